This is an optimization exercise on Yosys and OpenROAD, whose aim is small area, not a production implementation.
RTL that was checked went through simulation tests only; none was proved equivalent to the original.
Order is by start time. A run may have started before the one above it ended, and the first run may already hold edits.
Some runs may be left out. An edit can pass the tests and still lose a function that they never use.
Function not checked in run 8: the RTL went through the layout flow alone.

==> constraint.sdc <==
create_clock -name core_clock -period 6.0 [get_ports {core_clk}]
set_input_delay 1.2000 -clock core_clock [delete_from_list [all_inputs] [get_ports {core_clk}]]
set_output_delay 1.2000 -clock core_clock [all_outputs]
set_load 0.01 [all_outputs]
==> design.v <==
package fpga_rt_pkg;
    typedef logic [31:0] addr_t;       
    typedef logic [31:0] data_t;
    typedef logic [3:0]  strb_t;
    typedef logic [1:0]  resp_t;
    typedef logic [7:0]  log_char_t;
    typedef logic [3:0]  nibble_t;     
    localparam resp_t RESP_OKAY   = 2'b00;
    localparam resp_t RESP_SLVERR = 2'b10;
    localparam addr_t CTRL_OFS              = 32'h00;
    localparam addr_t STATUS_OFS            = 32'h04;
    localparam addr_t GENERIC_INPUT_OFS     = 32'h08;
    localparam addr_t GENERIC_OUTPUT_OFS    = 32'h0C;
    localparam addr_t ITRNG_DIVISOR_OFS     = 32'h10;
    localparam addr_t CYCLE_COUNT_OFS       = 32'h14;
    localparam addr_t LOG_FIFO_DATA_OFS     = 32'h18;   
    localparam addr_t LOG_FIFO_STATUS_OFS   = 32'h1C;
    localparam addr_t ITRNG_FIFO_DATA_OFS   = 32'h20;   
    localparam addr_t ITRNG_STATUS_OFS      = 32'h24;
    localparam int LOG_FIFO_DEPTH = 16;
    localparam int LOG_PTR_W      = $clog2(LOG_FIFO_DEPTH);
    localparam int LOG_CNT_W      = $clog2(LOG_FIFO_DEPTH + 1);
    localparam int ITRNG_FIFO_DEPTH = 8;
    localparam int ITRNG_PTR_W      = $clog2(ITRNG_FIFO_DEPTH);
    localparam int ITRNG_CNT_W      = $clog2(ITRNG_FIFO_DEPTH + 1);
    localparam int NIBBLES_PER_WORD = 8;
    localparam int NIBBLE_IDX_W     = $clog2(NIBBLES_PER_WORD);
endpackage
module fpga_rt_regs (
    input  logic                     core_clk,
    input  logic                     hwif_out,
    input  logic                     awvalid,
    output logic                     awready,
    input  fpga_rt_pkg::addr_t       awaddr,
    input  logic                     wvalid,
    output logic                     wready,
    input  fpga_rt_pkg::data_t       wdata,
    input  fpga_rt_pkg::strb_t       wstrb,
    output logic                     bvalid,
    input  logic                     bready,
    output fpga_rt_pkg::resp_t       bresp,
    input  logic                     arvalid,
    output logic                     arready,
    input  fpga_rt_pkg::addr_t       araddr,
    output logic                     rvalid,
    input  logic                     rready,
    output fpga_rt_pkg::data_t       rdata,
    output fpga_rt_pkg::resp_t       rresp,
    output logic                     core_pwrgood,
    output logic                     core_rst_b,
    output fpga_rt_pkg::data_t       generic_input,
    input  logic [7:0]               core_status,
    input  fpga_rt_pkg::data_t       generic_output,
    output logic                     log_pop,
    input  fpga_rt_pkg::log_char_t   log_head,
    input  logic                     log_empty,
    input  logic                     log_full,
    output logic                     itrng_push,
    output fpga_rt_pkg::data_t       itrng_word,
    output logic                     itrng_fifo_reset,
    output fpga_rt_pkg::data_t       itrng_divisor,
    input  logic                     itrng_empty,
    input  logic                     itrng_full
);
    logic               ready_en;    
    logic               wr_accept;
    logic               rd_accept;
    fpga_rt_pkg::addr_t wr_addr;
    fpga_rt_pkg::addr_t rd_addr;
    fpga_rt_pkg::data_t rd_value;
    fpga_rt_pkg::data_t cycle_count;
    function automatic logic is_mapped(input logic [31:0] addr);
        case (addr)
            fpga_rt_pkg::CTRL_OFS,
            fpga_rt_pkg::STATUS_OFS,
            fpga_rt_pkg::GENERIC_INPUT_OFS,
            fpga_rt_pkg::GENERIC_OUTPUT_OFS,
            fpga_rt_pkg::ITRNG_DIVISOR_OFS,
            fpga_rt_pkg::CYCLE_COUNT_OFS,
            fpga_rt_pkg::LOG_FIFO_DATA_OFS,
            fpga_rt_pkg::LOG_FIFO_STATUS_OFS,
            fpga_rt_pkg::ITRNG_FIFO_DATA_OFS,
            fpga_rt_pkg::ITRNG_STATUS_OFS: is_mapped = 1'b1;
            default:                       is_mapped = 1'b0;
        endcase
    endfunction
    function automatic logic [31:0] merge_bytes(
        input logic [31:0] old_val,
        input logic [31:0] new_val,
        input logic [3:0]  strb
    );
        logic [31:0] merged;
        merged = old_val;
        for (int i = 0; i < 4; i++) begin
            if (strb[i]) merged[8*i +: 8] = new_val[8*i +: 8];
        end
        merge_bytes = merged;
    endfunction
    assign wr_addr = {awaddr[31:2], 2'b00};
    assign rd_addr = {araddr[31:2], 2'b00};
    assign wr_accept = ready_en & awvalid & wvalid & ~bvalid;
    assign awready   = wr_accept;
    assign wready    = wr_accept;
    assign arready   = ready_en & ~rvalid;
    assign rd_accept = arvalid & arready;
    assign log_pop   = rd_accept && (rd_addr == fpga_rt_pkg::LOG_FIFO_DATA_OFS);
    always_comb begin
        case (rd_addr)
            fpga_rt_pkg::CTRL_OFS:            rd_value = {30'b0, core_rst_b, core_pwrgood};
            fpga_rt_pkg::STATUS_OFS:          rd_value = {24'b0, core_status};
            fpga_rt_pkg::GENERIC_INPUT_OFS:   rd_value = generic_input;
            fpga_rt_pkg::GENERIC_OUTPUT_OFS:  rd_value = generic_output;
            fpga_rt_pkg::ITRNG_DIVISOR_OFS:   rd_value = itrng_divisor;
            fpga_rt_pkg::CYCLE_COUNT_OFS:     rd_value = cycle_count;
            fpga_rt_pkg::LOG_FIFO_DATA_OFS:   rd_value = {23'b0, ~log_empty, log_head};
            fpga_rt_pkg::LOG_FIFO_STATUS_OFS: rd_value = {30'b0, log_full, log_empty};
            fpga_rt_pkg::ITRNG_STATUS_OFS:
                rd_value = {29'b0, itrng_fifo_reset, itrng_full, itrng_empty};
            default:                          rd_value = '0;   
        endcase
    end
    always_ff @(posedge core_clk or negedge hwif_out) begin
        if (!hwif_out) begin
            ready_en <= 1'b0;
            bvalid   <= 1'b0;
            bresp    <= fpga_rt_pkg::RESP_OKAY;
            rvalid   <= 1'b0;
            rdata    <= '0;
            rresp    <= fpga_rt_pkg::RESP_OKAY;
        end else begin
            ready_en <= 1'b1;
            if (wr_accept) begin
                bvalid <= 1'b1;
                bresp  <= is_mapped(wr_addr) ? fpga_rt_pkg::RESP_OKAY : fpga_rt_pkg::RESP_SLVERR;
            end else if (bready) begin
                bvalid <= 1'b0;
            end
            if (rd_accept) begin
                rvalid <= 1'b1;
                rdata  <= rd_value;    
                rresp  <= is_mapped(rd_addr) ? fpga_rt_pkg::RESP_OKAY : fpga_rt_pkg::RESP_SLVERR;
            end else if (rready) begin
                rvalid <= 1'b0;
            end
        end
    end
    always_ff @(posedge core_clk or negedge hwif_out) begin
        if (!hwif_out) begin
            core_pwrgood     <= 1'b0;
            core_rst_b       <= 1'b0;
            generic_input    <= '0;
            itrng_divisor    <= '0;
            itrng_fifo_reset <= 1'b0;
            itrng_push       <= 1'b0;
        end else begin
            itrng_push <= wr_accept && (wr_addr == fpga_rt_pkg::ITRNG_FIFO_DATA_OFS);
            if (wr_accept) begin
                case (wr_addr)
                    fpga_rt_pkg::CTRL_OFS: begin
                        if (wstrb[0]) begin
                            core_pwrgood <= wdata[0];
                            core_rst_b   <= wdata[1];
                        end
                    end
                    fpga_rt_pkg::GENERIC_INPUT_OFS:
                        generic_input <= merge_bytes(generic_input, wdata, wstrb);
                    fpga_rt_pkg::ITRNG_DIVISOR_OFS:
                        itrng_divisor <= merge_bytes(itrng_divisor, wdata, wstrb);
                    fpga_rt_pkg::ITRNG_STATUS_OFS: begin
                        if (wstrb[0]) itrng_fifo_reset <= wdata[2];   
                    end
                    default: ;
                endcase
            end
        end
    end
    always_ff @(posedge core_clk) begin
        if (wr_accept && (wr_addr == fpga_rt_pkg::ITRNG_FIFO_DATA_OFS)) begin
            itrng_word <= wdata;
        end
    end
    always_ff @(posedge core_clk or negedge hwif_out) begin
        if (!hwif_out) begin
            cycle_count <= '0;
        end else if (!core_rst_b) begin
            cycle_count <= '0;
        end else begin
            cycle_count <= cycle_count + 1'b1;
        end
    end
endmodule
module log_fifo (
    input  logic                   core_clk,
    input  logic                   hwif_out,
    input  logic                   log_char_valid,
    input  fpga_rt_pkg::log_char_t log_char,
    input  logic                   log_pop,
    output fpga_rt_pkg::log_char_t log_head,
    output logic                   log_empty,
    output logic                   log_full
);
    fpga_rt_pkg::log_char_t              mem [fpga_rt_pkg::LOG_FIFO_DEPTH];
    logic [fpga_rt_pkg::LOG_PTR_W-1:0]   wr_ptr;
    logic [fpga_rt_pkg::LOG_PTR_W-1:0]   rd_ptr;
    logic [fpga_rt_pkg::LOG_CNT_W-1:0]   count;
    logic                                push_ok;
    logic                                pop_ok;
    localparam logic [fpga_rt_pkg::LOG_PTR_W-1:0] LAST_IDX =
        (fpga_rt_pkg::LOG_PTR_W)'(fpga_rt_pkg::LOG_FIFO_DEPTH - 1);
    assign push_ok   = log_char_valid & ~log_full;
    assign pop_ok    = log_pop & ~log_empty;
    assign log_empty = (count == '0);
    assign log_full  = (count == (fpga_rt_pkg::LOG_CNT_W)'(fpga_rt_pkg::LOG_FIFO_DEPTH));
    assign log_head  = mem[rd_ptr];    
    always_ff @(posedge core_clk or negedge hwif_out) begin
        if (!hwif_out) begin
            wr_ptr <= '0;
            rd_ptr <= '0;
            count  <= '0;
        end else begin
            if (push_ok) begin
                wr_ptr <= (wr_ptr == LAST_IDX) ? '0 : wr_ptr + 1'b1;
            end
            if (pop_ok) begin
                rd_ptr <= (rd_ptr == LAST_IDX) ? '0 : rd_ptr + 1'b1;
            end
            case ({push_ok, pop_ok})
                2'b10:   count <= count + 1'b1;
                2'b01:   count <= count - 1'b1;
                default: ;    
            endcase
        end
    end
    always_ff @(posedge core_clk) begin
        if (push_ok) begin
            mem[wr_ptr] <= log_char;
        end
    end
endmodule
module itrng_feeder (
    input  logic                 core_clk,
    input  logic                 hwif_out,
    input  logic                 itrng_push,
    input  fpga_rt_pkg::data_t   itrng_word,
    input  logic                 itrng_fifo_reset,
    input  fpga_rt_pkg::data_t   itrng_divisor,
    input  logic                 etrng_req,
    output logic                 itrng_empty,
    output logic                 itrng_full,
    output fpga_rt_pkg::nibble_t itrng_data,
    output logic                 itrng_valid
);
    fpga_rt_pkg::data_t                   mem [fpga_rt_pkg::ITRNG_FIFO_DEPTH];
    logic [fpga_rt_pkg::ITRNG_PTR_W-1:0]  wr_ptr;
    logic [fpga_rt_pkg::ITRNG_PTR_W-1:0]  rd_ptr;
    logic [fpga_rt_pkg::ITRNG_CNT_W-1:0]  count;
    logic [fpga_rt_pkg::NIBBLE_IDX_W-1:0] nib_idx;
    fpga_rt_pkg::data_t                   head_word;
    fpga_rt_pkg::data_t                   throttle_cnt;
    logic                                 req_strobe;
    logic                                 push_ok;
    logic                                 take;
    logic                                 word_done;
    localparam logic [fpga_rt_pkg::ITRNG_PTR_W-1:0] LAST_PTR =
        (fpga_rt_pkg::ITRNG_PTR_W)'(fpga_rt_pkg::ITRNG_FIFO_DEPTH - 1);
    localparam logic [fpga_rt_pkg::NIBBLE_IDX_W-1:0] LAST_NIB =
        (fpga_rt_pkg::NIBBLE_IDX_W)'(fpga_rt_pkg::NIBBLES_PER_WORD - 1);
    assign itrng_empty = (count == '0);
    assign itrng_full  = (count == (fpga_rt_pkg::ITRNG_CNT_W)'(fpga_rt_pkg::ITRNG_FIFO_DEPTH));
    assign head_word   = mem[rd_ptr];
    assign push_ok     = itrng_push & ~itrng_full & ~itrng_fifo_reset;
    assign take        = req_strobe & ~itrng_empty & ~itrng_fifo_reset;
    assign word_done   = take && (nib_idx == LAST_NIB);    
    always_ff @(posedge core_clk or negedge hwif_out) begin
        if (!hwif_out) begin
            throttle_cnt <= '0;
            req_strobe   <= 1'b0;
        end else if (throttle_cnt == '0) begin
            throttle_cnt <= itrng_divisor;
            req_strobe   <= etrng_req;
        end else begin
            throttle_cnt <= throttle_cnt - 1'b1;
            req_strobe   <= 1'b0;
        end
    end
    always_ff @(posedge core_clk or negedge hwif_out) begin
        if (!hwif_out) begin
            wr_ptr      <= '0;
            rd_ptr      <= '0;
            count       <= '0;
            nib_idx     <= '0;
            itrng_valid <= 1'b0;
        end else if (itrng_fifo_reset) begin
            wr_ptr      <= '0;    
            rd_ptr      <= '0;
            count       <= '0;
            nib_idx     <= '0;
            itrng_valid <= 1'b0;
        end else begin
            itrng_valid <= take;
            if (take) begin
                nib_idx <= word_done ? '0 : nib_idx + 1'b1;
            end
            if (push_ok) begin
                wr_ptr <= (wr_ptr == LAST_PTR) ? '0 : wr_ptr + 1'b1;
            end
            if (word_done) begin
                rd_ptr <= (rd_ptr == LAST_PTR) ? '0 : rd_ptr + 1'b1;
            end
            case ({push_ok, word_done})
                2'b10:   count <= count + 1'b1;
                2'b01:   count <= count - 1'b1;
                default: ;
            endcase
        end
    end
    always_ff @(posedge core_clk) begin
        if (push_ok) begin
            mem[wr_ptr] <= itrng_word;
        end
        if (take) begin
            itrng_data <= head_word[{nib_idx, 2'b00} +: 4];
        end
    end
endmodule
module fpga_rt_wrapper (
    input  logic                   core_clk,
    input  logic                   hwif_out,
    input  logic                   awvalid,
    output logic                   awready,
    input  fpga_rt_pkg::addr_t     awaddr,
    input  logic                   wvalid,
    output logic                   wready,
    input  fpga_rt_pkg::data_t     wdata,
    input  fpga_rt_pkg::strb_t     wstrb,
    output logic                   bvalid,
    input  logic                   bready,
    output fpga_rt_pkg::resp_t     bresp,
    input  logic                   arvalid,
    output logic                   arready,
    input  fpga_rt_pkg::addr_t     araddr,
    output logic                   rvalid,
    input  logic                   rready,
    output fpga_rt_pkg::data_t     rdata,
    output fpga_rt_pkg::resp_t     rresp,
    output logic                   core_pwrgood,
    output logic                   core_rst_b,
    output fpga_rt_pkg::data_t     generic_input,
    input  logic [7:0]             core_status,
    input  fpga_rt_pkg::data_t     generic_output,
    input  logic                   log_char_valid,
    input  fpga_rt_pkg::log_char_t log_char,
    input  logic                   etrng_req,
    output fpga_rt_pkg::nibble_t   itrng_data,
    output logic                   itrng_valid
);
    logic                   log_pop;
    fpga_rt_pkg::log_char_t log_head;
    logic                   log_empty;
    logic                   log_full;
    logic                   itrng_push;
    fpga_rt_pkg::data_t     itrng_word;
    logic                   itrng_fifo_reset;
    fpga_rt_pkg::data_t     itrng_divisor;
    logic                   itrng_empty;
    logic                   itrng_full;
    fpga_rt_regs regs_i (
        .core_clk, .hwif_out,
        .awvalid, .awready, .awaddr, .wvalid, .wready, .wdata, .wstrb,
        .bvalid, .bready, .bresp,
        .arvalid, .arready, .araddr, .rvalid, .rready, .rdata, .rresp,
        .core_pwrgood, .core_rst_b, .generic_input, .core_status, .generic_output,
        .log_pop, .log_head, .log_empty, .log_full,
        .itrng_push, .itrng_word, .itrng_fifo_reset, .itrng_divisor,
        .itrng_empty, .itrng_full
    );
    log_fifo log_fifo_i (
        .core_clk, .hwif_out,
        .log_char_valid, .log_char,
        .log_pop, .log_head, .log_empty, .log_full
    );
    itrng_feeder itrng_feeder_i (
        .core_clk, .hwif_out,
        .itrng_push, .itrng_word, .itrng_fifo_reset, .itrng_divisor,
        .etrng_req, .itrng_empty, .itrng_full,
        .itrng_data, .itrng_valid
    );
endmodule
==> config.mk <==
export PLATFORM = sky130hd
export DESIGN_NAME = fpga_rt_wrapper
export DESIGN_NICKNAME = fpga_rt_wrapper
export VERILOG_FILES = /design/flow/design.v
export SDC_FILE = /design/flow/constraint.sdc
export NUM_CORES = 4
export LEC_CHECK = 0
export CAP_MARGIN = 20
export CORE_MARGIN = 2
export CORE_UTILIZATION = 40
export SLEW_MARGIN = 20
==> run.sh <==
#!/bin/bash
# synth_recipe.tcl (not shown) runs the flow's synth.tcl, then flattens the netlist and writes it again
# the make line also repeats each setting of config.mk as NAME=value (left out here)
make -C /OpenROAD-flow-scripts/flow DESIGN_CONFIG=/design/flow/config.mk WORK_HOME=/design/flow/orfs CLKGATE_MAP_FILE= SYNTH_SCRIPT=/design/flow/synth_recipe.tcl finish
==> reports/qor.csv, run 1 <==
stage;metric;value;unit
worst_setup_path;critical path peak fanout;22;
sta;post-route clock period utilization;72.5;%
placed_design;GP Congestion;0.873;
finish;commonest cells after routing, fill and taps aside;420 x edfxtp_1, 229 x clkdlybuf4s50_1, 193 x dfrtp_1;
finish;share of post-route cells with drive strength above 1;17.5;%
logic_synthesis;Synth Warn #;3;
logic_synthesis;dominant synthesized flop cell;edfxtp_1;
clock_tree;post-CTS sizing;0;
worst_setup_path;WP data arrival;4.86;ns
worst_setup_path;worst endpoint required time;6.51;ns
run_status;status;finished clean;
grt;initial antenna violation count;4;
floorplanning;Cell Rows;93;
logic_synthesis;Post-synth EDFFs;420;
route;Vias;15700;
route;DRC errors left;0;
worst_setup_path;R2R Path Start;log_fifo_i.count[1]$_DFFE_PN0P_;
clock_tree;number of CTS-inserted buffers;66;
sta;Fin. Hold Viols;0;
sta;fmax;230;MHz
floorplanning;io pins;237;
clock_tree;Clock Root Buffer;clkbuf_16;
clock_tree;Reg clk slew, reported paths;0.06;ns
logic_synthesis;dominant cells by area after synthesis;edfxtp_1 49%, dfrtp_1 19%, mux4_2 8.0%;
sta;min cycle time layout;4.35;ns
floorplanning;die area;0.0666;mm^2
route;vias per cell;5.63;
finish;Final nets;2059;
clock_tree;clk sinks;617;
clock_tree;Setup Buffers After CTS;0;
logic_synthesis;Yosys cell types;70;
finish;# fillers;5326;
placed_design;post-detail-place hpwl;44.0;mm
clock_tree;clock tree buffer depth;3;
logic_synthesis;post-synth top area cell;edfxtp_1;
floorplanning;core area;0.0641;mm^2
sta;Least-Margin Pin Slew;1.17;ns
placed_design;PortBufs;230;
worst_setup_path;Startpoint Class;input pin;
floorplanning;initial core utilization;40.2;%
floorplanning;Die H;258;um
finish;area grow syn2layout;21.8;%
route;Iter 0 DRT Violations;1525;
route;first-pass iteration count of the detailed router;9;
sta;final-report setup violation count;0;
grt;first-pass GRT wire length;99.7;mm
hold_path;Hold Startpoint;regs_i.rdata[14]$_DFFE_PN0P_;
logic_synthesis;FFs w/ async S/R, synth;31.9;%
grt;vias in the first global route;15900;
sta;setup slack after layout;1.65;ns
sta;relative slew slack;22.2;%
route;drt wl/cell;23.8;um
logic_synthesis;flops & latches, synth;617;
finish;commonest non-fill, non-tap cell in the layout;edfxtp_1;
sta;Clock Skews;0.0368;ns
floorplanning;DIE WIDTH;258;um
clock_tree;worst skew pair latency;0.62;ns
logic_synthesis;cell count after synthesis;1649;
hold_path;Hold/Removal Path Class;register to register;
route;post-route ant nets;0;
worst_setup_path;Crit Path Category;input pin to register;
grt;Tot GR Track Use;20.0;%
sta;Slew Viols, Final;0;
finish;Post-Layout Cell Count;2793;
route;Detailed Route WL;66.4;mm
clock_tree;CTS tree;done;
clock_tree;H-tree levels;3;
logic_synthesis;post-synthesis sequential area ratio;68.0;%
placed_design;DP Cell Count;2669;
sta;Setup TNS;0;ns
logic_synthesis;post-synth top area share;48.9;%
worst_setup_path;Worst Setup End Kind;register;
flow_run;maxcap violations;0;
grt;final global-route overflow total;0;
grt;largest net degree at the start of global routing;123;
worst_setup_path;CP Launch Point;araddr[3];
logic_synthesis;Avg Inst Size Synth;15.6;um^2
sta;RSZ-0062 raised after global routing;false;
placed_design;pre-CTS setup slack;1.10;ns
logic_synthesis;Syn Std Cell Area;0.0258;mm^2
clock_tree;cts hold-fix bufs;0;
==> synthesized netlist by cell type, types with 5 or more instances <==
library cell and n:
nor2_1 94, nand4_1 25, nand2_1 70, nor3_1 32
o221ai_1 7, a31oi_1 7, a2bb2oi_1 25, a21oi_1 40
a21o_1 9, a222oi_1 24, nor2b_1 15, o211ai_1 5
nand2b_1 14, o31ai_1 7, mux2_2 78, xnor2_1 42
buf_2 12, and3_1 11, clkbuf_1 70, and2_1 29
o21ai_0 58, or4_1 6, o22ai_1 9, mux4_2 92
ha_1 19, nor4_1 27, or3_1 9, a22oi_1 38
edfxtp_1 420, nand3_1 32, mux2i_1 22, a22o_1 6
xor2_1 13, inv_1 18, buf_6 5, dfrtp_1 197
==> through the flow <==
stage          utilization, %  area (um^2)  hold slack [ns]
2_1_floorplan               -        25800            0.467
3_3_place_gp             45.3        29100            0.467
3_5_place_dp             45.4        29100            0.473
4_1_cts                  49.0        31400            0.486
5_1_grt                  49.0        31400            0.519
6_report                 49.0        31400            0.487
==> layer usage <==
layer	vias up	GRT usage (%)	wire length (um)
met5	-	0	10
met4	2	6.98	1810
met3	98	3.65	4440
met2	565	31.7	31300
met1	8105	27.8	28800
li1	6954	-	-
==> kinds of logic (layout without fill, tap and decap cells) <==
logic type                 Yosys count  count (layout)  share of synthesized area [%]
DFF                                617             617                           68.0
muxes                              192             192                           12.3
xor gates and xnor gates            55              55                           1.87
other                                2               5                         0.0291
buffers and inverters              112             398                           1.88
AOI/OAI and AO/OA                  265             265                           7.26
and+or+nand+nor                    386             386                           7.70
adders and majority gates           20              20                          0.999
==> worst max-delay path, stage by stage <==
cell             delay, ns
clkdlybuf4s50_1       0.46
buf_4                 0.30
nor2b_1               0.17
buf_4                 0.17
nand2_1               0.14
nor4_1                0.40
buf_4                 0.21
and2_1                0.24
ha_1                  0.41
xor2_1                0.19
ha_1                  0.21
o21a_1                0.11
o21ai_0               0.07
o21bai_1              0.17
mux2i_1               0.25
xnor2_1               0.13
==> cell type report <==
cell class / instances / area, um^2 / share of cell area (%)
diodes: 2 / 5.00 / 0.0159
clock buffers: 88 / 1870 / 5.94
clock inverters: 34 / 474 / 1.51
inverters: 18 / 67.6 / 0.215
multi-input cells: 921 / 7870 / 25.0
flip-flops and latches: 617 / 17600 / 55.8
well taps: 855 / 1070 / 3.40
repair buffers: 258 / 2530 / 8.05
==> registers in the layout (all words and copies together) (netlist names), 3 cells and up <==
name and cells:
log_fifo_i.mem 128, itrng_feeder_i.nib_idx 3, itrng_feeder_i.itrng_data 4, log_fifo_i.count 5, regs_i.generic_input 32, regs_i.itrng_word 32
itrng_feeder_i.count 4, regs_i.cycle_count 32, regs_i.itrng_divisor 32, itrng_feeder_i.throttle_cnt 32, itrng_feeder_i.mem 256, regs_i.rdata 32
itrng_feeder_i.wr_ptr 3, log_fifo_i.wr_ptr 4, log_fifo_i.rd_ptr 4, itrng_feeder_i.rd_ptr 3
==> final timing paths <==
kind	to	slack, ns	cells after the start
min in group asynchronous	itrng_feeder_i.itrng_valid$_DFF_PN0_	0.60	1
max in group asynchronous	itrng_feeder_i.rd_ptr[0]$_DFFE_PN0P_	4.07	2
min reg2reg	regs_i.rdata[14]$_DFFE_PN0P_	0.49	2
min	regs_i.rdata[14]$_DFFE_PN0P_	0.49	2
max reg2reg	log_fifo_i.count[4]$_DFFE_PN0P_	2.45	12
max	log_fifo_i.count[4]$_DFFE_PN0P_	1.65	16
Power of run 1 is not shown: the default activity estimate is doubtful for this run.
==> run 2, diff against run 1 <==
==> design.v (replaced) <==
package fpga_rt_pkg;
    typedef logic [31:0] addr_t;       
    typedef logic [31:0] data_t;
    typedef logic [3:0]  strb_t;
    typedef logic [1:0]  resp_t;
    typedef logic [7:0]  log_char_t;
    typedef logic [3:0]  nibble_t;     
    localparam resp_t RESP_OKAY   = 2'b00;
    localparam resp_t RESP_SLVERR = 2'b10;
    localparam addr_t CTRL_OFS              = 32'h00;
    localparam addr_t STATUS_OFS            = 32'h04;
    localparam addr_t GENERIC_INPUT_OFS     = 32'h08;
    localparam addr_t GENERIC_OUTPUT_OFS    = 32'h0C;
    localparam addr_t ITRNG_DIVISOR_OFS     = 32'h10;
    localparam addr_t CYCLE_COUNT_OFS       = 32'h14;
    localparam addr_t LOG_FIFO_DATA_OFS     = 32'h18;   
    localparam addr_t LOG_FIFO_STATUS_OFS   = 32'h1C;
    localparam addr_t ITRNG_FIFO_DATA_OFS   = 32'h20;   
    localparam addr_t ITRNG_STATUS_OFS      = 32'h24;
    localparam int LOG_FIFO_DEPTH = 16;
    localparam int LOG_PTR_W      = $clog2(LOG_FIFO_DEPTH);
    localparam int LOG_CNT_W      = $clog2(LOG_FIFO_DEPTH + 1);
    localparam int ITRNG_FIFO_DEPTH = 8;
    localparam int ITRNG_PTR_W      = $clog2(ITRNG_FIFO_DEPTH);
    localparam int ITRNG_CNT_W      = $clog2(ITRNG_FIFO_DEPTH + 1);
    localparam int NIBBLES_PER_WORD = 8;
    localparam int NIBBLE_IDX_W     = $clog2(NIBBLES_PER_WORD);
endpackage
module fpga_rt_regs (
    input  logic                     core_clk,
    input  logic                     hwif_out,
    input  logic                     awvalid,
    output logic                     awready,
    input  fpga_rt_pkg::addr_t       awaddr,
    input  logic                     wvalid,
    output logic                     wready,
    input  fpga_rt_pkg::data_t       wdata,
    input  fpga_rt_pkg::strb_t       wstrb,
    output logic                     bvalid,
    input  logic                     bready,
    output fpga_rt_pkg::resp_t       bresp,
    input  logic                     arvalid,
    output logic                     arready,
    input  fpga_rt_pkg::addr_t       araddr,
    output logic                     rvalid,
    input  logic                     rready,
    output fpga_rt_pkg::data_t       rdata,
    output fpga_rt_pkg::resp_t       rresp,
    output logic                     core_pwrgood,
    output logic                     core_rst_b,
    output fpga_rt_pkg::data_t       generic_input,
    input  logic [7:0]               core_status,
    input  fpga_rt_pkg::data_t       generic_output,
    output logic                     log_pop,
    input  fpga_rt_pkg::log_char_t   log_head,
    input  logic                     log_empty,
    input  logic                     log_full,
    output logic                     itrng_wr,
    output logic                     itrng_push,
    output logic                     itrng_fifo_reset,
    output fpga_rt_pkg::data_t       itrng_divisor,
    input  logic                     itrng_empty,
    input  logic                     itrng_full
);
    logic               ready_en;    
    logic               wr_accept;
    logic               rd_accept;
    logic               wr_low;      
    logic               rd_low;
    logic [9:0]         wr_sel;      
    logic [9:0]         rd_sel;
    fpga_rt_pkg::data_t rd_value;
    fpga_rt_pkg::data_t cycle_count;
    logic               bresp_err;
    logic               rresp_err;
    assign wr_low = (awaddr[31:6] == '0);
    assign rd_low = (araddr[31:6] == '0);
    always_comb begin
        for (int i = 0; i < 10; i++) begin
            wr_sel[i] = wr_low & (awaddr[5:2] == 4'(i));
            rd_sel[i] = rd_low & (araddr[5:2] == 4'(i));
        end
    end
    assign wr_accept = ready_en & awvalid & wvalid & ~bvalid;
    assign awready   = wr_accept;
    assign wready    = wr_accept;
    assign arready   = ready_en & ~rvalid;
    assign rd_accept = arvalid & arready;
    assign log_pop   = rd_accept & rd_sel[6];
    assign itrng_wr  = wr_accept & wr_sel[8];
    always_comb begin
        rd_value = '0;    
        if (rd_sel[0]) rd_value[1:0] = {core_rst_b, core_pwrgood};
        if (rd_sel[1]) rd_value[7:0] = rd_value[7:0] | core_status;
        if (rd_sel[2]) rd_value = rd_value | generic_input;
        if (rd_sel[3]) rd_value = rd_value | generic_output;
        if (rd_sel[4]) rd_value = rd_value | itrng_divisor;
        if (rd_sel[5]) rd_value = rd_value | cycle_count;
        if (rd_sel[6]) rd_value[8:0] = rd_value[8:0] | {~log_empty, log_head};
        if (rd_sel[7]) rd_value[1:0] = rd_value[1:0] | {log_full, log_empty};
        if (rd_sel[9]) rd_value[2:0] = rd_value[2:0] | {itrng_fifo_reset, itrng_full, itrng_empty};
    end
    assign bresp = {bresp_err, 1'b0};
    assign rresp = {rresp_err, 1'b0};
    always_ff @(posedge core_clk or negedge hwif_out) begin
        if (!hwif_out) begin
            ready_en <= 1'b0;
            bvalid   <= 1'b0;
            rvalid   <= 1'b0;
        end else begin
            ready_en <= 1'b1;
            if (wr_accept)   bvalid <= 1'b1;
            else if (bready) bvalid <= 1'b0;
            if (rd_accept)   rvalid <= 1'b1;
            else if (rready) rvalid <= 1'b0;
        end
    end
    always_ff @(posedge core_clk) begin
        if (!bvalid) bresp_err <= ~|wr_sel;
        if (!rvalid) begin
            rresp_err <= ~|rd_sel;
            rdata     <= rd_value;    
        end
    end
    always_ff @(posedge core_clk or negedge hwif_out) begin
        if (!hwif_out) begin
            core_pwrgood     <= 1'b0;
            core_rst_b       <= 1'b0;
            generic_input    <= '0;
            itrng_divisor    <= '0;
            itrng_fifo_reset <= 1'b0;
            itrng_push       <= 1'b0;
        end else begin
            itrng_push <= itrng_wr;
            if (wr_accept) begin
                if (wr_sel[0] & wstrb[0]) begin
                    core_pwrgood <= wdata[0];
                    core_rst_b   <= wdata[1];
                end
                for (int i = 0; i < 4; i++) begin
                    if (wr_sel[2] & wstrb[i]) generic_input[8*i +: 8] <= wdata[8*i +: 8];
                    if (wr_sel[4] & wstrb[i]) itrng_divisor[8*i +: 8] <= wdata[8*i +: 8];
                end
                if (wr_sel[9] & wstrb[0]) itrng_fifo_reset <= wdata[2];   
            end
        end
    end
    always_ff @(posedge core_clk) begin
        if (!core_rst_b) cycle_count <= '0;
        else             cycle_count <= cycle_count + 1'b1;
    end
endmodule
module log_fifo (
    input  logic                   core_clk,
    input  logic                   hwif_out,
    input  logic                   log_char_valid,
    input  fpga_rt_pkg::log_char_t log_char,
    input  logic                   log_pop,
    output fpga_rt_pkg::log_char_t log_head,
    output logic                   log_empty,
    output logic                   log_full
);
    fpga_rt_pkg::log_char_t            mem [fpga_rt_pkg::LOG_FIFO_DEPTH];
    logic [fpga_rt_pkg::LOG_PTR_W:0]   wr_ptr;    
    logic [fpga_rt_pkg::LOG_PTR_W:0]   rd_ptr;
    logic                              push_ok;
    logic                              pop_ok;
    logic                              same_slot;
    assign same_slot = (wr_ptr[fpga_rt_pkg::LOG_PTR_W-1:0] == rd_ptr[fpga_rt_pkg::LOG_PTR_W-1:0]);
    assign log_empty = same_slot & (wr_ptr[fpga_rt_pkg::LOG_PTR_W] == rd_ptr[fpga_rt_pkg::LOG_PTR_W]);
    assign log_full  = same_slot & (wr_ptr[fpga_rt_pkg::LOG_PTR_W] != rd_ptr[fpga_rt_pkg::LOG_PTR_W]);
    assign push_ok   = log_char_valid & ~log_full;
    assign pop_ok    = log_pop & ~log_empty;
    assign log_head  = mem[rd_ptr[fpga_rt_pkg::LOG_PTR_W-1:0]];
    always_ff @(posedge core_clk or negedge hwif_out) begin
        if (!hwif_out) begin
            wr_ptr <= '0;
            rd_ptr <= '0;
        end else begin
            if (push_ok) wr_ptr <= wr_ptr + 1'b1;
            if (pop_ok)  rd_ptr <= rd_ptr + 1'b1;
        end
    end
    always_ff @(posedge core_clk) begin
        if (push_ok) begin
            mem[wr_ptr[fpga_rt_pkg::LOG_PTR_W-1:0]] <= log_char;
        end
    end
endmodule
module itrng_feeder (
    input  logic                 core_clk,
    input  logic                 hwif_out,
    input  logic                 itrng_wr,           
    input  logic                 itrng_push,         
    input  fpga_rt_pkg::data_t   itrng_word,         
    input  logic                 itrng_fifo_reset,
    input  fpga_rt_pkg::data_t   itrng_divisor,
    input  logic                 etrng_req,
    output logic                 itrng_empty,
    output logic                 itrng_full,
    output fpga_rt_pkg::nibble_t itrng_data,
    output logic                 itrng_valid
);
    localparam int PW = fpga_rt_pkg::ITRNG_PTR_W;
    localparam int NW = fpga_rt_pkg::NIBBLE_IDX_W;
    fpga_rt_pkg::data_t  mem [fpga_rt_pkg::ITRNG_FIFO_DEPTH];
    logic [PW:0]         wr_ptr;
    logic [PW+NW:0]      rd_ptr;           
    fpga_rt_pkg::data_t  head_word;
    fpga_rt_pkg::data_t  throttle_cnt;
    logic                req_strobe;
    logic                same_slot;
    logic                push_ok;
    logic                take;
    logic                word_done;
    assign same_slot   = (wr_ptr[PW-1:0] == rd_ptr[PW+NW-1:NW]);
    assign itrng_empty = same_slot & (wr_ptr[PW] == rd_ptr[PW+NW]);
    assign itrng_full  = same_slot & (wr_ptr[PW] != rd_ptr[PW+NW]);
    assign head_word   = mem[rd_ptr[PW+NW-1:NW]];
    assign push_ok     = itrng_push & ~itrng_full & ~itrng_fifo_reset;
    assign take        = req_strobe & ~itrng_empty & ~itrng_fifo_reset;
    assign word_done   = take & (&rd_ptr[NW-1:0]);    
    always_ff @(posedge core_clk or negedge hwif_out) begin
        if (!hwif_out) begin
            throttle_cnt <= '0;
            req_strobe   <= 1'b0;
        end else if (throttle_cnt == '0) begin
            throttle_cnt <= itrng_divisor;
            req_strobe   <= etrng_req;
        end else begin
            throttle_cnt <= throttle_cnt - 1'b1;
            req_strobe   <= 1'b0;
        end
    end
    always_ff @(posedge core_clk or negedge hwif_out) begin
        if (!hwif_out) begin
            wr_ptr      <= '0;
            rd_ptr      <= '0;
            itrng_valid <= 1'b0;
        end else if (itrng_fifo_reset) begin
            wr_ptr      <= '0;    
            rd_ptr      <= '0;
            itrng_valid <= 1'b0;
        end else begin
            itrng_valid <= take;
            if (take)    rd_ptr <= rd_ptr + 1'b1;
            if (push_ok) wr_ptr <= wr_ptr + 1'b1;
        end
    end
    always_ff @(posedge core_clk) begin
        if (itrng_wr & (~itrng_full | word_done)) begin
            mem[wr_ptr[PW-1:0]] <= itrng_word;
        end
    end
    always_ff @(posedge core_clk) begin
        itrng_data <= head_word[{rd_ptr[NW-1:0], 2'b00} +: 4];
    end
endmodule
module fpga_rt_wrapper (
    input  logic                   core_clk,
    input  logic                   hwif_out,
    input  logic                   awvalid,
    output logic                   awready,
    input  fpga_rt_pkg::addr_t     awaddr,
    input  logic                   wvalid,
    output logic                   wready,
    input  fpga_rt_pkg::data_t     wdata,
    input  fpga_rt_pkg::strb_t     wstrb,
    output logic                   bvalid,
    input  logic                   bready,
    output fpga_rt_pkg::resp_t     bresp,
    input  logic                   arvalid,
    output logic                   arready,
    input  fpga_rt_pkg::addr_t     araddr,
    output logic                   rvalid,
    input  logic                   rready,
    output fpga_rt_pkg::data_t     rdata,
    output fpga_rt_pkg::resp_t     rresp,
    output logic                   core_pwrgood,
    output logic                   core_rst_b,
    output fpga_rt_pkg::data_t     generic_input,
    input  logic [7:0]             core_status,
    input  fpga_rt_pkg::data_t     generic_output,
    input  logic                   log_char_valid,
    input  fpga_rt_pkg::log_char_t log_char,
    input  logic                   etrng_req,
    output fpga_rt_pkg::nibble_t   itrng_data,
    output logic                   itrng_valid
);
    logic                   log_pop;
    fpga_rt_pkg::log_char_t log_head;
    logic                   log_empty;
    logic                   log_full;
    logic                   itrng_wr;
    logic                   itrng_push;
    logic                   itrng_fifo_reset;
    fpga_rt_pkg::data_t     itrng_divisor;
    logic                   itrng_empty;
    logic                   itrng_full;
    fpga_rt_regs regs_i (
        .core_clk, .hwif_out,
        .awvalid, .awready, .awaddr, .wvalid, .wready, .wdata, .wstrb,
        .bvalid, .bready, .bresp,
        .arvalid, .arready, .araddr, .rvalid, .rready, .rdata, .rresp,
        .core_pwrgood, .core_rst_b, .generic_input, .core_status, .generic_output,
        .log_pop, .log_head, .log_empty, .log_full,
        .itrng_wr, .itrng_push, .itrng_fifo_reset, .itrng_divisor,
        .itrng_empty, .itrng_full
    );
    log_fifo log_fifo_i (
        .core_clk, .hwif_out,
        .log_char_valid, .log_char,
        .log_pop, .log_head, .log_empty, .log_full
    );
    itrng_feeder itrng_feeder_i (
        .core_clk, .hwif_out,
        .itrng_wr, .itrng_push, .itrng_word(wdata), .itrng_fifo_reset, .itrng_divisor,
        .etrng_req, .itrng_empty, .itrng_full,
        .itrng_data, .itrng_valid
    );
endmodule
==> reports/qor.csv, run 2 <==
stage;metric;value;unit;change
finish;max reg flops;256;;unchanged
hold_path;Hold/Removal Path Class;register to register;;
clock_tree;clk sinks;580;;-6.0%
floorplanning;Die H;250;um;-3.0%
finish;Antenna diodes;0;;-2
flow_run;maxcap violations;0;;unchanged
clock_tree;Clock Root Buffer;clkbuf_16;;
logic_synthesis;FFs w/ async S/R, synth;21.7;%;-10 points
finish;Final nets;1918;;-6.8%
logic_synthesis;Synth Warn #;3;;unchanged
clock_tree;worst skew pair latency;0.63;ns;about the same
route;drt wl/cell;25.2;um;+6.0%
floorplanning;Cell Rows;90;;-3.2%
floorplanning;initial core utilization;40.3;%;+0.077 points
route;vias per cell;5.57;;-1.0%
grt;largest net degree at the start of global routing;68;;-45%
route;Iter 0 DRT Violations;983;;-36%
placed_design;area of placed instances;0.0274;mm^2;-5.6%
placed_design;PortBufs;230;;unchanged
logic_synthesis;flops & latches, synth;580;;-6.0%
logic_synthesis;dominant synthesized flop cell;edfxtp_1;;
logic_synthesis;post-synth top area share;51.8;%;+2.9 points
worst_setup_path;Startpoint Class;input pin;;
finish;Post-Layout Cell Count;2582;;-7.6%
logic_synthesis;top cells by count, synth;418 x edfxtp_1, 126 x dfrtp_1, 105 x nor2_1;;
logic_synthesis;Post-synth EDFFs;418;;-0.48%
grt;first-pass GRT wire length;96.2;mm;-3.6%
clock_tree;H-tree levels;2;;-1
sta;fmax;264;MHz;+15%
logic_synthesis;count leader, synth;edfxtp_1;;
sta;post-route clock period utilization;63.1;%;-9.4 points
placed_design;post-detail-place hpwl;43.6;mm;-0.81%
sta;min cycle time layout;3.79;ns;-0.562 ns
sta;Least-Margin Pin Slew;1.09;ns;-0.0756 ns
logic_synthesis;post-synthesis sequential area ratio;67.7;%;-0.24 points
logic_synthesis;post-synth top area cell;edfxtp_1;;
route;post-route ant nets;0;;unchanged
sta;RSZ-0062 raised after global routing;false;;
clock_tree;Reg clk slew, reported paths;0.06;ns;about the same
sta;relative slew slack;27.3;%;+5.0 points
clock_tree;post-CTS sizing;0;;unchanged
sta;setup slack after layout;2.21;ns;+0.562 ns
worst_setup_path;worst endpoint required time;6.26;ns;-0.25 ns
finish;share of post-route cells with drive strength above 1;18.2;%;+0.71 points
clock_tree;Setup Buffers After CTS;0;;unchanged
logic_synthesis;Avg Inst Size Synth;16.0;um^2;+2.4%
logic_synthesis;Yosys cell types;68;;-2.9%
clock_tree;clock tree buffer depth;3;;unchanged
worst_setup_path;Worst Setup End Kind;register;;
worst_setup_path;critical path peak fanout;26;;+18%
worst_setup_path;WP data arrival;4.05;ns;-0.81 ns
floorplanning;die area;0.0626;mm^2;-5.9%
finish;# fillers;5204;;-2.3%
placed_design;pre-CTS setup slack;1.53;ns;+0.430 ns
clock_tree;number of CTS-inserted buffers;59;;-11%
grt;final global-route overflow total;0;;unchanged
clock_tree;CTS tree;done;;
finish;design area;0.0294;mm^2;-6.5%
logic_synthesis;Syn Std Cell Area;0.0242;mm^2;-6.0%
route;Detailed Route WL;65.0;mm;-2.0%
grt;vias in the first global route;14600;;-7.9%
sta;Slew Viols, Final;0;;unchanged
sta;Setup TNS;0;ns;unchanged
placed_design;DP Cell Count;2471;;-7.4%
run_status;status;finished clean;;
route;Vias;14400;;-8.5%
route;DRC errors left;0;;unchanged
worst_setup_path;r2r setup slk;2.35;ns;-0.10 ns
logic_synthesis;cell count after synthesis;1513;;-8.2%
floorplanning;io pins;237;;unchanged
clock_tree;cts hold-fix bufs;0;;unchanged
finish;commonest cells after routing, fill and taps aside;418 x edfxtp_1, 229 x clkdlybuf4s50_1, 123 x dfrtp_1;;
sta;Clock Skews;0.0234;ns;-0.0134 ns
sta;Fin. Hold Viols;0;;unchanged
sta;final-report setup violation count;0;;unchanged
placed_design;GP Congestion;0.822;;-5.8%
floorplanning;core area;0.0601;mm^2;-6.2%
floorplanning;DIE WIDTH;250;um;-3.0%
grt;initial antenna violation count;8;;+4
route;first-pass iteration count of the detailed router;5;;-4
worst_setup_path;Crit Path Category;input pin to register;;
finish;commonest non-fill, non-tap cell in the layout;edfxtp_1;;
grt;Tot GR Track Use;20.7;%;+0.75 points
logic_synthesis;dominant cells by area after synthesis;edfxtp_1 52%, dfrtp_1 13%, mux4_2 9.4%;;
finish;area grow syn2layout;21.2;%;
-- run 2: cell count changes after synthesis, sizes merged, moves of 20 or more --
cell     change
a221o       +22
a222oi      -21
a2bb2oi     -23
buf         +20
clkbuf      -30
dfrtp       -71
dfxtp       +36
nand2       -29
o21ai       -42
-- run 2: path summary, 6_finish.rpt --
| check | from | end | cells after the start |
|---|---|---|---|
| worst max-delay path | awaddr[8] | itrng_feeder_i.mem[2][30]$_DFFE_PP_ | 8 |
| worst min-delay path | itrng_feeder_i.throttle_cnt[30]$_DFF_PN0_ | itrng_feeder_i.throttle_cnt[30]$_DFF_PN0_ | 1 |
| worst max register to register | itrng_feeder_i.rd_ptr[3]$_DFFE_PN0P_ | itrng_feeder_i.mem[2][30]$_DFFE_PP_ | 6 |
| worst min register to register | itrng_feeder_i.throttle_cnt[30]$_DFF_PN0_ | itrng_feeder_i.throttle_cnt[30]$_DFF_PN0_ | 1 |
| max in group asynchronous | hwif_out | regs_i.generic_input[25]$_DFFE_PN0P_ | 2 |
| min in group asynchronous | hwif_out | regs_i.ready_en$_DFF_PN0_ | 1 |
-- run 2: kinds of logic (layout without fill, tap and decap cells) --
kind of cell	count (synthesis)	after routing	share of synthesized area (%)
XOR/XNOR	74	74	2.67
AND/OR/NAND/NOR	366	366	8.19
buffers and inverters	107	393	1.95
adder cells (fa/ha/maj)	11	11	0.568
AO/OA/AOI/OAI	184	184	5.46
flip-flops	580	580	67.7
other	2	3	0.0310
multiplexers	189	189	13.4
-- run 2: critical path, cell delays in order --
cell and delay [ns]:
clkdlybuf4s50_1 0.40, nor4_1 0.33, nand4_1 0.23, nor4_1 0.44, buf_4 0.21, nand3b_1 0.20
nor2_2 0.48, buf_4 0.52
-- run 2: metrics by stage --
stage / utilization [%] / hold slack (ns)
after floorplan: - / 0.447
after global routing: 48.9 / 0.524
after detailed placement: 45.6 / 0.481
after global placement: 45.6 / 0.474
final: 48.9 / 0.490
after CTS: 48.9 / 0.491
-- run 2: layout make-up --
cell class                      count  area [um^2]  share of cell area, %
Sequential cell                   580        16400                   55.9
Multi-Input combinational cell    827         7420                   25.3
Timing Repair Buffer              259         2520                   8.59
Clock buffer                       90         1710                   5.83
Tap cell                          782          978                   3.33
Clock inverter                     21          220                  0.750
Inverter                           23         86.3                  0.294
-- run 2: per-layer routing --
| metal | track usage [%] | share of wire [%] |
|---|---|---|
| met5 | 0 | 0.052 |
| met4 | 5.41 | 1.9 |
| met3 | 4.07 | 6.5 |
| met2 | 34.8 | 49 |
| met1 | 27.8 | 43 |
Power of run 2 is not shown: the default activity estimate is doubtful for this run.
==> run 3, diff against run 2 <==
--- a/design.v
+++ b/design.v
@@ -206,7 +206,6 @@
     fpga_rt_pkg::data_t  mem [fpga_rt_pkg::ITRNG_FIFO_DEPTH];
     logic [PW:0]         wr_ptr;
     logic [PW+NW:0]      rd_ptr;           
-    fpga_rt_pkg::data_t  head_word;
     fpga_rt_pkg::data_t  throttle_cnt;
     logic                req_strobe;
     logic                same_slot;
@@ -216,7 +215,8 @@
     assign same_slot   = (wr_ptr[PW-1:0] == rd_ptr[PW+NW-1:NW]);
     assign itrng_empty = same_slot & (wr_ptr[PW] == rd_ptr[PW+NW]);
     assign itrng_full  = same_slot & (wr_ptr[PW] != rd_ptr[PW+NW]);
-    assign head_word   = mem[rd_ptr[PW+NW-1:NW]];
+    logic [fpga_rt_pkg::ITRNG_FIFO_DEPTH*32-1:0] mem_flat;
+    always_comb for (int i = 0; i < fpga_rt_pkg::ITRNG_FIFO_DEPTH; i++) mem_flat[32*i +: 32] = mem[i];
     assign push_ok     = itrng_push & ~itrng_full & ~itrng_fifo_reset;
     assign take        = req_strobe & ~itrng_empty & ~itrng_fifo_reset;
     assign word_done   = take & (&rd_ptr[NW-1:0]);    
@@ -253,7 +253,7 @@
         end
     end
     always_ff @(posedge core_clk) begin
-        itrng_data <= head_word[{rd_ptr[NW-1:0], 2'b00} +: 4];
+        itrng_data <= mem_flat[{rd_ptr[PW+NW-1:0], 2'b00} +: 4];
     end
 endmodule
 module fpga_rt_wrapper (
--- a/config.mk
+++ b/config.mk
@@ -8,4 +8,5 @@
 export CAP_MARGIN = 20
 export CORE_MARGIN = 2
 export CORE_UTILIZATION = 40
+export CTS_BUF_LIST = sky130_fd_sc_hd__clkbuf_4
 export SLEW_MARGIN = 20
==> reports/qor.csv, run 3 <==
stage;metric;value;unit;change
clock_tree;Setup Buffers After CTS;0;;unchanged
logic_synthesis;top cells by count, synth;418 x edfxtp_1, 126 x dfrtp_1, 88 x nor2_1;;
floorplanning;die area;0.0624;mm^2;-0.28%
sta;post-route clock period utilization;63.1;%;about the same
worst_setup_path;Startpoint Class;input pin;;
worst_setup_path;WP data arrival;2.59;ns;-1.46 ns
logic_synthesis;mux contribution to synthesized area;12.9;%;-0.46 points
clock_tree;H-tree levels;4;;+2
logic_synthesis;flops & latches, synth;580;;unchanged
clock_tree;clk sinks;580;;unchanged
finish;Final nets;2023;;+5.5%
floorplanning;initial core utilization;40.3;%;about the same
flow_run;maxcap violations;0;;unchanged
sta;RSZ-0062 raised after global routing;false;;
clock_tree;cts hold-fix bufs;0;;unchanged
clock_tree;CTS tree;done;;
finish;commonest non-fill, non-tap cell in the layout;edfxtp_1;;
route;DRC errors left;0;;unchanged
worst_setup_path;Worst Setup End Kind;primary output;;
floorplanning;Die H;250;um;-0.14%
worst_setup_path;r2r setup slk;2.52;ns;+0.17 ns
finish;commonest cells after routing, fill and taps aside;418 x edfxtp_1, 244 x clkbuf_4, 229 x clkdlybuf4s50_1;;
sta;Setup TNS;0;ns;unchanged
logic_synthesis;simple-gate portion of the synthesized area;8.35;%;+0.16 points
worst_setup_path;Crit Path Category;input pin to primary output;;
placed_design;PortBufs;230;;unchanged
logic_synthesis;largest family of logic cells by synthesized area;multiplexers;;
logic_synthesis;post-synth top area cell;edfxtp_1;;
finish;area grow syn2layout;21.9;%;
route;vias per cell;5.45;;-2.2%
grt;Tot GR Track Use;21.1;%;+0.36 points
finish;max reg flops;256;;unchanged
sta;relative slew slack;26.1;%;-1.2 points
logic_synthesis;count leader, synth;edfxtp_1;;
worst_setup_path;critical path peak fanout;7;;-73%
sta;final-report setup violation count;0;;unchanged
logic_synthesis;Post-synth EDFFs;418;;unchanged
route;post-route ant nets;0;;unchanged
logic_synthesis;cell count after synthesis;1520;;+0.46%
sta;final hold slack;0.189;ns;-0.301 ns
logic_synthesis;post-synthesis sequential area ratio;67.9;%;+0.19 points
logic_synthesis;post-synthesis compound-gate area fraction;5.82;%;+0.36 points
logic_synthesis;Yosys cell types;65;;-4.4%
worst_setup_path;max incr delay on CP;0.59;ns;+0.07 ns
worst_setup_path;Buf/Inv on CP;2;;-1
clock_tree;number of CTS-inserted buffers;154;;+160%
sta;Fin. Hold Viols;0;;unchanged
route;Vias;15000;;+4.6%
grt;largest net degree at the start of global routing;67;;-1.5%
route;drt wl/cell;23.6;um;-6.2%
sta;Slew Viols, Final;0;;unchanged
sta;fmax;264;MHz;about the same
grt;vias in the first global route;15800;;+8.2%
logic_synthesis;dominant synthesized flop cell;edfxtp_1;;
floorplanning;core area;0.0600;mm^2;-0.19%
worst_setup_path;CP max-delay cell;clkdlybuf4s50_1;;
grt;initial antenna violation count;4;;-4
logic_synthesis;adder-cell share of the synthesized area;0.569;%;+0.0016 points
sta;Least-Margin Pin Slew;1.10;ns;+0.0152 ns
worst_setup_path;Critical Path Most Common Cell;clkdlybuf4s50_1;;
logic_synthesis;dominant cells by area after synthesis;edfxtp_1 52%, dfrtp_1 13%, mux4_2 7.4%;;
grt;first-pass GRT wire length;97.5;mm;+1.4%
route;Iter 0 DRT Violations;1043;;+6.1%
logic_synthesis;post-synth top area share;51.9;%;+0.15 points
worst_setup_path;CP Cell Sequence;clkdlybuf4s50_1 -> and4b_1 -> clkdlybuf4s50_1;;
finish;# fillers;5174;;-0.58%
floorplanning;Cell Rows;90;;unchanged
floorplanning;io pins;237;;unchanged
route;first-pass iteration count of the detailed router;6;;+1
worst_setup_path;Top delay family on crit path;buffers and inverters;;
clock_tree;Reg clk slew, reported paths;0.06;ns;about the same
sta;min cycle time layout;3.79;ns;+0.000940 ns
run_status;status;finished clean;;
placed_design;post-detail-place hpwl;43.8;mm;+0.34%
grt;final global-route overflow total;0;;unchanged
hold_path;Hold/Removal Path Class;input pin to async pin;;
clock_tree;post-CTS sizing;0;;unchanged
logic_synthesis;FFs w/ async S/R, synth;21.7;%;unchanged
route;Detailed Route WL;65.3;mm;+0.36%
logic_synthesis;Avg Inst Size Synth;15.9;um^2;-0.74%
finish;fin util;49.1;%;+0.26 points
clock_tree;Clock Root Buffer;clkbuf_4;;
placed_design;GP Congestion;0.908;;+10%
clock_tree;clock tree buffer depth;3;;unchanged
floorplanning;DIE WIDTH;250;um;-0.14%
worst_setup_path;worst endpoint required time;4.80;ns;-1.46 ns
finish;share of post-route cells with drive strength above 1;24.5;%;+6.3 points
sta;Clock Skews;0.0592;ns;+0.0358 ns
logic_synthesis;post-synthesis xor/xnor area fraction;2.72;%;+0.044 points
clock_tree;worst skew pair latency;0.98;ns;+0.35 ns
logic_synthesis;Synth Warn #;3;;unchanged
logic_synthesis;Syn Std Cell Area;0.0242;mm^2;-0.28%
## run 3: per-layer routing
metal	GRT usage, %	share of wire (%)	vias to the layer above
met5	0	0	-
met2	35.1	50	534
met4	7.88	2.8	0
met1	26.4	41	7655
li1	-	-	6737
met3	5.63	6.7	117
## run 3: per-stage QoR
step	instance area, um^2	setup slack, ns	cells
after global placement	27400	1.32	2480
after global routing	29500	2.14	2761
after detailed placement	27400	1.26	2480
after floorplan	24200	0.910	1521
after CTS	29500	2.16	2756
final	29500	2.21	2761
## run 3: path summary, 6_finish.rpt
kind	startpoint	end	depth (start not counted)
worst min register to register	regs_i.cycle_count[31]$_SDFF_PN0_	regs_i.cycle_count[31]$_SDFF_PN0_	2
min in group core_clock	regs_i.cycle_count[31]$_SDFF_PN0_	regs_i.cycle_count[31]$_SDFF_PN0_	2
max in group asynchronous	hwif_out	log_fifo_i.rd_ptr[0]$_DFFE_PN0P_	2
worst min-delay path	hwif_out	regs_i.bvalid$_DFFE_PN0P_	1
worst max register to register	log_fifo_i.rd_ptr[2]$_DFFE_PN0P_	log_fifo_i.mem[13][4]$_DFFE_PP_	5
worst max-delay path	awvalid	wready	3
## run 3: final cells by class
| type | instances | area [um^2] | area share [%] |
|---|---|---|---|
| Timing Repair Buffer | 256 | 2510 | 8.53 |
| Clock inverter | 32 | 263 | 0.891 |
| Tap cell | 782 | 978 | 3.32 |
| Multi-Input combinational cell | 851 | 7400 | 25.1 |
| Antenna cell | 4 | 10.0 | 0.0340 |
| Sequential cell | 580 | 16400 | 55.7 |
| Inverter | 12 | 45.0 | 0.153 |
| Clock buffer | 244 | 1830 | 6.21 |
## run 3: cells by family (layout without fill, tap and decap cells)
family,Yosys count,count (layout)
AO/OA/AOI/OAI,192,192
XOR/XNOR,75,75
adder cells (fa/ha/maj),11,11
buffers and inverters,90,544
flip-flops,580,580
multiplexers,204,204
other,2,7
AND/OR/NAND/NOR,366,366
Power of run 3 is not shown: the default activity estimate is doubtful for this run.
==> run 4, diff against run 3 <==
==> flow/run.sh (new file) <==
#!/bin/bash
# Standard layout, with smaller port buffers and a clock tree without
# dummy loads. Each tool's output goes to a log file of its own here.
set -euo pipefail
export BUFFER_PORTS_ARGS="-buffer_cell sky130_fd_sc_hd__buf_1"
export CTS_ARGS="-sink_clustering_enable -repair_clock_nets -dont_use_dummy_load -buf_list sky130_fd_sc_hd__clkbuf_4"
bash standard.sh synth > synth.log 2>&1
bash standard.sh finish > layout.log 2>&1
==> standard.sh (new file) <==
#!/bin/bash
# synth_recipe.tcl (not shown) runs the flow's synth.tcl, then flattens the netlist and writes it again
# the make line also repeats each setting of config.mk as NAME=value (left out here)
make -C /OpenROAD-flow-scripts/flow DESIGN_CONFIG=/design/flow/config.mk WORK_HOME=/design/flow/orfs CLKGATE_MAP_FILE= SYNTH_SCRIPT=/design/flow/synth_recipe.tcl "${@:-finish}"
--- a/config.mk
+++ b/config.mk
@@ -8,5 +8,4 @@
 export CAP_MARGIN = 20
 export CORE_MARGIN = 2
 export CORE_UTILIZATION = 40
-export CTS_BUF_LIST = sky130_fd_sc_hd__clkbuf_4
 export SLEW_MARGIN = 20
removed: run.sh
==> reports/qor.csv, run 4 <==
stage;metric;value;unit;change
sta;final-report setup violation count;0;;unchanged
clock_tree;Reg clk slew, reported paths;0.06;ns;about the same
floorplanning;io pins;237;;unchanged
worst_setup_path;Worst Setup End Kind;register;;
logic_synthesis;post-synthesis compound-gate area fraction;5.82;%;unchanged
logic_synthesis;FFs w/ async S/R, synth;21.7;%;unchanged
logic_synthesis;cell count after synthesis;1520;;unchanged
worst_setup_path;Startpoint Class;input pin;;
finish;area grow syn2layout;12.0;%;
grt;first-pass GRT wire length;94.5;mm;-3.1%
route;Vias;14800;;-1.4%
route;drt wl/cell;23.9;um;+1.2%
placed_design;post-detail-place hpwl;43.1;mm;-1.7%
grt;Tot GR Track Use;20.5;%;-0.62 points
logic_synthesis;post-synth top area share;51.9;%;unchanged
logic_synthesis;flops & latches, synth;580;;unchanged
run_status;status;finished clean;;
logic_synthesis;Yosys cell types;65;;unchanged
finish;Final nets;2019;;-0.20%
logic_synthesis;post-synth top area cell;edfxtp_1;;
logic_synthesis;Avg Inst Size Synth;15.9;um^2;unchanged
route;vias per cell;5.64;;+3.4%
floorplanning;core area;0.0600;mm^2;unchanged
grt;final global-route overflow total;0;;unchanged
route;Detailed Route WL;63.0;mm;-3.5%
logic_synthesis;top cells by count, synth;418 x edfxtp_1, 126 x dfrtp_1, 88 x nor2_1;;
logic_synthesis;Synth Warn #;3;;unchanged
grt;vias in the first global route;15200;;-3.7%
finish;commonest cells after routing, fill and taps aside;418 x edfxtp_1, 229 x buf_1, 155 x clkbuf_4;;
sta;relative slew slack;27.0;%;+0.93 points
clock_tree;worst skew pair latency;0.91;ns;-0.07 ns
placed_design;GP Congestion;0.868;;-4.4%
finish;design area;0.0271;mm^2;-8.1%
logic_synthesis;post-synthesis sequential area ratio;67.9;%;unchanged
logic_synthesis;Syn Std Cell Area;0.0242;mm^2;unchanged
clock_tree;H-tree levels;4;;unchanged
sta;Clock Skews;0.0977;ns;+0.0384 ns
clock_tree;Setup Buffers After CTS;0;;unchanged
worst_setup_path;WP data arrival;4.09;ns;+1.50 ns
worst_setup_path;critical path peak fanout;32;;+25
sta;Slew Viols, Final;0;;unchanged
route;first-pass iteration count of the detailed router;6;;unchanged
logic_synthesis;count leader, synth;edfxtp_1;;
logic_synthesis;simple-gate portion of the synthesized area;8.35;%;unchanged
route;Iter 0 DRT Violations;1010;;-3.2%
logic_synthesis;largest family of logic cells by synthesized area;multiplexers;;
placed_design;area of placed instances;0.0259;mm^2;-5.3%
route;DRC errors left;0;;unchanged
sta;Least-Margin Pin Slew;1.09;ns;-0.0139 ns
floorplanning;die area;0.0624;mm^2;unchanged
logic_synthesis;mux contribution to synthesized area;12.9;%;unchanged
route;post-route ant nets;0;;unchanged
floorplanning;Cell Rows;90;;unchanged
sta;fmax;276;MHz;+4.7%
finish;max reg flops;256;;unchanged
worst_setup_path;Crit Path Category;input pin to register;;
finish;share of post-route cells with drive strength above 1;20.2;%;-4.3 points
grt;initial antenna violation count;2;;-2
logic_synthesis;post-synthesis xor/xnor area fraction;2.72;%;unchanged
clock_tree;CTS tree;done;;
clock_tree;cts hold-fix bufs;0;;unchanged
clock_tree;post-CTS sizing;0;;unchanged
sta;post-route clock period utilization;60.3;%;-2.9 points
clock_tree;number of CTS-inserted buffers;154;;unchanged
floorplanning;Die H;250;um;unchanged
clock_tree;clock tree buffer depth;3;;unchanged
sta;RSZ-0062 raised after global routing;false;;
floorplanning;initial core utilization;40.3;%;unchanged
sta;Setup TNS;0;ns;unchanged
sta;min cycle time layout;3.62;ns;-0.172 ns
worst_setup_path;worst endpoint required time;6.47;ns;+1.67 ns
finish;commonest non-fill, non-tap cell in the layout;edfxtp_1;;
sta;Fin. Hold Viols;0;;unchanged
logic_synthesis;Post-synth EDFFs;418;;unchanged
floorplanning;DIE WIDTH;250;um;unchanged
logic_synthesis;dominant cells by area after synthesis;edfxtp_1 52%, dfrtp_1 13%, mux4_2 7.4%;;
logic_synthesis;adder-cell share of the synthesized area;0.569;%;unchanged
hold_path;Hold/Removal Path Class;input pin to async pin;;
grt;largest net degree at the start of global routing;47;;-30%
logic_synthesis;dominant synthesized flop cell;edfxtp_1;;
flow_run;maxcap violations;0;;unchanged
clock_tree;clk sinks;580;;unchanged
placed_design;PortBufs;230;;unchanged
clock_tree;Clock Root Buffer;clkbuf_4;;
-- run 4: cell counts after synthesis --
Identical to the previous run, type by type.
-- run 4: kinds of logic (layout without fill, tap and decap cells) --
kind of cell	Yosys count	in the layout
flip-flops	580	580
AND/OR/NAND/NOR	366	366
multiplexers	204	204
AO/OA/AOI/OAI	192	192
buffers and inverters	90	418
XOR/XNOR	75	75
adder cells (fa/ha/maj)	11	11
other	2	5
-- run 4: final cells by class --
cell class	count	area, um^2
Inverter	12	45.0
Timing Repair Buffer	252	1040
Multi-Input combinational cell	851	7430
Fill cell	5372	32900
Antenna cell	2	5.00
Clock buffer	154	1160
Sequential cell	580	16400
Tap cell	782	978
-- run 4: critical path, stage by stage --
cell	delay, ns
buf_1	0.07
nor4_1	0.29
nand4_1	0.35
nor4_1	0.80
nand3_1	0.47
nor2_4	0.89
-- run 4: routing by layer --
| layer | routed length, um | vias up | track usage (%) |
|---|---|---|---|
| met5 | 0 | - | 0 |
| met1 | 25900 | 7641 | 25.8 |
| met3 | 4180 | 94 | 5.24 |
| li1 | - | 6615 | - |
| met2 | 31500 | 488 | 33.7 |
| met4 | 1420 | 0 | 8.67 |
-- run 4: per-stage QoR --
stage / worst slack [ns] / std cells / utilization, % / hold WS (ns)
2_1_floorplan: 0.910 / 1521 / - / 0.448
3_3_place_gp: 1.55 / 2476 / 43.2 / 0.481
3_5_place_dp: 1.50 / 2476 / 43.2 / 0.491
4_1_cts: 2.49 / 2630 / 45.1 / 0.215
5_1_grt: 2.28 / 2633 / 45.1 / 0.299
6_report: 2.38 / 2633 / 45.1 / 0.340
-- run 4: path summary, 6_finish.rpt --
path                       slack (ns)  depth (start not counted)                                startpoint                                       end
setup reg to reg                 2.56                          5                 regs_i.ready_en$_DFF_PN0_       itrng_feeder_i.mem[5][23]$_DFFE_PP_
hold / removal                   0.34                          1                                  hwif_out      regs_i.generic_input[30]$_DFFE_PN0P_
max in group asynchronous        4.58                          2                                  hwif_out  itrng_feeder_i.throttle_cnt[8]$_DFF_PN0_
min in group core_clock          0.50                          1  itrng_feeder_i.throttle_cnt[0]$_DFF_PN0_  itrng_feeder_i.throttle_cnt[0]$_DFF_PN0_
hold reg to reg                  0.50                          1  itrng_feeder_i.throttle_cnt[0]$_DFF_PN0_  itrng_feeder_i.throttle_cnt[0]$_DFF_PN0_
setup / recovery                 2.38                          6                                 awaddr[7]       itrng_feeder_i.mem[5][23]$_DFFE_PP_
Power of run 4 is not shown: the default activity estimate is doubtful for this run.
==> run 5, diff against run 4 <==
==> flow/run.sh (replaced) <==
#!/bin/bash
# Standard synthesis with an area-oriented ABC script in place of ORFS's
# speed script (registers are untouched), then the standard layout with
# small port buffers and a clock tree of fewer, larger sink clusters and
# no dummy loads. Each tool's output goes to a log file of its own here.
set -euo pipefail
rm -rf scripts_abc
cp -r "$FLOW_HOME/scripts" scripts_abc
cp flow/abc_area.script scripts_abc/abc_speed.script
bash standard.sh synth SCRIPTS_DIR="$PWD/scripts_abc" > synth.log 2>&1
export BUFFER_PORTS_ARGS="-buffer_cell sky130_fd_sc_hd__buf_1"
export CTS_ARGS="-sink_clustering_enable -repair_clock_nets -dont_use_dummy_load -buf_list sky130_fd_sc_hd__clkbuf_8 -sink_clustering_size 16 -sink_clustering_max_diameter 60"
bash standard.sh finish > layout.log 2>&1
==> flow/abc_area.script (new file) <==
strash
balance
rewrite
refactor
balance
rewrite
rewrite -z
balance
refactor -z
rewrite -z
balance
balance
rewrite
refactor
balance
rewrite
rewrite -z
balance
refactor -z
rewrite -z
balance
dch
amap -F 10 -A 30
topo
--- a/config.mk
+++ b/config.mk
@@ -7,5 +7,5 @@
 export LEC_CHECK = 0
 export CAP_MARGIN = 20
 export CORE_MARGIN = 2
-export CORE_UTILIZATION = 40
+export CORE_UTILIZATION = 60
 export SLEW_MARGIN = 20
==> reports/qor.csv, run 5 <==
stage;metric;value;unit;change
worst_setup_path;critical path peak fanout;24;;-25%
placed_design;post-detail-place hpwl;40.9;mm;-5.0%
clock_tree;Setup Buffers After CTS;0;;unchanged
route;first-pass iteration count of the detailed router;6;;unchanged
route;post-route ant nets;0;;unchanged
finish;commonest cells after routing, fill and taps aside;418 x edfxtp_1, 229 x buf_1, 191 x clkinv_1;;
logic_synthesis;Syn Std Cell Area;0.0232;mm^2;-4.2%
logic_synthesis;post-synth top area share;54.2;%;+2.3 points
clock_tree;Clock Root Buffer;clkbuf_8;;
route;drt wl/cell;24.6;um;+2.8%
floorplanning;DIE WIDTH;200;um;-20%
grt;initial antenna violation count;0;;-2
route;Detailed Route WL;62.0;mm;-1.5%
sta;setup slack after layout;1.84;ns;-0.539 ns
logic_synthesis;Post-synth EDFFs;418;;unchanged
flow_run;maxcap violations;0;;unchanged
placed_design;DP Cell Count;2480;;+0.16%
floorplanning;Cell Rows;71;;-21%
logic_synthesis;cell count after synthesis;1707;;+12%
grt;largest net degree at the start of global routing;87;;+85%
logic_synthesis;dominant cells by area after synthesis;edfxtp_1 54%, dfrtp_1 14%, o221ai_1 6.4%;;
hold_path;Hold Startpoint;regs_i.cycle_count[0]$_SDFF_PN0_;;
floorplanning;io pins;237;;unchanged
clock_tree;clock tree buffer depth;3;;unchanged
finish;share of post-route cells with drive strength above 1;4.82;%;-15 points
logic_synthesis;dominant synthesized flop cell;edfxtp_1;;
finish;area grow syn2layout;10.5;%;
worst_setup_path;reg-to-reg endpoint;itrng_feeder_i.mem[2][24]$_DFFE_PP_;;
sta;relative slew slack;30.0;%;+3.0 points
worst_setup_path;WP data arrival;4.47;ns;+0.38 ns
worst_setup_path;worst endpoint required time;6.32;ns;-0.15 ns
grt;Tot GR Track Use;30.8;%;+10 points
route;vias per cell;6.64;;+18%
floorplanning;initial core utilization;61.2;%;+21 points
sta;Least-Margin Pin Slew;1.05;ns;-0.0450 ns
finish;# fillers;2886;;-46%
logic_synthesis;post-synth top area cell;edfxtp_1;;
sta;RSZ-0062 raised after global routing;false;;
grt;final global-route overflow total;0;;unchanged
run_status;status;finished clean;;
sta;Slew Viols, Final;0;;unchanged
sta;Setup TNS;0;ns;unchanged
worst_setup_path;Startpoint Class;register;;
sta;final-report setup violation count;0;;unchanged
finish;Post-Layout Cell Count;2523;;-4.2%
route;Iter 0 DRT Violations;1734;;+72%
sta;Fin. Hold Viols;0;;unchanged
sta;post-route clock period utilization;69.3;%;+9.0 points
worst_setup_path;R2R Path Start;itrng_feeder_i.wr_ptr[2]$_DFFE_PN0P_;;
floorplanning;Die H;200;um;-20%
logic_synthesis;flops & latches, synth;580;;unchanged
clock_tree;number of CTS-inserted buffers;43;;-72%
worst_setup_path;r2r setup slk;1.84;ns;-0.72 ns
worst_setup_path;Worst Setup End Kind;register;;
placed_design;PortBufs;230;;unchanged
clock_tree;worst skew pair latency;0.65;ns;-0.26 ns
hold_path;Hold/Removal Path Class;register to register;;
logic_synthesis;Avg Inst Size Synth;13.6;um^2;-15%
route;DRC errors left;0;;unchanged
sta;Clock Skews;0.0575;ns;-0.0402 ns
logic_synthesis;FFs w/ async S/R, synth;21.7;%;unchanged
finish;Antenna diodes;0;;-2
clock_tree;Reg clk slew, reported paths;0.10;ns;+0.04 ns
logic_synthesis;Synth Warn #;3;;unchanged
placed_design;GP Congestion;0.902;;+4.0%
hold_path;worst hold endpoint;regs_i.cycle_count[0]$_SDFF_PN0_;;
logic_synthesis;top cells by count, synth;418 x edfxtp_1, 192 x clkinv_1, 169 x o221ai_1;;
hold_path;Hold Path Cell Cnt;1;;
clock_tree;H-tree levels;2;;-2
sta;fmax;241;MHz;-13%
logic_synthesis;post-synthesis sequential area ratio;70.9;%;+3.0 points
clock_tree;clk sinks;580;;unchanged
logic_synthesis;Yosys cell types;44;;-32%
floorplanning;core area;0.0378;mm^2;-37%
worst_setup_path;Crit Path Category;register to register;;
finish;Final nets;2182;;+8.1%
clock_tree;CTS tree;done;;
floorplanning;die area;0.0402;mm^2;-36%
route;Vias;16800;;+13%
clock_tree;post-CTS sizing;0;;unchanged
logic_synthesis;count leader, synth;edfxtp_1;;
grt;vias in the first global route;16000;;+4.7%
placed_design;area of placed instances;0.0250;mm^2;-3.5%
placed_design;pre-CTS setup slack;1.40;ns;-0.0946 ns
worst_setup_path;worst reg2reg path depth;13;;+8
grt;first-pass GRT wire length;94.8;mm;+0.31%
finish;commonest non-fill, non-tap cell in the layout;edfxtp_1;;
finish;max reg flops;256;;unchanged
finish;design area;0.0256;mm^2;-5.5%
sta;min cycle time layout;4.16;ns;+0.539 ns
clock_tree;cts hold-fix bufs;0;;unchanged
run 5: cell count changes after synthesis, moves of 33 or more:
cell and delta:
nand3_1 +68, o221ai_1 +156, a221oi_1 +34, mux2i_1 -50, xnor2_1 -56, o22ai_1 +75
mux4_2 -79, and2_1 -33, clkinv_1 +192, o21ai_0 +36, mux2_2 -75, clkbuf_1 -43
run 5: area by class of cell:
type                       count  area (um^2)  area share, %
inverter                     192          722           2.82
sequential                   580        16400           64.2
tap                          511          639           2.50
multi-input combinational    931         6050           23.7
timing repair buffer         266         1150           4.49
clock buffer                  43          592           2.31
run 5: metal layers:
metal  vias to the layer above  track usage (%)  share of wire [%]
li1                       7537                -                  -
met1                      8272             44.8                 41
met2                       858             49.4                 48
met3                        97             5.11                9.0
met4                         0             7.14                2.0
met5                         -                0                  0
run 5: metrics by stage:
stage,utilization [%],hold slack (ns)
after global routing,67.6,0.498
after floorplan,-,0.426
after detailed placement,66.1,0.447
final,67.6,0.476
after global placement,66.1,0.447
after CTS,67.6,0.472
run 5: critical path: stages, from the launching register on:
cell and delay (ns):
dfrtp_1 0.50, clkinv_1 0.32, o22ai_1 0.25, a221oi_1 0.07, o221ai_1 0.14, or2_0 0.30, nand2_1 0.16, nor2_1 0.27
clkinv_1 0.21, nor2b_1 0.14, o21ai_0 0.10, or2_0 0.35, nor3_2 0.71, buf_12 0.28
run 5: worst max path at each step:
stage	cells past startpoint	end	from	slack, ns
3_5_place_dp	10	itrng_feeder_i.mem[2][0]$_DFFE_PP_	awaddr[28]	1.40
2_1_floorplan	8	itrng_feeder_i.mem[0][0]$_DFFE_PP_	awaddr[28]	0.61
3_3_place_gp	10	itrng_feeder_i.mem[2][16]$_DFFE_PP_	awaddr[28]	1.49
4_1_cts	13	itrng_feeder_i.mem[2][24]$_DFFE_PP_	itrng_feeder_i.wr_ptr[2]$_DFFE_PN0P_	1.86
5_1_grt	13	itrng_feeder_i.mem[2][9]$_DFFE_PP_	itrng_feeder_i.wr_ptr[2]$_DFFE_PN0P_	1.48
6_report	13	itrng_feeder_i.mem[2][24]$_DFFE_PP_	itrng_feeder_i.wr_ptr[2]$_DFFE_PN0P_	1.84
run 5: logic make-up after synthesis:
| logic type | Yosys count | synth area share (%) |
|---|---|---|
| AOI/OAI and AO/OA | 537 | 17.3 |
| xor gates and xnor gates | 1 | 0.0378 |
| adders and majority gates | 11 | 0.594 |
| buffers and inverters | 197 | 3.27 |
| DFF | 580 | 70.9 |
| other | 2 | 0.0324 |
| and+or+nand+nor | 379 | 7.80 |
Power of run 5 is not shown: the default activity estimate is doubtful for this run.
==> run 6, diff against run 5 <==
--- a/config.mk
+++ b/config.mk
@@ -7,5 +7,5 @@
 export LEC_CHECK = 0
 export CAP_MARGIN = 20
 export CORE_MARGIN = 2
-export CORE_UTILIZATION = 60
+export CORE_UTILIZATION = 40
 export SLEW_MARGIN = 20
==> reports/qor.csv, run 6 <==
stage;metric;value;unit;change
grt;first-pass GRT wire length;99.1;mm;+4.6%
finish;share of post-route cells with drive strength above 1;4.77;%;-0.050 points
logic_synthesis;post-synth top area cell;edfxtp_1;;
clock_tree;number of CTS-inserted buffers;46;;+7.0%
sta;Slew Viols, Final;0;;unchanged
worst_setup_path;WP data arrival;4.34;ns;-0.13 ns
finish;commonest non-fill, non-tap cell in the layout;edfxtp_1;;
logic_synthesis;flops & latches, synth;580;;unchanged
clock_tree;Setup Buffers After CTS;0;;unchanged
logic_synthesis;post-synthesis sequential area ratio;70.9;%;unchanged
clock_tree;CTS tree;done;;
floorplanning;die area;0.0599;mm^2;+49%
route;vias per cell;5.94;;-11%
logic_synthesis;Yosys cell types;44;;unchanged
grt;initial antenna violation count;3;;+3
logic_synthesis;Avg Inst Size Synth;13.6;um^2;unchanged
floorplanning;DIE WIDTH;245;um;+22%
logic_synthesis;simple-gate portion of the synthesized area;7.80;%;unchanged
finish;commonest cells after routing, fill and taps aside;418 x edfxtp_1, 229 x buf_1, 191 x clkinv_1;;
grt;Tot GR Track Use;22.0;%;-8.8 points
logic_synthesis;Syn Std Cell Area;0.0232;mm^2;unchanged
logic_synthesis;post-synthesis xor/xnor area fraction;0.0378;%;unchanged
finish;area grow syn2layout;11.9;%;
run_status;status;finished clean;;
worst_setup_path;r2r setup slk;1.88;ns;+0.04 ns
finish;Final nets;2182;;unchanged
clock_tree;cts hold-fix bufs;0;;unchanged
route;first-pass iteration count of the detailed router;5;;-1
finish;# fillers;5258;;+82%
logic_synthesis;mux contribution to synthesized area;0;%;unchanged
worst_setup_path;worst endpoint required time;6.22;ns;-0.10 ns
clock_tree;clk sinks;580;;unchanged
logic_synthesis;count leader, synth;edfxtp_1;;
sta;relative slew slack;28.5;%;-1.5 points
clock_tree;Reg clk slew, reported paths;0.10;ns;about the same
sta;Fin. Hold Viols;0;;unchanged
sta;min cycle time layout;4.12;ns;-0.0358 ns
floorplanning;core area;0.0575;mm^2;+52%
floorplanning;Cell Rows;88;;+24%
sta;post-route clock period utilization;68.7;%;-0.60 points
clock_tree;post-CTS sizing;0;;unchanged
grt;final global-route overflow total;0;;unchanged
route;Iter 0 DRT Violations;1554;;-10%
logic_synthesis;Post-synth EDFFs;418;;unchanged
logic_synthesis;dominant synthesized flop cell;edfxtp_1;;
floorplanning;io pins;237;;unchanged
clock_tree;Clock Root Buffer;clkbuf_8;;
grt;largest net degree at the start of global routing;69;;-21%
route;DRC errors left;0;;unchanged
logic_synthesis;dominant cells by area after synthesis;edfxtp_1 54%, dfrtp_1 14%, o221ai_1 6.4%;;
floorplanning;Die H;245;um;+22%
route;Detailed Route WL;67.0;mm;+8.1%
sta;Clock Skews;0.116;ns;+0.0590 ns
worst_setup_path;Crit Path Category;register to register;;
logic_synthesis;post-synthesis compound-gate area fraction;17.3;%;unchanged
route;drt wl/cell;24.1;um;-1.9%
sta;Least-Margin Pin Slew;1.06;ns;+0.0185 ns
logic_synthesis;FFs w/ async S/R, synth;21.7;%;unchanged
sta;RSZ-0062 raised after global routing;false;;
logic_synthesis;post-synth top area share;54.2;%;unchanged
placed_design;PortBufs;230;;unchanged
placed_design;post-detail-place hpwl;44.1;mm;+7.8%
logic_synthesis;top cells by count, synth;418 x edfxtp_1, 192 x clkinv_1, 169 x o221ai_1;;
logic_synthesis;largest family of logic cells by synthesized area;compound AO/OA/AOI/OAI gates;;
sta;final-report setup violation count;0;;unchanged
floorplanning;initial core utilization;40.3;%;-21 points
finish;max reg flops;256;;unchanged
flow_run;maxcap violations;0;;unchanged
clock_tree;worst skew pair latency;0.69;ns;+0.04 ns
logic_synthesis;adder-cell share of the synthesized area;0.594;%;unchanged
worst_setup_path;critical path peak fanout;32;;+33%
hold_path;Hold/Removal Path Class;register to register;;
grt;vias in the first global route;16000;;+0.12%
clock_tree;clock tree buffer depth;3;;unchanged
clock_tree;H-tree levels;2;;unchanged
sta;fmax;243;MHz;+0.87%
logic_synthesis;Synth Warn #;3;;unchanged
worst_setup_path;Worst Setup End Kind;register;;
route;post-route ant nets;0;;unchanged
route;Vias;16500;;-1.5%
worst_setup_path;Startpoint Class;register;;
placed_design;GP Congestion;0.891;;-1.2%
sta;Setup TNS;0;ns;unchanged
logic_synthesis;cell count after synthesis;1707;;unchanged
run 6: final timing paths:
kind / end / startpoint / depth (start not counted)
worst max-delay path: itrng_feeder_i.mem[5][7]$_DFFE_PP_ / itrng_feeder_i.rd_ptr[3]$_DFFE_PN0P_ / 11
worst min-delay path: regs_i.cycle_count[0]$_SDFF_PN0_ / regs_i.cycle_count[0]$_SDFF_PN0_ / 1
worst max register to register: itrng_feeder_i.mem[5][7]$_DFFE_PP_ / itrng_feeder_i.rd_ptr[3]$_DFFE_PN0P_ / 11
worst min register to register: regs_i.cycle_count[0]$_SDFF_PN0_ / regs_i.cycle_count[0]$_SDFF_PN0_ / 1
max in group asynchronous: itrng_feeder_i.rd_ptr[1]$_DFFE_PN0P_ / hwif_out / 2
min in group asynchronous: regs_i.generic_input[26]$_DFFE_PN0P_ / hwif_out / 1
run 6: cell families (layout without fill, tap and decap cells):
family,after synthesis,after routing
flip-flops,580,580
AO/OA/AOI/OAI,537,537
AND/OR/NAND/NOR,379,379
buffers and inverters,197,501
adder cells (fa/ha/maj),11,11
other,2,6
XOR/XNOR,1,1
run 6: cell type report:
type,count,area [um^2],area share [%]
timing repair buffer,263,1110,4.30
sequential,580,16400,63.4
tap,765,957,3.69
multi-input combinational,931,6050,23.4
clock buffer,46,633,2.44
antenna,3,7.51,0.0290
inverter,192,722,2.79
run 6: layer usage:
metal	GRT usage (%)	vias up	wire, um
li1	-	7517	-
met1	29.0	8307	27300
met2	36.7	595	33000
met3	4.80	97	5040
met4	6.10	0	1710
met5	0	-	0
run 6: stage by stage:
stage / setup WS [ns] / cells / area [um^2] / hold WS [ns] / util, %
6_report: 1.88 / 2780 / 25900 / 0.476 / 45.1
2_1_floorplan: 0.605 / 1708 / 23200 / 0.426 / -
3_3_place_gp: 1.33 / 2731 / 25300 / 0.447 / 44.0
5_1_grt: 1.47 / 2778 / 25900 / 0.499 / 45.1
3_5_place_dp: 1.25 / 2731 / 25300 / 0.457 / 44.0
4_1_cts: 1.84 / 2777 / 25900 / 0.478 / 45.1
run 6: worst max-delay path, stage by stage, from the launching register on:
cell      delay (ns)
dfrtp_1         1.02
clkinv_1        0.22
o221ai_1        0.25
or2_0           0.26
nand2_1         0.14
nor2_1          0.30
clkinv_1        0.20
nor2b_1         0.14
o21ai_0         0.10
or2_0           0.36
nor3_2          0.15
buf_4           0.45
Power of run 6 is not shown: the default activity estimate is doubtful for this run.
==> run 7, diff against run 6 <==
--- a/config.mk
+++ b/config.mk
@@ -5,7 +5,8 @@
 export SDC_FILE = /design/flow/constraint.sdc
 export NUM_CORES = 4
 export LEC_CHECK = 0
-export CAP_MARGIN = 20
+export CAP_MARGIN = 0
 export CORE_MARGIN = 2
 export CORE_UTILIZATION = 40
-export SLEW_MARGIN = 20
+export GPL_TIMING_DRIVEN = 0
+export SLEW_MARGIN = 0
==> reports/qor.csv, run 7 <==
stage;metric;value;unit;change
sta;RSZ-0062 raised after global routing;false;;
logic_synthesis;dominant cells by area after synthesis;edfxtp_1 54%, dfrtp_1 14%, o221ai_1 6.4%;;
floorplanning;Die H;245;um;unchanged
finish;area grow syn2layout;13.5;%;
grt;initial antenna violation count;3;;unchanged
sta;post-route clock period utilization;91.0;%;+22 points
floorplanning;DIE WIDTH;245;um;unchanged
finish;commonest non-fill, non-tap cell in the layout;edfxtp_1;;
worst_setup_path;WP data arrival;5.78;ns;+1.44 ns
sta;fmax;183;MHz;-25%
logic_synthesis;FFs w/ async S/R, synth;21.7;%;unchanged
worst_setup_path;CP max-delay cell;dfrtp_1;;
placed_design;DP Cell Count;2744;;+0.48%
floorplanning;Cell Rows;88;;unchanged
logic_synthesis;cell count after synthesis;1707;;unchanged
worst_setup_path;Top delay family on crit path;simple AND/OR/NAND/NOR gates;;
floorplanning;initial core utilization;40.3;%;unchanged
placed_design;GP Congestion;0.860;;-3.5%
placed_design;pre-CTS setup slack;0.419;ns;-0.829 ns
worst_setup_path;worst endpoint required time;6.32;ns;+0.10 ns
floorplanning;die area;0.0599;mm^2;unchanged
logic_synthesis;count leader, synth;edfxtp_1;;
floorplanning;io pins;237;;unchanged
sta;Clock Skews;0.0849;ns;-0.0315 ns
sta;Fin. Hold Viols;0;;unchanged
finish;Post-Layout Cell Count;2791;;+0.40%
worst_setup_path;Worst Setup End Kind;register;;
clock_tree;clock tree buffer depth;3;;unchanged
clock_tree;Reg clk slew, reported paths;0.10;ns;about the same
sta;Least-Margin Pin Slew;1.35;ns;+0.290 ns
clock_tree;H-tree levels;2;;unchanged
finish;Final nets;2194;;+0.55%
worst_setup_path;r2r setup slk;0.54;ns;-1.34 ns
grt;largest net degree at the start of global routing;116;;+68%
clock_tree;clk sinks;580;;unchanged
logic_synthesis;Avg Inst Size Synth;13.6;um^2;unchanged
run_status;status;finished clean;;
floorplanning;core area;0.0575;mm^2;unchanged
sta;final-report setup violation count;0;;unchanged
clock_tree;number of CTS-inserted buffers;45;;-2.2%
hold_path;Hold/Removal Path Class;register to register;;
worst_setup_path;max incr delay on CP;1.07;ns;+0.05 ns
route;Vias;16700;;+0.93%
worst_setup_path;Startpoint Class;register;;
logic_synthesis;Synth Warn #;3;;unchanged
logic_synthesis;dominant synthesized flop cell;edfxtp_1;;
route;vias per cell;5.97;;+0.53%
route;drt wl/cell;23.9;um;-0.99%
logic_synthesis;flops & latches, synth;580;;unchanged
logic_synthesis;Post-synth EDFFs;418;;unchanged
logic_synthesis;post-synthesis sequential area ratio;70.9;%;unchanged
worst_setup_path;CP Cell Sequence;clkinvlp_4 -> o221ai_1 -> or2_0 -> nand2_1 -> nor2_1 -> clkinv_1 -> nor2b_1 -> o21ai_0 -> or2_0 -> nor3_2 -> buf_6 -> buf_6;;
flow_run;maxcap violations;0;;unchanged
route;Iter 0 DRT Violations;1526;;-1.8%
clock_tree;Clock Root Buffer;clkbuf_8;;
grt;Tot GR Track Use;22.0;%;+0.069 points
route;Detailed Route WL;66.6;mm;-0.60%
worst_setup_path;Crit Path Category;register to register;;
sta;Slew Viols, Final;0;;unchanged
finish;commonest cells after routing, fill and taps aside;418 x edfxtp_1, 229 x buf_1, 188 x clkinv_1;;
placed_design;post-detail-place hpwl;45.1;mm;+2.3%
logic_synthesis;top cells by count, synth;418 x edfxtp_1, 192 x clkinv_1, 169 x o221ai_1;;
clock_tree;worst skew pair latency;0.67;ns;-0.02 ns
sta;setup slack after layout;0.539;ns;-1.34 ns
logic_synthesis;post-synth top area cell;edfxtp_1;;
logic_synthesis;Syn Std Cell Area;0.0232;mm^2;unchanged
sta;min cycle time layout;5.46;ns;+1.34 ns
finish;fin util;45.8;%;+0.66 points
worst_setup_path;Buf/Inv on CP;4;;+1
sta;relative slew slack;8.98;%;-20 points
placed_design;PortBufs;230;;unchanged
route;first-pass iteration count of the detailed router;5;;unchanged
clock_tree;CTS tree;done;;
grt;vias in the first global route;16600;;+3.5%
finish;share of post-route cells with drive strength above 1;5.63;%;+0.86 points
sta;Setup TNS;0;ns;unchanged
finish;max reg flops;256;;unchanged
logic_synthesis;post-synth top area share;54.2;%;unchanged
route;post-route ant nets;0;;unchanged
grt;final global-route overflow total;0;;unchanged
grt;first-pass GRT wire length;100;mm;+1.3%
worst_setup_path;critical path peak fanout;21;;-34%
logic_synthesis;Yosys cell types;44;;unchanged
route;DRC errors left;0;;unchanged
[run 7: cell counts after synthesis]
Identical to the previous run, type by type.
[run 7: layout make-up]
type / instances / area, um^2
tap: 765 / 957
antenna: 2 / 5.00
buffer: 5 / 37.5
clock buffer: 45 / 619
multi-input combinational: 931 / 6060
inverter: 192 / 732
sequential: 580 / 16400
fill: 5222 / 31200
timing repair buffer: 271 / 1450
[run 7: repair_timing]
| action | in CTS | in global routing |
|---|---|---|
| setup buffers | 0 | 0 |
| gates resized for setup | 0 | 1 |
| setup endpoints to repair | 0 | 14 |
| hold buffers | 0 | 0 |
[run 7: per-layer routing]
layer  global-route usage, %  vias to the layer above  routed length (um)
li1                        -                     7562                   -
met1                    29.7                     8362               27700
met2                    36.8                      621               32600
met3                    3.53                      122                4400
met4                    6.67                        2                1980
met5                       0                        -                  13
[run 7: path summary, 6_finish.rpt]
| path | start | end | depth (start not counted) |
|---|---|---|---|
| worst max-delay path | itrng_feeder_i.rd_ptr[3]$_DFFE_PN0P_ | itrng_feeder_i.mem[6][20]$_DFFE_PP_ | 12 |
| worst min-delay path | regs_i.cycle_count[0]$_SDFF_PN0_ | regs_i.cycle_count[0]$_SDFF_PN0_ | 1 |
| worst max register to register | itrng_feeder_i.rd_ptr[3]$_DFFE_PN0P_ | itrng_feeder_i.mem[6][20]$_DFFE_PP_ | 12 |
| worst min register to register | regs_i.cycle_count[0]$_SDFF_PN0_ | regs_i.cycle_count[0]$_SDFF_PN0_ | 1 |
| max in group asynchronous | hwif_out | regs_i.generic_input[9]$_DFFE_PN0P_ | 3 |
| min in group asynchronous | hwif_out | regs_i.generic_input[25]$_DFFE_PN0P_ | 1 |
[run 7: metrics by stage]
step | area [um^2] | hold WS (ns)
after floorplan | 23200 | 0.426
after global placement | 25000 | 0.448
after detailed placement | 25700 | 0.455
after CTS | 26300 | 0.478
after global routing | 26300 | 0.510
final | 26300 | 0.477
[run 7: cell families after synthesis]
group | share of synthesized area, %
simple gates | 7.80
flops | 70.9
buf+inv | 3.27
compound gates | 17.3
xor+xnor | 0.0378
other cells | 0.0324
fa+ha+maj | 0.594
Power of run 7 is not shown: the default activity estimate is doubtful for this run.
==> run 8, diff against run 7 <==
--- a/design.v
+++ b/design.v
@@ -89,16 +89,19 @@
     assign log_pop   = rd_accept & rd_sel[6];
     assign itrng_wr  = wr_accept & wr_sel[8];
     always_comb begin
-        rd_value = '0;    
-        if (rd_sel[0]) rd_value[1:0] = {core_rst_b, core_pwrgood};
-        if (rd_sel[1]) rd_value[7:0] = rd_value[7:0] | core_status;
-        if (rd_sel[2]) rd_value = rd_value | generic_input;
-        if (rd_sel[3]) rd_value = rd_value | generic_output;
-        if (rd_sel[4]) rd_value = rd_value | itrng_divisor;
-        if (rd_sel[5]) rd_value = rd_value | cycle_count;
-        if (rd_sel[6]) rd_value[8:0] = rd_value[8:0] | {~log_empty, log_head};
-        if (rd_sel[7]) rd_value[1:0] = rd_value[1:0] | {log_full, log_empty};
-        if (rd_sel[9]) rd_value[2:0] = rd_value[2:0] | {itrng_fifo_reset, itrng_full, itrng_empty};
+        case (araddr[5:2])
+            4'd0:    rd_value = {30'b0, core_rst_b, core_pwrgood};
+            4'd1:    rd_value = {24'b0, core_status};
+            4'd2:    rd_value = generic_input;
+            4'd3:    rd_value = generic_output;
+            4'd4:    rd_value = itrng_divisor;
+            4'd5:    rd_value = cycle_count;
+            4'd6:    rd_value = {23'b0, ~log_empty, log_head};
+            4'd7:    rd_value = {30'b0, log_full, log_empty};
+            4'd9:    rd_value = {29'b0, itrng_fifo_reset, itrng_full, itrng_empty};
+            default: rd_value = '0;    
+        endcase
+        if (!rd_low) rd_value = '0;
     end
     assign bresp = {bresp_err, 1'b0};
     assign rresp = {rresp_err, 1'b0};
@@ -116,9 +119,9 @@
         end
     end
     always_ff @(posedge core_clk) begin
-        if (!bvalid) bresp_err <= ~|wr_sel;
+        if (!bvalid) bresp_err <= ~wr_low | (awaddr[5:2] > 4'd9);
         if (!rvalid) begin
-            rresp_err <= ~|rd_sel;
+            rresp_err <= ~rd_low | (araddr[5:2] > 4'd9);
             rdata     <= rd_value;    
         end
     end
@@ -145,9 +148,13 @@
             end
         end
     end
+    logic [32:0] carry;
+    always_comb begin
+        carry[0] = 1'b1;
+        for (int i = 0; i < 32; i++) carry[i+1] = carry[i] & cycle_count[i];
+    end
     always_ff @(posedge core_clk) begin
-        if (!core_rst_b) cycle_count <= '0;
-        else             cycle_count <= cycle_count + 1'b1;
+        cycle_count <= (cycle_count ^ carry[31:0]) & {32{core_rst_b}};
     end
 endmodule
 module log_fifo (
@@ -171,7 +178,12 @@
     assign log_full  = same_slot & (wr_ptr[fpga_rt_pkg::LOG_PTR_W] != rd_ptr[fpga_rt_pkg::LOG_PTR_W]);
     assign push_ok   = log_char_valid & ~log_full;
     assign pop_ok    = log_pop & ~log_empty;
-    assign log_head  = mem[rd_ptr[fpga_rt_pkg::LOG_PTR_W-1:0]];
+    always_comb begin
+        log_head = '0;
+        for (int i = 0; i < fpga_rt_pkg::LOG_FIFO_DEPTH; i++)
+            if (rd_ptr[fpga_rt_pkg::LOG_PTR_W-1:0] == fpga_rt_pkg::LOG_PTR_W'(i))
+                log_head = log_head | mem[i];
+    end
     always_ff @(posedge core_clk or negedge hwif_out) begin
         if (!hwif_out) begin
             wr_ptr <= '0;
@@ -220,15 +232,20 @@
     assign push_ok     = itrng_push & ~itrng_full & ~itrng_fifo_reset;
     assign take        = req_strobe & ~itrng_empty & ~itrng_fifo_reset;
     assign word_done   = take & (&rd_ptr[NW-1:0]);    
+    logic [32:0] borrow;
+    always_comb begin
+        borrow[0] = 1'b1;
+        for (int i = 0; i < 32; i++) borrow[i+1] = borrow[i] & ~throttle_cnt[i];
+    end
     always_ff @(posedge core_clk or negedge hwif_out) begin
         if (!hwif_out) begin
             throttle_cnt <= '0;
             req_strobe   <= 1'b0;
-        end else if (throttle_cnt == '0) begin
+        end else if (borrow[32]) begin
             throttle_cnt <= itrng_divisor;
             req_strobe   <= etrng_req;
         end else begin
-            throttle_cnt <= throttle_cnt - 1'b1;
+            throttle_cnt <= throttle_cnt ^ borrow[31:0];
             req_strobe   <= 1'b0;
         end
     end
@@ -252,8 +269,14 @@
             mem[wr_ptr[PW-1:0]] <= itrng_word;
         end
     end
+    logic [3:0] head_nib;
+    always_comb begin
+        head_nib = '0;
+        for (int i = 0; i < 64; i++)
+            if (rd_ptr[5:0] == 6'(i)) head_nib = head_nib | mem_flat[4*i +: 4];
+    end
     always_ff @(posedge core_clk) begin
-        itrng_data <= mem_flat[{rd_ptr[PW+NW-1:0], 2'b00} +: 4];
+        itrng_data <= head_nib;
     end
 endmodule
 module fpga_rt_wrapper (
--- a/config.mk
+++ b/config.mk
@@ -5,8 +5,7 @@
 export SDC_FILE = /design/flow/constraint.sdc
 export NUM_CORES = 4
 export LEC_CHECK = 0
-export CAP_MARGIN = 0
+export CAP_MARGIN = 20
 export CORE_MARGIN = 2
 export CORE_UTILIZATION = 40
-export GPL_TIMING_DRIVEN = 0
-export SLEW_MARGIN = 0
+export SLEW_MARGIN = 20
==> reports/qor.csv, run 8 <==
stage;metric;value;unit;change
route;vias per cell;5.74;;-4.0%
route;Iter 0 DRT Violations;1764;;+16%
clock_tree;Reg clk slew, reported paths;0.11;ns;about the same
sta;Slew Viols, Final;0;;unchanged
finish;share of post-route cells with drive strength above 1;8.50;%;+2.9 points
logic_synthesis;dominant cells by area after synthesis;edfxtp_1 55%, dfrtp_1 14%, ha_1 4.1%;;
grt;final global-route overflow total;0;;unchanged
floorplanning;initial core utilization;40.3;%;about the same
worst_setup_path;worst endpoint required time;6.54;ns;+0.22 ns
logic_synthesis;Synth Warn #;3;;unchanged
sta;Clock Skews;0.123;ns;+0.0383 ns
worst_setup_path;Worst Setup End Kind;register;;
finish;commonest non-fill, non-tap cell in the layout;edfxtp_1;;
sta;relative slew slack;27.6;%;+19 points
logic_synthesis;flops & latches, synth;580;;unchanged
hold_path;Hold Startpoint;regs_i.cycle_count[31]$_DFF_P_;;
floorplanning;io pins;237;;unchanged
worst_setup_path;reg-to-reg endpoint;itrng_feeder_i.throttle_cnt[10]$_DFF_PN0_;;
grt;Tot GR Track Use;21.9;%;-0.091 points
logic_synthesis;Avg Inst Size Synth;14.3;um^2;+5.3%
grt;first-pass GRT wire length;96.3;mm;-4.1%
grt;largest net degree at the start of global routing;53;;-54%
route;M1 WL;26.9;mm;-2.6%
worst_setup_path;worst reg2reg path depth;35;;+23
grt;initial antenna violation count;2;;-1
hold_path;Hold Path Cell Cnt;1;;unchanged
worst_setup_path;critical path peak fanout;5;;-76%
floorplanning;die area;0.0585;mm^2;-2.3%
clock_tree;H-tree levels;2;;unchanged
worst_setup_path;max incr delay on CP;0.38;ns;-0.69 ns
worst_setup_path;Crit Path Category;register to register;;
route;met2 wire length;30.6;mm;-6.1%
run_status;status;finished clean;;
worst_setup_path;WP data arrival;6.41;ns;+0.63 ns
placed_design;GP Congestion;0.864;;+0.45%
logic_synthesis;count leader, synth;edfxtp_1;;
hold_path;worst hold endpoint;regs_i.cycle_count[31]$_DFF_P_;;
floorplanning;DIE WIDTH;242;um;-1.2%
floorplanning;core area;0.0562;mm^2;-2.3%
grt;vias in the first global route;15300;;-7.7%
logic_synthesis;post-synth top area share;55.5;%;+1.3 points
logic_synthesis;Syn Std Cell Area;0.0226;mm^2;-2.3%
route;Met3 Wirelength;5.52;mm;+25%
worst_setup_path;r2r setup slk;0.14;ns;-0.40 ns
placed_design;pre-CTS setup slack;-0.271;ns;-0.690 ns
placed_design;post-detail-place hpwl;44.1;mm;-2.3%
sta;setup slack after layout;0.138;ns;-0.401 ns
clock_tree;worst skew pair latency;0.72;ns;+0.05 ns
logic_synthesis;top cells by count, synth;418 x edfxtp_1, 153 x clkinv_1, 135 x nor2_1;;
finish;max reg flops;256;;unchanged
floorplanning;Cell Rows;87;;-1.1%
logic_synthesis;FFs w/ async S/R, synth;21.7;%;unchanged
sta;Least-Margin Pin Slew;1.08;ns;-0.277 ns
route;Vias;15300;;-8.4%
logic_synthesis;post-synthesis sequential area ratio;72.6;%;+1.7 points
clock_tree;clk sinks;580;;unchanged
clock_tree;number of CTS-inserted buffers;48;;+6.7%
logic_synthesis;dominant synthesized flop cell;edfxtp_1;;
floorplanning;Die H;242;um;-1.2%
sta;post-route clock period utilization;97.7;%;+6.7 points
route;first-pass iteration count of the detailed router;6;;+1
route;Detailed Route WL;65.3;mm;-2.1%
clock_tree;CTS tree;done;;
route;post-route ant nets;0;;unchanged
sta;Fin. Hold Viols;0;;unchanged
flow_run;maxcap violations;0;;unchanged
route;DRC errors left;0;;unchanged
clock_tree;cts hold-fix bufs;0;;unchanged
finish;area grow syn2layout;15.2;%;
clock_tree;clock tree buffer depth;3;;unchanged
worst_setup_path;Startpoint Class;register;;
sta;final-report setup violation count;0;;unchanged
finish;# fillers;5029;;-3.7%
finish;Final nets;2139;;-2.5%
sta;final hold slack;0.494;ns;+0.0163 ns
route;max layer used;met4;;
clock_tree;Clock Root Buffer;clkbuf_8;;
worst_setup_path;Critical Path Most Common Cell;ha_4;;
sta;min cycle time layout;5.86;ns;+0.401 ns
worst_setup_path;CP max-delay cell;dfrtp_1;;
finish;commonest cells after routing, fill and taps aside;418 x edfxtp_1, 229 x buf_1, 150 x clkinv_1;;
hold_path;Hold/Removal Path Class;register to register;;
logic_synthesis;cell count after synthesis;1584;;-7.2%
logic_synthesis;Post-synth EDFFs;418;;unchanged
sta;fmax;171;MHz;-6.8%
worst_setup_path;R2R Path Start;itrng_feeder_i.throttle_cnt[0]$_DFF_PN0_;;
logic_synthesis;Yosys cell types;40;;-9.1%
logic_synthesis;post-synth top area cell;edfxtp_1;;
placed_design;PortBufs;230;;unchanged
finish;Antenna diodes;0;;-2
route;drt wl/cell;24.5;um;+2.7%
## run 8: stage by stage
stage	instance area [um^2]	cells	TNS, ns	utilization [%]
global route	26100	2662	-0.110	46.4
detailed placement	24900	2607	-8.74	44.3
finish	26100	2662	0	46.4
floorplan	22700	1585	-52.44	-
CTS	25900	2662	0	46.1
global placement	24900	2607	-7.13	44.3
## run 8: cell families after synthesis
logic type	share of synthesized area (%)
adder cells (fa/ha/maj)	4.09
flip-flops	72.6
other	0.0332
buffers and inverters	2.70
AND/OR/NAND/NOR	8.15
AO/OA/AOI/OAI	12.4
## run 8: repair_timing
action                                  CTS  global route
setup buffers                             4             0
endpoints found under the setup margin   36            35
pin swaps                                 8             3
resized for setup                        45            24
gates cloned                              3             0
## run 8: worst max path at each step
| stage | slack [ns] | to | cells past startpoint | startpoint |
|---|---|---|---|---|
| after floorplan | -0.23 | itrng_feeder_i.mem[0][0]$_DFFE_PP_ | 6 | awaddr[28] |
| after global placement | -0.22 | itrng_feeder_i.throttle_cnt[10]$_DFF_PN0_ | 34 | itrng_feeder_i.throttle_cnt[0]$_DFF_PN0_ |
| after detailed placement | -0.27 | itrng_feeder_i.throttle_cnt[12]$_DFF_PN0_ | 34 | itrng_feeder_i.throttle_cnt[0]$_DFF_PN0_ |
| after CTS | 0.004 | regs_i.cycle_count[30]$_DFF_P_ | 31 | regs_i.cycle_count[1]$_DFF_P_ |
| after global routing | -0.03 | itrng_feeder_i.throttle_cnt[17]$_DFF_PN0_ | 35 | itrng_feeder_i.throttle_cnt[0]$_DFF_PN0_ |
| final | 0.14 | itrng_feeder_i.throttle_cnt[10]$_DFF_PN0_ | 35 | itrng_feeder_i.throttle_cnt[0]$_DFF_PN0_ |
## run 8: critical path: cells and delay by family, from the launching register on
| kind | cells | cell delay, ns |
|---|---|---|
| fa+ha+maj | 30 | 4.85 |
| buf+inv | 3 | 0.40 |
| flops | 1 | 0.38 |
| simple gates | 1 | 0.09 |
| compound gates | 1 | 0.07 |
## run 8: layout make-up
type                    count  area, um^2  area share [%]
repair buffers            278        1370            5.25
multi-input cells         847        6060            23.3
flip-flops and latches    580       16400            63.0
well taps                 756         946            3.63
inverters                 153         602            2.31
clock buffers              48         661            2.53
## run 8: routing by layer
layer  track usage [%]  vias up
met5                 0        -
met4              7.64        0
met3              3.74      134
met2              35.4      684
met1              30.1     7618
li1                  -     6834
Power of run 8 is not shown: the default activity estimate is doubtful for this run.
==> run 9, diff against run 8 <==
--- a/design.v
+++ b/design.v
@@ -148,13 +148,19 @@
             end
         end
     end
-    logic [32:0] carry;
+    logic [31:0] carry;
+    logic [8:0]  grp_carry;
     always_comb begin
-        carry[0] = 1'b1;
-        for (int i = 0; i < 32; i++) carry[i+1] = carry[i] & cycle_count[i];
+        grp_carry[0] = 1'b1;
+        for (int g = 0; g < 8; g++)
+            grp_carry[g+1] = grp_carry[g] & &cycle_count[4*g +: 4];
+        for (int i = 0; i < 32; i++) begin
+            carry[i] = grp_carry[i/4];
+            for (int j = 4*(i/4); j < i; j++) carry[i] = carry[i] & cycle_count[j];
+        end
     end
     always_ff @(posedge core_clk) begin
-        cycle_count <= (cycle_count ^ carry[31:0]) & {32{core_rst_b}};
+        cycle_count <= (cycle_count ^ carry) & {32{core_rst_b}};
     end
 endmodule
 module log_fifo (
@@ -232,20 +238,26 @@
     assign push_ok     = itrng_push & ~itrng_full & ~itrng_fifo_reset;
     assign take        = req_strobe & ~itrng_empty & ~itrng_fifo_reset;
     assign word_done   = take & (&rd_ptr[NW-1:0]);    
-    logic [32:0] borrow;
+    logic [31:0] borrow;
+    logic [8:0]  grp_borrow;
     always_comb begin
-        borrow[0] = 1'b1;
-        for (int i = 0; i < 32; i++) borrow[i+1] = borrow[i] & ~throttle_cnt[i];
+        grp_borrow[0] = 1'b1;
+        for (int g = 0; g < 8; g++)
+            grp_borrow[g+1] = grp_borrow[g] & ~|throttle_cnt[4*g +: 4];
+        for (int i = 0; i < 32; i++) begin
+            borrow[i] = grp_borrow[i/4];
+            for (int j = 4*(i/4); j < i; j++) borrow[i] = borrow[i] & ~throttle_cnt[j];
+        end
     end
     always_ff @(posedge core_clk or negedge hwif_out) begin
         if (!hwif_out) begin
             throttle_cnt <= '0;
             req_strobe   <= 1'b0;
-        end else if (borrow[32]) begin
+        end else if (throttle_cnt == '0) begin
             throttle_cnt <= itrng_divisor;
             req_strobe   <= etrng_req;
         end else begin
-            throttle_cnt <= throttle_cnt ^ borrow[31:0];
+            throttle_cnt <= throttle_cnt ^ borrow;
             req_strobe   <= 1'b0;
         end
     end
--- a/flow/run.sh
+++ b/flow/run.sh
@@ -9,5 +9,5 @@
 cp flow/abc_area.script scripts_abc/abc_speed.script
 bash standard.sh synth SCRIPTS_DIR="$PWD/scripts_abc" > synth.log 2>&1
 export BUFFER_PORTS_ARGS="-buffer_cell sky130_fd_sc_hd__buf_1"
-export CTS_ARGS="-sink_clustering_enable -repair_clock_nets -dont_use_dummy_load -buf_list sky130_fd_sc_hd__clkbuf_8 -sink_clustering_size 16 -sink_clustering_max_diameter 60"
+export CTS_ARGS="-sink_clustering_enable -repair_clock_nets -dont_use_dummy_load -buf_list sky130_fd_sc_hd__clkbuf_8 -sink_clustering_size 17 -sink_clustering_max_diameter 80"
 bash standard.sh finish > layout.log 2>&1
--- a/config.mk
+++ b/config.mk
@@ -5,7 +5,7 @@
 export SDC_FILE = /design/flow/constraint.sdc
 export NUM_CORES = 4
 export LEC_CHECK = 0
-export CAP_MARGIN = 20
+export CAP_MARGIN = 0
 export CORE_MARGIN = 2
 export CORE_UTILIZATION = 40
-export SLEW_MARGIN = 20
+export SLEW_MARGIN = 0
==> reports/qor.csv, run 9 <==
stage;metric;value;unit;change
sta;Least-Margin Pin Slew;1.17;ns;+0.0933 ns
placed_design;PortBufs;230;;unchanged
grt;vias in the first global route;15200;;-0.29%
logic_synthesis;Syn Std Cell Area;0.0227;mm^2;+0.29%
logic_synthesis;Avg Inst Size Synth;14.2;um^2;-0.78%
logic_synthesis;post-synthesis sequential area ratio;72.4;%;-0.21 points
worst_setup_path;CP max-delay cell;nor2_1;;
logic_synthesis;count leader, synth;edfxtp_1;;
sta;final-report setup violation count;0;;unchanged
route;drt wl/cell;24.9;um;+1.8%
logic_synthesis;FFs w/ async S/R, synth;21.7;%;unchanged
floorplanning;die area;0.0586;mm^2;+0.28%
logic_synthesis;dominant cells by area after synthesis;edfxtp_1 55%, dfrtp_1 14%, a222oi_1 3.7%;;
logic_synthesis;cell count after synthesis;1601;;+1.1%
floorplanning;initial core utilization;40.3;%;about the same
hold_path;Hold/Removal Path Class;register to register;;
grt;final global-route overflow total;0;;unchanged
logic_synthesis;flops & latches, synth;580;;unchanged
worst_setup_path;Startpoint Class;input pin;;
route;post-route ant nets;0;;unchanged
finish;share of post-route cells with drive strength above 1;4.43;%;-4.1 points
floorplanning;io pins;237;;unchanged
logic_synthesis;top cells by count, synth;418 x edfxtp_1, 141 x nor2_1, 127 x clkinv_1;;
route;DRC errors left;0;;unchanged
clock_tree;cts hold-fix bufs;0;;unchanged
route;Detailed Route WL;66.2;mm;+1.5%
clock_tree;Reg clk slew, reported paths;0.10;ns;about the same
sta;post-route clock period utilization;64.2;%;-34 points
floorplanning;Cell Rows;87;;unchanged
floorplanning;Die H;242;um;+0.14%
route;Iter 0 DRT Violations;2104;;+19%
finish;commonest non-fill, non-tap cell in the layout;edfxtp_1;;
clock_tree;CTS tree;done;;
clock_tree;clk sinks;580;;unchanged
grt;first-pass GRT wire length;97.7;mm;+1.5%
grt;largest net degree at the start of global routing;53;;unchanged
floorplanning;core area;0.0563;mm^2;+0.19%
finish;max reg flops;256;;unchanged
finish;design area;0.0253;mm^2;-2.8%
logic_synthesis;Synth Warn #;3;;unchanged
placed_design;GP Congestion;0.916;;+6.0%
clock_tree;number of CTS-inserted buffers;42;;-13%
sta;Slew Viols, Final;0;;unchanged
clock_tree;Clock Root Buffer;clkbuf_8;;
sta;Clock Skews;0.0899;ns;-0.0333 ns
grt;initial antenna violation count;5;;+3
logic_synthesis;Yosys cell types;40;;unchanged
worst_setup_path;Buf/Inv on CP;3;;unchanged
logic_synthesis;dominant synthesized flop cell;edfxtp_1;;
worst_setup_path;Top delay family on crit path;simple AND/OR/NAND/NOR gates;;
logic_synthesis;Post-synth EDFFs;418;;unchanged
route;Vias;15500;;+1.4%
flow_run;maxcap violations;0;;unchanged
sta;min cycle time layout;3.85;ns;-2.01 ns
worst_setup_path;max incr delay on CP;0.70;ns;+0.32 ns
sta;fmax;260;MHz;+52%
clock_tree;Setup Buffers After CTS;0;;-4
clock_tree;clock tree buffer depth;3;;unchanged
sta;RSZ-0062 raised after global routing;false;;
placed_design;pre-CTS setup slack;1.53;ns;+1.80 ns
sta;relative slew slack;22.0;%;-5.7 points
logic_synthesis;post-synth top area share;55.3;%;-0.16 points
finish;area grow syn2layout;11.6;%;
floorplanning;DIE WIDTH;242;um;+0.14%
placed_design;area of placed instances;0.0248;mm^2;-0.59%
clock_tree;worst skew pair latency;0.65;ns;-0.07 ns
grt;Tot GR Track Use;22.2;%;+0.24 points
worst_setup_path;WP data arrival;4.36;ns;-2.05 ns
worst_setup_path;Worst Setup End Kind;register;;
worst_setup_path;critical path peak fanout;15;;+10
route;vias per cell;5.83;;+1.7%
placed_design;post-detail-place hpwl;44.4;mm;+0.79%
worst_setup_path;Crit Path Category;input pin to register;;
finish;Final nets;2116;;-1.1%
run_status;status;finished clean;;
worst_setup_path;CP Cell Sequence;buf_1 -> or4_1 -> nor3_1 -> clkinv_1 -> or3_1 -> or3_1 -> nor2_1 -> clkinv_1 -> o22ai_1;;
finish;commonest cells after routing, fill and taps aside;418 x edfxtp_1, 229 x buf_1, 140 x nor2_1;;
clock_tree;H-tree levels;2;;unchanged
logic_synthesis;post-synth top area cell;edfxtp_1;;
clock_tree;post-CTS sizing;0;;-100%
worst_setup_path;worst endpoint required time;6.51;ns;-0.03 ns
sta;Fin. Hold Viols;0;;unchanged
sta;setup slack after layout;2.15;ns;+2.01 ns
route;first-pass iteration count of the detailed router;9;;+3
## run 9: changes by cell type in the layout (fill, tap and decap cells not counted), sizes merged, moves of 9 or more
| cell | delta |
|---|---|
| buf | -19 |
| clkinv | -25 |
| nand3 | +9 |
| o22ai | -47 |
| a222oi | +18 |
| nand2 | +21 |
| a22oi | -14 |
| ha | -14 |
| a21oi | +20 |
| a22o | +18 |
| nor3 | +9 |
| o21ai | +17 |
## run 9: area by class of cell
type                       instances  area (um^2)
timing repair buffer             258         1080
antenna                            1         2.50
tap                              756          946
multi-input combinational        890         5820
sequential                       580        16400
fill                            5182        30900
inverter                         127          477
clock buffer                      42          578
## run 9: worst register-to-register path: stages (launching register included)
cell,delay (ns)
dfrtp_1,0.40
clkinv_1,0.05
ha_1,0.17
nand3_1,0.14
nor4_1,0.33
nand3_1,0.19
nor3_1,0.28
nand3_1,0.16
nor3_1,0.33
nand3_1,0.20
nor3_2,0.17
clkinv_1,0.76
o22ai_1,0.48
## run 9: layer usage
metal	vias up	global-route usage [%]	routed length, um
li1	6874	-	-
met1	7787	32.4	28500
met2	731	34.7	30500
met3	91	3.45	5730
met4	0	5.79	1520
met5	-	0	0
## run 9: logic make-up after synthesis
group / after synthesis / share of synthesized area (%)
and+or+nand+nor: 433 / 8.87
DFF: 580 / 72.4
adders and majority gates: 60 / 3.31
other: 2 / 0.0331
xor gates and xnor gates: 5 / 0.193
buffers and inverters: 132 / 2.27
AOI/OAI and AO/OA: 389 / 12.9
## run 9: path summary, 6_finish.rpt
path / startpoint / end / slack, ns / cells after the start
min: regs_i.cycle_count[0]$_DFF_P_ / regs_i.cycle_count[0]$_DFF_P_ / 0.46 / 1
min reg2reg: regs_i.cycle_count[0]$_DFF_P_ / regs_i.cycle_count[0]$_DFF_P_ / 0.46 / 1
max in group asynchronous: hwif_out / regs_i.bvalid$_DFFE_PN0P_ / 4.13 / 2
max: awaddr[28] / regs_i.itrng_divisor[0]$_DFFE_PN0P_ / 2.15 / 9
min in group asynchronous: hwif_out / regs_i.generic_input[21]$_DFFE_PN0P_ / 0.61 / 1
max reg2reg: itrng_feeder_i.throttle_cnt[0]$_DFF_PN0_ / itrng_feeder_i.throttle_cnt[30]$_DFF_PN0_ / 2.19 / 12
## run 9: per-stage QoR
step	setup TNS, ns	instances	hold WS [ns]	utilization (%)
3_5_place_dp	0	2611	0.439	44.0
2_1_floorplan	-31.70	1602	0.402	-
5_1_grt	0	2654	0.477	45.0
3_3_place_gp	0	2611	0.425	44.0
6_report	0	2654	0.455	45.0
4_1_cts	0	2653	0.450	45.0
Power of run 9 is not shown: the default activity estimate is doubtful for this run.
==> run 10, diff against run 9 <==
--- a/config.mk
+++ b/config.mk
@@ -5,7 +5,7 @@
 export SDC_FILE = /design/flow/constraint.sdc
 export NUM_CORES = 4
 export LEC_CHECK = 0
-export CAP_MARGIN = 0
+export CAP_MARGIN = 20
 export CORE_MARGIN = 2
 export CORE_UTILIZATION = 40
-export SLEW_MARGIN = 0
+export SLEW_MARGIN = 20
==> reports/qor.csv, run 10 <==
stage;metric;value;unit;change
route;first-pass iteration count of the detailed router;9;;unchanged
worst_setup_path;critical path peak fanout;15;;unchanged
finish;commonest non-fill, non-tap cell in the layout;edfxtp_1;;
sta;setup slack after layout;2.15;ns;unchanged
floorplanning;io pins;237;;unchanged
finish;area grow syn2layout;11.6;%;unchanged
logic_synthesis;cell count after synthesis;1601;;unchanged
worst_setup_path;worst endpoint required time;6.51;ns;about the same
clock_tree;Clock Root Buffer;clkbuf_8;;
route;post-route ant nets;0;;unchanged
logic_synthesis;Synth Warn #;3;;unchanged
route;DRC errors left;0;;unchanged
finish;design area;0.0253;mm^2;unchanged
clock_tree;CTS tree;done;;
worst_setup_path;Crit Path Category;input pin to register;;
floorplanning;Cell Rows;87;;unchanged
finish;Final nets;2116;;unchanged
logic_synthesis;Syn Std Cell Area;0.0227;mm^2;unchanged
worst_setup_path;WP data arrival;4.36;ns;about the same
logic_synthesis;count leader, synth;edfxtp_1;;
clock_tree;cts hold-fix bufs;0;;unchanged
sta;Clock Skews;0.0899;ns;unchanged
worst_setup_path;Startpoint Class;input pin;;
sta;final-report setup violation count;0;;unchanged
grt;vias in the first global route;15200;;unchanged
finish;share of post-route cells with drive strength above 1;4.43;%;unchanged
route;Vias;15500;;unchanged
placed_design;GP Congestion;0.916;;unchanged
run_status;status;finished clean;;
logic_synthesis;post-synth top area share;55.3;%;unchanged
grt;largest net degree at the start of global routing;53;;unchanged
floorplanning;initial core utilization;40.3;%;unchanged
grt;Tot GR Track Use;22.2;%;unchanged
sta;Fin. Hold Viols;0;;unchanged
clock_tree;Setup Buffers After CTS;0;;unchanged
finish;max reg flops;256;;unchanged
finish;fin util;45.0;%;unchanged
floorplanning;Die H;242;um;unchanged
sta;fmax;260;MHz;unchanged
floorplanning;DIE WIDTH;242;um;unchanged
clock_tree;worst skew pair latency;0.65;ns;about the same
grt;initial antenna violation count;5;;unchanged
logic_synthesis;flops & latches, synth;580;;unchanged
placed_design;PortBufs;230;;unchanged
route;Iter 0 DRT Violations;2104;;unchanged
sta;post-route clock period utilization;64.2;%;unchanged
finish;register cell area after layout;0.0164;mm^2;unchanged
hold_path;Hold/Removal Path Class;register to register;;
placed_design;area of placed instances;0.0248;mm^2;unchanged
logic_synthesis;post-synthesis sequential area ratio;72.4;%;unchanged
finish;Multi-input gate area;0.00582;mm^2;unchanged
sta;relative slew slack;22.0;%;unchanged
sta;min cycle time layout;3.85;ns;unchanged
logic_synthesis;dominant synthesized flop cell;edfxtp_1;;
logic_synthesis;post-synth top area cell;edfxtp_1;;
route;Detailed Route WL;66.2;mm;unchanged
finish;# fillers;5182;;unchanged
sta;RSZ-0062 raised after global routing;false;;
logic_synthesis;FFs w/ async S/R, synth;21.7;%;unchanged
grt;first-pass GRT wire length;97.7;mm;unchanged
flow_run;maxcap violations;0;;unchanged
clock_tree;clock tree buffer depth;3;;unchanged
placed_design;post-detail-place hpwl;44.4;mm;unchanged
logic_synthesis;Post-synth EDFFs;418;;unchanged
placed_design;pre-CTS setup slack;1.53;ns;unchanged
finish;commonest cells after routing, fill and taps aside;418 x edfxtp_1, 229 x buf_1, 140 x nor2_1;;
logic_synthesis;top cells by count, synth;418 x edfxtp_1, 141 x nor2_1, 127 x clkinv_1;;
logic_synthesis;Avg Inst Size Synth;14.2;um^2;unchanged
clock_tree;clk sinks;580;;unchanged
clock_tree;H-tree levels;2;;unchanged
clock_tree;post-CTS sizing;0;;unchanged
clock_tree;number of CTS-inserted buffers;42;;unchanged
sta;Least-Margin Pin Slew;1.17;ns;unchanged
clock_tree;Reg clk slew, reported paths;0.10;ns;about the same
floorplanning;core area;0.0563;mm^2;unchanged
route;vias per cell;5.83;;unchanged
logic_synthesis;Yosys cell types;40;;unchanged
grt;final global-route overflow total;0;;unchanged
route;drt wl/cell;24.9;um;unchanged
logic_synthesis;dominant cells by area after synthesis;edfxtp_1 55%, dfrtp_1 14%, a222oi_1 3.7%;;
floorplanning;die area;0.0586;mm^2;unchanged
sta;Slew Viols, Final;0;;unchanged
worst_setup_path;Worst Setup End Kind;register;;
[run 10: cell counts after synthesis]
No cell type changed its count.
[run 10: critical path, stage by stage]
cell	delay, ns
buf_1	0.06
or4_1	0.53
nor3_1	0.39
clkinv_1	0.15
or3_1	0.38
or3_1	0.51
nor2_1	0.70
clkinv_1	0.22
o22ai_1	0.21
[run 10: final timing paths]
kind / startpoint / endpoint / slack, ns / depth (start not counted)
worst max register to register: itrng_feeder_i.throttle_cnt[0]$_DFF_PN0_ / itrng_feeder_i.throttle_cnt[30]$_DFF_PN0_ / 2.19 / 12
worst min-delay path: regs_i.cycle_count[0]$_DFF_P_ / regs_i.cycle_count[0]$_DFF_P_ / 0.46 / 1
min in group asynchronous: hwif_out / regs_i.generic_input[21]$_DFFE_PN0P_ / 0.61 / 1
worst min register to register: regs_i.cycle_count[0]$_DFF_P_ / regs_i.cycle_count[0]$_DFF_P_ / 0.46 / 1
max in group asynchronous: hwif_out / regs_i.bvalid$_DFFE_PN0P_ / 4.13 / 2
worst max-delay path: awaddr[28] / regs_i.itrng_divisor[0]$_DFFE_PN0P_ / 2.15 / 9
[run 10: layout make-up]
class | count | area share [%]
Tap cell | 756 | 3.73
Sequential cell | 580 | 64.8
Antenna cell | 1 | 0.00988
Multi-Input combinational cell | 890 | 23.0
Timing Repair Buffer | 258 | 4.25
Inverter | 127 | 1.88
Clock buffer | 42 | 2.28
[run 10: cell families after synthesis]
family	synth area share, %
flops	72.4
simple gates	8.87
compound gates	12.9
buf+inv	2.27
fa+ha+maj	3.31
xor+xnor	0.193
other cells	0.0331
[run 10: stage by stage]
stage                     cells  setup TNS, ns  hold slack [ns]
final                      2654              0            0.455
after global routing       2654              0            0.477
after CTS                  2653              0            0.450
after detailed placement   2611              0            0.439
after global placement     2611              0            0.425
after floorplan            1602         -31.70            0.402
[run 10: layer usage]
| layer | vias to the layer above | global-route usage (%) | share of wire (%) |
|---|---|---|---|
| li1 | 6874 | - | - |
| met2 | 731 | 34.7 | 46 |
| met1 | 7787 | 32.4 | 43 |
| met3 | 91 | 3.45 | 8.7 |
| met4 | 0 | 5.79 | 2.3 |
| met5 | - | 0 | 0 |
Power of run 10 is not shown: the default activity estimate is doubtful for this run.
==> run 11, diff against run 10 <==
--- a/design.v
+++ b/design.v
@@ -253,12 +253,9 @@
         if (!hwif_out) begin
             throttle_cnt <= '0;
             req_strobe   <= 1'b0;
-        end else if (throttle_cnt == '0) begin
-            throttle_cnt <= itrng_divisor;
-            req_strobe   <= etrng_req;
         end else begin
-            throttle_cnt <= throttle_cnt ^ borrow;
-            req_strobe   <= 1'b0;
+            throttle_cnt <= (throttle_cnt ^ borrow) & (itrng_divisor | {32{~grp_borrow[8]}});
+            req_strobe   <= grp_borrow[8] & etrng_req;
         end
     end
     always_ff @(posedge core_clk or negedge hwif_out) begin
==> reports/qor.csv, run 11 <==
stage;metric;value;unit;change
run_status;status;finished clean;;
worst_setup_path;CP Launch Point;awaddr[28];;
grt;met1 global-route usage;30.9;%;-1.5 points
grt;initial antenna violation count;2;;-3
logic_synthesis;post-synth top area share;55.5;%;+0.14 points
floorplanning;io pins;237;;unchanged
sta;RSZ-0062 raised after global routing;false;;
grt;largest net degree at the start of global routing;57;;+7.5%
flow_run;maxcap violations;0;;unchanged
worst_setup_path;R2R Path Start;itrng_feeder_i.rd_ptr[3]$_DFFE_PN0P_;;
placed_design;GP Congestion;0.861;;-6.0%
route;post-route ant nets;0;;unchanged
finish;max reg flops;256;;unchanged
logic_synthesis;count leader, synth;edfxtp_1;;
worst_setup_path;CP Capture Point;regs_i.generic_input[10]$_DFFE_PN0P_;;
grt;gr busiest metal;met2;;
clock_tree;number of CTS-inserted buffers;42;;unchanged
worst_setup_path;Crit Path Category;input pin to register;;
logic_synthesis;top cells by count, synth;418 x edfxtp_1, 151 x nor2_1, 128 x clkinv_1;;
finish;share of post-route cells with drive strength above 1;4.35;%;-0.083 points
logic_synthesis;Post-synth EDFFs;418;;unchanged
grt;Tot GR Track Use;22.0;%;-0.20 points
sta;final-report setup violation count;0;;unchanged
worst_setup_path;r2r setup slk;2.37;ns;+0.18 ns
logic_synthesis;FFs w/ async S/R, synth;21.7;%;unchanged
floorplanning;DIE WIDTH;242;um;-0.12%
finish;area grow syn2layout;11.6;%;about the same
grt;vias in the first global route;15200;;-0.49%
finish;commonest cells after routing, fill and taps aside;418 x edfxtp_1, 229 x buf_1, 150 x nor2_1;;
worst_setup_path;reg-to-reg endpoint;itrng_feeder_i.mem[1][18]$_DFFE_PP_;;
sta;Slew Viols, Final;0;;unchanged
clock_tree;Reg clk slew, reported paths;0.10;ns;about the same
floorplanning;initial core utilization;40.3;%;about the same
grt;met3 Usage GRT;3.31;%;-0.14 points
placed_design;DP Cell Count;2601;;-0.38%
logic_synthesis;post-synthesis sequential area ratio;72.6;%;+0.18 points
clock_tree;Setup Buffers After CTS;0;;unchanged
logic_synthesis;dominant cells by area after synthesis;edfxtp_1 55%, dfrtp_1 14%, a222oi_1 3.4%;;
floorplanning;Cell Rows;87;;unchanged
finish;Final nets;2106;;-0.47%
sta;Clock Skews;0.0598;ns;-0.0301 ns
floorplanning;die area;0.0585;mm^2;-0.24%
finish;Antenna diodes;0;;-1
route;vias per cell;5.78;;-0.95%
logic_synthesis;Yosys cell types;38;;-5.0%
logic_synthesis;dominant synthesized flop cell;edfxtp_1;;
clock_tree;cts hold-fix bufs;0;;unchanged
grt;met2 Usage GRT;35.8;%;+1.1 points
worst_setup_path;worst reg2reg path depth;10;;-2
worst_setup_path;worst endpoint required time;6.51;ns;about the same
sta;min cycle time layout;4.06;ns;+0.204 ns
finish;design area;0.0253;mm^2;-0.29%
route;Vias;15300;;-1.4%
logic_synthesis;post-synth top area cell;edfxtp_1;;
logic_synthesis;Syn Std Cell Area;0.0226;mm^2;-0.25%
finish;Post-Layout Cell Count;2643;;-0.41%
route;Iter 0 DRT Violations;1811;;-14%
clock_tree;clock tree buffer depth;3;;unchanged
sta;Fin. Hold Viols;0;;unchanged
hold_path;Hold/Removal Path Class;register to register;;
sta;Least-Margin Pin Slew;1.19;ns;+0.0242 ns
worst_setup_path;WP data arrival;4.57;ns;+0.21 ns
sta;post-route clock period utilization;67.6;%;+3.4 points
grt;final global-route overflow total;0;;unchanged
placed_design;area of placed instances;0.0247;mm^2;-0.29%
clock_tree;clk sinks;580;;unchanged
placed_design;post-detail-place hpwl;44.2;mm;-0.61%
clock_tree;worst skew pair latency;0.65;ns;about the same
route;DRC errors left;0;;unchanged
clock_tree;Clock Root Buffer;clkbuf_8;;
logic_synthesis;Synth Warn #;3;;unchanged
logic_synthesis;cell count after synthesis;1593;;-0.50%
placed_design;PortBufs;230;;unchanged
floorplanning;core area;0.0562;mm^2;-0.19%
sta;relative slew slack;20.3;%;-1.6 points
route;drt wl/cell;24.6;um;-1.5%
clock_tree;H-tree levels;2;;unchanged
clock_tree;post-CTS sizing;0;;unchanged
finish;commonest non-fill, non-tap cell in the layout;edfxtp_1;;
floorplanning;Die H;242;um;-0.12%
worst_setup_path;critical path peak fanout;9;;-6
logic_synthesis;Avg Inst Size Synth;14.2;um^2;+0.25%
worst_setup_path;Worst Setup End Kind;register;;
logic_synthesis;flops & latches, synth;580;;unchanged
grt;first-pass GRT wire length;96.6;mm;-1.1%
sta;fmax;247;MHz;-5.0%
route;first-pass iteration count of the detailed router;7;;-2
route;Detailed Route WL;65.0;mm;-1.9%
sta;final hold slack;0.439;ns;-0.0166 ns
clock_tree;CTS tree;done;;
worst_setup_path;Startpoint Class;input pin;;
run 11: changes by cell type after synthesis, moves of 7 or more:
cell / before / now
o22ai_1: 38 / 24
a21oi_1: 35 / 47
a221oi_1: 10 / 22
nor2_1: 141 / 151
a222oi_1: 85 / 76
nand2_1: 120 / 113
nand3_1: 38 / 31
run 11: kinds of logic after synthesis:
logic type               count (synthesis)  share of synthesized area (%)
adder cells (fa/ha/maj)                 60                           3.32
buffers and inverters                  133                           2.29
flip-flops                             580                           72.6
AND/OR/NAND/NOR                        433                           8.97
AO/OA/AOI/OAI                          385                           12.8
other                                    2                         0.0332
run 11: metrics by stage:
stage / utilization, % / setup TNS (ns) / setup slack, ns
3_3_place_gp: 43.9 / 0 / 1.40
4_1_cts: 45.0 / 0 / 1.94
2_1_floorplan: - / -31.70 / -0.142
6_report: 45.0 / 0 / 1.94
5_1_grt: 45.0 / 0 / 1.63
3_5_place_dp: 43.9 / 0 / 1.30
run 11: routing by layer:
metal / up-vias / share of wire, %
li1: 6833 / -
met1: 7688 / 43
met2: 668 / 47
met3: 84 / 7.8
met4: 0 / 2.1
met5: - / 0
run 11: worst min-delay path by stage:
stage                                             start                                        to  cells past startpoint
5_1_grt        itrng_feeder_i.throttle_cnt[0]$_DFF_PN0_  itrng_feeder_i.throttle_cnt[0]$_DFF_PN0_                      1
3_5_place_dp              regs_i.cycle_count[0]$_DFF_P_             regs_i.cycle_count[0]$_DFF_P_                      1
6_report       itrng_feeder_i.throttle_cnt[0]$_DFF_PN0_  itrng_feeder_i.throttle_cnt[0]$_DFF_PN0_                      1
3_3_place_gp              regs_i.cycle_count[0]$_DFF_P_             regs_i.cycle_count[0]$_DFF_P_                      1
2_1_floorplan             regs_i.cycle_count[0]$_DFF_P_             regs_i.cycle_count[0]$_DFF_P_                      1
4_1_cts        itrng_feeder_i.throttle_cnt[0]$_DFF_PN0_  itrng_feeder_i.throttle_cnt[0]$_DFF_PN0_                      1
run 11: layout make-up:
class | count | area, um^2
fillers | 5137 | 30900
multi-input cells | 881 | 5760
flip-flops and latches | 580 | 16400
repair buffers | 256 | 1060
clock buffers | 42 | 578
well taps | 756 | 946
inverters | 128 | 480
run 11: worst max-delay path, stage by stage:
cell	delay, ns
buf_1	0.07
or4_1	0.51
nor3_1	0.44
nand2_1	0.14
nand4b_1	0.53
nor3_1	0.90
clkinv_1	0.46
a22o_1	0.32
Power of run 11 is not shown: the default activity estimate is doubtful for this run.
==> run 12, diff against run 11 <==
--- a/flow/abc_area.script
+++ b/flow/abc_area.script
@@ -19,6 +19,6 @@
 refactor -z
 rewrite -z
 balance
-dch
+dch -f
 amap -F 10 -A 30
 topo
==> reports/qor.csv, run 12 <==
stage;metric;value;unit;change
run_status;status;finished clean;;
floorplanning;Cell Rows;87;;unchanged
grt;met1 global-route usage;32.1;%;+1.1 points
worst_setup_path;R2R Path Start;itrng_feeder_i.rd_ptr[3]$_DFFE_PN0P_;;
finish;# fillers;5083;;-1.1%
logic_synthesis;flops & latches, synth;580;;unchanged
logic_synthesis;Yosys cell types;38;;unchanged
hold_path;Hold/Removal Path Class;register to register;;
finish;commonest cells after routing, fill and taps aside;418 x edfxtp_1, 229 x buf_1, 195 x nor2_1;;
clock_tree;clock tree buffer depth;3;;unchanged
logic_synthesis;post-synth top area cell;edfxtp_1;;
worst_setup_path;critical path peak fanout;9;;unchanged
route;first-pass iteration count of the detailed router;7;;unchanged
finish;area grow syn2layout;11.6;%;about the same
grt;initial antenna violation count;2;;unchanged
clock_tree;worst skew pair latency;0.67;ns;+0.02 ns
sta;setup slack after layout;1.82;ns;-0.122 ns
sta;relative slew slack;23.9;%;+3.5 points
logic_synthesis;post-synth top area share;55.7;%;+0.23 points
clock_tree;Reg clk slew, reported paths;0.10;ns;about the same
placed_design;PortBufs;230;;unchanged
worst_setup_path;Crit Path Category;input pin to register;;
route;DRC errors left;0;;unchanged
placed_design;post-detail-place hpwl;43.7;mm;-1.0%
worst_setup_path;reg-to-reg endpoint;itrng_feeder_i.mem[5][2]$_DFFE_PP_;;
finish;Multi-input gate area;0.00580;mm^2;+0.65%
grt;met3 Usage GRT;3.94;%;+0.64 points
worst_setup_path;worst reg2reg path depth;12;;+2
logic_synthesis;top cells by count, synth;418 x edfxtp_1, 196 x nor2_1, 126 x dfrtp_1;;
clock_tree;clk sinks;580;;unchanged
worst_setup_path;r2r setup slk;2.27;ns;-0.10 ns
logic_synthesis;count leader, synth;edfxtp_1;;
route;post-route ant nets;0;;unchanged
worst_setup_path;WP data arrival;4.66;ns;+0.09 ns
finish;max reg flops;256;;unchanged
placed_design;pre-CTS setup slack;1.12;ns;-0.178 ns
grt;Tot GR Track Use;22.1;%;+0.15 points
finish;commonest non-fill, non-tap cell in the layout;edfxtp_1;;
hold_path;Hold Startpoint;itrng_feeder_i.throttle_cnt[0]$_DFF_PN0_;;
clock_tree;cts hold-fix bufs;0;;unchanged
logic_synthesis;dominant synthesized flop cell;edfxtp_1;;
floorplanning;Die H;241;um;-0.20%
grt;met2 Usage GRT;34.0;%;-1.8 points
sta;Clock Skews;0.0868;ns;+0.0270 ns
clock_tree;number of CTS-inserted buffers;42;;unchanged
sta;Setup TNS;0;ns;unchanged
hold_path;Hold Path Cell Cnt;1;;unchanged
clock_tree;Clock Root Buffer;clkbuf_8;;
floorplanning;io pins;237;;unchanged
route;drt wl/cell;24.9;um;+1.1%
placed_design;area of placed instances;0.0246;mm^2;-0.43%
logic_synthesis;Post-synth EDFFs;418;;unchanged
grt;largest net degree at the start of global routing;68;;+19%
clock_tree;H-tree levels;2;;unchanged
logic_synthesis;dominant cells by area after synthesis;edfxtp_1 56%, dfrtp_1 14%, a222oi_1 4.1%;;
logic_synthesis;FFs w/ async S/R, synth;21.7;%;unchanged
route;Iter 0 DRT Violations;1893;;+4.5%
floorplanning;initial core utilization;40.2;%;-0.087 points
sta;min cycle time layout;4.18;ns;+0.122 ns
sta;Slew Viols, Final;0;;unchanged
route;vias per cell;5.86;;+1.4%
floorplanning;die area;0.0583;mm^2;-0.40%
worst_setup_path;Startpoint Class;input pin;;
clock_tree;CTS tree;done;;
logic_synthesis;Syn Std Cell Area;0.0225;mm^2;-0.41%
grt;final global-route overflow total;0;;unchanged
finish;Final nets;2073;;-1.6%
grt;vias in the first global route;14800;;-2.7%
worst_setup_path;Worst Setup End Kind;register;;
finish;share of post-route cells with drive strength above 1;4.37;%;+0.023 points
sta;Fin. Hold Viols;0;;unchanged
logic_synthesis;Avg Inst Size Synth;14.4;um^2;+1.6%
floorplanning;DIE WIDTH;241;um;-0.20%
sta;fmax;239;MHz;-2.9%
sta;RSZ-0062 raised after global routing;false;;
logic_synthesis;cell count after synthesis;1561;;-2.0%
flow_run;maxcap violations;0;;unchanged
sta;Least-Margin Pin Slew;1.14;ns;-0.0527 ns
grt;gr busiest metal;met2;;
route;Detailed Route WL;64.9;mm;about the same
placed_design;GP Congestion;0.965;;+12%
route;Vias;15300;;+0.26%
hold_path;worst hold endpoint;itrng_feeder_i.throttle_cnt[0]$_DFF_PN0_;;
floorplanning;core area;0.0561;mm^2;-0.19%
worst_setup_path;worst endpoint required time;6.48;ns;-0.03 ns
finish;design area;0.0252;mm^2;-0.39%
clock_tree;Setup Buffers After CTS;0;;unchanged
sta;post-route clock period utilization;69.6;%;+2.0 points
sta;final-report setup violation count;0;;unchanged
logic_synthesis;post-synthesis sequential area ratio;72.9;%;+0.30 points
clock_tree;post-CTS sizing;0;;unchanged
finish;register cell area after layout;0.0164;mm^2;unchanged
grt;first-pass GRT wire length;94.3;mm;-2.4%
logic_synthesis;Synth Warn #;3;;unchanged
-- run 12: changes by cell type after synthesis, sizes merged, moves of 3 or more --
cell and change:
a21oi -6, a221oi -11, a222oi +17, a22o -38, a22oi -6, clkinv -36, nand2 -13, nand4 +9
nor2 +45, o21ai -29, o22a +57, o22ai -16, or4 -3
-- run 12: how the worst max path moves through the flow --
stage	from	endpoint	cells past startpoint
floorplan	awaddr[28]	itrng_feeder_i.mem[0][0]$_DFFE_PP_	6
global placement	awaddr[28]	regs_i.itrng_divisor[8]$_DFFE_PN0P_	9
detailed placement	awaddr[28]	regs_i.generic_input[9]$_DFFE_PN0P_	8
CTS	awaddr[28]	regs_i.generic_input[13]$_DFFE_PN0P_	8
global route	awaddr[28]	regs_i.generic_input[11]$_DFFE_PN0P_	8
finish	awaddr[28]	regs_i.generic_input[13]$_DFFE_PN0P_	8
-- run 12: worst max-delay path: stages --
cell	delay [ns]
buf_1	0.07
or4_1	0.50
nor3_1	0.41
nand2_1	0.12
nand4b_1	0.62
nor3_1	0.98
clkinv_1	0.48
o22a_1	0.27
-- run 12: cell families (layout without fill, tap and decap cells) --
group           count (synthesis)  after routing  share of synthesized area [%]
fa+ha+maj                      60             60                           3.33
other cells                     2              6                         0.0333
buf+inv                        97            389                           1.70
flops                         580            580                           72.9
compound gates                355            355                           12.6
simple gates                  467            467                           9.47
-- run 12: area by class of cell --
| cell class | instances | area share [%] |
|---|---|---|
| inverter | 92 | 1.37 |
| timing repair buffer | 255 | 4.19 |
| clock buffer | 42 | 2.30 |
| sequential | 580 | 65.3 |
| antenna | 3 | 0.0298 |
| tap | 756 | 3.76 |
| multi-input combinational | 885 | 23.1 |
-- run 12: through the flow --
step,hold slack [ns],utilization [%],std cells
after global routing,0.487,44.9,2611
after CTS,0.447,44.9,2610
after floorplan,0.402,-,1562
after global placement,0.416,43.8,2568
after detailed placement,0.432,43.8,2568
final,0.443,44.9,2613
-- run 12: layer usage --
metal | share of wire (%) | vias to the layer above
met1 | 43 | 7730
met3 | 8.8 | 110
li1 | - | 6757
met2 | 46 | 716
met4 | 2.8 | 0
met5 | 0 | -
Power of run 12 is not shown: the default activity estimate is doubtful for this run.
==> run 13, diff against run 12 <==
--- a/config.mk
+++ b/config.mk
@@ -7,5 +7,6 @@
 export LEC_CHECK = 0
 export CAP_MARGIN = 20
 export CORE_MARGIN = 2
-export CORE_UTILIZATION = 40
+export CORE_UTILIZATION = 65
+export PLACE_DENSITY = 0.85
 export SLEW_MARGIN = 20
==> reports/qor.csv, run 13 <==
stage;metric;value;unit;change
clock_tree;clk sinks;580;;unchanged
logic_synthesis;dominant synthesized flop cell;edfxtp_1;;
clock_tree;number of CTS-inserted buffers;40;;-4.8%
sta;fmax;237;MHz;-0.84%
finish;area grow syn2layout;9.68;%;
finish;commonest cells after routing, fill and taps aside;418 x edfxtp_1, 229 x buf_1, 195 x nor2_1;;
finish;Final nets;2067;;-0.29%
grt;first-pass GRT wire length;90.9;mm;-3.7%
finish;# fillers;2214;;-56%
finish;max reg flops;256;;unchanged
logic_synthesis;top cells by count, synth;418 x edfxtp_1, 196 x nor2_1, 126 x dfrtp_1;;
grt;largest net degree at the start of global routing;73;;+7.4%
logic_synthesis;Synth Warn #;3;;unchanged
clock_tree;Reg clk slew, reported paths;0.10;ns;about the same
worst_setup_path;Startpoint Class;input pin;;
route;first-pass iteration count of the detailed router;8;;+1
worst_setup_path;Crit Path Category;input pin to register;;
route;DRC errors left;0;;unchanged
clock_tree;post-CTS sizing;0;;unchanged
grt;vias in the first global route;15600;;+5.8%
logic_synthesis;Yosys cell types;38;;unchanged
logic_synthesis;post-synthesis sequential area ratio;72.9;%;unchanged
finish;Post-Layout Cell Count;2305;;-12%
sta;min cycle time layout;4.21;ns;+0.0355 ns
clock_tree;clock tree buffer depth;3;;unchanged
sta;Slew Viols, Final;0;;unchanged
logic_synthesis;post-synth top area share;55.7;%;unchanged
floorplanning;Cell Rows;68;;-22%
worst_setup_path;reg-to-reg endpoint;itrng_feeder_i.mem[0][8]$_DFFE_PP_;;
hold_path;Hold Path Cell Cnt;1;;unchanged
finish;share of post-route cells with drive strength above 1;4.06;%;-0.31 points
placed_design;area of placed instances;0.0242;mm^2;-1.7%
hold_path;Hold Startpoint;itrng_feeder_i.throttle_cnt[0]$_DFF_PN0_;;
logic_synthesis;post-synth top area cell;edfxtp_1;;
hold_path;worst hold endpoint;itrng_feeder_i.throttle_cnt[0]$_DFF_PN0_;;
logic_synthesis;Post-synth EDFFs;418;;unchanged
sta;Fin. Hold Viols;0;;unchanged
clock_tree;worst skew pair latency;0.60;ns;-0.07 ns
floorplanning;DIE WIDTH;190;um;-21%
sta;final-report setup violation count;0;;unchanged
logic_synthesis;flops & latches, synth;580;;unchanged
sta;RSZ-0062 raised after global routing;false;;
logic_synthesis;Avg Inst Size Synth;14.4;um^2;unchanged
clock_tree;CTS tree;done;;
placed_design;GP Congestion;0.913;;-5.3%
finish;commonest non-fill, non-tap cell in the layout;edfxtp_1;;
logic_synthesis;dominant cells by area after synthesis;edfxtp_1 56%, dfrtp_1 14%, a222oi_1 4.1%;;
worst_setup_path;worst reg2reg path depth;11;;-1
worst_setup_path;critical path peak fanout;10;;+1
floorplanning;die area;0.0362;mm^2;-38%
route;post-route ant nets;0;;unchanged
floorplanning;initial core utilization;65.6;%;+25 points
route;drt wl/cell;26.4;um;+6.4%
placed_design;post-detail-place hpwl;41.7;mm;-4.6%
sta;post-route clock period utilization;70.2;%;+0.59 points
logic_synthesis;cell count after synthesis;1561;;unchanged
logic_synthesis;count leader, synth;edfxtp_1;;
grt;initial antenna violation count;1;;-1
clock_tree;Clock Root Buffer;clkbuf_8;;
floorplanning;io pins;237;;unchanged
flow_run;maxcap violations;0;;unchanged
route;Vias;15800;;+2.9%
run_status;status;finished clean;;
placed_design;DP Cell Count;2263;;-12%
sta;Clock Skews;0.0624;ns;-0.0244 ns
floorplanning;core area;0.0344;mm^2;-39%
route;Iter 0 DRT Violations;2284;;+21%
hold_path;Hold/Removal Path Class;register to register;;
placed_design;PortBufs;230;;unchanged
route;vias per cell;6.84;;+17%
logic_synthesis;FFs w/ async S/R, synth;21.7;%;unchanged
grt;final global-route overflow total;0;;unchanged
floorplanning;Die H;190;um;-21%
clock_tree;Setup Buffers After CTS;0;;unchanged
sta;relative slew slack;22.0;%;-1.9 points
worst_setup_path;r2r setup slk;2.22;ns;-0.05 ns
worst_setup_path;Worst Setup End Kind;register;;
route;Detailed Route WL;61.0;mm;-6.1%
logic_synthesis;Syn Std Cell Area;0.0225;mm^2;unchanged
sta;Setup TNS;0;ns;unchanged
sta;Least-Margin Pin Slew;1.17;ns;+0.0284 ns
finish;design area;0.0247;mm^2;-1.7%
worst_setup_path;worst endpoint required time;6.48;ns;about the same
worst_setup_path;WP data arrival;4.69;ns;+0.03 ns
worst_setup_path;R2R Path Start;itrng_feeder_i.rd_ptr[3]$_DFFE_PN0P_;;
clock_tree;H-tree levels;2;;unchanged
grt;Tot GR Track Use;34.0;%;+12 points
clock_tree;cts hold-fix bufs;0;;unchanged
-- run 13: cell counts after synthesis --
Identical to the previous run, type by type.
-- run 13: layout make-up --
cell class	instances	area, um^2	share of cell area (%)
Antenna cell	2	5.00	0.0202
Inverter	92	345	1.40
Timing Repair Buffer	251	1020	4.14
Multi-Input combinational cell	885	5800	23.5
Sequential cell	580	16400	66.4
Clock buffer	40	551	2.23
Tap cell	455	569	2.30
-- run 13: critical path, stage by stage --
cell and delay [ns]:
buf_1 0.06, or4_1 0.51, nor3_1 0.33, clkinv_1 0.14
or3_1 0.39, or3_1 0.54, nor3_1 0.73, clkinv_1 0.49
o22a_1 0.28
-- run 13: cell families (layout without fill, tap and decap cells) --
kind of cell               count (synthesis)  count (layout)  share of synthesized area (%)
adders and majority gates                 60              60                           3.33
DFF                                      580             580                           72.9
other                                      2               5                         0.0333
AOI/OAI and AO/OA                        355             355                           12.6
buffers and inverters                     97             383                           1.70
and+or+nand+nor                          467             467                           9.47
-- run 13: how the worst max path moves through the flow --
stage	from	endpoint	slack, ns
2_1_floorplan	awaddr[28]	itrng_feeder_i.mem[0][0]$_DFFE_PP_	-0.14
3_3_place_gp	awaddr[28]	regs_i.itrng_divisor[26]$_DFFE_PN0P_	1.41
3_5_place_dp	awaddr[28]	regs_i.itrng_divisor[14]$_DFFE_PN0P_	1.24
4_1_cts	awaddr[28]	regs_i.itrng_divisor[14]$_DFFE_PN0P_	1.87
5_1_grt	awaddr[28]	regs_i.itrng_divisor[31]$_DFFE_PN0P_	1.55
6_report	awaddr[28]	regs_i.itrng_divisor[14]$_DFFE_PN0P_	1.79
-- run 13: per-stage QoR --
step           utilization (%)  hold WS (ns)  setup WS, ns
2_1_floorplan                -         0.402        -0.142
3_3_place_gp              70.3         0.413          1.41
3_5_place_dp              70.3         0.428          1.24
4_1_cts                   71.9         0.454          1.87
5_1_grt                   71.9         0.475          1.55
6_report                  71.9         0.458          1.79
-- run 13: metal layers --
layer	routed length (um)	GRT usage, %
met5	0	0
met2	28900	53.9
met4	2580	15.2
met1	21800	46.1
met3	7680	7.14
Power of run 13 is not shown: the default activity estimate is doubtful for this run.
==> run 14, diff against run 13 <==
--- a/design.v
+++ b/design.v
@@ -233,8 +233,6 @@
     assign same_slot   = (wr_ptr[PW-1:0] == rd_ptr[PW+NW-1:NW]);
     assign itrng_empty = same_slot & (wr_ptr[PW] == rd_ptr[PW+NW]);
     assign itrng_full  = same_slot & (wr_ptr[PW] != rd_ptr[PW+NW]);
-    logic [fpga_rt_pkg::ITRNG_FIFO_DEPTH*32-1:0] mem_flat;
-    always_comb for (int i = 0; i < fpga_rt_pkg::ITRNG_FIFO_DEPTH; i++) mem_flat[32*i +: 32] = mem[i];
     assign push_ok     = itrng_push & ~itrng_full & ~itrng_fifo_reset;
     assign take        = req_strobe & ~itrng_empty & ~itrng_fifo_reset;
     assign word_done   = take & (&rd_ptr[NW-1:0]);    
@@ -278,11 +276,15 @@
             mem[wr_ptr[PW-1:0]] <= itrng_word;
         end
     end
-    logic [3:0] head_nib;
+    logic [31:0] head_word;
+    logic [3:0]  head_nib;
     always_comb begin
+        head_word = '0;
+        for (int w = 0; w < fpga_rt_pkg::ITRNG_FIFO_DEPTH; w++)
+            if (rd_ptr[PW+NW-1:NW] == PW'(w)) head_word = head_word | mem[w];
         head_nib = '0;
-        for (int i = 0; i < 64; i++)
-            if (rd_ptr[5:0] == 6'(i)) head_nib = head_nib | mem_flat[4*i +: 4];
+        for (int n = 0; n < fpga_rt_pkg::NIBBLES_PER_WORD; n++)
+            if (rd_ptr[NW-1:0] == NW'(n)) head_nib = head_nib | head_word[4*n +: 4];
     end
     always_ff @(posedge core_clk) begin
         itrng_data <= head_nib;
--- a/config.mk
+++ b/config.mk
@@ -7,6 +7,5 @@
 export LEC_CHECK = 0
 export CAP_MARGIN = 20
 export CORE_MARGIN = 2
-export CORE_UTILIZATION = 65
-export PLACE_DENSITY = 0.85
+export CORE_UTILIZATION = 40
 export SLEW_MARGIN = 20
==> reports/qor.csv, run 14 <==
stage;metric;value;unit;change
finish;commonest cells after routing, fill and taps aside;418 x edfxtp_1, 229 x buf_1, 137 x nor2_1;;
logic_synthesis;post-synth top area cell;edfxtp_1;;
clock_tree;cts hold-fix bufs;0;;unchanged
sta;Least-Margin Pin Slew;1.07;ns;-0.0965 ns
finish;Final nets;1997;;-3.4%
finish;area grow syn2layout;12.0;%;
logic_synthesis;count leader, synth;edfxtp_1;;
clock_tree;post-CTS sizing;0;;unchanged
finish;max reg flops;256;;unchanged
logic_synthesis;Avg Inst Size Synth;15.1;um^2;+4.5%
logic_synthesis;dominant synthesized flop cell;edfxtp_1;;
worst_setup_path;Startpoint Class;register;;
logic_synthesis;FFs w/ async S/R, synth;21.7;%;unchanged
grt;first-pass GRT wire length;91.3;mm;+0.47%
grt;largest net degree at the start of global routing;50;;-32%
clock_tree;CTS tree;done;;
logic_synthesis;dominant cells by area after synthesis;edfxtp_1 56%, dfrtp_1 14%, a222oi_1 4.6%;;
grt;initial antenna violation count;2;;+1
sta;Clock Skews;0.131;ns;+0.0682 ns
floorplanning;io pins;237;;unchanged
logic_synthesis;Yosys cell types;41;;+7.9%
worst_setup_path;Crit Path Category;register to register;;
sta;Slew Viols, Final;0;;unchanged
hold_path;Hold Startpoint;regs_i.cycle_count[0]$_DFF_P_;;
sta;final-report setup violation count;0;;unchanged
logic_synthesis;post-synthesis sequential area ratio;73.6;%;+0.75 points
floorplanning;Die H;240;um;+26%
clock_tree;worst skew pair latency;0.67;ns;+0.07 ns
flow_run;maxcap violations;0;;unchanged
logic_synthesis;flops & latches, synth;580;;unchanged
sta;RSZ-0062 raised after global routing;false;;
grt;Tot GR Track Use;21.6;%;-12 points
sta;relative slew slack;28.1;%;+6.2 points
placed_design;GP Congestion;0.866;;-5.2%
floorplanning;initial core utilization;40.5;%;-25 points
worst_setup_path;worst endpoint required time;6.50;ns;+0.02 ns
route;Detailed Route WL;62.6;mm;+2.7%
route;drt wl/cell;24.8;um;-6.3%
finish;Post-Layout Cell Count;2528;;+9.7%
placed_design;area of placed instances;0.0244;mm^2;+1.1%
route;Vias;14800;;-6.4%
finish;commonest non-fill, non-tap cell in the layout;edfxtp_1;;
route;DRC errors left;0;;unchanged
floorplanning;die area;0.0577;mm^2;+59%
floorplanning;DIE WIDTH;240;um;+26%
placed_design;post-detail-place hpwl;41.7;mm;about the same
finish;share of post-route cells with drive strength above 1;5.29;%;+1.2 points
hold_path;Hold/Removal Path Class;register to register;;
placed_design;DP Cell Count;2484;;+9.8%
logic_synthesis;Synth Warn #;3;;unchanged
worst_setup_path;WP data arrival;4.62;ns;-0.07 ns
logic_synthesis;cell count after synthesis;1478;;-5.3%
placed_design;PortBufs;230;;unchanged
logic_synthesis;Syn Std Cell Area;0.0223;mm^2;-1.0%
logic_synthesis;Post-synth EDFFs;418;;unchanged
route;post-route ant nets;0;;unchanged
worst_setup_path;R2R Path Start;itrng_feeder_i.throttle_cnt[0]$_DFF_PN0_;;
clock_tree;clock tree buffer depth;3;;unchanged
sta;Fin. Hold Viols;0;;unchanged
route;Iter 0 DRT Violations;1500;;-34%
clock_tree;Reg clk slew, reported paths;0.11;ns;about the same
finish;design area;0.0250;mm^2;+1.1%
floorplanning;core area;0.0551;mm^2;+60%
clock_tree;Setup Buffers After CTS;0;;unchanged
sta;post-route clock period utilization;68.8;%;-1.5 points
route;first-pass iteration count of the detailed router;6;;-2
clock_tree;H-tree levels;2;;unchanged
run_status;status;finished clean;;
grt;vias in the first global route;14100;;-9.6%
logic_synthesis;post-synth top area share;56.3;%;+0.57 points
worst_setup_path;Worst Setup End Kind;register;;
route;vias per cell;5.84;;-15%
worst_setup_path;CP Launch Point;itrng_feeder_i.throttle_cnt[0]$_DFF_PN0_;;
clock_tree;number of CTS-inserted buffers;41;;+2.5%
sta;min cycle time layout;4.13;ns;-0.0871 ns
clock_tree;clk sinks;580;;unchanged
sta;fmax;242;MHz;+2.1%
grt;final global-route overflow total;0;;unchanged
worst_setup_path;critical path peak fanout;27;;+17
clock_tree;Clock Root Buffer;clkbuf_8;;
logic_synthesis;top cells by count, synth;418 x edfxtp_1, 140 x nor2_1, 126 x dfrtp_1;;
floorplanning;Cell Rows;86;;+26%
==> run 14: changes by cell type after synthesis, moves of 3 or more <==
cell,delta
a222oi_1,+9
nor4_1,-3
a221oi_1,-4
a22oi_1,-8
nand2_1,-21
a31oi_1,+17
a41o_1,+4
nor2_1,-56
a21oi_1,+6
a41oi_1,+10
nand3_1,-21
nand4_1,-19
==> run 14: worst max-delay path: stages (launching register included) <==
cell and delay, ns:
dfrtp_1 0.40, clkinv_1 0.05, ha_1 0.15, nand2_1 0.06, nor2_1 0.15, nor4b_1 0.54, nand3_1 0.20, nor3_1 0.35
nand4_1 0.18, nor3_1 0.26, nand4_1 0.20, nor3_1 0.25, clkinv_1 0.71, o221a_1 0.48
==> run 14: area by class of cell <==
type | count | area [um^2]
flip-flops and latches | 580 | 16400
diodes | 3 | 7.51
fillers | 4989 | 30100
repair buffers | 262 | 1110
clock buffers | 41 | 564
well taps | 748 | 936
inverters | 91 | 342
multi-input cells | 803 | 5620
==> run 14: final timing paths <==
path | to | slack, ns | cells after the start
worst max-delay path | itrng_feeder_i.throttle_cnt[3]$_DFF_PN0_ | 1.87 | 13
worst min-delay path | regs_i.cycle_count[0]$_DFF_P_ | 0.45 | 1
worst max register to register | itrng_feeder_i.throttle_cnt[3]$_DFF_PN0_ | 1.87 | 13
worst min register to register | regs_i.cycle_count[0]$_DFF_P_ | 0.45 | 1
max in group asynchronous | regs_i.generic_input[2]$_DFFE_PN0P_ | 4.19 | 2
min in group asynchronous | regs_i.generic_input[31]$_DFFE_PN0P_ | 0.57 | 1
==> run 14: cells by family (layout without fill, tap and decap cells) <==
kind of cell | Yosys count | count (layout) | share of synthesized area (%)
flip-flops | 580 | 580 | 73.6
other | 2 | 6 | 0.0337
AND/OR/NAND/NOR | 347 | 347 | 7.21
buffers and inverters | 96 | 394 | 1.70
AO/OA/AOI/OAI | 392 | 392 | 14.0
adder cells (fa/ha/maj) | 61 | 61 | 3.42
==> run 14: metal layers <==
layer  vias up  GRT usage [%]  wire, um
li1       6565              -         -
met5         -              0        13
met3       100           3.73      4970
met2       623           34.4     29700
met1      7465           30.2     26200
met4         2           6.91      1760
==> run 14: through the flow <==
stage	setup slack, ns	hold WS (ns)	util (%)	setup TNS, ns
3_3_place_gp	1.32	0.412	44.3	0
3_5_place_dp	1.23	0.428	44.3	0
2_1_floorplan	-0.275	0.402	-	-61.66
5_1_grt	1.32	0.474	45.4	0
6_report	1.87	0.451	45.4	0
4_1_cts	1.71	0.452	45.4	0
Power of run 14 is not shown: the default activity estimate is doubtful for this run.
==> run 15, diff against run 14 <==
--- a/design.v
+++ b/design.v
@@ -55,6 +55,7 @@
     input  fpga_rt_pkg::log_char_t   log_head,
     input  logic                     log_empty,
     input  logic                     log_full,
+    output logic                     ready_en,       
     output logic                     itrng_wr,
     output logic                     itrng_push,
     output logic                     itrng_fifo_reset,
@@ -62,7 +63,6 @@
     input  logic                     itrng_empty,
     input  logic                     itrng_full
 );
-    logic               ready_en;    
     logic               wr_accept;
     logic               rd_accept;
     logic               wr_low;      
@@ -208,6 +208,7 @@
 module itrng_feeder (
     input  logic                 core_clk,
     input  logic                 hwif_out,
+    input  logic                 ready_en,           
     input  logic                 itrng_wr,           
     input  logic                 itrng_push,         
     input  fpga_rt_pkg::data_t   itrng_word,         
@@ -247,30 +248,28 @@
             for (int j = 4*(i/4); j < i; j++) borrow[i] = borrow[i] & ~throttle_cnt[j];
         end
     end
-    always_ff @(posedge core_clk or negedge hwif_out) begin
-        if (!hwif_out) begin
-            throttle_cnt <= '0;
-            req_strobe   <= 1'b0;
-        end else begin
-            throttle_cnt <= (throttle_cnt ^ borrow) & (itrng_divisor | {32{~grp_borrow[8]}});
-            req_strobe   <= grp_borrow[8] & etrng_req;
-        end
+    logic thr_zero;
+    assign thr_zero = grp_borrow[8] | ~ready_en;
+    always_ff @(posedge core_clk) begin
+        throttle_cnt <= (throttle_cnt ^ borrow) & (itrng_divisor | {32{~thr_zero}});
     end
     always_ff @(posedge core_clk or negedge hwif_out) begin
-        if (!hwif_out) begin
-            wr_ptr      <= '0;
-            rd_ptr      <= '0;
-            itrng_valid <= 1'b0;
-        end else if (itrng_fifo_reset) begin
-            wr_ptr      <= '0;    
-            rd_ptr      <= '0;
-            itrng_valid <= 1'b0;
+        if (!hwif_out) req_strobe <= 1'b0;
+        else           req_strobe <= thr_zero & etrng_req;
+    end
+    always_ff @(posedge core_clk) begin
+        if (itrng_fifo_reset | ~ready_en) begin
+            wr_ptr <= '0;    
+            rd_ptr <= '0;
         end else begin
-            itrng_valid <= take;
             if (take)    rd_ptr <= rd_ptr + 1'b1;
             if (push_ok) wr_ptr <= wr_ptr + 1'b1;
         end
     end
+    always_ff @(posedge core_clk or negedge hwif_out) begin
+        if (!hwif_out) itrng_valid <= 1'b0;
+        else           itrng_valid <= take;
+    end
     always_ff @(posedge core_clk) begin
         if (itrng_wr & (~itrng_full | word_done)) begin
             mem[wr_ptr[PW-1:0]] <= itrng_word;
@@ -325,6 +324,7 @@
     fpga_rt_pkg::log_char_t log_head;
     logic                   log_empty;
     logic                   log_full;
+    logic                   ready_en;
     logic                   itrng_wr;
     logic                   itrng_push;
     logic                   itrng_fifo_reset;
@@ -338,7 +338,7 @@
         .arvalid, .arready, .araddr, .rvalid, .rready, .rdata, .rresp,
         .core_pwrgood, .core_rst_b, .generic_input, .core_status, .generic_output,
         .log_pop, .log_head, .log_empty, .log_full,
-        .itrng_wr, .itrng_push, .itrng_fifo_reset, .itrng_divisor,
+        .ready_en, .itrng_wr, .itrng_push, .itrng_fifo_reset, .itrng_divisor,
         .itrng_empty, .itrng_full
     );
     log_fifo log_fifo_i (
@@ -348,7 +348,7 @@
     );
     itrng_feeder itrng_feeder_i (
         .core_clk, .hwif_out,
-        .itrng_wr, .itrng_push, .itrng_word(wdata), .itrng_fifo_reset, .itrng_divisor,
+        .ready_en, .itrng_wr, .itrng_push, .itrng_word(wdata), .itrng_fifo_reset, .itrng_divisor,
         .etrng_req, .itrng_empty, .itrng_full,
         .itrng_data, .itrng_valid
     );
--- a/config.mk
+++ b/config.mk
@@ -7,5 +7,6 @@
 export LEC_CHECK = 0
 export CAP_MARGIN = 20
 export CORE_MARGIN = 2
-export CORE_UTILIZATION = 40
+export CORE_UTILIZATION = 65
+export PLACE_DENSITY = 0.85
 export SLEW_MARGIN = 20
==> reports/qor.csv, run 15 <==
stage;metric;value;unit;change
floorplanning;core area;0.0335;mm^2;-39%
sta;Setup TNS;0;ns;unchanged
logic_synthesis;Synth Warn #;3;;unchanged
floorplanning;io pins;237;;unchanged
route;Iter 0 DRT Violations;2749;;+83%
worst_setup_path;CP Launch Point;itrng_feeder_i.throttle_cnt[0]$_DFF_P_;;
logic_synthesis;FFs w/ async S/R, synth;14.3;%;-7.4 points
hold_path;Hold Startpoint;itrng_feeder_i.throttle_cnt[0]$_DFF_P_;;
placed_design;GP Congestion;0.995;;+15%
finish;fin util;72.8;%;+27 points
sta;Fin. Hold Viols;0;;unchanged
hold_path;worst hold endpoint;itrng_feeder_i.throttle_cnt[0]$_DFF_P_;;
placed_design;post-detail-place hpwl;39.0;mm;-6.3%
floorplanning;initial core utilization;66.0;%;+25 points
logic_synthesis;count leader, synth;edfxtp_1;;
grt;vias in the first global route;15000;;+6.2%
clock_tree;clk sinks;580;;unchanged
finish;share of post-route cells with drive strength above 1;5.10;%;-0.19 points
logic_synthesis;post-synthesis sequential area ratio;73.3;%;-0.34 points
grt;first-pass GRT wire length;87.1;mm;-4.6%
route;vias per cell;6.86;;+18%
worst_setup_path;worst reg2reg path depth;14;;+1
hold_path;Hold/Removal Path Class;register to register;;
worst_setup_path;worst endpoint required time;6.44;ns;-0.06 ns
logic_synthesis;dominant synthesized flop cell;edfxtp_1;;
logic_synthesis;cell count after synthesis;1489;;+0.74%
logic_synthesis;flops & latches, synth;580;;unchanged
route;first-pass iteration count of the detailed router;10;;+4
hold_path;Hold Path Cell Cnt;1;;unchanged
grt;largest net degree at the start of global routing;52;;+4.0%
route;Detailed Route WL;57.7;mm;-7.9%
logic_synthesis;post-synth top area cell;edfxtp_1;;
floorplanning;Cell Rows;67;;-22%
finish;commonest non-fill, non-tap cell in the layout;edfxtp_1;;
floorplanning;DIE WIDTH;188;um;-22%
worst_setup_path;Worst Setup End Kind;register;;
worst_setup_path;r2r setup slk;1.73;ns;-0.15 ns
sta;RSZ-0062 raised after global routing;false;;
clock_tree;Setup Buffers After CTS;0;;unchanged
worst_setup_path;critical path peak fanout;15;;-44%
clock_tree;Reg clk slew, reported paths;0.10;ns;about the same
sta;relative slew slack;22.4;%;-5.7 points
clock_tree;H-tree levels;2;;unchanged
finish;max reg flops;256;;unchanged
finish;commonest cells after routing, fill and taps aside;418 x edfxtp_1, 229 x buf_1, 136 x nor2_1;;
floorplanning;die area;0.0355;mm^2;-38%
worst_setup_path;R2R Path Start;itrng_feeder_i.throttle_cnt[0]$_DFF_P_;;
logic_synthesis;dominant cells by area after synthesis;edfxtp_1 57%, dfrtp_1 9.4%, dfxtp_1 7.1%;;
floorplanning;Die H;188;um;-22%
logic_synthesis;top cells by count, synth;418 x edfxtp_1, 136 x nor2_1, 103 x a222oi_1;;
sta;Least-Margin Pin Slew;1.15;ns;+0.0731 ns
clock_tree;number of CTS-inserted buffers;40;;-2.4%
worst_setup_path;Crit Path Category;register to register;;
run_status;status;finished clean;;
clock_tree;cts hold-fix bufs;0;;unchanged
grt;Tot GR Track Use;32.4;%;+11 points
clock_tree;clock tree buffer depth;3;;unchanged
route;drt wl/cell;25.8;um;+4.3%
route;DRC errors left;0;;unchanged
worst_setup_path;Startpoint Class;register;;
worst_setup_path;WP data arrival;4.71;ns;+0.09 ns
sta;Slew Viols, Final;0;;unchanged
logic_synthesis;Post-synth EDFFs;418;;unchanged
sta;fmax;234;MHz;-3.4%
route;Vias;15300;;+3.8%
sta;post-route clock period utilization;71.2;%;+2.4 points
clock_tree;Clock Root Buffer;clkbuf_8;;
logic_synthesis;Avg Inst Size Synth;14.9;um^2;-1.6%
sta;Clock Skews;0.0556;ns;-0.0749 ns
logic_synthesis;post-synth top area share;56.7;%;+0.49 points
clock_tree;CTS tree;done;;
placed_design;PortBufs;230;;unchanged
route;post-route ant nets;0;;unchanged
worst_setup_path;reg-to-reg endpoint;itrng_feeder_i.throttle_cnt[31]$_DFF_P_;;
finish;area grow syn2layout;10.4;%;
clock_tree;worst skew pair latency;0.59;ns;-0.08 ns
sta;final-report setup violation count;0;;unchanged
grt;initial antenna violation count;1;;-1
clock_tree;post-CTS sizing;0;;unchanged
logic_synthesis;Yosys cell types;43;;+4.9%
grt;final global-route overflow total;0;;unchanged
finish;Final nets;2004;;+0.35%
flow_run;maxcap violations;0;;unchanged
logic_synthesis;Syn Std Cell Area;0.0221;mm^2;-0.86%
sta;min cycle time layout;4.27;ns;+0.147 ns
-- run 15: per-layer routing --
layer  GRT usage (%)  up-vias  part of all wire, %
met3            6.61      180                   13
met5               0        -                    0
met4            12.2        0                  4.3
met2            51.9     1190                   48
met1            44.6     7368                   35
li1                -     6578                    -
-- run 15: cell families (layout without fill, tap and decap cells) --
logic type,count (synthesis),after routing,share of synthesized area [%]
AND/OR/NAND/NOR,363,363,7.55
adder cells (fa/ha/maj),61,61,3.45
buffers and inverters,97,391,1.73
other,2,4,0.0340
AO/OA/AOI/OAI,386,386,13.9
flip-flops,580,580,73.3
-- run 15: cell type report --
class,instances,area [um^2]
fill,2157,9120
timing repair buffer,259,1100
sequential,580,16200
clock buffer,40,551
antenna,1,2.50
tap,448,561
inverter,92,345
multi-input combinational,813,5640
-- run 15: worst max-delay path: stages, from the launching register on --
cell and delay [ns]:
dfxtp_1 0.33, clkinv_1 0.05, ha_1 0.18, nand2_1 0.06
nor2_1 0.16, nor4b_1 0.94, nand3_1 0.24, nor3_1 0.30
nand4_1 0.19, nor3_1 0.29, nor3b_1 0.36, a41oi_2 0.41
buf_4 0.35, clkinv_1 0.16, a221oi_1 0.11
-- run 15: worst max-delay path by stage --
stage | end | cells past startpoint
floorplan | itrng_feeder_i.mem[0][0]$_DFFE_PP_ | 7
global route | itrng_feeder_i.throttle_cnt[31]$_DFF_P_ | 14
detailed placement | regs_i.generic_input[18]$_DFFE_PN0P_ | 7
global placement | regs_i.generic_input[17]$_DFFE_PN0P_ | 7
CTS | itrng_feeder_i.throttle_cnt[31]$_DFF_P_ | 14
finish | itrng_feeder_i.throttle_cnt[31]$_DFF_P_ | 14
-- run 15: stage by stage --
stage / hold WS [ns] / setup slack, ns / cells / instance area [um^2]
3_3_place_gp: 0.411 / 1.65 / 2191 / 23800
6_report: 0.448 / 1.73 / 2233 / 24400
5_1_grt: 0.480 / 1.35 / 2233 / 24400
3_5_place_dp: 0.434 / 1.38 / 2191 / 23800
2_1_floorplan: 0.400 / 0.582 / 1490 / 22100
4_1_cts: 0.456 / 1.71 / 2231 / 24400
Power of run 15 is not shown: the default activity estimate is doubtful for this run.
==> run 16, diff against run 15 <==
--- a/config.mk
+++ b/config.mk
@@ -7,6 +7,5 @@
 export LEC_CHECK = 0
 export CAP_MARGIN = 20
 export CORE_MARGIN = 2
-export CORE_UTILIZATION = 65
-export PLACE_DENSITY = 0.85
+export CORE_UTILIZATION = 40
 export SLEW_MARGIN = 20
==> reports/qor.csv, run 16 <==
stage;metric;value;unit;change
clock_tree;clock tree buffer depth;3;;unchanged
clock_tree;Clock Root Buffer;clkbuf_8;;
route;first-pass iteration count of the detailed router;6;;-4
logic_synthesis;flops & latches, synth;580;;unchanged
worst_setup_path;worst endpoint required time;6.31;ns;-0.13 ns
grt;vias in the first global route;14400;;-4.1%
clock_tree;cts hold-fix bufs;0;;unchanged
route;Detailed Route WL;62.8;mm;+8.9%
logic_synthesis;count leader, synth;edfxtp_1;;
clock_tree;number of CTS-inserted buffers;40;;unchanged
floorplanning;io pins;237;;unchanged
hold_path;Hold/Removal Path Class;input pin to async pin;;
finish;max reg flops;256;;unchanged
worst_setup_path;Crit Path Category;input pin to register;;
finish;Antenna diodes;0;;-1
sta;post-route clock period utilization;66.8;%;-4.4 points
placed_design;area of placed instances;0.0242;mm^2;+1.6%
route;DRC errors left;0;;unchanged
route;Vias;14600;;-4.4%
route;Iter 0 DRT Violations;1658;;-40%
sta;Slew Viols, Final;0;;unchanged
sta;Setup TNS;0;ns;unchanged
clock_tree;worst skew pair latency;0.65;ns;+0.06 ns
logic_synthesis;dominant synthesized flop cell;edfxtp_1;;
floorplanning;DIE WIDTH;239;um;+27%
clock_tree;Reg clk slew, reported paths;0.11;ns;about the same
sta;Clock Skews;0.0715;ns;+0.0159 ns
finish;commonest cells after routing, fill and taps aside;418 x edfxtp_1, 229 x buf_1, 136 x nor2_1;;
route;vias per cell;5.86;;-15%
flow_run;maxcap violations;0;;unchanged
sta;fmax;249;MHz;+6.5%
placed_design;GP Congestion;0.858;;-14%
grt;Tot GR Track Use;21.8;%;-11 points
clock_tree;Setup Buffers After CTS;0;;unchanged
logic_synthesis;post-synth top area cell;edfxtp_1;;
floorplanning;initial core utilization;40.3;%;-26 points
sta;relative slew slack;20.8;%;-1.7 points
finish;Final nets;2013;;+0.45%
sta;min cycle time layout;4.01;ns;-0.262 ns
route;drt wl/cell;25.2;um;-2.6%
finish;design area;0.0248;mm^2;+1.6%
clock_tree;clk sinks;580;;unchanged
worst_setup_path;WP data arrival;4.32;ns;-0.39 ns
grt;first-pass GRT wire length;92.0;mm;+5.7%
logic_synthesis;Syn Std Cell Area;0.0221;mm^2;unchanged
floorplanning;Cell Rows;86;;+28%
clock_tree;H-tree levels;2;;unchanged
logic_synthesis;top cells by count, synth;418 x edfxtp_1, 136 x nor2_1, 103 x a222oi_1;;
logic_synthesis;post-synth top area share;56.7;%;unchanged
grt;largest net degree at the start of global routing;72;;+38%
floorplanning;die area;0.0572;mm^2;+61%
worst_setup_path;critical path peak fanout;13;;-2
clock_tree;CTS tree;done;;
finish;area grow syn2layout;12.2;%;
finish;# fillers;5036;;+130%
logic_synthesis;Post-synth EDFFs;418;;unchanged
logic_synthesis;post-synthesis sequential area ratio;73.3;%;unchanged
logic_synthesis;cell count after synthesis;1489;;unchanged
sta;RSZ-0062 raised after global routing;false;;
placed_design;post-detail-place hpwl;43.6;mm;+12%
clock_tree;post-CTS sizing;0;;unchanged
floorplanning;Die H;239;um;+27%
finish;commonest non-fill, non-tap cell in the layout;edfxtp_1;;
sta;Least-Margin Pin Slew;1.18;ns;+0.0319 ns
sta;final-report setup violation count;0;;unchanged
worst_setup_path;Startpoint Class;input pin;;
run_status;status;finished clean;;
logic_synthesis;FFs w/ async S/R, synth;14.3;%;unchanged
route;post-route ant nets;0;;unchanged
placed_design;PortBufs;230;;unchanged
sta;Fin. Hold Viols;0;;unchanged
logic_synthesis;dominant cells by area after synthesis;edfxtp_1 57%, dfrtp_1 9.4%, dfxtp_1 7.1%;;
worst_setup_path;Worst Setup End Kind;register;;
grt;initial antenna violation count;1;;unchanged
logic_synthesis;Synth Warn #;3;;unchanged
grt;final global-route overflow total;0;;unchanged
finish;share of post-route cells with drive strength above 1;5.58;%;+0.48 points
logic_synthesis;Yosys cell types;43;;unchanged
floorplanning;core area;0.0549;mm^2;+64%
logic_synthesis;Avg Inst Size Synth;14.9;um^2;unchanged
run 16: final cells by class:
| class | count | area [um^2] | share of cell area, % |
|---|---|---|---|
| sequential | 580 | 16200 | 65.3 |
| multi-input combinational | 813 | 5640 | 22.7 |
| timing repair buffer | 268 | 1190 | 4.80 |
| tap | 704 | 881 | 3.55 |
| clock buffer | 40 | 551 | 2.22 |
| inverter | 92 | 345 | 1.39 |
run 16: logic make-up after synthesis:
kind of cell               Yosys count  share of synthesized area [%]
adders and majority gates           61                           3.45
other                                2                         0.0340
DFF                                580                           73.3
AOI/OAI and AO/OA                  386                           13.9
buffers and inverters               97                           1.73
and+or+nand+nor                    363                           7.55
run 16: path summary, 6_finish.rpt:
kind / from / endpoint / slack (ns) / depth (start not counted)
min reg2reg: itrng_feeder_i.throttle_cnt[0]$_DFF_P_ / itrng_feeder_i.throttle_cnt[0]$_DFF_P_ / 0.44 / 1
max: awaddr[28] / itrng_feeder_i.mem[4][9]$_DFFE_PP_ / 1.99 / 9
min: hwif_out / regs_i.generic_input[20]$_DFFE_PN0P_ / 0.40 / 1
max in group asynchronous: hwif_out / log_fifo_i.wr_ptr[4]$_DFFE_PN0P_ / 4.62 / 3
min in group core_clock: itrng_feeder_i.throttle_cnt[0]$_DFF_P_ / itrng_feeder_i.throttle_cnt[0]$_DFF_P_ / 0.44 / 1
max reg2reg: itrng_feeder_i.throttle_cnt[0]$_DFF_P_ / itrng_feeder_i.throttle_cnt[31]$_DFF_P_ / 2.33 / 14
run 16: per-stage QoR:
stage               setup slack [ns]  hold slack (ns)  util [%]  cells
floorplan                      0.582            0.400         -   1490
global placement                1.27            0.409      44.1   2455
detailed placement              1.20            0.418      44.1   2455
CTS                             1.89            0.354      45.1   2495
global route                    1.69            0.376      45.2   2497
finish                          1.99            0.402      45.2   2497
run 16: layer usage:
metal | part of all wire (%) | global-route usage, % | vias to the layer above
met5 | 0 | 0 | -
met4 | 2.8 | 6.86 | 0
met3 | 8.4 | 5.13 | 90
met2 | 47 | 34.6 | 569
met1 | 42 | 29.9 | 7389
li1 | - | - | 6588
run 16: critical path: stages:
cell and delay [ns]:
buf_1 0.06, or4_1 0.52, nor3_1 0.58, nand3_1 0.19, nor3_1 0.21, o21ai_0 0.14
or2_0 0.32, nor3_2 0.73, buf_4 0.37
Power of run 16 is not shown: the default activity estimate is doubtful for this run.
==> run 17, diff against run 16 <==
--- a/flow/run.sh
+++ b/flow/run.sh
@@ -9,5 +9,6 @@
 cp flow/abc_area.script scripts_abc/abc_speed.script
 bash standard.sh synth SCRIPTS_DIR="$PWD/scripts_abc" > synth.log 2>&1
 export BUFFER_PORTS_ARGS="-buffer_cell sky130_fd_sc_hd__buf_1"
+export RECOVER_POWER=100
 export CTS_ARGS="-sink_clustering_enable -repair_clock_nets -dont_use_dummy_load -buf_list sky130_fd_sc_hd__clkbuf_8 -sink_clustering_size 17 -sink_clustering_max_diameter 80"
 bash standard.sh finish > layout.log 2>&1
--- a/config.mk
+++ b/config.mk
@@ -7,5 +7,6 @@
 export LEC_CHECK = 0
 export CAP_MARGIN = 20
 export CORE_MARGIN = 2
-export CORE_UTILIZATION = 40
+export CORE_UTILIZATION = 65
+export PLACE_DENSITY = 0.85
 export SLEW_MARGIN = 20
==> reports/qor.csv, run 17 <==
stage;metric;value;unit;change
route;post-route ant nets;0;;unchanged
logic_synthesis;dominant cells by area after synthesis;edfxtp_1 57%, dfrtp_1 9.4%, dfxtp_1 7.1%;;
grt;Tot GR Track Use;32.4;%;+11 points
route;first-pass iteration count of the detailed router;10;;+4
clock_tree;CTS tree;done;;
clock_tree;cts hold-fix bufs;0;;unchanged
logic_synthesis;count leader, synth;edfxtp_1;;
sta;Fin. Hold Viols;0;;unchanged
placed_design;pre-CTS setup slack;1.38;ns;+0.170 ns
logic_synthesis;Avg Inst Size Synth;14.9;um^2;unchanged
floorplanning;DIE WIDTH;188;um;-21%
clock_tree;worst skew pair latency;0.60;ns;-0.05 ns
sta;final-report setup violation count;0;;unchanged
sta;Setup TNS;0;ns;unchanged
logic_synthesis;Syn Std Cell Area;0.0221;mm^2;unchanged
finish;commonest non-fill, non-tap cell in the layout;edfxtp_1;;
floorplanning;initial core utilization;66.0;%;+26 points
sta;fmax;201;MHz;-20%
grt;vias in the first global route;15000;;+4.3%
worst_setup_path;WP data arrival;5.13;ns;+0.81 ns
route;vias per cell;6.84;;+17%
clock_tree;Setup Buffers After CTS;0;;unchanged
sta;Clock Skews;0.0538;ns;-0.0177 ns
route;Iter 0 DRT Violations;2699;;+63%
finish;area grow syn2layout;9.85;%;
sta;post-route clock period utilization;83.1;%;+16 points
logic_synthesis;dominant synthesized flop cell;edfxtp_1;;
flow_run;maxcap violations;13;;+13
finish;fin util;72.5;%;+27 points
clock_tree;Clock Root Buffer;clkbuf_8;;
logic_synthesis;cell count after synthesis;1489;;unchanged
sta;setup slack after layout;1.01;ns;-0.975 ns
floorplanning;Cell Rows;67;;-22%
finish;Final nets;2004;;-0.45%
logic_synthesis;top cells by count, synth;418 x edfxtp_1, 136 x nor2_1, 103 x a222oi_1;;
logic_synthesis;Yosys cell types;43;;unchanged
route;Detailed Route WL;57.8;mm;-8.0%
clock_tree;Reg clk slew, reported paths;0.10;ns;about the same
logic_synthesis;Synth Warn #;3;;unchanged
worst_setup_path;Startpoint Class;input pin;;
floorplanning;die area;0.0355;mm^2;-38%
sta;relative slew slack;-57.2;%;-78 points
logic_synthesis;post-synthesis sequential area ratio;73.3;%;unchanged
grt;largest net degree at the start of global routing;52;;-28%
floorplanning;io pins;237;;unchanged
hold_path;Hold/Removal Path Class;register to register;;
clock_tree;clock tree buffer depth;3;;unchanged
grt;initial antenna violation count;1;;unchanged
run_status;Failed Checks;capacitance limit, slew limit;;
floorplanning;Die H;188;um;-21%
sta;RSZ-0062 raised after global routing;false;;
clock_tree;number of CTS-inserted buffers;40;;unchanged
worst_setup_path;critical path peak fanout;32;;+19
logic_synthesis;Post-synth EDFFs;418;;unchanged
worst_setup_path;worst endpoint required time;6.15;ns;-0.16 ns
route;DRC errors left;0;;unchanged
finish;max reg flops;256;;unchanged
placed_design;PortBufs;230;;unchanged
sta;Least-Margin Pin Slew;2.36;ns;+1.18 ns
grt;first-pass GRT wire length;87.1;mm;-5.4%
finish;commonest cells after routing, fill and taps aside;418 x edfxtp_1, 188 x buf_1, 136 x nor2_1;;
finish;share of post-route cells with drive strength above 1;3.64;%;-1.9 points
route;drt wl/cell;25.9;um;+2.9%
run_status;status;complete, but fails checks;;
logic_synthesis;flops & latches, synth;580;;unchanged
placed_design;post-detail-place hpwl;39.0;mm;-10%
clock_tree;H-tree levels;2;;unchanged
sta;min cycle time layout;4.99;ns;+0.975 ns
clock_tree;clk sinks;580;;unchanged
worst_setup_path;Worst Setup End Kind;register;;
logic_synthesis;post-synth top area cell;edfxtp_1;;
route;Vias;15300;;+4.4%
sta;Slew Viols, Final;404;;+404
logic_synthesis;FFs w/ async S/R, synth;14.3;%;unchanged
floorplanning;core area;0.0335;mm^2;-39%
worst_setup_path;Crit Path Category;input pin to register;;
grt;final global-route overflow total;0;;unchanged
placed_design;GP Congestion;0.995;;+16%
clock_tree;post-CTS sizing;0;;unchanged
logic_synthesis;post-synth top area share;56.7;%;unchanged
run 17: cell count changes in the layout (fill, tap and decap cells not counted), sizes merged:
cell    previous run  this run
buf              266       200
clkbuf            42        99
diode              0         1
run 17: critical path, stage by stage:
cell and delay [ns]:
buf_1 0.09, or4_1 0.51, nor3_1 0.45, nand3_1 0.18
nor3_1 0.27, o21ai_0 0.18, or2_0 0.33, nor3_1 0.23
clkbuf_1 1.66
run 17: cells by family (layout without fill, tap and decap cells):
logic type      count (synthesis)  in the layout  synth area share [%]
compound gates                386            386                  13.9
flops                         580            580                  73.3
fa+ha+maj                      61             61                  3.45
other cells                     2              4                0.0340
simple gates                  363            363                  7.55
buf+inv                        97            391                  1.73
run 17: final cells by class:
type / count / area, um^2
clock buffer: 40 / 551
tap: 448 / 561
antenna: 1 / 2.50
inverter: 92 / 345
multi-input combinational: 813 / 5590
fill: 2190 / 9230
sequential: 580 / 16200
timing repair buffer: 259 / 1040
run 17: path summary, 6_finish.rpt:
path                                                   startpoint                                 endpoint  slack (ns)  cells after the start
max                                                    awaddr[31]      itrng_feeder_i.mem[2][10]$_DFFE_PP_        1.01                      9
min                        itrng_feeder_i.throttle_cnt[0]$_DFF_P_   itrng_feeder_i.throttle_cnt[0]$_DFF_P_        0.45                      1
max reg2reg                itrng_feeder_i.throttle_cnt[0]$_DFF_P_  itrng_feeder_i.throttle_cnt[31]$_DFF_P_        1.32                     14
min reg2reg                itrng_feeder_i.throttle_cnt[0]$_DFF_P_   itrng_feeder_i.throttle_cnt[0]$_DFF_P_        0.45                      1
max in group asynchronous                                hwif_out         log_fifo_i.wr_ptr[1]$_DFFE_PN0P_        3.25                      2
min in group asynchronous                                hwif_out     regs_i.generic_input[23]$_DFFE_PN0P_        1.12                      1
run 17: per-stage QoR:
step	cell area [um^2]	std cells	hold WS, ns
global placement	23800	2191	0.411
floorplan	22100	1490	0.400
finish	24300	2233	0.447
global route	24300	2233	0.480
detailed placement	23800	2191	0.434
CTS	24400	2231	0.456
run 17: per-layer routing:
metal | wire length (um) | GRT usage, %
met1 | 20700 | 44.6
met4 | 2440 | 12.2
met3 | 7120 | 6.61
met5 | 0 | 0
met2 | 27500 | 51.9
Power of run 17 is not shown: the default activity estimate is doubtful for this run.
==> run 18, diff against run 17 <==
--- a/design.v
+++ b/design.v
@@ -173,36 +173,41 @@
     output logic                   log_empty,
     output logic                   log_full
 );
-    fpga_rt_pkg::log_char_t            mem [fpga_rt_pkg::LOG_FIFO_DEPTH];
-    logic [fpga_rt_pkg::LOG_PTR_W:0]   wr_ptr;    
-    logic [fpga_rt_pkg::LOG_PTR_W:0]   rd_ptr;
-    logic                              push_ok;
-    logic                              pop_ok;
-    logic                              same_slot;
-    assign same_slot = (wr_ptr[fpga_rt_pkg::LOG_PTR_W-1:0] == rd_ptr[fpga_rt_pkg::LOG_PTR_W-1:0]);
-    assign log_empty = same_slot & (wr_ptr[fpga_rt_pkg::LOG_PTR_W] == rd_ptr[fpga_rt_pkg::LOG_PTR_W]);
-    assign log_full  = same_slot & (wr_ptr[fpga_rt_pkg::LOG_PTR_W] != rd_ptr[fpga_rt_pkg::LOG_PTR_W]);
+    localparam int N = fpga_rt_pkg::LOG_FIFO_DEPTH;
+    localparam int W = fpga_rt_pkg::LOG_PTR_W;
+    fpga_rt_pkg::log_char_t mem [N];
+    logic [W:0]             wr_ptr;    
+    logic [W:0]             rd_ptr;
+    logic                   push_ok;
+    logic                   pop_ok;
+    logic                   same_slot;
+    logic [N-1:0]           row_we;
+    assign same_slot = (wr_ptr[W-1:0] == rd_ptr[W-1:0]);
+    assign log_empty = same_slot & (wr_ptr[W] == rd_ptr[W]);
+    assign log_full  = same_slot & (wr_ptr[W] != rd_ptr[W]);
     assign push_ok   = log_char_valid & ~log_full;
     assign pop_ok    = log_pop & ~log_empty;
     always_comb begin
+        for (int i = 0; i < N; i++)
+            row_we[i] = push_ok & (wr_ptr[W-1:0] == W'((i + N - 1) % N));
+    end
+    always_comb begin
         log_head = '0;
-        for (int i = 0; i < fpga_rt_pkg::LOG_FIFO_DEPTH; i++)
-            if (rd_ptr[fpga_rt_pkg::LOG_PTR_W-1:0] == fpga_rt_pkg::LOG_PTR_W'(i))
-                log_head = log_head | mem[i];
+        for (int i = 0; i < N; i++)
+            if (rd_ptr[W-1:0] == W'(i)) log_head = log_head | mem[i];
     end
     always_ff @(posedge core_clk or negedge hwif_out) begin
         if (!hwif_out) begin
             wr_ptr <= '0;
             rd_ptr <= '0;
         end else begin
-            if (push_ok) wr_ptr <= wr_ptr + 1'b1;
-            if (pop_ok)  rd_ptr <= rd_ptr + 1'b1;
+            wr_ptr <= wr_ptr + {push_ok, ~push_ok};
+            rd_ptr <= rd_ptr + {pop_ok, ~pop_ok};
         end
     end
     always_ff @(posedge core_clk) begin
-        if (push_ok) begin
-            mem[wr_ptr[fpga_rt_pkg::LOG_PTR_W-1:0]] <= log_char;
-        end
+        for (int i = 0; i < N; i++)
+            mem[i] <= row_we[i] ? log_char : mem[(i + N - 1) % N];
     end
 endmodule
 module itrng_feeder (
@@ -222,21 +227,23 @@
 );
     localparam int PW = fpga_rt_pkg::ITRNG_PTR_W;
     localparam int NW = fpga_rt_pkg::NIBBLE_IDX_W;
-    fpga_rt_pkg::data_t  mem [fpga_rt_pkg::ITRNG_FIFO_DEPTH];
-    logic [PW:0]         wr_ptr;
-    logic [PW+NW:0]      rd_ptr;           
+    localparam int N  = fpga_rt_pkg::ITRNG_FIFO_DEPTH;
+    fpga_rt_pkg::data_t  mem [N];
+    logic [PW:0]         wr_ptr;           
+    logic [PW:0]         rd_ptr;           
+    logic [NW-1:0]       rd_nib;           
     fpga_rt_pkg::data_t  throttle_cnt;
     logic                req_strobe;
     logic                same_slot;
     logic                push_ok;
     logic                take;
     logic                word_done;
-    assign same_slot   = (wr_ptr[PW-1:0] == rd_ptr[PW+NW-1:NW]);
-    assign itrng_empty = same_slot & (wr_ptr[PW] == rd_ptr[PW+NW]);
-    assign itrng_full  = same_slot & (wr_ptr[PW] != rd_ptr[PW+NW]);
+    assign same_slot   = (wr_ptr[PW-1:0] == rd_ptr[PW-1:0]);
+    assign itrng_empty = same_slot & (wr_ptr[PW] == rd_ptr[PW]);
+    assign itrng_full  = same_slot & (wr_ptr[PW] != rd_ptr[PW]);
     assign push_ok     = itrng_push & ~itrng_full & ~itrng_fifo_reset;
     assign take        = req_strobe & ~itrng_empty & ~itrng_fifo_reset;
-    assign word_done   = take & (&rd_ptr[NW-1:0]);    
+    assign word_done   = take & (&rd_nib);    
     logic [31:0] borrow;
     logic [8:0]  grp_borrow;
     always_comb begin
@@ -261,29 +268,36 @@
         if (itrng_fifo_reset | ~ready_en) begin
             wr_ptr <= '0;    
             rd_ptr <= '0;
+            rd_nib <= '0;
         end else begin
-            if (take)    rd_ptr <= rd_ptr + 1'b1;
-            if (push_ok) wr_ptr <= wr_ptr + 1'b1;
+            wr_ptr <= wr_ptr + {push_ok, ~push_ok};
+            rd_ptr <= rd_ptr + {word_done, ~word_done};
+            if (take) rd_nib <= rd_nib + 1'b1;
         end
     end
     always_ff @(posedge core_clk or negedge hwif_out) begin
         if (!hwif_out) itrng_valid <= 1'b0;
         else           itrng_valid <= take;
     end
+    logic [N-1:0] row_we;
+    always_comb begin
+        for (int i = 0; i < N; i++)
+            row_we[i] = itrng_wr & (~itrng_full | word_done) &
+                        (wr_ptr[PW-1:0] == PW'((i + N - 1) % N));
+    end
     always_ff @(posedge core_clk) begin
-        if (itrng_wr & (~itrng_full | word_done)) begin
-            mem[wr_ptr[PW-1:0]] <= itrng_word;
-        end
+        for (int i = 0; i < N; i++)
+            mem[i] <= row_we[i] ? itrng_word : mem[(i + N - 1) % N];
     end
     logic [31:0] head_word;
     logic [3:0]  head_nib;
     always_comb begin
         head_word = '0;
-        for (int w = 0; w < fpga_rt_pkg::ITRNG_FIFO_DEPTH; w++)
-            if (rd_ptr[PW+NW-1:NW] == PW'(w)) head_word = head_word | mem[w];
+        for (int w = 0; w < N; w++)
+            if (rd_ptr[PW-1:0] == PW'(w)) head_word = head_word | mem[w];
         head_nib = '0;
         for (int n = 0; n < fpga_rt_pkg::NIBBLES_PER_WORD; n++)
-            if (rd_ptr[NW-1:0] == NW'(n)) head_nib = head_nib | head_word[4*n +: 4];
+            if (rd_nib == NW'(n)) head_nib = head_nib | head_word[4*n +: 4];
     end
     always_ff @(posedge core_clk) begin
         itrng_data <= head_nib;
--- a/flow/run.sh
+++ b/flow/run.sh
@@ -9,6 +9,5 @@
 cp flow/abc_area.script scripts_abc/abc_speed.script
 bash standard.sh synth SCRIPTS_DIR="$PWD/scripts_abc" > synth.log 2>&1
 export BUFFER_PORTS_ARGS="-buffer_cell sky130_fd_sc_hd__buf_1"
-export RECOVER_POWER=100
 export CTS_ARGS="-sink_clustering_enable -repair_clock_nets -dont_use_dummy_load -buf_list sky130_fd_sc_hd__clkbuf_8 -sink_clustering_size 17 -sink_clustering_max_diameter 80"
 bash standard.sh finish > layout.log 2>&1
==> reports/qor.csv, run 18 <==
stage;metric;value;unit;change
run_status;status;finished clean;;
worst_setup_path;Buf/Inv on CP;4;;+2
sta;RSZ-0062 raised after global routing;false;;
route;Vias;19400;;+27%
sta;Least-Margin Pin Slew;1.11;ns;-1.25 ns
logic_synthesis;dominant synthesized flop cell;dfxtp_1;;
placed_design;PortBufs;230;;unchanged
clock_tree;Setup Buffers After CTS;0;;unchanged
placed_design;GP Congestion;1.02;;+2.4%
finish;commonest non-fill, non-tap cell in the layout;dfxtp_1;;
floorplanning;initial core utilization;65.8;%;-0.22 points
worst_setup_path;Worst Setup End Kind;register;;
sta;post-route clock period utilization;71.9;%;-11 points
grt;largest net degree at the start of global routing;57;;+9.6%
logic_synthesis;flops & latches, synth;580;;unchanged
worst_setup_path;Top delay family on crit path;simple AND/OR/NAND/NOR gates;;
worst_setup_path;CP Cell Sequence;buf_1 -> or4_1 -> nor3_1 -> nand3_1 -> nor3_1 -> o21ai_0 -> buf_4 -> nor4_2 -> clkinv_1 -> buf_4 -> o22a_1;;
clock_tree;worst skew pair latency;0.63;ns;+0.03 ns
placed_design;post-detail-place hpwl;49.5;mm;+27%
sta;Fin. Hold Viols;0;;unchanged
sta;min cycle time layout;4.31;ns;-0.672 ns
floorplanning;die area;0.0352;mm^2;-0.81%
logic_synthesis;post-synth top area cell;dfxtp_1;;
clock_tree;cts hold-fix bufs;0;;unchanged
route;DRC errors left;0;;unchanged
grt;first-pass GRT wire length;107;mm;+23%
route;post-route ant nets;0;;unchanged
grt;initial antenna violation count;5;;+4
floorplanning;core area;0.0334;mm^2;-0.50%
route;Detailed Route WL;71.3;mm;+23%
logic_synthesis;dominant cells by area after synthesis;dfxtp_1 42%, o22a_1 15%, dfrtp_1 9.5%;;
logic_synthesis;Yosys cell types;45;;+4.7%
finish;max reg flops;256;;unchanged
grt;vias in the first global route;18800;;+26%
clock_tree;clock tree buffer depth;3;;unchanged
route;drt wl/cell;25.7;um;-0.91%
sta;fmax;232;MHz;+16%
sta;final-report setup violation count;0;;unchanged
logic_synthesis;Post-synth EDFFs;34;;-92%
worst_setup_path;CP max-delay cell;clkinv_1;;
worst_setup_path;worst endpoint required time;6.53;ns;+0.38 ns
logic_synthesis;Avg Inst Size Synth;10.9;um^2;-27%
floorplanning;io pins;237;;unchanged
finish;# fillers;2476;;+13%
route;Iter 0 DRT Violations;2913;;+7.9%
route;first-pass iteration count of the detailed router;13;;+3
grt;Tot GR Track Use;39.5;%;+7.0 points
worst_setup_path;max incr delay on CP;0.70;ns;-0.96 ns
worst_setup_path;critical path peak fanout;18;;-44%
worst_setup_path;Startpoint Class;input pin;;
floorplanning;Die H;188;um;-0.41%
clock_tree;number of CTS-inserted buffers;40;;unchanged
worst_setup_path;Crit Path Category;input pin to register;;
finish;Final nets;2552;;+27%
sta;relative slew slack;24.0;%;+81 points
finish;area grow syn2layout;11.1;%;
worst_setup_path;WP data arrival;4.84;ns;-0.29 ns
hold_path;Hold/Removal Path Class;register to register;;
route;vias per cell;6.98;;+2.0%
logic_synthesis;FFs w/ async S/R, synth;14.3;%;unchanged
sta;Setup TNS;0;ns;unchanged
sta;Slew Viols, Final;0;;-100%
logic_synthesis;post-synthesis sequential area ratio;56.4;%;-17 points
floorplanning;Cell Rows;67;;unchanged
flow_run;maxcap violations;0;;-13
logic_synthesis;Synth Warn #;5;;+2
floorplanning;DIE WIDTH;188;um;-0.41%
clock_tree;H-tree levels;2;;unchanged
clock_tree;Clock Root Buffer;clkbuf_8;;
finish;share of post-route cells with drive strength above 1;4.77;%;+1.1 points
clock_tree;clk sinks;580;;unchanged
logic_synthesis;cell count after synthesis;2015;;+35%
logic_synthesis;top cells by count, synth;463 x dfxtp_1, 371 x o22a_1, 204 x nor2_1;;
clock_tree;Reg clk slew, reported paths;0.10;ns;about the same
logic_synthesis;count leader, synth;dfxtp_1;;
logic_synthesis;post-synth top area share;42.3;%;-14 points
clock_tree;post-CTS sizing;0;;unchanged
sta;Clock Skews;0.0585;ns;+0.00468 ns
logic_synthesis;Syn Std Cell Area;0.0219;mm^2;-0.83%
finish;commonest cells after routing, fill and taps aside;463 x dfxtp_1, 371 x o22a_1, 229 x buf_1;;
sta;final hold slack;0.428;ns;-0.0182 ns
grt;final global-route overflow total;0;;unchanged
clock_tree;CTS tree;done;;
## run 18: cell types whose count changed after synthesis, sizes merged, moves of 11 or more
| cell | change |
|---|---|
| nand2 | -13 |
| nor3 | -11 |
| clkinv | +83 |
| a22oi | -29 |
| o22ai | +26 |
| a21oi | +74 |
| a222oi | -12 |
| o22a | +317 |
| nor2 | +68 |
| edfxtp | -384 |
| dfxtp | +384 |
| a221oi | +22 |
## run 18: final timing paths
check	startpoint	end	slack (ns)	depth (start not counted)
setup / recovery	awaddr[28]	itrng_feeder_i.mem[2][26]$_DFF_P_	1.69	11
hold reg to reg	itrng_feeder_i.mem[4][8]$_DFF_P_	itrng_feeder_i.mem[5][8]$_DFF_P_	0.43	2
min in group asynchronous	hwif_out	regs_i.generic_input[8]$_DFFE_PN0P_	0.56	1
setup reg to reg	itrng_feeder_i.rd_ptr[1]$_SDFF_PP0_	itrng_feeder_i.mem[2][26]$_DFF_P_	1.87	12
hold / removal	itrng_feeder_i.mem[4][8]$_DFF_P_	itrng_feeder_i.mem[5][8]$_DFF_P_	0.43	2
max in group asynchronous	hwif_out	regs_i.itrng_divisor[31]$_DFFE_PN0P_	4.38	2
## run 18: per-stage QoR
stage                     instances  utilization (%)  cell area (um^2)  setup slack [ns]
after floorplan                2016                -             21900             -1.48
after global placement         2737             71.4             23800              1.29
after detailed placement       2737             71.4             23800              1.20
after CTS                      2777             73.0             24400              1.85
after global routing           2779             73.1             24400              1.50
final                          2779             73.1             24400              1.69
## run 18: cell families after synthesis
family	synth area share, %
other cells	0.0342
compound gates	28.1
fa+ha+maj	3.79
simple gates	8.52
flops	56.4
buf+inv	3.17
## run 18: layer usage
layer,up-vias,part of all wire [%],GRT usage [%]
met5,-,0.056,0
met2,1314,45,61.9
li1,8459,-,-
met4,6,6.5,23.3
met1,9312,37,51.1
met3,305,11,7.65
## run 18: tightest hold or removal path: cells and delay by family, from the launching register on
| kind | cells | cell delay, ns |
|---|---|---|
| buffers and inverters | 1 | 0.05 |
| AOI/OAI and AO/OA | 1 | 0.05 |
| DFF | 1 | 0.32 |
## run 18: layout make-up
| cell class | count | area (um^2) | area share (%) |
|---|---|---|---|
| Antenna cell | 2 | 5.00 | 0.0205 |
| Clock buffer | 40 | 551 | 2.26 |
| Inverter | 175 | 657 | 2.70 |
| Multi-Input combinational cell | 1256 | 9010 | 37.0 |
| Sequential cell | 580 | 12400 | 50.7 |
| Tap cell | 448 | 561 | 2.30 |
| Timing Repair Buffer | 278 | 1230 | 5.04 |
Power of run 18 is not shown: the default activity estimate is doubtful for this run.
==> run 19, diff against run 18 <==
==> design.v: back to that of run 15 <==
--- a/config.mk
+++ b/config.mk
@@ -7,6 +7,6 @@
 export LEC_CHECK = 0
 export CAP_MARGIN = 20
 export CORE_MARGIN = 2
-export CORE_UTILIZATION = 65
-export PLACE_DENSITY = 0.85
+export CORE_UTILIZATION = 75
+export PLACE_DENSITY = 0.92
 export SLEW_MARGIN = 20
==> reports/qor.csv, run 19 <==
stage;metric;value;unit;change
logic_synthesis;top cells by count, synth;418 x edfxtp_1, 136 x nor2_1, 103 x a222oi_1;;
sta;Slew Viols, Final;0;;unchanged
clock_tree;worst skew pair latency;0.60;ns;-0.03 ns
floorplanning;Die H;176;um;-6.4%
logic_synthesis;Avg Inst Size Synth;14.9;um^2;+36%
grt;largest net degree at the start of global routing;84;;+47%
floorplanning;DIE WIDTH;176;um;-6.4%
logic_synthesis;Synth Warn #;3;;-2
sta;Setup TNS;0;ns;unchanged
sta;Clock Skews;0.0702;ns;+0.0117 ns
logic_synthesis;FFs w/ async S/R, synth;14.3;%;unchanged
worst_setup_path;max incr delay on CP;0.85;ns;+0.15 ns
clock_tree;Clock Root Buffer;clkbuf_8;;
worst_setup_path;CP max-delay cell;nor3_1;;
finish;Antenna diodes;0;;-2
sta;final-report setup violation count;0;;unchanged
route;met2 wire length;29.6;mm;-7.6%
grt;vias in the first global route;16200;;-14%
logic_synthesis;dominant cells by area after synthesis;edfxtp_1 57%, dfrtp_1 9.4%, dfxtp_1 7.1%;;
clock_tree;Reg clk slew, reported paths;0.10;ns;about the same
finish;commonest non-fill, non-tap cell in the layout;edfxtp_1;;
clock_tree;cts hold-fix bufs;0;;unchanged
floorplanning;core area;0.0289;mm^2;-14%
route;drt wl/cell;28.0;um;+9.1%
clock_tree;H-tree levels;2;;unchanged
logic_synthesis;post-synthesis sequential area ratio;73.3;%;+17 points
clock_tree;Setup Buffers After CTS;0;;unchanged
worst_setup_path;critical path peak fanout;10;;-8
route;DRC errors left;0;;unchanged
worst_setup_path;worst endpoint required time;6.48;ns;-0.05 ns
finish;area grow syn2layout;10.4;%;
route;Iter 0 DRT Violations;2981;;+2.3%
floorplanning;Cell Rows;62;;-7.5%
logic_synthesis;Syn Std Cell Area;0.0221;mm^2;+0.83%
clock_tree;post-CTS sizing;0;;unchanged
route;vias per cell;7.32;;+4.8%
sta;Least-Margin Pin Slew;1.12;ns;+0.00761 ns
route;post-route ant nets;0;;unchanged
worst_setup_path;WP data arrival;4.72;ns;-0.12 ns
worst_setup_path;Critical Path Most Common Cell;nor3_1;;
floorplanning;die area;0.0309;mm^2;-12%
floorplanning;io pins;237;;unchanged
sta;Fin. Hold Viols;0;;unchanged
logic_synthesis;post-synth top area cell;edfxtp_1;;
route;Detailed Route WL;60.8;mm;-15%
route;max layer used;met4;;
route;first-pass iteration count of the detailed router;9;;-4
run_status;status;finished clean;;
clock_tree;clk sinks;580;;unchanged
finish;commonest cells after routing, fill and taps aside;418 x edfxtp_1, 229 x buf_1, 136 x nor2_1;;
route;Met3 Wirelength;7.78;mm;-4.4%
hold_path;Hold/Removal Path Class;register to register;;
clock_tree;number of CTS-inserted buffers;40;;unchanged
worst_setup_path;Startpoint Class;input pin;;
finish;max reg flops;256;;unchanged
worst_setup_path;Crit Path Category;input pin to register;;
sta;RSZ-0062 raised after global routing;false;;
grt;final global-route overflow total;0;;unchanged
placed_design;GP Congestion;0.922;;-9.6%
grt;initial antenna violation count;0;;-5
logic_synthesis;Yosys cell types;43;;-4.4%
route;M1 WL;19.9;mm;-25%
logic_synthesis;post-synth top area share;56.7;%;+14 points
sta;fmax;236;MHz;+1.7%
placed_design;PortBufs;230;;unchanged
logic_synthesis;flops & latches, synth;580;;unchanged
logic_synthesis;dominant synthesized flop cell;edfxtp_1;;
logic_synthesis;count leader, synth;edfxtp_1;;
worst_setup_path;Worst Setup End Kind;register;;
worst_setup_path;Buf/Inv on CP;2;;-2
route;Vias;15900;;-18%
worst_setup_path;CP Cell Sequence;buf_1 -> or4_1 -> nor3_1 -> nand4_1 -> nor3_1 -> clkinv_1 -> o22a_1;;
sta;post-route clock period utilization;70.7;%;-1.2 points
worst_setup_path;Top delay family on crit path;simple AND/OR/NAND/NOR gates;;
sta;min cycle time layout;4.24;ns;-0.0727 ns
finish;# fillers;1344;;-46%
finish;share of post-route cells with drive strength above 1;5.42;%;+0.66 points
clock_tree;clock tree buffer depth;3;;unchanged
logic_synthesis;cell count after synthesis;1489;;-26%
placed_design;post-detail-place hpwl;41.2;mm;-17%
sta;relative slew slack;25.0;%;+1.0 points
grt;first-pass GRT wire length;91.4;mm;-15%
logic_synthesis;Post-synth EDFFs;418;;+1100%
floorplanning;initial core utilization;76.7;%;+11 points
flow_run;maxcap violations;0;;unchanged
clock_tree;CTS tree;done;;
grt;Tot GR Track Use;39.8;%;+0.32 points
finish;Final nets;2009;;-21%
==> run 19: changes by cell type in the layout (fill, tap and decap cells not counted), moves of 10 or more <==
cell	change
a221oi_1	-22
clkinv_1	-83
edfxtp_1	+384
a21oi_1	-74
a222oi_1	+12
nor2_1	-68
nand2_1	+14
nor3_2	+10
dfxtp_1	-384
buf_4	-19
o22ai_1	-26
a22oi_1	+29
o22a_1	-317
==> run 19: cell families after synthesis <==
logic type      Yosys count  synth area share (%)
fa+ha+maj                61                  3.45
simple gates            363                  7.55
other cells               2                0.0340
buf+inv                  97                  1.73
compound gates          386                  13.9
flops                   580                  73.3
==> run 19: area by class of cell <==
class,instances,area [um^2],area share (%)
well taps,384,480,1.97
repair buffers,264,1180,4.85
multi-input cells,813,5640,23.1
flip-flops and latches,580,16200,66.4
inverters,92,345,1.41
clock buffers,40,551,2.26
==> run 19: worst register-to-register path: stages, from the launching register on <==
cell,delay [ns]
dfxtp_1,0.33
clkinv_1,0.05
ha_1,0.16
nand2_1,0.07
nor2_1,0.18
nor4b_1,0.27
buf_4,0.23
nand3_1,0.12
nor3_1,0.28
nand4_1,0.20
nor3_1,0.28
nor3b_1,0.51
a41oi_2,0.47
buf_4,0.38
clkinv_1,0.17
a221oi_1,0.11
==> run 19: routing by layer <==
layer	global-route usage [%]	up-vias
met5	0	-
met4	21.8	0
met3	10.3	292
met2	64.9	1413
met1	49.4	7604
li1	-	6590
==> run 19: final timing paths <==
| path | from | depth (start not counted) | slack [ns] | to |
|---|---|---|---|---|
| setup / recovery | awaddr[28] | 7 | 1.76 | regs_i.itrng_divisor[10]$_DFFE_PN0P_ |
| hold / removal | itrng_feeder_i.throttle_cnt[0]$_DFF_P_ | 1 | 0.44 | itrng_feeder_i.throttle_cnt[0]$_DFF_P_ |
| setup reg to reg | itrng_feeder_i.throttle_cnt[0]$_DFF_P_ | 15 | 2.08 | itrng_feeder_i.throttle_cnt[27]$_DFF_P_ |
| hold reg to reg | itrng_feeder_i.throttle_cnt[0]$_DFF_P_ | 1 | 0.44 | itrng_feeder_i.throttle_cnt[0]$_DFF_P_ |
| max in group asynchronous | hwif_out | 2 | 4.61 | regs_i.generic_input[20]$_DFFE_PN0P_ |
| min in group asynchronous | hwif_out | 2 | 0.76 | log_fifo_i.rd_ptr[3]$_DFFE_PN0P_ |
==> run 19: through the flow <==
step / util [%] / area (um^2) / cells / setup WS [ns] / hold WS (ns)
after floorplan: - / 22100 / 1490 / 0.582 / 0.400
after global placement: 82.6 / 23800 / 2132 / 1.44 / 0.409
after detailed placement: 82.6 / 23800 / 2132 / 1.27 / 0.422
after CTS: 84.5 / 24400 / 2172 / 1.85 / 0.443
after global routing: 84.6 / 24400 / 2173 / 1.48 / 0.455
final: 84.6 / 24400 / 2173 / 1.76 / 0.441
Power of run 19 is not shown: the default activity estimate is doubtful for this run.

## separate check: timing with driven ports
In the flow no input, the clock included, has a driving cell. The finished layouts below were timed again as built, in two steps.
Step 1 assumes that a clkbuf_16 drives the clock port and a buf_2 every other input.
Step 2 adds t to the input delays and takes it off the output delays; t is the mean of the earliest and latest rising clock arrival at the registers after step 1. Input paths then give back, and output paths get back, about the clock's delay inside the block.
Slacks: ideal / step 1 / step 2; pairs: ideal / step 1.
run | t, ns | setup WS [ns] | clock arrival spread, ns | worst slew at a driven data input, ns
run 1 | 0.667 | 1.650 / 1.689 / 1.022 | 0.040 / 0.039 | 0.05
run 2 | 0.679 | 2.213 / 2.241 / 1.567 | 0.024 / 0.024 | 0.10
run 3 | 1.012 | 2.212 / 2.185 / 1.321 | 0.065 / 0.065 | 0.05
run 4 | 0.922 | 2.383 / 2.415 / 1.493 | 0.100 / 0.100 | 0.06
run 5 | 0.676 | 1.844 / 1.844 / 1.430 | 0.059 / 0.059 | 0.06
run 6 | 0.692 | 1.880 / 1.880 / 1.257 | 0.118 / 0.118 | 0.09
run 7 | 0.681 | 0.539 / 0.539 / 0.478 | 0.085 / 0.085 | 0.08
run 8 | 0.712 | 0.138 / 0.138 / 0.138 | 0.142 / 0.141 | 0.10
run 9 | 0.664 | 2.149 / 2.185 / 1.521 | 0.090 / 0.090 | 0.08
run 10 | 0.664 | 2.149 / 2.185 / 1.521 | 0.090 / 0.090 | 0.08
run 11 | 0.671 | 1.944 / 1.967 / 1.295 | 0.064 / 0.063 | 0.08
run 12 | 0.691 | 1.823 / 1.865 / 1.174 | 0.087 / 0.087 | 0.08
run 13 | 0.617 | 1.787 / 1.809 / 1.191 | 0.063 / 0.063 | 0.06
run 14 | 0.662 | 1.874 / 1.874 / 1.336 | 0.134 / 0.134 | 0.10
run 15 | 0.618 | 1.727 / 1.727 / 1.283 | 0.056 / 0.056 | 0.09
run 16 | 0.673 | 1.989 / 2.026 / 1.353 | 0.075 / 0.074 | 0.08
run 17 | 0.625 | 1.014 / 1.036 / 0.411 | 0.054 / 0.054 | 0.08
run 18 | 0.657 | 1.686 / 1.714 / 1.057 | 0.063 / 0.063 | 0.12
run 19 | 0.621 | 1.759 / 1.788 / 1.167 | 0.071 / 0.070 | 0.06
For run 3, which loses most, drivers alone change the setup slack by -0.027 ns; drivers and shift together by -0.891 ns.
